Source: an optimization exercise on an open RTL-to-GDS flow (aim: small area). Production flows keep margins and buffers that such runs may drop. RTL that was checked went through simulation tests only; none was proved equivalent to the original. Order is by start time. A run may have started before the one above it ended, and the first run may already hold edits. Some runs may be left out. An edit can pass the tests and still lose a function that they never use. The RTL of runs 2, 3, 10 and 11 was laid out without a check of its function. Power is estimated from default activity; no workload was simulated. The clock port is modelled as an ideal driver; clocking choices that lean on that would not hold on a real chip.

==> flow/design.v <==
package moa_pkg;
   localparam int CHANNELS   = 16;
   localparam int OVERSAMPLE = 16;
   localparam int FULL_SCALE = 4095;
   localparam int UV_PER_MV  = 1000;
   localparam int FUNC_W     = 3;
   localparam int CH_W       = 4;
   localparam int ADC_W      = 12;
   localparam int MV_W       = 16;
   localparam int UV_W       = 26;
   localparam int AGE_W      = 17;
   localparam int ACC_W      = 20;
   localparam int SCAN_W     = 8;
   localparam int CSR_IDX_W  = 2;
   localparam int CSR_DATA_W = 16;
   localparam int PROD_W     = 28;    
   localparam int DIV_W      = 38;    
   localparam int CH_AW      = (CHANNELS > 1) ? $clog2(CHANNELS) : 1;
   localparam logic [FUNC_W-1:0] FUNC_SAMPLE  = 3'd0;
   localparam logic [FUNC_W-1:0] FUNC_ERROR   = 3'd1;
   localparam logic [FUNC_W-1:0] FUNC_TICK    = 3'd2;
   localparam logic [FUNC_W-1:0] FUNC_READ    = 3'd3;
   localparam logic [FUNC_W-1:0] FUNC_CONVERT = 3'd4;
   localparam logic [CSR_IDX_W-1:0] CSR_VREFINT_CAL  = 2'd0;
   localparam logic [CSR_IDX_W-1:0] CSR_NOMINAL_MV   = 2'd1;
   localparam logic [CSR_IDX_W-1:0] CSR_VREF_CHANNEL = 2'd2;
   localparam logic [MV_W-1:0]  NOMINAL_MV_RESET = 16'd3300;
   localparam logic [MV_W-1:0]  MV_MAX           = 16'hFFFF;
   localparam logic [UV_W-1:0]  UV_MAX           = 26'h3FF_FFFF;
   localparam logic [ADC_W-1:0] ADC_MAX          = 12'hFFF;
   localparam logic [AGE_W-1:0] AGE_MAX          = 17'h1_FFFF;
   typedef struct packed {
      logic [FUNC_W-1:0] func;
      logic [CH_W-1:0]   channel;
      logic [ADC_W-1:0]  value;
      logic              last_of_scan;
      logic [MV_W-1:0]   max_age_ms;
   } req_type;
   typedef struct packed {
      logic [ADC_W-1:0] avg_raw;
      logic [MV_W-1:0]  vdda_mv;
      logic [UV_W-1:0]  microvolts;
      logic             ready_res;
      logic             fresh;
   } rsp_type;
   typedef struct packed {
      logic [ADC_W-1:0] vrefint_cal;
      logic [MV_W-1:0]  nominal_vdda_mv;
      logic [CH_W-1:0]  vref_channel;
   } cfg_type;
endpackage
module multichannel_oversample_averager (
   input  logic        clock,
   input  logic        reset,
   input  logic        req_valid,
   output logic        req_ready,
   input  logic [35:0] req_data,
   output logic        rsp_valid,
   input  logic        rsp_ready,
   output logic [55:0] rsp_data,
   input  logic        csr_valid,
   output logic        csr_ready,
   input  logic [1:0]  csr_index,
   input  logic [15:0] csr_data
);
   localparam logic [3:0] S_IDLE = 4'd0;
   localparam logic [3:0] S_CLR  = 4'd1;
   localparam logic [3:0] S_SYNC = 4'd2;
   localparam logic [3:0] S_ADD  = 4'd3;
   localparam logic [3:0] S_SWA  = 4'd4;
   localparam logic [3:0] S_SWB  = 4'd5;
   localparam logic [3:0] S_RNOW = 4'd6;
   localparam logic [3:0] S_PRE1 = 4'd7;
   localparam logic [3:0] S_MUL1 = 4'd8;
   localparam logic [3:0] S_DIV1 = 4'd9;
   localparam logic [3:0] S_RAVG = 4'd10;
   localparam logic [3:0] S_PRE2 = 4'd11;
   localparam logic [3:0] S_MUL2 = 4'd12;
   localparam logic [3:0] S_MUL3 = 4'd13;
   localparam logic [3:0] S_DIV2 = 4'd14;
   localparam logic [3:0] S_OUT  = 4'd15;
   wire [2:0]  r_func = req_data[35:33];
   wire [3:0]  r_ch   = req_data[32:29];
   wire [11:0] r_val  = req_data[28:17];
   wire        r_last = req_data[16];
   wire [15:0] r_age  = req_data[15:0];
   logic [11:0] cal;
   logic [15:0] nom;
   logic [3:0]  vch;
   always_ff @(posedge clock) begin
      if (reset) begin
         cal <= '0;
         nom <= 16'd3300;
         vch <= '0;
      end else if (csr_valid) begin
         case (csr_index)
            2'd0: cal <= csr_data[11:0];
            2'd1: nom <= csr_data;
            2'd2: vch <= csr_data[3:0];
            default: ;
         endcase
      end
   end
   assign csr_ready = 1'b1;
   logic [3:0]   st;
   logic [8:0]   ph;
   logic [3:0]   ch;
   logic         opk;       
   logic         flag;      
   logic [3:0]   scan;
   logic         rdy;
   logic [15:0]  age;
   logic         age_ovf;   
   logic         fresh;
   logic [11:0]  avg_r;
   logic [15:0]  mv;
   logic [39:0]  z;
   logic [511:0] ring;
   logic         cy;
   logic         clamp;
   wire [3:0] slot   = ph[8:5];
   wire [4:0] o      = ph[4:0];
   wire       o_last = &o;
   wire       accept = req_valid && (st == S_IDLE);
   wire [3:0] tgt    = (st == S_RNOW) ? vch : ch;
   wire       in_slot = (slot == tgt);
   wire       slot_end = in_slot && o_last;
   wire hout   = ring[511];
   wire addact = (st == S_ADD) && in_slot && (o < 5'd20);
   logic hin;
   always_comb begin
      hin = hout;
      if (st == S_CLR)
         hin = 1'b0;
      else if (st == S_SWA && o >= 5'd20)
         hin = ring[15] | clamp;
      else if (st == S_SWB && o < 5'd20)
         hin = 1'b0;
      else if (addact)
         hin = hout ^ avg_r[0] ^ cy;
   end
   always_ff @(posedge clock) begin
      ring  <= {ring[510:0], hin};
      cy    <= addact & ((hout & avg_r[0]) | (hout & cy) | (avg_r[0] & cy));
      if (o < 5'd16)
         clamp <= 1'b0;
      else if (o < 5'd20)
         clamp <= clamp | hout;
   end
   wire [11:0] mcand = (st == S_MUL1) ? cal : (st == S_MUL2) ? 12'd1000 : avg_r;
   wire [12:0] msum  = {1'b0, z[39:28]} + (z[0] ? {1'b0, mcand} : 13'd0);
   wire [11:0] dvs   = (st == S_DIV1) ? mv[11:0] : 12'hFFF;
   wire [13:0] trial = {1'b0, z[39:27]} - {2'b0, dvs};
   wire        ge    = ~trial[13];
   wire        skip  = (mv[11:0] == 12'd0) || (cal == 12'd0);
   wire [15:0] mv_q  = (|z[27:16]) ? 16'hFFFF : z[15:0];
   wire        run28 = ~(o[4] & o[3] & o[2]);
   always_ff @(posedge clock) begin
      case (st)
         S_PRE1: if (o_last) z <= {1'b0, mv[11:1], 12'd0, nom};
         S_MUL1, S_MUL2, S_MUL3: begin
            if (run28) z <= {msum, z[27:1]};
            if (st == S_MUL2 && o_last) z[38:28] <= '1;
         end
         S_DIV1, S_DIV2: if (run28) z <= ge ? {trial[11:0], z[26:0], 1'b1} : {z[38:0], 1'b0};
         S_PRE2: if (o_last) z <= {24'd0, mv};
         default: ;
      endcase
   end
   always_ff @(posedge clock) begin
      if (st == S_RNOW && in_slot && o >= 5'd20)
         mv[11:0] <= {hout, mv[11:1]};
      else if (st == S_PRE1 && o_last && skip)
         mv <= nom;
      else if (st == S_DIV1 && o_last)
         mv <= mv_q;
   end
   always_ff @(posedge clock) begin
      if (accept)
         avg_r <= r_val;
      else if ((st == S_ADD && in_slot) || (st == S_DIV2 && !flag))
         avg_r <= {1'b0, avg_r[11:1]};
      else if (st == S_RAVG && in_slot && o >= 5'd20)
         avg_r <= {hout, avg_r[11:1]};
   end
   always_ff @(posedge clock) begin
      if (accept) begin
         ch    <= r_ch;
         fresh <= rdy && !age_ovf && (age <= r_age);
      end
   end
   always_ff @(posedge clock) begin
      if (reset) begin
         st      <= S_CLR;
         ph      <= '0;
         scan    <= '0;
         rdy     <= 1'b0;
         age     <= '0;
         age_ovf <= 1'b0;
      end else begin
         ph <= ph + 1'b1;
         if (accept) begin
            case (r_func)
               3'd0: begin
                  st   <= S_SYNC;
                  opk  <= 1'b0;
                  flag <= r_last && (scan == 4'd15);
                  if (r_last) begin
                     scan <= scan + 1'b1;
                     if (scan == 4'd15) begin
                        age     <= '0;
                        age_ovf <= 1'b0;
                        rdy     <= 1'b1;
                     end
                  end
               end
               3'd1: rdy <= 1'b0;
               3'd2: {age_ovf, age} <= {age_ovf | (&age), age + 1'b1};
               3'd3, 3'd4: begin
                  st   <= S_SYNC;
                  opk  <= 1'b1;
                  flag <= (r_func == 3'd3);
               end
               default: ;
            endcase
         end
         case (st)
            S_CLR:  if (ph == 9'd511) st <= S_IDLE;
            S_SYNC: if (o_last) st <= opk ? S_RNOW : S_ADD;
            S_ADD:  if (slot_end) st <= flag ? S_SWA : S_IDLE;
            S_SWA:  if (slot_end) st <= S_SWB;
            S_SWB:  if (slot_end) st <= S_IDLE;
            S_RNOW: if (slot_end) st <= S_PRE1;
            S_PRE1: if (o_last) st <= !skip ? S_MUL1 : flag ? S_RAVG : S_PRE2;
            S_MUL1: if (o_last) st <= S_DIV1;
            S_DIV1: if (o_last) st <= flag ? S_RAVG : S_PRE2;
            S_RAVG: if (slot_end) st <= S_PRE2;
            S_PRE2: if (o_last) st <= S_MUL2;
            S_MUL2: if (o_last) st <= S_MUL3;
            S_MUL3: if (o_last) st <= S_DIV2;
            S_DIV2: if (o_last) st <= S_OUT;
            S_OUT:  if (rsp_ready) st <= S_IDLE;
            default: ;
         endcase
      end
   end
   assign req_ready = (st == S_IDLE);
   assign rsp_valid = (st == S_OUT);
   assign rsp_data  = {avg_r, mv, z[25:0], rdy, fresh};
endmodule
==> flow/run.sh <==
#!/bin/bash
# synth_recipe.tcl (not shown) runs the flow's synth.tcl, then flattens the netlist and writes it again
# the make line also repeats each setting of config.mk as NAME=value (left out here)
make -C /OpenROAD-flow-scripts/flow DESIGN_CONFIG=/design/flow/config.mk WORK_HOME=/design/flow/orfs CLKGATE_MAP_FILE= SYNTH_SCRIPT=/design/flow/synth_recipe.tcl finish
==> flow/config.mk <==
export PLATFORM = sky130hd
export DESIGN_NAME = multichannel_oversample_averager
export DESIGN_NICKNAME = multichannel_oversample_averager
export VERILOG_FILES = /design/flow/design.v
export SDC_FILE = /design/flow/constraint.sdc
export NUM_CORES = 4
export LEC_CHECK = 0
export CAP_MARGIN = 20
export CORE_MARGIN = 2
export CORE_UTILIZATION = 40
export SLEW_MARGIN = 20
==> flow/constraint.sdc <==
create_clock -name core_clock -period 9.0 [get_ports {clock}]
set_input_delay 1.8000 -clock core_clock [delete_from_list [all_inputs] [get_ports {clock}]]
set_output_delay 1.8000 -clock core_clock [all_outputs]
set_load 0.01 [all_outputs]
==> results of run 1 <==
[flip-flops by register name (all words and copies together), names as in the netlist]
signal	count
cal	12
st	4
scan	4
flag	1
z	40
ring	512
cy	1
age_ovf	1
nom	16
age	16
mv	16
vch	4
fresh	1
rdy	1
avg_r	12
ch	4
clamp	1
ph	9
opk	1
[per-layer routing]
metal | vias to the layer above | wire (um) | GRT usage | part of all wire
met1 | 5156 | 17200 | 0.201 | 0.47
met4 | 2 | 856 | 0.0476 | 0.023
met3 | 73 | 2510 | 0.0417 | 0.068
li1 | 5380 | - | - | -
met5 | - | 13 | 0 | 0.00035
met2 | 357 | 16100 | 0.226 | 0.44
[stage by stage]
| step | hold WS, ns | instances |
|---|---|---|
| floorplan | 0.310 | 1492 |
| global placement | 0.312 | 2157 |
| detailed placement | 0.312 | 2157 |
| CTS | 0.303 | 2269 |
| global route | 0.310 | 2269 |
| finish | 0.303 | 2271 |
[power by group through the flow]
stage	Clock [mW]	Combinational (mW)	Sequential, mW
after global placement	0	0.0646	3.03
after global routing	2.76	0.0721	2.97
final	2.57	0.0654	2.97
after detailed placement	0	0.0654	3.03
after CTS	2.65	0.0660	2.97
after floorplan	0	0.0280	3.03
[layout by cell type, fill, tap and decap left out, types with 35 or more instances in the layout]
cell type	n
ha_1	45
clkbuf_16	63
nor2_1	107
a21oi_1	50
nand2_1	120
edfxtp_1	75
nand3_1	35
dfxtp_1	581
clkdlybuf4s50_1	115
o21ai_0	56
[cell type report]
| cell class | count | area, um2 | share of cell area |
|---|---|---|---|
| diodes | 2 | 5.00 | 0.000220 |
| clock buffers | 78 | 1720 | 0.0756 |
| clock inverters | 34 | 355 | 0.0156 |
| inverters | 33 | 124 | 0.00543 |
| multi-input cells | 727 | 4710 | 0.207 |
| flip-flops and latches | 656 | 13900 | 0.609 |
| well taps | 615 | 769 | 0.0337 |
| repair buffers | 126 | 1230 | 0.0540 |
[worst max-delay path, delay by kind of cell, from the launching register on]
| family | cells | cell delay (ns) |
|---|---|---|
| buffers and inverters | 2 | 1.02 |
| DFF | 1 | 0.84 |
| and+or+nand+nor | 2 | 0.75 |
[final timing paths]
kind	startpoint	end	slack [ns]	cells past startpoint
max	st[0]$_SDFF_PP1_	rsp_valid	3.97	4
min reg2reg	ring[422]$_DFF_P_	ring[423]$_DFF_P_	0.30	0
max reg2reg	st[0]$_SDFF_PP1_	z[36]$_DFFE_PP_	4.61	10
min	ring[422]$_DFF_P_	ring[423]$_DFF_P_	0.30	0
[logic make-up (layout without fill, tap and decap cells)]
kind of cell,after synthesis,in the layout
buffers and inverters,109,271
flip-flops,656,656
adder cells (fa/ha/maj),48,48
XOR/XNOR,42,42
multiplexers,37,37
AO/OA/AOI/OAI,229,229
AND/OR/NAND/NOR,370,370
other,1,3
[cell usage after synthesis, types with 4 or more instances]
library cell,instances,share of area
o2111ai_1,4,0.0018
a31oi_1,6,0.0020
nand2b_1,10,0.0033
a211oi_1,7,0.0027
nand2_1,120,0.024
a21oi_1,50,0.013
nand3_1,35,0.0092
nor2b_1,19,0.0062
a22o_1,14,0.0064
o221a_2,6,0.0035
mux2_2,12,0.0071
dfxtp_1,581,0.61
a21o_1,10,0.0039
a222oi_1,17,0.0089
mux2i_1,25,0.013
nor2_2,4,0.0013
buf_4,32,0.013
edfxtp_1,75,0.12
nor3_1,8,0.0021
a221oi_1,4,0.0018
xnor2_1,13,0.0060
o211ai_1,6,0.0024
or3_1,4,0.0013
o21ai_0,56,0.015
o311ai_0,8,0.0037
o21a_1,6,0.0024
nor4_1,11,0.0036
o22ai_1,4,0.0013
ha_1,45,0.029
xor2_1,29,0.013
and3_1,13,0.0043
inv_1,32,0.0063
a22oi_1,6,0.0024
clkbuf_1,37,0.0073
buf_1,5,0.00098
nor2_1,108,0.021
nand4_1,15,0.0049
==> impl_metrics.json, run 1 <==
{
  "hpwl_mm": 23.9,
  "p_seq_frac": 0.529,
  "drtPass1Iterations": 7,
  "ys_ff_latch": 656,
  "slew-limit-headroom": 0.345,
  "dieWidth_um": 223,
  "synth_xor_area_frac": 0.0192,
  "die-height_um": 223,
  "worstPathRequired_ns": 7.20,
  "clk_pin_slew_ns": 0.06,
  "critical_path_class": "register to output pin",
  "yosys_most_used_dff": "dfxtp_1",
  "pre_cts_ws_ns": 4.66,
  "io_buffers": 116,
  "fin_ws_ns": 3.97,
  "cp-start-kind": "register",
  "grt_setup_unrepaired": "no",
  "num_vias": 10968,
  "first_global_vias": 10753,
  "row_count": 80,
  "skew_ns": 0.0224,
  "drc": 0,
  "final_hold_viol_count": 0,
  "p_leak_nw": 8.94,
  "initial_core_util": 0.403,
  "p_sw_mw": 1.11,
  "irDropWorstVdd_uv": 161,
  "grt-ovfl-total": 0,
  "antenna_left": 0,
  "placed_area_um2": 20700,
  "antenna_found_initial": 3,
  "cts_tree": "done",
  "cap_violations": 0,
  "synth_edf_count": 75,
  "final_area_um2": 22800,
  "slew_violations": 0,
  "vias_per_cell": 4.83,
  "min_period_ns": 5.03,
  "p_per_area_nw_per_um2": 246,
  "ys_async_sr_fraction": 0,
  "syn_to_final_growth_pct": 19.3,
  "crit_slowest_cell": "dfxtp_1",
  "postSynthAreaPerCell_um2": 12.8,
  "status": "timing/DRC/antenna clean",
  "synth-simple-area-share": 0.0905,
  "yosys_warnings": 1,
  "worstMarginPinSlew_ns": 0.980,
  "timing.final.crit_share": 0.559,
  "slowest_delay_ns": 0.84,
  "nets": 1710,
  "clock_power_share": 0.459,
  "holdBufCountCts": 0,
  "cts_max_level": 2,
  "cts.root.buffer_cell": "clkbuf_16",
  "dr.first_iter.drc_count": 854,
  "die_area_um2": 49600,
  "cp-end-kind": "output pin",
  "p_int_mw": 4.50,
  "clock.fmax_ghz": 0.199,
  "clock_sinks": 656,
  "routedWlPerCell_um": 16.1,
  "cts-resized-gates": 0,
  "cts_buffers": 59,
  "drive_gt1_frac": 0.0919,
  "finalSetupViolCount": 0,
  "critPathMaxFanout": 23,
  "global_route.usage.total": 0.147,
  "hp-class": "register to register",
  "switching_share": 0.198,
  "setup_tns_ns": 0,
  "nFillCells": 4200,
  "gp_congestion": 0.864,
  "arrival_ns": 3.23,
  "post_cts_buffers": 0,
  "combPwrFrac": 0.012,
  "netlist_instances": 1492,
  "grt_start_max_net_pins": 49,
  "insertion_delay_ns": 0.61,
  "grt_pass1_wl_mm": 58.6,
  "synth.net_count": 1599,
  "fin_util": 0.481,
  "netlist_area_um2": 19100,
  "core_area_um2": 47400,
  "crit_chain": "clkinv_1, nor2_1, and3_1, clkdlybuf4s50_1",
  "synthAdderAreaFrac": 0.0326,
  "ioPinCount": 118,
  "synthDistinctLibCells": 68,
  "synthMuxAreaShare": 0.0202,
  "ys_seq_area_frac": 0.726,
  "cts_buffer_depth": 3,
  "synth_compound_area_frac": 0.0833,
  "synth_comb_area_leader": "simple AND/OR/NAND/NOR gates",
  "p_total_mw": 5.61,
  "wirelength_mm": 36.7
}
==> run 2, diff against run 1 <==
--- a/flow/design.v
+++ b/flow/design.v
@@ -111,3 +111,4 @@
    logic         rdy;
-   logic [15:0]  age;
+   logic [15:0]  age;       
+   logic         age_cy;    
    logic         age_ovf;   
@@ -123,3 +124,4 @@
    wire       o_last = &o;
-   wire       accept = req_valid && (st == S_IDLE);
+   wire       idle   = (st == S_IDLE) && (ph[3:0] == 4'd0);
+   wire       accept = req_valid && idle;
    wire [3:0] tgt    = (st == S_RNOW) ? vch : ch;
@@ -149,7 +151,11 @@
    end
+   wire        mul   = (st == S_MUL1) || (st == S_MUL2) || (st == S_MUL3);
    wire [11:0] mcand = (st == S_MUL1) ? cal : (st == S_MUL2) ? 12'd1000 : avg_r;
-   wire [12:0] msum  = {1'b0, z[39:28]} + (z[0] ? {1'b0, mcand} : 13'd0);
-   wire [11:0] dvs   = (st == S_DIV1) ? mv[11:0] : 12'hFFF;
-   wire [13:0] trial = {1'b0, z[39:27]} - {2'b0, dvs};
-   wire        ge    = ~trial[13];
+   wire [12:0] alu_a = mul ? {1'b0, z[39:28]} : z[39:27];
+   wire [12:0] alu_b = mul ? (z[0] ? {1'b0, mcand} : 13'd0)
+                           : ((st == S_DIV1) ? {1'b1, ~mv[11:0]} : 13'h1000);
+   wire [13:0] alu   = {1'b0, alu_a} + {1'b0, alu_b} + {13'd0, ~mul};
+   wire [12:0] msum  = alu[12:0];
+   wire [11:0] trial = alu[11:0];
+   wire        ge    = alu[13];
    wire        skip  = (mv[11:0] == 12'd0) || (cal == 12'd0);
@@ -191,2 +197,11 @@
    end
+   wire age_tick = accept && (r_func == 3'd2);
+   wire age_inc  = age_tick | age_cy;
+   wire age_top  = (ph[3:0] == 4'd15);
+   always_ff @(posedge clock) begin
+      if (st == S_CLR || st == S_SWA)
+         age <= {1'b0, age[15:1]};
+      else
+         age <= {age[0] ^ age_inc, age[15:1]};
+   end
    always_ff @(posedge clock) begin
@@ -197,5 +212,8 @@
          rdy     <= 1'b0;
-         age     <= '0;
+         age_cy  <= 1'b0;
          age_ovf <= 1'b0;
       end else begin
+         age_cy <= age_inc && age[0] && !age_top;
+         if (age_inc && age[0] && age_top)
+            age_ovf <= 1'b1;
          ph <= ph + 1'b1;
@@ -210,3 +228,2 @@
                      if (scan == 4'd15) begin
-                        age     <= '0;
                         age_ovf <= 1'b0;
@@ -217,3 +234,2 @@
                3'd1: rdy <= 1'b0;
-               3'd2: {age_ovf, age} <= {age_ovf | (&age), age + 1'b1};
                3'd3, 3'd4: begin
@@ -246,3 +262,3 @@
    end
-   assign req_ready = (st == S_IDLE);
+   assign req_ready = idle;
    assign rsp_valid = (st == S_OUT);
--- a/flow/config.mk
+++ b/flow/config.mk
@@ -9,3 +9,7 @@
 export CORE_MARGIN = 2
-export CORE_UTILIZATION = 40
+export CORE_UTILIZATION = 60
+export CTS_BUF_LIST = sky130_fd_sc_hd__clkbuf_16
+export CTS_CLUSTER_DIAMETER = 80
+export CTS_CLUSTER_SIZE = 24
+export PLACE_DENSITY = 0.7
 export SLEW_MARGIN = 20
==> impl_metrics.json, run 2 <==
{
  "ys_seq_area_frac": 0.746,
  "yosysTopAreaCell": "dfxtp_1",
  "dr.first_iter.drc_count": 864,
  "drtPass1Iterations": 6,
  "p_sw_mw": 0.934,
  "die-height_um": 180,
  "top_register": "ring",
  "antenna_left": 0,
  "finalSetupViolCount": 0,
  "clock_sinks": 657,
  "netlist_instances": 1456,
  "nets": 1639,
  "cp_top_family": "compound AO/OA/AOI/OAI gates",
  "min_period_ns": 4.86,
  "timing.hold.ws_ns": 0.323,
  "ioPinCount": 118,
  "r2r_slack_ns": 4.14,
  "holdBufCountCts": 0,
  "first_global_vias": 10242,
  "fin_ws_ns": 4.14,
  "diodes": 0,
  "postSynthAreaPerCell_um2": 12.8,
  "p_per_area_nw_per_um2": 221,
  "row_count": 64,
  "dieWidth_um": 180,
  "wirelength_mm": 35.3,
  "grt_start_max_net_pins": 55,
  "routedWlPerCell_um": 18.1,
  "arrival_ns": 5.22,
  "cts_buffer_depth": 3,
  "startpoint": "st[3]$_SDFF_PP0_",
  "crit_slowest_cell": "buf_4",
  "post_cts_buffers": 0,
  "cap_violations": 0,
  "drive_gt1_frac": 0.0495,
  "hpwl_mm": 22.4,
  "core_area_um2": 30600,
  "timing.final.crit_share": 0.539,
  "clock_power_share": 0.347,
  "io_buffers": 116,
  "cp-end-kind": "register",
  "cp-start-kind": "register",
  "synth_edf_count": 75,
  "ff2ff_path_depth": 16,
  "largest_reg_flops": 512,
  "netlist_area_um2": 18600,
  "worst-path-stages": 16,
  "clk_pin_slew_ns": 0.10,
  "synthTopCellsByCount": "dfxtp_1, nand2_1, nor2_1",
  "cts_max_level": 2,
  "cp-endpoint": "z[39]$_DFFE_PP_",
  "critical_path_class": "register to register",
  "worst-path-buf-inv": 4,
  "status": "timing/DRC/antenna clean",
  "p_int_mw": 3.70,
  "drc": 0,
  "cts.root.buffer_cell": "clkbuf_16",
  "worstPathRequired_ns": 9.36,
  "ys_ff_latch": 657,
  "irDropWorstVdd_uv": 217,
  "pre_cts_ws_ns": 4.22,
  "reg_top3": "ring: 512 flops, z: 40 flops",
  "synthDistinctLibCells": 72,
  "synth.net_count": 1553,
  "final_area_um2": 21000,
  "final_common_cell": "dfxtp_1",
  "setup_tns_ns": 0,
  "clock.fmax_ghz": 0.206,
  "grt_setup_unrepaired": "no",
  "r2r_start": "st[3]$_SDFF_PP0_",
  "combPwrFrac": 0.013,
  "synth_top_cell_area_share": 0.625,
  "hp-class": "register to register",
  "final_hold_viol_count": 0,
  "slew-limit-headroom": 0.314,
  "initial_core_util": 0.610,
  "critPathMaxFanout": 52,
  "yosys_most_used_dff": "dfxtp_1",
  "cts-resized-gates": 0,
  "slowest_delay_ns": 0.47,
  "switching_share": 0.201,
  "p_seq_frac": 0.639,
  "gp_congestion": 0.925,
  "synth.most_common_cell": "dfxtp_1",
  "synthTopCellsByArea": "dfxtp_1, edfxtp_1, nand2_1, ha_1, nor2_1",
  "vias_per_cell": 5.33,
  "r2r_end": "z[39]$_DFFE_PP_",
  "global_route.usage.total": 0.215,
  "syn_to_final_growth_pct": 12.5,
  "ys_async_sr_fraction": 0,
  "insertion_delay_ns": 0.54,
  "yosys_warnings": 1,
  "cts_buffers": 34,
  "cts_tree": "done",
  "final_cell_mix": "dfxtp_1, nand2_1, clkdlybuf4s50_1, nor2_1, edfxtp_1",
  "nFillCells": 2171,
  "antenna_found_initial": 0,
  "placed_area_um2": 20000,
  "worstMarginPinSlew_ns": 1.03,
  "grt-ovfl-total": 0,
  "crit_chain": "buf_4, inv_1, nor3_2, buf_4, inv_2, nand2_1, nand2_1, fa_1, fa_1, a211oi_1, o21ai_1, a41o_1, a311oi_1, or2_1, a21oi_1, o32ai_1",
  "die_area_um2": 32500,
  "skew_ns": 0.0127,
  "grt_pass1_wl_mm": 56.1,
  "p_leak_nw": 8.32,
  "num_vias": 10406,
  "slew_violations": 0
}
run 2: power groups by stage:
stage	Combinational, mW	Clock, mW	Sequential (mW)
4_1_cts	0.0630	1.65	2.96
2_1_floorplan	0.0278	0	3.03
5_1_grt	0.0690	1.76	2.97
3_5_place_dp	0.0623	0	3.03
6_report	0.0625	1.61	2.96
3_3_place_gp	0.0609	0	3.03
run 2: layout make-up:
class / instances / area, um2 / area share
clock buffers: 34 / 851 / 0.0406
clock inverters: 15 / 134 / 0.00638
inverters: 40 / 150 / 0.00716
multi-input cells: 681 / 4200 / 0.200
flip-flops and latches: 657 / 13900 / 0.663
well taps: 396 / 495 / 0.0236
repair buffers: 128 / 1250 / 0.0594
run 2: through the flow:
step	cells	power, mW	util
detailed placement	1902	3.10	0.654
finish	1951	4.64	0.686
global route	1951	4.79	0.686
floorplan	1456	3.06	-
CTS	1951	4.68	0.686
global placement	1902	3.09	0.654
run 2: metal layers:
| layer | track usage | share of wire | vias to the layer above |
|---|---|---|---|
| met3 | 0.0346 | 0.060 | 51 |
| met2 | 0.340 | 0.46 | 307 |
| met4 | 0.0506 | 0.017 | 0 |
| li1 | - | - | 5093 |
| met5 | 0 | 0 | - |
| met1 | 0.314 | 0.47 | 4955 |
run 2: worst min-delay path by stage:
stage                                 start                 to  slack (ns)  depth (start not counted)
final                     ring[487]$_DFF_P_  ring[488]$_DFF_P_        0.32                          0
after global routing      ring[393]$_DFF_P_  ring[394]$_DFF_P_        0.33                          0
after CTS                 ring[487]$_DFF_P_  ring[488]$_DFF_P_        0.33                          0
after detailed placement   ring[25]$_DFF_P_   ring[26]$_DFF_P_        0.31                          0
after global placement    ring[482]$_DFF_P_  ring[483]$_DFF_P_        0.31                          0
after floorplan            ring[99]$_DFF_P_  ring[100]$_DFF_P_        0.31                          0
run 2: cell families after synthesis:
family                     synth area share
xor gates and xnor gates            0.00986
buffers and inverters                0.0305
muxes                                0.0168
adders and majority gates            0.0267
and+or+nand+nor                      0.0902
DFF                                   0.746
other                              0.000201
AOI/OAI and AO/OA                    0.0802
==> run 3, diff against run 2 <==
==> flow/flow/run.sh (new file) <==
#!/bin/bash
# Standard layout with two changes: ports get a small buffer (buf_1) instead of the
# default, and clock tree synthesis inserts no dummy loads.
set -euo pipefail
export BUFFER_PORTS_ARGS="-buffer_cell sky130_fd_sc_hd__buf_1"
export CTS_ARGS="-sink_clustering_enable -repair_clock_nets -dont_use_dummy_load -buf_list sky130_fd_sc_hd__clkbuf_16 -sink_clustering_size 24 -sink_clustering_max_diameter 80"
bash standard.sh > standard.log 2>&1
==> flow/standard.sh (new file) <==
#!/bin/bash
# synth_recipe.tcl (not shown) runs the flow's synth.tcl, then flattens the netlist and writes it again
# the make line also repeats each setting of config.mk as NAME=value (left out here)
make -C /OpenROAD-flow-scripts/flow DESIGN_CONFIG=/design/flow/config.mk WORK_HOME=/design/flow/orfs CLKGATE_MAP_FILE= SYNTH_SCRIPT=/design/flow/synth_recipe.tcl "${@:-finish}"
--- a/flow/config.mk
+++ b/flow/config.mk
@@ -10,5 +10,2 @@
 export CORE_UTILIZATION = 60
-export CTS_BUF_LIST = sky130_fd_sc_hd__clkbuf_16
-export CTS_CLUSTER_DIAMETER = 80
-export CTS_CLUSTER_SIZE = 24
 export PLACE_DENSITY = 0.7
removed: flow/run.sh
==> impl_metrics.json, run 3 <==
{
  "cp_common_cell": "fa_1",
  "irDropWorstVdd_uv": 211,
  "synthDistinctLibCells": 72,
  "global_route.usage.total": 0.210,
  "vias_per_cell": 5.36,
  "p_leak_nw": 7.94,
  "nets": 1638,
  "netlist_instances": 1456,
  "drive_gt1_frac": 0.0442,
  "grt-ovfl-total": 0,
  "slowest_delay_ns": 0.91,
  "initial_core_util": 0.610,
  "die_area_um2": 32500,
  "row_count": 64,
  "post_cts_buffers": 0,
  "ys_async_sr_fraction": 0,
  "cp-start-kind": "register",
  "synth_edf_count": 75,
  "synthTopCellsByCount": "dfxtp_1, nand2_1, nor2_1",
  "cts_buffers": 34,
  "die-height_um": 180,
  "grt_pass1_wl_mm": 55.0,
  "slew_violations": 0,
  "final_cell_mix": "dfxtp_1, nand2_1, buf_1, nor2_1, edfxtp_1",
  "cts.root.buffer_cell": "clkbuf_16",
  "synth_top_cell_area_share": 0.625,
  "cts-resized-gates": 0,
  "min_path_cells": 0,
  "r2r_end": "z[39]$_DFFE_PP_",
  "antenna_left": 0,
  "ys_ff_latch": 657,
  "hp-class": "register to register",
  "top_register": "ring",
  "io_buffers": 116,
  "wl_met1_mm": 16.0,
  "postSynthAreaPerCell_um2": 12.8,
  "p_per_area_nw_per_um2": 224,
  "synth.most_common_cell": "dfxtp_1",
  "clk_pin_slew_ns": 0.09,
  "wl_met3_mm": 2.36,
  "cts_buffer_depth": 3,
  "crit_slowest_cell": "dfxtp_1",
  "skew_ns": 0.0715,
  "wirelength_mm": 34.1,
  "yosys_warnings": 1,
  "synth.net_count": 1553,
  "ioPinCount": 118,
  "wl_met2_mm": 14.7,
  "ff2ff_path_depth": 15,
  "dr.first_iter.drc_count": 844,
  "yosysTopAreaCell": "dfxtp_1",
  "critical_path_class": "register to register",
  "cts_max_level": 2,
  "critPathMaxFanout": 52,
  "setup_tns_ns": 0,
  "synthTopCellsByArea": "dfxtp_1, edfxtp_1, nand2_1, ha_1, nor2_1",
  "num_vias": 10391,
  "core_area_um2": 30600,
  "worstHoldStart": "ring[488]$_DFF_P_",
  "holdBufCountCts": 0,
  "largest_reg_flops": 512,
  "clock_sinks": 657,
  "final_hold_viol_count": 0,
  "min_period_ns": 5.21,
  "top_layer": "met5",
  "final_common_cell": "dfxtp_1",
  "cp-end-kind": "register",
  "drc": 0,
  "clock.fmax_ghz": 0.192,
  "insertion_delay_ns": 0.54,
  "dieWidth_um": 180,
  "gp_congestion": 0.910,
  "syn_to_final_growth_pct": 7.96,
  "netlist_area_um2": 18600,
  "ys_seq_area_frac": 0.746,
  "worstPathRequired_ns": 9.29,
  "r2r_slack_ns": 3.79,
  "first_global_vias": 10082,
  "fin_util": 0.658,
  "hold_end": "ring[489]$_DFF_P_",
  "status": "timing/DRC/antenna clean",
  "arrival_ns": 5.50,
  "grt_start_max_net_pins": 55,
  "grt_setup_unrepaired": "no",
  "timing.final.crit_share": 0.578,
  "slew-limit-headroom": 0.234,
  "reg_top3": "ring: 512 flops, z: 40 flops",
  "routedWlPerCell_um": 17.6,
  "cts_tree": "done",
  "yosys_most_used_dff": "dfxtp_1",
  "antenna_found_initial": 3,
  "r2r_start": "st[0]$_SDFF_PP1_",
  "finalSetupViolCount": 0,
  "worstMarginPinSlew_ns": 1.15,
  "crit_chain": "inv_2, nor2_1, nor3_2, buf_4, nand2_1, o22ai_1, fa_1, fa_1, a211oi_1, o21ai_1, a41o_1, a311oi_1, or2_1, a21oi_1, o32ai_1",
  "hpwl_mm": 22.4,
  "drtPass1Iterations": 6,
  "cap_violations": 0
}
[run 3: worst max-delay path, delay by kind of cell (launching register included)]
kind	cells	cell delay (ns)
buf+inv	2	0.53
simple gates	4	0.90
compound gates	7	1.75
fa+ha+maj	2	0.88
flops	1	0.91
[run 3: cell type report]
class	instances	area [um2]
multi-input combinational	681	4210
tap	396	495
antenna	2	5.00
fill	2304	10500
inverter	40	150
timing repair buffer	127	519
clock buffer	34	851
sequential	657	13900
[run 3: worst max-delay path by stage]
stage	start	endpoint	slack, ns
4_1_cts	st[0]$_SDFF_PP1_	z[39]$_DFFE_PP_	3.91
2_1_floorplan	st[3]$_SDFF_PP0_	z[39]$_DFFE_PP_	4.89
5_1_grt	st[0]$_SDFF_PP1_	z[39]$_DFFE_PP_	3.47
3_3_place_gp	st[0]$_SDFF_PP1_	z[39]$_DFFE_PP_	4.07
3_5_place_dp	st[0]$_SDFF_PP1_	z[39]$_DFFE_PP_	3.99
6_report	st[0]$_SDFF_PP1_	z[39]$_DFFE_PP_	3.79
[run 3: layer usage]
layer | vias up | GRT usage
met4 | 2 | 0.0729
met3 | 69 | 0.0414
met1 | 4885 | 0.311
li1 | 5090 | -
met2 | 345 | 0.311
met5 | - | 0
[run 3: cells by family after synthesis]
logic type                 share of synthesized area
AOI/OAI and AO/OA                             0.0802
other                                       0.000201
adders and majority gates                     0.0267
xor gates and xnor gates                     0.00986
muxes                                         0.0168
buffers and inverters                         0.0305
DFF                                            0.746
and+or+nand+nor                               0.0902
[run 3: metrics by stage]
stage	instances	hold WS [ns]	power, mW	setup slack, ns	instance area [um2]
final	1937	0.295	4.51	3.79	20100
after global routing	1935	0.296	4.67	3.47	20100
after CTS	1935	0.296	4.56	3.91	20100
after detailed placement	1901	0.312	3.08	3.99	19300
after global placement	1901	0.310	3.08	4.07	19300
after floorplan	1456	0.310	3.06	4.89	18600
[run 3: power by group]
group / switching [mW] / internal [mW] / total, mW
Combinational: 0.0270 / 0.0189 / 0.0459
Sequential: 0.00673 / 2.96 / 2.96
Clock: 0.824 / 0.677 / 1.50
Total: 0.858 / 3.65 / 4.51
==> run 4, diff against run 3 <==
--- a/flow/design.v
+++ b/flow/design.v
@@ -66,17 +66,15 @@
    localparam logic [3:0] S_IDLE = 4'd0;
-   localparam logic [3:0] S_CLR  = 4'd1;
-   localparam logic [3:0] S_SYNC = 4'd2;
-   localparam logic [3:0] S_ADD  = 4'd3;
-   localparam logic [3:0] S_SWA  = 4'd4;
-   localparam logic [3:0] S_SWB  = 4'd5;
-   localparam logic [3:0] S_RNOW = 4'd6;
-   localparam logic [3:0] S_PRE1 = 4'd7;
-   localparam logic [3:0] S_MUL1 = 4'd8;
-   localparam logic [3:0] S_DIV1 = 4'd9;
-   localparam logic [3:0] S_RAVG = 4'd10;
-   localparam logic [3:0] S_PRE2 = 4'd11;
-   localparam logic [3:0] S_MUL2 = 4'd12;
-   localparam logic [3:0] S_MUL3 = 4'd13;
-   localparam logic [3:0] S_DIV2 = 4'd14;
-   localparam logic [3:0] S_OUT  = 4'd15;
+   localparam logic [3:0] S_CLR  = 4'd1;    
+   localparam logic [3:0] S_ADD  = 4'd2;    
+   localparam logic [3:0] S_SWA  = 4'd3;    
+   localparam logic [3:0] S_SWB  = 4'd4;    
+   localparam logic [3:0] S_RNOW = 4'd5;    
+   localparam logic [3:0] S_PRE1 = 4'd6;    
+   localparam logic [3:0] S_MUL1 = 4'd7;    
+   localparam logic [3:0] S_DIV1 = 4'd8;    
+   localparam logic [3:0] S_RAVG = 4'd9;    
+   localparam logic [3:0] S_MUL2 = 4'd10;   
+   localparam logic [3:0] S_MUL3 = 4'd11;   
+   localparam logic [3:0] S_DIV2 = 4'd12;   
+   localparam logic [3:0] S_OUT  = 4'd13;   
    wire [2:0]  r_func = req_data[35:33];
@@ -86,5 +84,21 @@
    wire [15:0] r_age  = req_data[15:0];
-   logic [11:0] cal;
-   logic [15:0] nom;
-   logic [3:0]  vch;
+   logic [11:0]  cal;
+   logic [15:0]  nom;
+   logic [3:0]   vch;
+   logic [3:0]   st;
+   logic [8:0]   ph;
+   logic [3:0]   ch;
+   logic         flag;      
+   logic [3:0]   scan;
+   logic         rdy;
+   logic [15:0]  age;
+   logic         age_cy;    
+   logic         age_ovf;   
+   logic         fresh;
+   logic [11:0]  avg_r;
+   logic [15:0]  mv;
+   logic [39:0]  z;
+   logic [511:0] ring;
+   logic         cy;
+   logic         clamp;
    always_ff @(posedge clock) begin
@@ -104,29 +118,12 @@
    assign csr_ready = 1'b1;
-   logic [3:0]   st;
-   logic [8:0]   ph;
-   logic [3:0]   ch;
-   logic         opk;       
-   logic         flag;      
-   logic [3:0]   scan;
-   logic         rdy;
-   logic [15:0]  age;       
-   logic         age_cy;    
-   logic         age_ovf;   
-   logic         fresh;
-   logic [11:0]  avg_r;
-   logic [15:0]  mv;
-   logic [39:0]  z;
-   logic [511:0] ring;
-   logic         cy;
-   logic         clamp;
-   wire [3:0] slot   = ph[8:5];
-   wire [4:0] o      = ph[4:0];
-   wire       o_last = &o;
-   wire       idle   = (st == S_IDLE) && (ph[3:0] == 4'd0);
-   wire       accept = req_valid && idle;
-   wire [3:0] tgt    = (st == S_RNOW) ? vch : ch;
-   wire       in_slot = (slot == tgt);
+   wire [3:0] slot     = ph[8:5];
+   wire [4:0] o        = ph[4:0];
+   wire       o_last   = &o;
+   wire       idle     = (st == S_IDLE) && o_last;
+   wire       accept   = req_valid && idle;
+   wire [3:0] tgt      = (st == S_RNOW) ? vch : ch;
+   wire       in_slot  = (slot == tgt);
    wire       slot_end = in_slot && o_last;
-   wire hout   = ring[511];
-   wire addact = (st == S_ADD) && in_slot && (o < 5'd20);
+   wire  hout   = ring[511];
+   wire  addact = (st == S_ADD) && in_slot && (o < 5'd20);
    logic hin;
@@ -137,3 +134,3 @@
       else if (st == S_SWA && o >= 5'd20)
-         hin = ring[15] | clamp;
+         hin = ring[15] | clamp;      
       else if (st == S_SWB && o < 5'd20)
@@ -144,4 +141,4 @@
    always_ff @(posedge clock) begin
-      ring  <= {ring[510:0], hin};
-      cy    <= addact & ((hout & avg_r[0]) | (hout & cy) | (avg_r[0] & cy));
+      ring <= {ring[510:0], hin};
+      cy   <= addact & ((hout & avg_r[0]) | (hout & cy) | (avg_r[0] & cy));
       if (o < 5'd16)
@@ -150,2 +147,10 @@
          clamp <= clamp | hout;
+   end
+   wire age_inc = (accept && r_func == 3'd2) | age_cy;
+   wire age_top = (ph[3:0] == 4'd14);
+   always_ff @(posedge clock) begin
+      if (st == S_CLR || st == S_SWA)
+         age <= {1'b0, age[15:1]};
+      else
+         age <= {age[0] ^ age_inc, age[15:1]};
    end
@@ -157,8 +162,6 @@
    wire [13:0] alu   = {1'b0, alu_a} + {1'b0, alu_b} + {13'd0, ~mul};
-   wire [12:0] msum  = alu[12:0];
-   wire [11:0] trial = alu[11:0];
    wire        ge    = alu[13];
    wire        skip  = (mv[11:0] == 12'd0) || (cal == 12'd0);
-   wire [15:0] mv_q  = (|z[27:16]) ? 16'hFFFF : z[15:0];
-   wire        run28 = ~(o[4] & o[3] & o[2]);
+   wire        ovf   = |z[27:16];
+   wire        run   = ~(o[4] & o[3] & o[2]) && !((st == S_MUL1 || st == S_DIV1) && skip);
    always_ff @(posedge clock) begin
@@ -167,7 +170,9 @@
          S_MUL1, S_MUL2, S_MUL3: begin
-            if (run28) z <= {msum, z[27:1]};
+            if (run) z <= {alu[12:0], z[27:1]};
             if (st == S_MUL2 && o_last) z[38:28] <= '1;
          end
-         S_DIV1, S_DIV2: if (run28) z <= ge ? {trial[11:0], z[26:0], 1'b1} : {z[38:0], 1'b0};
-         S_PRE2: if (o_last) z <= {24'd0, mv};
+         S_DIV1, S_DIV2: begin
+            if (run) z <= ge ? {alu[11:0], z[26:0], 1'b1} : {z[38:0], 1'b0};
+            if (st == S_DIV1 && o_last) z <= {24'd0, z[15:0] | {16{ovf}}};
+         end
          default: ;
@@ -178,6 +183,4 @@
          mv[11:0] <= {hout, mv[11:1]};
-      else if (st == S_PRE1 && o_last && skip)
-         mv <= nom;
       else if (st == S_DIV1 && o_last)
-         mv <= mv_q;
+         mv <= z[15:0] | {16{ovf}};
    end
@@ -194,13 +197,5 @@
          ch    <= r_ch;
+         flag  <= (r_func == 3'd0) ? (r_last && (scan == 4'd15)) : (r_func == 3'd3);
          fresh <= rdy && !age_ovf && (age <= r_age);
       end
-   end
-   wire age_tick = accept && (r_func == 3'd2);
-   wire age_inc  = age_tick | age_cy;
-   wire age_top  = (ph[3:0] == 4'd15);
-   always_ff @(posedge clock) begin
-      if (st == S_CLR || st == S_SWA)
-         age <= {1'b0, age[15:1]};
-      else
-         age <= {age[0] ^ age_inc, age[15:1]};
    end
@@ -215,2 +210,3 @@
       end else begin
+         ph     <= ph + 1'b1;
          age_cy <= age_inc && age[0] && !age_top;
@@ -218,3 +214,2 @@
             age_ovf <= 1'b1;
-         ph <= ph + 1'b1;
          if (accept) begin
@@ -222,5 +217,3 @@
                3'd0: begin
-                  st   <= S_SYNC;
-                  opk  <= 1'b0;
-                  flag <= r_last && (scan == 4'd15);
+                  st <= S_ADD;
                   if (r_last) begin
@@ -234,7 +227,3 @@
                3'd1: rdy <= 1'b0;
-               3'd3, 3'd4: begin
-                  st   <= S_SYNC;
-                  opk  <= 1'b1;
-                  flag <= (r_func == 3'd3);
-               end
+               3'd3, 3'd4: st <= S_RNOW;
                default: ;
@@ -244,3 +233,2 @@
             S_CLR:  if (ph == 9'd511) st <= S_IDLE;
-            S_SYNC: if (o_last) st <= opk ? S_RNOW : S_ADD;
             S_ADD:  if (slot_end) st <= flag ? S_SWA : S_IDLE;
@@ -249,7 +237,6 @@
             S_RNOW: if (slot_end) st <= S_PRE1;
-            S_PRE1: if (o_last) st <= !skip ? S_MUL1 : flag ? S_RAVG : S_PRE2;
+            S_PRE1: if (o_last) st <= S_MUL1;
             S_MUL1: if (o_last) st <= S_DIV1;
-            S_DIV1: if (o_last) st <= flag ? S_RAVG : S_PRE2;
-            S_RAVG: if (slot_end) st <= S_PRE2;
-            S_PRE2: if (o_last) st <= S_MUL2;
+            S_DIV1: if (o_last) st <= flag ? S_RAVG : S_MUL2;
+            S_RAVG: if (slot_end) st <= S_MUL2;
             S_MUL2: if (o_last) st <= S_MUL3;
==> impl_metrics.json, run 4 <==
{
  "status": "timing/DRC/antenna clean",
  "p_sw_mw": 0.869,
  "netlist_instances": 1420,
  "setup_tns_ns": 0,
  "synthDistinctLibCells": 74,
  "fin_ws_ns": 3.24,
  "die-height_um": 180,
  "holdBufCountCts": 0,
  "synth_compound_area_frac": 0.0878,
  "clk_pin_slew_ns": 0.09,
  "grt_setup_unrepaired": "no",
  "synth.most_common_cell": "dfxtp_1",
  "synthAdderAreaFrac": 0.0269,
  "gp_congestion": 0.921,
  "nFillCells": 2310,
  "p_per_area_nw_per_um2": 226,
  "yosys_warnings": 1,
  "reg_top3": "ring: 512 flops, z: 40 flops",
  "synthMuxAreaShare": 0.0146,
  "critical_path_class": "register to register",
  "final_common_cell": "dfxtp_1",
  "combPwrFrac": 0.015,
  "pre_cts_ws_ns": 3.40,
  "clock_power_share": 0.331,
  "cap_violations": 0,
  "largest_reg_flops": 512,
  "p_int_mw": 3.66,
  "grt-ovfl-total": 0,
  "cts_buffer_depth": 3,
  "synthTopCellsByCount": "dfxtp_1, nand2_1, nor2_1",
  "ys_seq_area_frac": 0.748,
  "timing.hold.ws_ns": 0.319,
  "antenna_found_initial": 4,
  "num_vias": 10203,
  "ys_async_sr_fraction": 0,
  "finalSetupViolCount": 0,
  "ioPinCount": 118,
  "final_hold_viol_count": 0,
  "core_area_um2": 30500,
  "clock_sinks": 656,
  "nets": 1607,
  "cts.root.buffer_cell": "clkbuf_16",
  "dieWidth_um": 180,
  "die_area_um2": 32300,
  "synth.net_count": 1517,
  "timing.final.crit_share": 0.640,
  "arrival_ns": 6.00,
  "post_cts_buffers": 0,
  "initial_core_util": 0.608,
  "slew-limit-headroom": 0.369,
  "worstPathRequired_ns": 9.24,
  "synth-simple-area-share": 0.0801,
  "yosys_most_used_dff": "dfxtp_1",
  "grt_pass1_wl_mm": 54.6,
  "hpwl_mm": 22.2,
  "regArea_um2": 13900,
  "netlist_area_um2": 18500,
  "grt_start_max_net_pins": 55,
  "cp-start-kind": "register",
  "drc": 0,
  "cts_tree": "done",
  "yosysTopAreaCell": "dfxtp_1",
  "synth_xor_area_frac": 0.00803,
  "slew_violations": 0,
  "synth_comb_area_leader": "compound AO/OA/AOI/OAI gates",
  "switching_share": 0.192,
  "vias_per_cell": 5.35,
  "top_register": "ring",
  "final_cell_mix": "dfxtp_1, nand2_1, buf_1, nor2_1, edfxtp_1",
  "drtPass1Iterations": 9,
  "cts-resized-gates": 0,
  "global_route.usage.total": 0.211,
  "clock.fmax_ghz": 0.174,
  "cts_buffers": 34,
  "postSynthAreaPerCell_um2": 13.1,
  "dr.first_iter.drc_count": 920,
  "min_period_ns": 5.76,
  "irDropWorstVdd_uv": 204,
  "worstMarginPinSlew_ns": 0.945,
  "routedWlPerCell_um": 17.9,
  "synth_top_cell_area_share": 0.628,
  "ys_ff_latch": 656,
  "insertion_delay_ns": 0.54,
  "wirelength_mm": 34.2,
  "cts_max_level": 2,
  "skew_ns": 0.0631,
  "drive_gt1_frac": 0.0491,
  "critPathMaxFanout": 53,
  "p_leak_nw": 7.84,
  "synth_edf_count": 74,
  "antenna_left": 0,
  "syn_to_final_growth_pct": 7.92,
  "cp-end-kind": "register",
  "first_global_vias": 9863,
  "hp-class": "register to register",
  "row_count": 64,
  "synthTopCellsByArea": "dfxtp_1, edfxtp_1, nand2_1, ha_1, nor2_1",
  "p_seq_frac": 0.654,
  "multi_input_area_um2": 4050,
  "io_buffers": 116
}
[run 4: cell types whose count changed in the layout (fill, tap and decap cells not counted), moves of 4 or more]
cell and delta:
a211oi_1 +4, a21oi_1 -16, a21oi_2 +10, a221oi_1 +8, inv_1 +16, inv_2 -4, nand2_1 -44, nor2_1 -21
nor3_1 +4, o21ai_0 +21, o21ai_1 +4, xnor2_1 -8, xor2_1 +4
[run 4: critical path, stage by stage (launching register included)]
cell	delay [ns]
dfxtp_1	0.90
nand2b_1	0.20
nor2_1	0.34
o21ai_4	0.21
inv_2	0.73
nand2_1	0.53
o22ai_1	0.32
inv_1	0.09
fa_1	0.41
nor2b_1	0.21
o2111a_1	0.26
o21ai_0	0.09
a211o_2	0.47
and3_1	0.25
a221o_1	0.25
a211o_1	0.22
[run 4: through the flow]
step / area [um2] / total power [mW] / instances / utilization
finish: 20000 / 4.53 / 1907 / 0.656
global route: 20000 / 4.68 / 1904 / 0.656
floorplan: 18500 / 3.07 / 1420 / -
global placement: 19200 / 3.09 / 1870 / 0.628
CTS: 20000 / 4.57 / 1904 / 0.656
detailed placement: 19200 / 3.10 / 1870 / 0.628
[run 4: final timing paths]
kind                                   startpoint                end  slack [ns]  cells past startpoint
worst min register to register  ring[509]$_DFF_P_  ring[510]$_DFF_P_        0.32                      0
worst max-delay path             st[2]$_SDFF_PP0_    z[38]$_DFFE_PP_        3.24                     15
worst min-delay path            ring[509]$_DFF_P_  ring[510]$_DFF_P_        0.32                      0
worst max register to register   st[2]$_SDFF_PP0_    z[38]$_DFFE_PP_        3.24                     15
[run 4: power groups by stage]
stage / clock network (mW) / registers (mW) / logic [mW]
6_report: 1.50 / 2.96 / 0.0681
2_1_floorplan: 0 / 3.03 / 0.0442
4_1_cts: 1.54 / 2.96 / 0.0678
3_5_place_dp: 0 / 3.03 / 0.0671
3_3_place_gp: 0 / 3.03 / 0.0654
5_1_grt: 1.64 / 2.96 / 0.0759
[run 4: cell type report]
type / count / share of cell area
Sequential cell: 656 / 0.693
Tap cell: 396 / 0.0248
Antenna cell: 3 / 0.000375
Multi-Input combinational cell: 636 / 0.202
Inverter: 52 / 0.00975
Clock buffer: 34 / 0.0425
Timing Repair Buffer: 130 / 0.0271
[run 4: logic make-up after synthesis]
| family | count (synthesis) |
|---|---|
| multiplexers | 27 |
| XOR/XNOR | 17 |
| adder cells (fa/ha/maj) | 38 |
| AND/OR/NAND/NOR | 317 |
| other | 1 |
| buffers and inverters | 128 |
| flip-flops | 656 |
| AO/OA/AOI/OAI | 236 |
[run 4: per-layer routing]
metal / share of wire / track usage / wire, um / up-vias
met4: 0.029 / 0.0699 / 1010 / 2
met5: 0.00038 / 0 / 13 / -
met3: 0.074 / 0.0486 / 2530 / 72
met1: 0.47 / 0.314 / 16200 / 4794
met2: 0.42 / 0.305 / 14500 / 348
li1: - / - / - / 4987
==> run 5, diff against run 4 <==
==> flow/flow/run.sh (replaced) <==
#!/bin/bash
# Standard layout with two changes: ports get a small buffer (buf_1) instead of the
# default, and clock tree synthesis inserts no dummy loads.
set -euo pipefail
export BUFFER_PORTS_ARGS="-buffer_cell sky130_fd_sc_hd__buf_1"
export CTS_ARGS="-sink_clustering_enable -repair_clock_nets -dont_use_dummy_load -buf_list sky130_fd_sc_hd__clkbuf_16 -sink_clustering_size 30 -sink_clustering_max_diameter 100"
bash standard.sh > standard.log 2>&1
--- a/flow/config.mk
+++ b/flow/config.mk
@@ -9,4 +9,4 @@
 export CORE_MARGIN = 2
-export CORE_UTILIZATION = 60
-export PLACE_DENSITY = 0.7
+export CORE_UTILIZATION = 75
+export PLACE_DENSITY = 0.85
 export SLEW_MARGIN = 20
==> impl_metrics.json, run 5 <==
{
  "finalNonFillerCells": 1821,
  "core_area_um2": 24300,
  "cap_violations": 0,
  "gp_congestion": 0.945,
  "ys_async_sr_fraction": 0,
  "ff2ff_path_depth": 15,
  "timing.final.crit_share": 0.626,
  "timing.hold.ws_ns": 0.316,
  "cp_top_family": "compound AO/OA/AOI/OAI gates",
  "cp-start-kind": "register",
  "hpwl_mm": 27.0,
  "worstPathRequired_ns": 9.34,
  "holdBufCountCts": 0,
  "yosys_warnings": 1,
  "drc": 0,
  "insertion_delay_ns": 0.59,
  "min_path_cells": 0,
  "yosysTopAreaCell": "dfxtp_1",
  "initial_core_util": 0.762,
  "wirelength_mm": 43.8,
  "grt_setup_unrepaired": "no",
  "cts_buffers": 25,
  "synthTopCellsByCount": "dfxtp_1, nand2_1, nor2_1",
  "slew-limit-headroom": 0.242,
  "grt_start_max_net_pins": 55,
  "cts.root.buffer_cell": "clkbuf_16",
  "cts_buffer_depth": 3,
  "startpoint": "st[0]$_SDFF_PP1_",
  "post_cts_buffers": 0,
  "antenna_found_initial": 1,
  "critPathMaxFanout": 53,
  "vias_per_cell": 6.18,
  "min_period_ns": 5.63,
  "io_buffers": 116,
  "synthDistinctLibCells": 74,
  "setup_tns_ns": 0,
  "synth.most_common_cell": "dfxtp_1",
  "cts_tree": "done",
  "worst-path-buf-inv": 3,
  "routedWlPerCell_um": 24.1,
  "dr.first_iter.drc_count": 1762,
  "synth_edf_count": 74,
  "clock.fmax_ghz": 0.178,
  "dieWidth_um": 161,
  "top_register": "ring",
  "largest_reg_flops": 512,
  "final_common_cell": "dfxtp_1",
  "hp-class": "register to register",
  "critical_path_class": "register to register",
  "netlist_area_um2": 18500,
  "cts-resized-gates": 0,
  "first_global_vias": 11290,
  "synth_top_cell_area_share": 0.628,
  "ys_seq_area_frac": 0.748,
  "finalSetupViolCount": 0,
  "irDropWorstVdd_uv": 234,
  "ys_ff_latch": 656,
  "crit_chain": "inv_2, nor2_1, o21ai_4, inv_2, nand2_1, o22ai_1, inv_1, fa_1, nor2b_1, o2111a_1, o21ai_0, a211o_2, and3_1, a221o_1, a211o_1",
  "crit_slowest_cell": "dfxtp_1",
  "drtPass1Iterations": 9,
  "clock_sinks": 656,
  "nets": 1595,
  "drive_gt1_frac": 0.0414,
  "worstHoldStart": "ring[417]$_DFF_P_",
  "cts_max_level": 1,
  "p_leak_nw": 7.72,
  "reg_top3": "ring: 512 flops, z: 40 flops",
  "nFillCells": 1215,
  "row_count": 57,
  "clk_pin_slew_ns": 0.12,
  "slowest_delay_ns": 0.88,
  "grt-ovfl-total": 0,
  "cp_common_cell": "inv_2",
  "ioPinCount": 118,
  "netlist_instances": 1420,
  "die-height_um": 161,
  "status": "timing/DRC/antenna clean",
  "num_vias": 11260,
  "worst-path-stages": 15,
  "regArea_um2": 13900,
  "synth.net_count": 1517,
  "grt_pass1_wl_mm": 66.6,
  "final_cell_mix": "dfxtp_1, nand2_1, buf_1, nor2_1, edfxtp_1",
  "die_area_um2": 26000,
  "slew_violations": 0,
  "final_hold_viol_count": 0,
  "dp_cells": 1795,
  "cp-end-kind": "register",
  "p_per_area_nw_per_um2": 222,
  "skew_ns": 0.0443,
  "worstMarginPinSlew_ns": 1.14,
  "arrival_ns": 5.97,
  "multi_input_area_um2": 4060,
  "postSynthAreaPerCell_um2": 13.1,
  "synthTopCellsByArea": "dfxtp_1, edfxtp_1, nand2_1, ha_1, nor2_1",
  "yosys_most_used_dff": "dfxtp_1",
  "syn_to_final_growth_pct": 6.11,
  "antenna_left": 0,
  "global_route.usage.total": 0.337,
  "p_total_mw": 4.37,
  "r2r_start": "st[0]$_SDFF_PP1_"
}
-- run 5: cell counts after synthesis --
Identical to the previous run, type by type.
-- run 5: worst paths after layout --
check | endpoint | slack, ns
setup / recovery | z[38]$_DFFE_PP_ | 3.37
hold / removal | ring[418]$_DFF_P_ | 0.32
setup reg to reg | z[38]$_DFFE_PP_ | 3.37
hold reg to reg | ring[418]$_DFF_P_ | 0.32
-- run 5: cell families after synthesis --
kind of cell	Yosys count	synth area share
flops	656	0.748
fa+ha+maj	38	0.0269
simple gates	317	0.0801
mux	27	0.0146
xor+xnor	17	0.00803
other cells	1	0.000202
compound gates	236	0.0878
buf+inv	128	0.0342
-- run 5: cell type report --
cell class,count,area share
multi-input combinational,636,0.206
antenna,1,0.000127
timing repair buffer,127,0.0264
clock buffer,25,0.0318
sequential,656,0.705
tap,324,0.0206
inverter,52,0.00992
-- run 5: worst reg2reg max path, cell delays in order (launching register included) --
cell      delay, ns
dfxtp_1        0.88
inv_2          0.14
nor2_1         0.36
o21ai_4        0.21
inv_2          0.74
nand2_1        0.51
o22ai_1        0.30
inv_1          0.09
fa_1           0.41
nor2b_1        0.20
o2111a_1       0.24
o21ai_0        0.10
a211o_2        0.48
and3_1         0.27
a221o_1        0.26
a211o_1        0.22
-- run 5: where the power goes --
group          internal, mW  switching (mW)  total [mW]
Clock                 0.502           0.826        1.33
Sequential             2.96          0.0122        2.97
Combinational        0.0253          0.0482      0.0735
-- run 5: layer usage --
layer  part of all wire  vias up  track usage  routed length, um
met5                  0        -            0                  0
met4              0.060        0        0.172               2640
met3               0.10      226       0.0709               4500
met2               0.46      817        0.534              20000
met1               0.38     5258        0.447              16700
li1                   -     4959            -                  -
-- run 5: stage by stage --
step,setup slack (ns),cell area [um2],util
2_1_floorplan,5.13,18500,-
3_3_place_gp,3.62,19000,0.783
3_5_place_dp,3.59,19000,0.783
4_1_cts,3.55,19700,0.809
5_1_grt,3.03,19700,0.809
6_report,3.37,19700,0.809
==> run 6, diff against run 5 <==
==> flow/flow/run.sh (replaced) <==
#!/bin/bash
# Standard layout with two changes: ports get a small buffer (buf_1) instead of the
# default, and clock tree synthesis inserts no dummy loads.
set -euo pipefail
export BUFFER_PORTS_ARGS="-buffer_cell sky130_fd_sc_hd__buf_1"
export CTS_ARGS="-sink_clustering_enable -repair_clock_nets -dont_use_dummy_load -buf_list sky130_fd_sc_hd__clkbuf_16 -sink_clustering_size 32 -sink_clustering_max_diameter 100"
bash standard.sh > standard.log 2>&1
--- a/flow/config.mk
+++ b/flow/config.mk
@@ -9,4 +9,4 @@
 export CORE_MARGIN = 2
-export CORE_UTILIZATION = 75
-export PLACE_DENSITY = 0.85
+export CORE_UTILIZATION = 60
+export PLACE_DENSITY = 0.7
 export SLEW_MARGIN = 20
==> impl_metrics.json, run 6 <==
{
  "worstPathRequired_ns": 9.30,
  "ys_ff_latch": 656,
  "placed_area_um2": 19200,
  "p_sw_mw": 0.826,
  "synth_top_cell_area_share": 0.628,
  "yosysTopAreaCell": "dfxtp_1",
  "timing.hold.ws_ns": 0.312,
  "clk_pin_slew_ns": 0.12,
  "hpwl_mm": 22.2,
  "critPathMaxFanout": 53,
  "slew-limit-headroom": 0.388,
  "ys_async_sr_fraction": 0,
  "first_global_vias": 9634,
  "synthDistinctLibCells": 74,
  "grt-ovfl-total": 0,
  "cts-resized-gates": 0,
  "critical_path_class": "register to register",
  "synth_edf_count": 74,
  "nets": 1597,
  "dieWidth_um": 180,
  "postSynthAreaPerCell_um2": 13.1,
  "setup_tns_ns": 0,
  "clock_sinks": 656,
  "gp_congestion": 0.921,
  "insertion_delay_ns": 0.58,
  "p_total_mw": 4.29,
  "cts_max_level": 1,
  "netlist_instances": 1420,
  "synthTopCellsByCount": "dfxtp_1, nand2_1, nor2_1",
  "cts.root.buffer_cell": "clkbuf_16",
  "status": "timing/DRC/antenna clean",
  "global_route.usage.total": 0.204,
  "antenna_found_initial": 4,
  "final_cell_mix": "dfxtp_1, nand2_1, buf_1, nor2_1, edfxtp_1",
  "synthTopCellsByArea": "dfxtp_1, edfxtp_1, nand2_1, ha_1, nor2_1",
  "cts_buffer_depth": 3,
  "min_period_ns": 5.76,
  "drtPass1Iterations": 8,
  "p_per_area_nw_per_um2": 217,
  "grt_setup_unrepaired": "no",
  "netlist_area_um2": 18500,
  "grt_pass1_wl_mm": 53.2,
  "cap_violations": 0,
  "cp-start-kind": "register",
  "drc": 0,
  "initial_core_util": 0.608,
  "combPwrFrac": 0.016,
  "cts_buffers": 24,
  "top_register": "ring",
  "post_cts_buffers": 0,
  "p_leak_nw": 7.72,
  "synth.most_common_cell": "dfxtp_1",
  "dr.first_iter.drc_count": 886,
  "syn_to_final_growth_pct": 6.57,
  "arrival_ns": 6.05,
  "num_vias": 10147,
  "finalSetupViolCount": 0,
  "switching_share": 0.193,
  "finalNonFillerCells": 1897,
  "antenna_left": 0,
  "yosys_warnings": 1,
  "grt_start_max_net_pins": 55,
  "p_seq_frac": 0.691,
  "io_buffers": 116,
  "routedWlPerCell_um": 17.6,
  "skew_ns": 0.0540,
  "slew_violations": 0,
  "yosys_most_used_dff": "dfxtp_1",
  "final_hold_viol_count": 0,
  "core_area_um2": 30500,
  "holdBufCountCts": 0,
  "clock.fmax_ghz": 0.174,
  "dp_cells": 1870,
  "timing.final.crit_share": 0.640,
  "reg_top3": "ring: 512 flops, z: 40 flops",
  "final_area_um2": 19800,
  "synth.net_count": 1517,
  "cp-end-kind": "register",
  "largest_reg_flops": 512,
  "vias_per_cell": 5.35,
  "cts_tree": "done",
  "ys_seq_area_frac": 0.748,
  "clock_power_share": 0.293,
  "hp-class": "register to register",
  "worstMarginPinSlew_ns": 0.916,
  "irDropWorstVdd_uv": 212,
  "die_area_um2": 32300,
  "final_common_cell": "dfxtp_1",
  "wirelength_mm": 33.4,
  "ioPinCount": 118,
  "row_count": 64,
  "die-height_um": 180,
  "p_int_mw": 3.46,
  "drive_gt1_frac": 0.0427
}
run 6: cell count changes in the layout (fill, tap and decap cells not counted):
cell	before	now
clkbuf_2	0	1
a21oi_2	9	10
buf_4	11	14
a21oi_4	1	0
buf_2	1	0
diode_2	1	3
clkbuf_16	25	24
run 6: cell type report:
cell class              instances  area (um2)
diodes                          3        7.51
fillers                      2335       10700
repair buffers                130         542
inverters                      52         195
flip-flops and latches        656       13900
well taps                     396         495
multi-input cells             636        4050
clock buffers                  24         601
run 6: kinds of logic (layout without fill, tap and decap cells):
kind of cell / count (synthesis) / count (layout) / synth area share
XOR/XNOR: 17 / 17 / 0.00803
AND/OR/NAND/NOR: 317 / 317 / 0.0801
multiplexers: 27 / 27 / 0.0146
AO/OA/AOI/OAI: 236 / 236 / 0.0878
flip-flops: 656 / 656 / 0.748
buffers and inverters: 128 / 206 / 0.0342
adder cells (fa/ha/maj): 38 / 38 / 0.0269
other: 1 / 4 / 0.000202
run 6: metrics by stage:
step            util  setup slack, ns
3_5_place_dp   0.628             3.40
5_1_grt        0.647             2.69
4_1_cts        0.647             3.31
3_3_place_gp   0.628             3.46
2_1_floorplan      -             5.13
6_report       0.648             3.24
run 6: power groups by stage:
stage / registers (mW) / clock network, mW / logic (mW)
2_1_floorplan: 3.03 / 0 / 0.0442
3_5_place_dp: 3.03 / 0 / 0.0671
6_report: 2.96 / 1.26 / 0.0681
5_1_grt: 2.96 / 1.39 / 0.0757
3_3_place_gp: 3.03 / 0 / 0.0654
4_1_cts: 2.96 / 1.30 / 0.0676
run 6: worst max-delay path, cell delays in order (launching register included):
cell      delay, ns
dfxtp_1        0.93
nand2b_1       0.20
nor2_1         0.34
o21ai_4        0.21
inv_2          0.71
nand2_1        0.50
o22ai_1        0.31
inv_1          0.09
fa_1           0.41
nor2b_1        0.21
o2111a_1       0.26
o21ai_0        0.09
a211o_2        0.47
and3_1         0.26
a221o_1        0.26
a211o_1        0.22
run 6: worst paths after layout:
kind / depth (start not counted) / slack, ns / to / startpoint
setup / recovery: 15 / 3.24 / z[38]$_DFFE_PP_ / st[2]$_SDFF_PP0_
hold / removal: 0 / 0.31 / ring[5]$_DFF_P_ / ring[4]$_DFF_P_
setup reg to reg: 15 / 3.24 / z[38]$_DFFE_PP_ / st[2]$_SDFF_PP0_
hold reg to reg: 0 / 0.31 / ring[5]$_DFF_P_ / ring[4]$_DFF_P_
run 6: layer usage:
metal	vias up	GRT usage	part of all wire	wire (um)
met1	4757	0.314	0.48	16100
met5	-	0	0.00039	13
met4	2	0.0647	0.034	1140
met3	64	0.0409	0.071	2360
met2	351	0.289	0.41	13800
li1	4973	-	-	-
==> run 7, diff against run 6 <==
--- a/flow/design.v
+++ b/flow/design.v
@@ -126,2 +126,7 @@
    wire       slot_end = in_slot && o_last;
+   wire       ring_st  = (st == S_ADD) || (st == S_SWA) || (st == S_SWB) ||
+                         (st == S_RNOW) || (st == S_RAVG);
+   wire       st_adv   = o_last && (!ring_st || in_slot) && (st != S_IDLE) &&
+                         (st != S_CLR || ph[8:5] == 4'd15);
+   wire       st_home  = (st == S_CLR) || (st == S_SWB) || (st == S_ADD && !flag);
    wire  hout   = ring[511];
@@ -231,18 +236,9 @@
          end
-         case (st)
-            S_CLR:  if (ph == 9'd511) st <= S_IDLE;
-            S_ADD:  if (slot_end) st <= flag ? S_SWA : S_IDLE;
-            S_SWA:  if (slot_end) st <= S_SWB;
-            S_SWB:  if (slot_end) st <= S_IDLE;
-            S_RNOW: if (slot_end) st <= S_PRE1;
-            S_PRE1: if (o_last) st <= S_MUL1;
-            S_MUL1: if (o_last) st <= S_DIV1;
-            S_DIV1: if (o_last) st <= flag ? S_RAVG : S_MUL2;
-            S_RAVG: if (slot_end) st <= S_MUL2;
-            S_MUL2: if (o_last) st <= S_MUL3;
-            S_MUL3: if (o_last) st <= S_DIV2;
-            S_DIV2: if (o_last) st <= S_OUT;
-            S_OUT:  if (rsp_ready) st <= S_IDLE;
-            default: ;
-         endcase
+         if (st == S_OUT) begin
+            if (rsp_ready) st <= S_IDLE;
+         end else if (st_adv) begin
+            if (st_home) st <= S_IDLE;
+            else if (st == S_DIV1 && !flag) st <= S_MUL2;
+            else st <= st + 1'b1;
+         end
       end
==> impl_metrics.json, run 7 <==
{
  "status": "timing/DRC/antenna clean",
  "clk_pin_slew_ns": 0.11,
  "grt_start_max_net_pins": 54,
  "first_global_vias": 9075,
  "finalNonFillerCells": 1861,
  "die-height_um": 179,
  "grt-ovfl-total": 0,
  "hp-class": "register to register",
  "ioPinCount": 118,
  "num_vias": 9682,
  "dieWidth_um": 179,
  "routedWlPerCell_um": 16.7,
  "netlist_area_um2": 18400,
  "post_cts_buffers": 0,
  "core_area_um2": 30300,
  "antenna_found_initial": 8,
  "arrival_ns": 6.05,
  "antenna_left": 0,
  "netlist_instances": 1387,
  "timing.final.crit_share": 0.642,
  "setup_tns_ns": 0,
  "ys_seq_area_frac": 0.755,
  "cts_tree": "done",
  "r2r_slack_ns": 3.22,
  "r2r_end": "z[28]$_DFFE_PP_",
  "cts-resized-gates": 0,
  "synth_edf_count": 74,
  "top_register": "ring",
  "yosys_warnings": 1,
  "ys_async_sr_fraction": 0,
  "p_per_area_nw_per_um2": 218,
  "synth.net_count": 1486,
  "grt_pass1_wl_mm": 48.7,
  "worstPathRequired_ns": 9.27,
  "synth.most_common_cell": "dfxtp_1",
  "drc": 0,
  "yosys_most_used_dff": "dfxtp_1",
  "hpwl_mm": 20.8,
  "startpoint": "st[2]$_SDFF_PP0_",
  "cts_max_level": 1,
  "die_area_um2": 32000,
  "finalSetupViolCount": 0,
  "drive_gt1_frac": 0.0384,
  "grt_setup_unrepaired": "no",
  "initial_core_util": 0.605,
  "pre_cts_ws_ns": 3.41,
  "synth_top_cell_area_share": 0.634,
  "gp_congestion": 0.927,
  "final_common_cell": "dfxtp_1",
  "slew_violations": 0,
  "critPathMaxFanout": 52,
  "drtPass1Iterations": 10,
  "final_cell_mix": "dfxtp_1, nand2_1, buf_1, nor2_1, edfxtp_1",
  "skew_ns": 0.0599,
  "insertion_delay_ns": 0.57,
  "vias_per_cell": 5.20,
  "clock.fmax_ghz": 0.173,
  "critical_path_class": "register to register",
  "cp-start-kind": "register",
  "final_hold_viol_count": 0,
  "io_buffers": 116,
  "irDropWorstVdd_uv": 229,
  "ys_ff_latch": 656,
  "yosysTopAreaCell": "dfxtp_1",
  "worstMarginPinSlew_ns": 1.06,
  "clock_sinks": 656,
  "reg_top3": "ring: 512 flops, z: 40 flops",
  "largest_reg_flops": 512,
  "dp_cells": 1832,
  "synthDistinctLibCells": 69,
  "slew-limit-headroom": 0.292,
  "postSynthAreaPerCell_um2": 13.2,
  "row_count": 64,
  "synthTopCellsByArea": "dfxtp_1, edfxtp_1, nand2_1, ha_1, mux2i_1",
  "cts.root.buffer_cell": "clkbuf_16",
  "p_leak_nw": 7.80,
  "wirelength_mm": 31.1,
  "global_route.usage.total": 0.194,
  "cts_buffers": 24,
  "cp-endpoint": "z[28]$_DFFE_PP_",
  "holdBufCountCts": 0,
  "fin_ws_ns": 3.22,
  "cap_violations": 0,
  "r2r_start": "st[2]$_SDFF_PP0_",
  "cp-end-kind": "register",
  "cts_buffer_depth": 3,
  "min_period_ns": 5.78,
  "syn_to_final_growth_pct": 6.59,
  "nets": 1561,
  "dr.first_iter.drc_count": 934,
  "synthTopCellsByCount": "dfxtp_1, nand2_1, nor2_1",
  "ff2ff_path_depth": 16
}
-- run 7: cell count changes after synthesis, sizes merged, moves of 4 or more --
cell    delta
nand3      -6
a211oi     -5
inv       -14
nand2     +13
buf        -4
mux2i      +7
nor3      -15
nand4      +4
o21ai     -16
a31oi      +6
xnor2      +4
nor2b      -6
a221oi     -6
-- run 7: per-layer routing --
| metal | wire length, um | global-route usage | share of wire | up-vias |
|---|---|---|---|---|
| met5 | 34 | 0 | 0.0011 | - |
| met4 | 898 | 0.0576 | 0.029 | 6 |
| met3 | 1980 | 0.0397 | 0.064 | 52 |
| met2 | 13000 | 0.286 | 0.42 | 277 |
| met1 | 15200 | 0.289 | 0.49 | 4519 |
| li1 | - | - | - | 4828 |
-- run 7: worst max-delay path, cell delays in order (launching register included) --
cell and delay [ns]:
dfxtp_1 0.73, clkinv_2 0.25, nor2_1 0.22, and2_1 0.37
a21oi_4 0.18, inv_2 0.70, nand2_1 0.50, o22ai_1 0.39
ha_1 0.17, and2_1 0.14, o2111ai_1 0.22, a31oi_1 0.28
a211oi_1 0.14, nor3_2 0.53, buf_4 0.31, mux2i_1 0.22
o211ai_1 0.10
-- run 7: report_power, final --
part | leakage (nW) | switching, mW | internal [mW] | total, mW
combinational | 2.14 | 0.0257 | 0.0188 | 0.0446
clock | 0.296 | 0.772 | 0.483 | 1.25
sequential | 5.36 | 0.00697 | 2.96 | 2.96
-- run 7: worst min-delay path by stage --
stage | from | end | depth (start not counted)
2_1_floorplan | ring[99]$_DFF_P_ | ring[100]$_DFF_P_ | 0
3_3_place_gp | ring[246]$_DFF_P_ | ring[247]$_DFF_P_ | 0
3_5_place_dp | ring[147]$_DFF_P_ | ring[148]$_DFF_P_ | 0
4_1_cts | ring[492]$_DFF_P_ | ring[493]$_DFF_P_ | 0
5_1_grt | ring[492]$_DFF_P_ | ring[493]$_DFF_P_ | 0
6_report | ring[492]$_DFF_P_ | ring[493]$_DFF_P_ | 0
-- run 7: cell type report --
class | instances | area, um2
Inverter | 38 | 144
Multi-Input combinational cell | 619 | 3970
Antenna cell | 5 | 12.5
Fill cell | 2303 | 10800
Tap cell | 396 | 495
Sequential cell | 656 | 13900
Clock buffer | 24 | 601
Timing Repair Buffer | 123 | 489
-- run 7: cell families after synthesis --
family | share of synthesized area
multiplexers | 0.0198
flip-flops | 0.755
AO/OA/AOI/OAI | 0.0793
other | 0.000204
XOR/XNOR | 0.00953
AND/OR/NAND/NOR | 0.0780
adder cells (fa/ha/maj) | 0.0281
buffers and inverters | 0.0301
-- run 7: metrics by stage --
stage,cell area [um2],total power [mW],util,hold slack [ns]
floorplan,18400,3.05,-,0.310
global placement,19000,3.07,0.625,0.310
detailed placement,19000,3.08,0.625,0.312
CTS,19600,4.30,0.645,0.270
global route,19600,4.40,0.645,0.277
finish,19600,4.26,0.645,0.280
==> run 8, diff against run 7 <==
--- a/flow/config.mk
+++ b/flow/config.mk
@@ -7,3 +7,3 @@
 export LEC_CHECK = 0
-export CAP_MARGIN = 20
+export CAP_MARGIN = 5
 export CORE_MARGIN = 2
@@ -11,2 +11,2 @@
 export PLACE_DENSITY = 0.7
-export SLEW_MARGIN = 20
+export SLEW_MARGIN = 5
==> impl_metrics.json, run 8 <==
{
  "first_global_vias": 9064,
  "routedWlPerCell_um": 16.9,
  "critical_path_class": "register to register",
  "synthDistinctLibCells": 69,
  "insertion_delay_ns": 0.58,
  "setup_tns_ns": 0,
  "grt_setup_unrepaired": "no",
  "cts_buffers": 24,
  "final_cell_mix": "dfxtp_1, nand2_1, buf_1, nor2_1, edfxtp_1",
  "drc": 0,
  "multi_input_area_um2": 3960,
  "synth_top_cell_area_share": 0.634,
  "num_vias": 9772,
  "holdBufCountCts": 0,
  "cts.root.buffer_cell": "clkbuf_16",
  "cts_tree": "done",
  "irDropWorstVdd_uv": 204,
  "ys_ff_latch": 656,
  "drive_gt1_frac": 0.0384,
  "clk_pin_slew_ns": 0.12,
  "critPathMaxFanout": 52,
  "timing.final.crit_share": 0.642,
  "gp_congestion": 0.927,
  "synthTopCellsByArea": "dfxtp_1, edfxtp_1, nand2_1, ha_1, mux2i_1",
  "initial_core_util": 0.605,
  "p_leak_nw": 7.80,
  "yosys_warnings": 1,
  "timing.hold.ws_ns": 0.276,
  "vias_per_cell": 5.25,
  "slew_violations": 0,
  "regArea_um2": 13900,
  "cp-end-kind": "register",
  "top_register": "ring",
  "drtPass1Iterations": 7,
  "netlist_area_um2": 18400,
  "grt-ovfl-total": 0,
  "synth_edf_count": 74,
  "wirelength_mm": 31.5,
  "p_total_mw": 4.27,
  "cts_buffer_depth": 3,
  "global_route.usage.total": 0.196,
  "arrival_ns": 6.05,
  "grt_start_max_net_pins": 54,
  "finalNonFillerCells": 1861,
  "worstMarginPinSlew_ns": 1.22,
  "antenna_left": 0,
  "ys_seq_area_frac": 0.755,
  "yosysTopAreaCell": "dfxtp_1",
  "die_area_um2": 32000,
  "worstPathRequired_ns": 9.27,
  "largest_reg_flops": 512,
  "clock_sinks": 656,
  "grt_pass1_wl_mm": 49.0,
  "fin_ws_ns": 3.22,
  "top_layer": "met5",
  "post_cts_buffers": 0,
  "hpwl_mm": 20.9,
  "wl_met3_mm": 2.12,
  "row_count": 64,
  "cts_max_level": 1,
  "wl_met2_mm": 13.2,
  "netlist_instances": 1387,
  "die-height_um": 179,
  "cp-start-kind": "register",
  "io_buffers": 116,
  "dieWidth_um": 179,
  "dp_cells": 1832,
  "syn_to_final_growth_pct": 6.56,
  "hp-class": "register to register",
  "pre_cts_ws_ns": 3.42,
  "final_common_cell": "dfxtp_1",
  "slew-limit-headroom": 0.182,
  "synth.most_common_cell": "dfxtp_1",
  "skew_ns": 0.0640,
  "nFillCells": 2308,
  "clock.fmax_ghz": 0.173,
  "core_area_um2": 30300,
  "min_period_ns": 5.78,
  "nets": 1561,
  "final_hold_viol_count": 0,
  "finalSetupViolCount": 0,
  "yosys_most_used_dff": "dfxtp_1",
  "reg_top3": "ring: 512 flops, z: 40 flops",
  "wl_met1_mm": 15.0,
  "cts-resized-gates": 0,
  "synth.net_count": 1486,
  "antenna_found_initial": 6,
  "status": "timing/DRC/antenna clean",
  "ioPinCount": 118,
  "p_per_area_nw_per_um2": 218,
  "synthTopCellsByCount": "dfxtp_1, nand2_1, nor2_1",
  "dr.first_iter.drc_count": 955,
  "ys_async_sr_fraction": 0,
  "cap_violations": 0,
  "postSynthAreaPerCell_um2": 13.2
}
-- run 8: cell count changes in the layout (fill, tap and decap cells not counted) --
| cell | change |
|---|---|
| nor3b_2 | +1 |
| nor3b_4 | -1 |
-- run 8: area by class of cell --
class / count / share of cell area
sequential: 656 / 0.709
multi-input combinational: 619 / 0.202
clock buffer: 24 / 0.0307
tap: 396 / 0.0253
timing repair buffer: 123 / 0.0250
inverter: 38 / 0.00735
antenna: 5 / 0.000639
-- run 8: path summary, 6_finish.rpt --
check                     from  slack, ns  depth (start not counted)           endpoint
max           st[2]$_SDFF_PP0_       3.22                         16    z[29]$_DFFE_PP_
min          ring[492]$_DFF_P_       0.28                          0  ring[493]$_DFF_P_
max reg2reg   st[2]$_SDFF_PP0_       3.22                         16    z[29]$_DFFE_PP_
min reg2reg  ring[492]$_DFF_P_       0.28                          0  ring[493]$_DFF_P_
-- run 8: power by group --
group | total, mW | leakage (nW) | internal (mW) | switching (mW)
Combinational | 0.0445 | 2.14 | 0.0187 | 0.0258
Clock | 1.26 | 0.296 | 0.482 | 0.779
Sequential | 2.96 | 5.36 | 2.96 | 0.00703
-- run 8: cells by family (layout without fill, tap and decap cells) --
logic type / count (synthesis) / in the layout / share of synthesized area
buffers and inverters: 112 / 185 / 0.0301
xor gates and xnor gates: 20 / 20 / 0.00953
adders and majority gates: 40 / 40 / 0.0281
and+or+nand+nor: 313 / 313 / 0.0780
other: 1 / 6 / 0.000204
muxes: 36 / 36 / 0.0198
DFF: 656 / 656 / 0.755
AOI/OAI and AO/OA: 209 / 209 / 0.0793
-- run 8: through the flow --
stage	util	instance area (um2)
finish	0.645	19600
CTS	0.645	19600
global route	0.645	19600
global placement	0.625	19000
detailed placement	0.625	19000
floorplan	-	18400
-- run 8: worst max-delay path, stage by stage (launching register included) --
cell and delay [ns]:
dfxtp_1 0.73, clkinv_2 0.25, nor2_1 0.21, and2_1 0.36, a21oi_4 0.17, inv_2 0.70
nand2_1 0.50, o22ai_1 0.39, ha_1 0.17, and2_1 0.14, o2111ai_1 0.21, a31oi_1 0.29
a211oi_1 0.14, nor3_2 0.55, buf_4 0.31, mux2i_1 0.21, o211ai_1 0.10
-- run 8: routing by layer --
layer / vias to the layer above / GRT usage
met5: - / 0
met2: 281 / 0.288
li1: 4825 / -
met3: 63 / 0.0397
met4: 4 / 0.0654
met1: 4599 / 0.290
==> run 9, diff against run 8 <==
--- a/flow/design.v
+++ b/flow/design.v
@@ -93,3 +93,3 @@
    logic         rdy;
-   logic [15:0]  age;
+   logic [15:0]  age_n;
    logic         age_cy;    
@@ -99,2 +99,3 @@
    logic [15:0]  mv;
+   wire  [11:0]  now = mv[15:4];
    logic [39:0]  z;
@@ -157,6 +158,8 @@
       if (st == S_CLR || st == S_SWA)
-         age <= {1'b0, age[15:1]};
+         age_n <= {1'b1, age_n[15:1]};
       else
-         age <= {age[0] ^ age_inc, age[15:1]};
-   end
+         age_n <= {age_n[0] ^ age_inc, age_n[15:1]};
+   end
+   wire [16:0] age_cmp = {1'b0, r_age} + {1'b0, age_n} + 17'd1;
+   wire        age_le  = age_cmp[16];
    wire        mul   = (st == S_MUL1) || (st == S_MUL2) || (st == S_MUL3);
@@ -165,6 +168,6 @@
    wire [12:0] alu_b = mul ? (z[0] ? {1'b0, mcand} : 13'd0)
-                           : ((st == S_DIV1) ? {1'b1, ~mv[11:0]} : 13'h1000);
+                           : ((st == S_DIV1) ? {1'b1, ~now} : 13'h1000);
    wire [13:0] alu   = {1'b0, alu_a} + {1'b0, alu_b} + {13'd0, ~mul};
    wire        ge    = alu[13];
-   wire        skip  = (mv[11:0] == 12'd0) || (cal == 12'd0);
+   wire        skip  = (now == 12'd0) || (cal == 12'd0);
    wire        ovf   = |z[27:16];
@@ -173,3 +176,3 @@
       case (st)
-         S_PRE1: if (o_last) z <= {1'b0, mv[11:1], 12'd0, nom};
+         S_PRE1: if (o_last) z <= {1'b0, now[11:1], 12'd0, nom};
          S_MUL1, S_MUL2, S_MUL3: begin
@@ -187,5 +190,5 @@
       if (st == S_RNOW && in_slot && o >= 5'd20)
-         mv[11:0] <= {hout, mv[11:1]};
-      else if (st == S_DIV1 && o_last)
-         mv <= z[15:0] | {16{ovf}};
+         mv <= {hout, mv[15:1]};
+      else if (st == S_MUL2 && !o[4])
+         mv <= {z[0], mv[15:1]};
    end
@@ -203,3 +206,3 @@
          flag  <= (r_func == 3'd0) ? (r_last && (scan == 4'd15)) : (r_func == 3'd3);
-         fresh <= rdy && !age_ovf && (age <= r_age);
+         fresh <= rdy && !age_ovf && age_le;
       end
@@ -216,4 +219,4 @@
          ph     <= ph + 1'b1;
-         age_cy <= age_inc && age[0] && !age_top;
-         if (age_inc && age[0] && age_top)
+         age_cy <= age_inc && !age_n[0] && !age_top;
+         if (age_inc && !age_n[0] && age_top)
             age_ovf <= 1'b1;
==> impl_metrics.json, run 9 <==
{
  "status": "timing/DRC/antenna clean",
  "yosysTopAreaCell": "dfxtp_1",
  "routedWlPerCell_um": 16.6,
  "grt_start_max_net_pins": 54,
  "crit_slowest_cell": "inv_2",
  "first_global_vias": 9166,
  "grt_pass1_wl_mm": 47.7,
  "critPathMaxFanout": 53,
  "hpwl_mm": 19.1,
  "cts_tree": "done",
  "final_hold_viol_count": 0,
  "worst-path-buf-inv": 2,
  "cts_max_level": 1,
  "min_path_cells": 0,
  "r2r_end": "z[38]$_DFFE_PP_",
  "yosys_most_used_dff": "dfxtp_1",
  "cp-start-kind": "register",
  "worstMarginPinSlew_ns": 1.16,
  "skew_ns": 0.0610,
  "dr.first_iter.drc_count": 779,
  "synthTopCellsByArea": "dfxtp_1, edfxtp_1, nand2_1, ha_1, mux2i_1",
  "die_area_um2": 31500,
  "holdBufCountCts": 0,
  "clock.fmax_ghz": 0.167,
  "antenna_found_initial": 0,
  "post_cts_buffers": 0,
  "insertion_delay_ns": 0.58,
  "synth_edf_count": 74,
  "vias_per_cell": 5.25,
  "global_route.usage.total": 0.190,
  "synth.most_common_cell": "dfxtp_1",
  "clk_pin_slew_ns": 0.12,
  "cts.root.buffer_cell": "clkbuf_16",
  "ioPinCount": 118,
  "synth.net_count": 1434,
  "grt_setup_unrepaired": "no",
  "largest_reg_flops": 512,
  "finalSetupViolCount": 0,
  "synthTopCellsByCount": "dfxtp_1, nand2_1, edfxtp_1",
  "cap_violations": 0,
  "row_count": 63,
  "dieWidth_um": 177,
  "grtUsageMet1": 0.280,
  "p_per_area_nw_per_um2": 223,
  "use_met2": 0.290,
  "fin_ws_ns": 3.02,
  "crit_chain": "ha_1, nand2_1, nor2_1, nor2_2, inv_2, nand2_1, o22ai_1, inv_1, fa_1, nor2b_2, o2111ai_2, a2111oi_2, o31a_1, o31a_1, mux2i_1, o211ai_1",
  "io_buffers": 116,
  "arrival_ns": 6.23,
  "gp_congestion": 0.874,
  "pre_cts_ws_ns": 3.20,
  "grt-ovfl-total": 0,
  "r2r_slack_ns": 3.02,
  "die-height_um": 177,
  "syn_to_final_growth_pct": 6.55,
  "slew_violations": 0,
  "netlist_instances": 1335,
  "irDropWorstVdd_uv": 218,
  "p_leak_nw": 7.59,
  "hp-class": "register to register",
  "postSynthAreaPerCell_um2": 13.5,
  "antenna_left": 0,
  "top_register": "ring",
  "setup_tns_ns": 0,
  "initial_core_util": 0.609,
  "yosys_warnings": 1,
  "core_area_um2": 29600,
  "nets": 1509,
  "timing.final.crit_share": 0.665,
  "reg_top3": "ring: 512 flops, z: 40 flops",
  "num_vias": 9439,
  "ys_ff_latch": 656,
  "clock_sinks": 656,
  "netlist_area_um2": 18100,
  "worstHoldStart": "ring[168]$_DFF_P_",
  "critical_path_class": "register to register",
  "worstPathRequired_ns": 9.25,
  "slowest_delay_ns": 0.71,
  "drtPass1Iterations": 7,
  "cts_buffer_depth": 3,
  "final_cell_mix": "dfxtp_1, nand2_1, buf_1, edfxtp_1, nor2_1",
  "drc": 0,
  "synthDistinctLibCells": 66,
  "cts_buffers": 25,
  "wirelength_mm": 29.9,
  "drive_gt1_frac": 0.0348,
  "slew-limit-headroom": 0.230,
  "hold_end": "ring[169]$_DFF_P_",
  "grt_busiest_layer": "met2",
  "cp-end-kind": "register",
  "r2r_start": "st[0]$_SDFF_PP1_",
  "diodes": 0,
  "cp_top_family": "compound AO/OA/AOI/OAI gates",
  "cts-resized-gates": 0,
  "met3_usage": 0.0293,
  "final_common_cell": "dfxtp_1",
  "ys_seq_area_frac": 0.768,
  "min_period_ns": 5.98,
  "ff2ff_path_depth": 16,
  "ys_async_sr_fraction": 0,
  "synth_top_cell_area_share": 0.645
}
==> run 9: kinds of logic after synthesis <==
logic type | after synthesis | share of synthesized area
adder cells (fa/ha/maj) | 40 | 0.0290
XOR/XNOR | 20 | 0.00970
flip-flops | 656 | 0.768
other | 1 | 0.000208
AND/OR/NAND/NOR | 285 | 0.0714
multiplexers | 34 | 0.0190
buffers and inverters | 103 | 0.0297
AO/OA/AOI/OAI | 196 | 0.0729
==> run 9: metal layers <==
metal  part of all wire  vias to the layer above
li1                   -                     4640
met1               0.48                     4438
met2               0.43                      303
met3              0.064                       58
met4              0.026                        0
met5                  0                        -
==> run 9: layout make-up <==
type,count,area (um2)
tap,390,488
fill,2277,10400
timing repair buffer,122,482
inverter,29,109
clock buffer,25,626
multi-input combinational,576,3670
sequential,656,13900
==> run 9: worst max path at each step <==
| stage | cells after the start | from | slack [ns] | end |
|---|---|---|---|---|
| 6_report | 16 | st[0]$_SDFF_PP1_ | 3.02 | z[38]$_DFFE_PP_ |
| 5_1_grt | 16 | st[0]$_SDFF_PP1_ | 2.49 | z[34]$_DFFE_PP_ |
| 4_1_cts | 16 | st[0]$_SDFF_PP1_ | 3.09 | z[38]$_DFFE_PP_ |
| 3_5_place_dp | 16 | st[0]$_SDFF_PP1_ | 3.20 | z[38]$_DFFE_PP_ |
| 3_3_place_gp | 16 | st[0]$_SDFF_PP1_ | 3.40 | z[29]$_DFFE_PP_ |
| 2_1_floorplan | 20 | st[0]$_SDFF_PP1_ | 5.12 | z[30]$_DFFE_PP_ |
==> run 9: metrics by stage <==
step / util / total power [mW] / std cells / cell area [um2] / hold slack [ns]
final: 0.649 / 4.29 / 1798 / 19200 / 0.281
after global routing: 0.649 / 4.43 / 1798 / 19200 / 0.280
after CTS: 0.649 / 4.33 / 1798 / 19200 / 0.286
after detailed placement: 0.628 / 3.08 / 1773 / 18600 / 0.312
after global placement: 0.628 / 3.08 / 1773 / 18600 / 0.311
after floorplan: - / 3.05 / 1335 / 18100 / 0.310
==> run 9: power breakdown <==
group	switching [mW]	total, mW	internal (mW)
Combinational	0.0286	0.0489	0.0203
Sequential	0.00628	2.96	2.96
Clock	0.780	1.28	0.501
Total	0.815	4.29	3.48
==> run 10, diff against run 9 <==
--- a/flow/design.v
+++ b/flow/design.v
@@ -99,2 +99,3 @@
    logic [15:0]  mv;
+   logic         mv_ovf;
    wire  [11:0]  now = mv[15:4];
@@ -167,3 +168,4 @@
    wire [12:0] alu_a = mul ? {1'b0, z[39:28]} : z[39:27];
-   wire [12:0] alu_b = mul ? (z[0] ? {1'b0, mcand} : 13'd0)
+   wire        mbit  = (st == S_MUL2) ? (!o[4] && (z[0] | mv_ovf)) : z[0];
+   wire [12:0] alu_b = mul ? (mbit ? {1'b0, mcand} : 13'd0)
                            : ((st == S_DIV1) ? {1'b1, ~now} : 13'h1000);
@@ -183,3 +185,3 @@
             if (run) z <= ge ? {alu[11:0], z[26:0], 1'b1} : {z[38:0], 1'b0};
-            if (st == S_DIV1 && o_last) z <= {24'd0, z[15:0] | {16{ovf}}};
+            if (st == S_DIV1 && o_last) z[39:28] <= '0;
          end
@@ -192,3 +194,7 @@
       else if (st == S_MUL2 && !o[4])
-         mv <= {z[0], mv[15:1]};
+         mv <= {z[0] | mv_ovf, mv[15:1]};
+   end
+   always_ff @(posedge clock) begin
+      if (st == S_DIV1 && o_last)
+         mv_ovf <= ovf;
    end
==> flow/flow/run.sh (replaced) <==
#!/bin/bash
# Standard layout with two changes: ports get a small buffer (buf_1) instead of the
# default, and clock tree synthesis inserts no dummy loads.
set -euo pipefail
export BUFFER_PORTS_ARGS="-buffer_cell sky130_fd_sc_hd__buf_1"
export CTS_ARGS="-sink_clustering_enable -repair_clock_nets -dont_use_dummy_load -buf_list sky130_fd_sc_hd__buf_12 -sink_clustering_size 28 -sink_clustering_max_diameter 90"
bash standard.sh > standard.log 2>&1
==> impl_metrics.json, run 10 <==
{
  "status": "timing/DRC/antenna clean",
  "timing.final.crit_share": 0.597,
  "p_per_area_nw_per_um2": 221,
  "slew-limit-headroom": 0.218,
  "cp-end-kind": "register",
  "die_area_um2": 31800,
  "synthAdderAreaFrac": 0.0287,
  "nets": 1524,
  "final_common_cell": "dfxtp_1",
  "cts_buffer_depth": 3,
  "netlist_instances": 1346,
  "grt_setup_unrepaired": "no",
  "die-height_um": 178,
  "first_global_vias": 9165,
  "hp-class": "register to register",
  "ff2ff_path_depth": 12,
  "synth.most_common_cell": "dfxtp_1",
  "grt-ovfl-total": 0,
  "grt_start_max_net_pins": 51,
  "drtPass1Iterations": 6,
  "clock_sinks": 657,
  "p_leak_nw": 7.69,
  "cts-resized-gates": 0,
  "yosys_warnings": 1,
  "timing.hold.ws_ns": 0.296,
  "final_hold_viol_count": 0,
  "finalNonFillerCells": 1817,
  "cts.root.buffer_cell": "buf_12",
  "synth_top_cell_area_share": 0.639,
  "yosys_most_used_dff": "dfxtp_1",
  "largest_reg_flops": 512,
  "setup_tns_ns": 0,
  "synthTopCellsByArea": "dfxtp_1, edfxtp_1, ha_1, nand2_1, mux2i_1",
  "post_cts_buffers": 0,
  "fin_ws_ns": 3.63,
  "nFillCells": 2251,
  "holdBufCountCts": 0,
  "dieWidth_um": 178,
  "dp_cells": 1786,
  "ys_seq_area_frac": 0.763,
  "drive_gt1_frac": 0.0323,
  "top_register": "ring",
  "antenna_left": 0,
  "initial_core_util": 0.612,
  "startpoint": "st[3]$_SDFF_PP0_",
  "num_vias": 9563,
  "cp-start-kind": "register",
  "synth.net_count": 1445,
  "vias_per_cell": 5.26,
  "worstPathRequired_ns": 9.26,
  "syn_to_final_growth_pct": 6.28,
  "yosysTopAreaCell": "dfxtp_1",
  "irDropWorstVdd_uv": 216,
  "critical_path_class": "register to register",
  "dr.first_iter.drc_count": 769,
  "synth_compound_area_frac": 0.0792,
  "fin_util": 0.650,
  "worstMarginPinSlew_ns": 1.17,
  "core_area_um2": 29800,
  "row_count": 63,
  "r2r_start": "st[3]$_SDFF_PP0_",
  "r2r_end": "z[36]$_DFFE_PP_",
  "clk_pin_slew_ns": 0.11,
  "synthMuxAreaShare": 0.0168,
  "postSynthAreaPerCell_um2": 13.5,
  "global_route.usage.total": 0.206,
  "grt_pass1_wl_mm": 50.6,
  "clock.fmax_ghz": 0.186,
  "r2r_slack_ns": 3.63,
  "cts_tree": "done",
  "cts_max_level": 1,
  "gp_congestion": 0.864,
  "insertion_delay_ns": 0.54,
  "finalSetupViolCount": 0,
  "cts_buffers": 27,
  "routedWlPerCell_um": 17.7,
  "ys_ff_latch": 657,
  "ys_async_sr_fraction": 0,
  "cap_violations": 0,
  "synth_xor_area_frac": 0.00865,
  "final_cell_mix": "dfxtp_1, nand2_1, buf_1, edfxtp_1, nor2_1",
  "critPathMaxFanout": 50,
  "skew_ns": 0.0510,
  "synthTopCellsByCount": "dfxtp_1, nand2_1, edfxtp_1",
  "netlist_area_um2": 18200,
  "reg_top3": "ring: 512 flops, z: 40 flops",
  "synth-simple-area-share": 0.0731,
  "slew_violations": 0,
  "drc": 0,
  "io_buffers": 116,
  "cp-endpoint": "z[36]$_DFFE_PP_",
  "synthDistinctLibCells": 67,
  "ioPinCount": 118,
  "synth_edf_count": 75,
  "synth_comb_area_leader": "compound AO/OA/AOI/OAI gates",
  "arrival_ns": 5.63,
  "wirelength_mm": 32.2,
  "antenna_found_initial": 6,
  "min_period_ns": 5.37,
  "pre_cts_ws_ns": 3.77,
  "hpwl_mm": 21.6
}
-- run 10: changes by cell type in the layout (fill, tap and decap cells not counted), moves of 7 or more --
cell and change:
nand2_1 -22, inv_1 +14, nand2b_1 +9, a21o_1 +9, o211ai_1 -7, buf_12 +27, a21oi_1 +8, and2_1 +9
clkbuf_16 -25, a211o_1 +8, o21ai_0 -29, nand3_1 +7
-- run 10: how the worst min path moves through the flow --
| stage | from | endpoint | slack, ns | cells past startpoint |
|---|---|---|---|---|
| after floorplan | ring[99]$_DFF_P_ | ring[100]$_DFF_P_ | 0.31 | 0 |
| after global placement | ring[481]$_DFF_P_ | ring[482]$_DFF_P_ | 0.31 | 0 |
| after detailed placement | ring[127]$_DFF_P_ | ring[128]$_DFF_P_ | 0.31 | 0 |
| after CTS | ring[464]$_DFF_P_ | ring[465]$_DFF_P_ | 0.30 | 0 |
| after global routing | ring[83]$_DFF_P_ | ring[84]$_DFF_P_ | 0.32 | 0 |
| final | ring[83]$_DFF_P_ | ring[84]$_DFF_P_ | 0.30 | 0 |
-- run 10: layout make-up --
cell class	count	area (um2)	area share
antenna	4	10.0	0.000517
clock buffer	27	541	0.0279
inverter	42	163	0.00840
multi-input combinational	576	3790	0.196
sequential	657	13900	0.718
tap	390	488	0.0252
timing repair buffer	121	474	0.0245
-- run 10: metal layers --
layer,GRT usage,routed length (um),up-vias
li1,-,-,4723
met1,0.300,15200,4513
met2,0.318,14200,269
met3,0.0396,2110,54
met4,0.0535,775,4
met5,0,25,-
-- run 10: logic make-up after synthesis --
kind of cell    Yosys count
xor+xnor                 18
compound gates          202
buf+inv                 113
flops                   657
mux                      30
other cells               1
fa+ha+maj                40
simple gates            285
-- run 10: power by group --
group          total, mW  leakage, nW  internal (mW)  switching (mW)
clock               1.27        0.254          0.467           0.807
sequential          2.96         5.43           2.96         0.00594
combinational     0.0475         2.01         0.0197          0.0278
total               4.29         7.69           3.45           0.841
-- run 10: stage by stage --
| stage | power, mW | area (um2) |
|---|---|---|
| floorplan | 3.06 | 18200 |
| finish | 4.29 | 19400 |
| detailed placement | 3.08 | 18800 |
| global placement | 3.08 | 18800 |
| global route | 4.43 | 19400 |
| CTS | 4.33 | 19400 |
-- run 10: critical path: stages, from the launching register on --
cell and delay (ns):
dfxtp_1 0.66, nor2b_1 0.57, a21o_4 0.57, clkinv_4 0.31
a211o_1 0.47, o22ai_1 0.24, ha_1 0.37, a2111o_1 0.40
a21o_1 0.18, a21o_1 0.20, a21oi_4 0.47, mux2_4 0.34
a221o_1 0.29
==> run 11, diff against run 10 <==
--- a/flow/design.v
+++ b/flow/design.v
@@ -99,5 +99,4 @@
    logic [15:0]  mv;
-   logic         mv_ovf;
    wire  [11:0]  now = mv[15:4];
-   logic [39:0]  z;
+   logic [37:0]  z;
    logic [511:0] ring;
@@ -167,5 +166,4 @@
    wire [11:0] mcand = (st == S_MUL1) ? cal : (st == S_MUL2) ? 12'd1000 : avg_r;
-   wire [12:0] alu_a = mul ? {1'b0, z[39:28]} : z[39:27];
-   wire        mbit  = (st == S_MUL2) ? (!o[4] && (z[0] | mv_ovf)) : z[0];
-   wire [12:0] alu_b = mul ? (mbit ? {1'b0, mcand} : 13'd0)
+   wire [12:0] alu_a = mul ? {1'b0, z[37:26]} : z[37:25];
+   wire [12:0] alu_b = mul ? (z[0] ? {1'b0, mcand} : 13'd0)
                            : ((st == S_DIV1) ? {1'b1, ~now} : 13'h1000);
@@ -174,14 +172,14 @@
    wire        skip  = (now == 12'd0) || (cal == 12'd0);
-   wire        ovf   = |z[27:16];
-   wire        run   = ~(o[4] & o[3] & o[2]) && !((st == S_MUL1 || st == S_DIV1) && skip);
+   wire        ovf   = |z[25:16];
+   wire        run   = (o < 5'd26) && !((st == S_MUL1 || st == S_DIV1) && skip);
    always_ff @(posedge clock) begin
       case (st)
-         S_PRE1: if (o_last) z <= {1'b0, now[11:1], 12'd0, nom};
+         S_PRE1: if (o_last) z <= {1'b0, now[11:1], 10'd0, nom};
          S_MUL1, S_MUL2, S_MUL3: begin
-            if (run) z <= {alu[12:0], z[27:1]};
-            if (st == S_MUL2 && o_last) z[38:28] <= '1;
+            if (run) z <= {alu[12:0], z[25:1]};
+            if (st == S_MUL2 && o_last) z[36:26] <= '1;
          end
          S_DIV1, S_DIV2: begin
-            if (run) z <= ge ? {alu[11:0], z[26:0], 1'b1} : {z[38:0], 1'b0};
-            if (st == S_DIV1 && o_last) z[39:28] <= '0;
+            if (run) z <= ge ? {alu[11:0], z[24:0], 1'b1} : {z[36:0], 1'b0};
+            if (st == S_DIV1 && o_last) z <= {22'd0, z[15:0] | {16{ovf}}};
          end
@@ -194,7 +192,3 @@
       else if (st == S_MUL2 && !o[4])
-         mv <= {z[0] | mv_ovf, mv[15:1]};
-   end
-   always_ff @(posedge clock) begin
-      if (st == S_DIV1 && o_last)
-         mv_ovf <= ovf;
+         mv <= {z[0], mv[15:1]};
    end
==> impl_metrics.json, run 11 <==
{
  "fin_ws_ns": 2.53,
  "ys_seq_area_frac": 0.759,
  "die-height_um": 178,
  "worstHoldStart": "ring[106]$_DFF_P_",
  "timing.final.crit_share": 0.719,
  "synth_top_cell_area_share": 0.641,
  "die_area_um2": 31700,
  "insertion_delay_ns": 0.54,
  "yosysTopAreaCell": "dfxtp_1",
  "ioPinCount": 118,
  "grt-ovfl-total": 0,
  "ys_async_sr_fraction": 0,
  "min_path_cells": 0,
  "row_count": 63,
  "finalSetupViolCount": 0,
  "synthTopCellsByCount": "dfxtp_1, nand2_1, edfxtp_1",
  "netlist_instances": 1355,
  "holdBufCountCts": 0,
  "slew_violations": 0,
  "worstPathRequired_ns": 9.19,
  "diodes": 0,
  "antenna_left": 0,
  "synth.most_common_cell": "dfxtp_1",
  "final_cell_mix": "dfxtp_1, nand2_1, buf_1, edfxtp_1, nor2_1",
  "hp-class": "register to register",
  "largest_reg_flops": 512,
  "yosys_warnings": 1,
  "pre_cts_ws_ns": 2.71,
  "netlist_area_um2": 18200,
  "crit_chain": "nand3b_1, o21ai_4, buf_4, clkinv_1, nand3_1, o22ai_1, fa_1, a21o_1, a221oi_1, nor4_1, nor2_1, mux2i_1, o211ai_1",
  "hpwl_mm": 20.7,
  "grt_pass1_wl_mm": 50.7,
  "num_vias": 9709,
  "io_buffers": 116,
  "hold_end": "ring[107]$_DFF_P_",
  "p_per_area_nw_per_um2": 222,
  "worstMarginPinSlew_ns": 1.21,
  "clock_sinks": 654,
  "slew-limit-headroom": 0.190,
  "global_route.usage.total": 0.203,
  "cts-resized-gates": 0,
  "ys_ff_latch": 654,
  "cts.root.buffer_cell": "buf_12",
  "grt_setup_unrepaired": "no",
  "cts_buffer_depth": 3,
  "ff2ff_path_depth": 13,
  "synthTopCellsByArea": "dfxtp_1, edfxtp_1, nand2_1, ha_1, mux2i_1",
  "slowest_delay_ns": 0.95,
  "initial_core_util": 0.612,
  "grt_start_max_net_pins": 56,
  "skew_ns": 0.0783,
  "antenna_found_initial": 0,
  "synth.net_count": 1454,
  "routedWlPerCell_um": 17.4,
  "cp_top_family": "simple AND/OR/NAND/NOR gates",
  "cap_violations": 0,
  "syn_to_final_growth_pct": 6.45,
  "drtPass1Iterations": 6,
  "setup_tns_ns": 0,
  "arrival_ns": 6.67,
  "cts_max_level": 1,
  "yosys_most_used_dff": "dfxtp_1",
  "clock.fmax_ghz": 0.154,
  "cp-start-kind": "register",
  "min_period_ns": 6.47,
  "drc": 0,
  "cts_tree": "done",
  "r2r_end": "z[30]$_DFFE_PP_",
  "cp-end-kind": "register",
  "critical_path_class": "register to register",
  "synthDistinctLibCells": 71,
  "final_common_cell": "dfxtp_1",
  "synth_edf_count": 72,
  "core_area_um2": 29700,
  "fin_util": 0.652,
  "p_leak_nw": 7.48,
  "dieWidth_um": 178,
  "worst-path-buf-inv": 2,
  "gp_congestion": 0.926,
  "first_global_vias": 9305,
  "top_register": "ring",
  "vias_per_cell": 5.33,
  "irDropWorstVdd_uv": 244,
  "drive_gt1_frac": 0.0384,
  "status": "timing/DRC/antenna clean",
  "cts_buffers": 28,
  "wirelength_mm": 31.8,
  "final_hold_viol_count": 0,
  "nets": 1533,
  "r2r_start": "st[2]$_SDFF_PP0_",
  "dr.first_iter.drc_count": 814,
  "r2r_slack_ns": 2.53,
  "post_cts_buffers": 0,
  "clk_pin_slew_ns": 0.10,
  "reg_top3": "ring: 512 flops, z: 38 flops",
  "critPathMaxFanout": 55,
  "crit_slowest_cell": "nor2_1",
  "postSynthAreaPerCell_um2": 13.4,
  "nFillCells": 2248
}
-- run 11: stage by stage --
| step | power [mW] | instances | instance area (um2) | hold WS [ns] |
|---|---|---|---|---|
| after floorplan | 3.04 | 1355 | 18200 | 0.310 |
| final | 4.29 | 1822 | 19400 | 0.291 |
| after global routing | 4.43 | 1822 | 19400 | 0.298 |
| after CTS | 4.33 | 1822 | 19400 | 0.288 |
| after global placement | 3.07 | 1794 | 18800 | 0.311 |
| after detailed placement | 3.07 | 1794 | 18800 | 0.312 |
-- run 11: cell families (layout without fill, tap and decap cells) --
logic type / after synthesis / after routing / share of synthesized area
AO/OA/AOI/OAI: 214 / 214 / 0.0816
XOR/XNOR: 18 / 18 / 0.00867
adder cells (fa/ha/maj): 40 / 40 / 0.0288
buffers and inverters: 96 / 173 / 0.0262
flip-flops: 654 / 654 / 0.759
multiplexers: 34 / 34 / 0.0191
other: 1 / 1 / 0.000206
AND/OR/NAND/NOR: 298 / 298 / 0.0761
-- run 11: area by class of cell --
cell class	instances	area (um2)	area share
clock buffer	28	561	0.0289
inverter	22	82.6	0.00426
multi-input combinational	605	3930	0.203
sequential	654	13800	0.713
tap	390	488	0.0252
timing repair buffer	123	489	0.0253
-- run 11: how the worst max path moves through the flow --
stage / start / endpoint / slack [ns] / cells after the start
after CTS: st[2]$_SDFF_PP0_ / z[30]$_DFFE_PP_ / 2.62 / 13
after global routing: st[0]$_SDFF_PP1_ / z[28]$_DFFE_PP_ / 2.04 / 14
after floorplan: st[0]$_SDFF_PP1_ / z[33]$_DFFE_PP_ / 4.90 / 16
after detailed placement: st[2]$_SDFF_PP0_ / z[27]$_DFFE_PP_ / 2.71 / 13
final: st[2]$_SDFF_PP0_ / z[30]$_DFFE_PP_ / 2.53 / 13
after global placement: st[2]$_SDFF_PP0_ / z[34]$_DFFE_PP_ / 2.91 / 13
-- run 11: layer usage --
metal | GRT usage | vias up | part of all wire
met5 | 0 | - | 0
met4 | 0.0577 | 0 | 0.027
met3 | 0.0322 | 47 | 0.062
met2 | 0.309 | 299 | 0.43
met1 | 0.303 | 4604 | 0.48
li1 | - | 4759 | -
-- run 11: power breakdown --
group	total [mW]	internal, mW	switching (mW)
combinational	0.0502	0.0211	0.0291
sequential	2.95	2.94	0.00651
clock	1.29	0.484	0.809
==> run 12, diff against run 11 <==
--- a/flow/design.v
+++ b/flow/design.v
@@ -100,3 +100,3 @@
    wire  [11:0]  now = mv[15:4];
-   logic [37:0]  z;
+   logic [39:0]  z;
    logic [511:0] ring;
@@ -166,3 +166,3 @@
    wire [11:0] mcand = (st == S_MUL1) ? cal : (st == S_MUL2) ? 12'd1000 : avg_r;
-   wire [12:0] alu_a = mul ? {1'b0, z[37:26]} : z[37:25];
+   wire [12:0] alu_a = mul ? {1'b0, z[39:28]} : z[39:27];
    wire [12:0] alu_b = mul ? (z[0] ? {1'b0, mcand} : 13'd0)
@@ -172,14 +172,14 @@
    wire        skip  = (now == 12'd0) || (cal == 12'd0);
-   wire        ovf   = |z[25:16];
-   wire        run   = (o < 5'd26) && !((st == S_MUL1 || st == S_DIV1) && skip);
+   wire        ovf   = |z[27:16];
+   wire        run   = ~(o[4] & o[3] & o[2]) && !((st == S_MUL1 || st == S_DIV1) && skip);
    always_ff @(posedge clock) begin
       case (st)
-         S_PRE1: if (o_last) z <= {1'b0, now[11:1], 10'd0, nom};
+         S_PRE1: if (o_last) z <= {1'b0, now[11:1], 12'd0, nom};
          S_MUL1, S_MUL2, S_MUL3: begin
-            if (run) z <= {alu[12:0], z[25:1]};
-            if (st == S_MUL2 && o_last) z[36:26] <= '1;
+            if (run) z <= {alu[12:0], z[27:1]};
+            if (st == S_MUL2 && o_last) z[38:28] <= '1;
          end
          S_DIV1, S_DIV2: begin
-            if (run) z <= ge ? {alu[11:0], z[24:0], 1'b1} : {z[36:0], 1'b0};
-            if (st == S_DIV1 && o_last) z <= {22'd0, z[15:0] | {16{ovf}}};
+            if (run) z <= ge ? {alu[11:0], z[26:0], 1'b1} : {z[38:0], 1'b0};
+            if (st == S_DIV1 && o_last) z <= {24'd0, z[15:0] | {16{ovf}}};
          end
==> impl_metrics.json, run 12 <==
{
  "yosys_warnings": 1,
  "synth.net_count": 1434,
  "worstPathRequired_ns": 9.18,
  "final_area_um2": 19200,
  "cp-end-kind": "register",
  "die_area_um2": 31500,
  "slew_violations": 0,
  "top_register": "ring",
  "critical_path_class": "register to register",
  "synthTopCellsByArea": "dfxtp_1, edfxtp_1, nand2_1, ha_1, mux2i_1",
  "global_route.usage.total": 0.188,
  "timing.hold.ws_ns": 0.280,
  "gp_congestion": 0.874,
  "cp-start-kind": "register",
  "yosys_most_used_dff": "dfxtp_1",
  "grt_pass1_wl_mm": 47.3,
  "post_cts_buffers": 0,
  "dieWidth_um": 177,
  "final_common_cell": "dfxtp_1",
  "worst-path-stages": 16,
  "ys_ff_latch": 656,
  "dr.first_iter.drc_count": 774,
  "ff2ff_path_depth": 16,
  "critPathMaxFanout": 53,
  "largest_reg_flops": 512,
  "clk_pin_slew_ns": 0.12,
  "die-height_um": 177,
  "routedWlPerCell_um": 16.5,
  "drive_gt1_frac": 0.0369,
  "hpwl_mm": 19.1,
  "syn_to_final_growth_pct": 6.19,
  "arrival_ns": 6.17,
  "antenna_found_initial": 0,
  "timing.final.crit_share": 0.666,
  "synthTopCellsByCount": "dfxtp_1, nand2_1, edfxtp_1",
  "skew_ns": 0.0897,
  "hp-class": "register to register",
  "irDropWorstVdd_uv": 181,
  "grt_start_max_net_pins": 54,
  "drtPass1Iterations": 8,
  "num_vias": 9488,
  "netlist_area_um2": 18100,
  "clock_sinks": 656,
  "final_hold_viol_count": 0,
  "wirelength_mm": 29.7,
  "dp_cells": 1773,
  "final_cell_mix": "dfxtp_1, nand2_1, buf_1, edfxtp_1, nor2_1",
  "finalSetupViolCount": 0,
  "worstMarginPinSlew_ns": 1.14,
  "row_count": 63,
  "yosysTopAreaCell": "dfxtp_1",
  "cts.root.buffer_cell": "buf_12",
  "holdBufCountCts": 0,
  "min_period_ns": 5.99,
  "cts-resized-gates": 0,
  "setup_tns_ns": 0,
  "cts_tree": "done",
  "ioPinCount": 118,
  "min_path_cells": 0,
  "first_global_vias": 9131,
  "crit_slowest_cell": "inv_2",
  "slew-limit-headroom": 0.239,
  "grt_setup_unrepaired": "no",
  "slowest_delay_ns": 0.71,
  "diodes": 0,
  "synth_edf_count": 74,
  "ys_seq_area_frac": 0.768,
  "cts_buffer_depth": 3,
  "postSynthAreaPerCell_um2": 13.5,
  "reg_top3": "ring: 512 flops, z: 40 flops",
  "io_buffers": 116,
  "worst-path-buf-inv": 2,
  "netlist_instances": 1335,
  "status": "timing/DRC/antenna clean",
  "initial_core_util": 0.609,
  "clock.fmax_ghz": 0.167,
  "cts_buffers": 28,
  "vias_per_cell": 5.27,
  "cts_max_level": 1,
  "insertion_delay_ns": 0.54,
  "finalNonFillerCells": 1801,
  "p_total_mw": 4.29,
  "p_leak_nw": 7.55,
  "ys_async_sr_fraction": 0,
  "synthDistinctLibCells": 66,
  "synth.most_common_cell": "dfxtp_1",
  "antenna_left": 0,
  "cap_violations": 0,
  "cp_top_family": "compound AO/OA/AOI/OAI gates",
  "p_per_area_nw_per_um2": 224,
  "drc": 0,
  "core_area_um2": 29600,
  "crit_chain": "ha_1, nand2_1, nor2_1, nor2_2, inv_2, nand2_1, o22ai_1, inv_1, fa_1, nor2b_2, o2111ai_2, a2111oi_2, o31a_1, o31a_1, mux2i_1, o211ai_1",
  "placed_area_um2": 18600,
  "grt-ovfl-total": 0,
  "synth_top_cell_area_share": 0.645,
  "nets": 1512
}
run 12: cell types whose count changed in the layout (fill, tap and decap cells not counted), sizes merged, moves of 7 or more:
| cell | previous run | this run |
|---|---|---|
| inv | 21 | 28 |
| o21ai | 36 | 54 |
| a21o | 13 | 6 |
| a222oi | 0 | 15 |
| nand2 | 154 | 145 |
| a22oi | 23 | 9 |
| o221ai | 16 | 1 |
run 12: cells by family (layout without fill, tap and decap cells):
family | Yosys count | in the layout | synth area share
fa+ha+maj | 40 | 40 | 0.0290
simple gates | 285 | 285 | 0.0714
other cells | 1 | 1 | 0.000208
flops | 656 | 656 | 0.768
xor+xnor | 20 | 20 | 0.00970
compound gates | 196 | 196 | 0.0729
buf+inv | 103 | 179 | 0.0297
mux | 34 | 34 | 0.0190
run 12: worst paths after layout:
check | startpoint | end | slack (ns)
setup reg to reg | st[0]$_SDFF_PP1_ | z[38]$_DFFE_PP_ | 3.01
setup / recovery | st[0]$_SDFF_PP1_ | z[38]$_DFFE_PP_ | 3.01
hold reg to reg | ring[156]$_DFF_P_ | ring[157]$_DFF_P_ | 0.28
hold / removal | ring[156]$_DFF_P_ | ring[157]$_DFF_P_ | 0.28
run 12: layout make-up:
cell class | count | area [um2]
repair buffers | 122 | 482
inverters | 29 | 109
multi-input cells | 576 | 3670
well taps | 390 | 488
flip-flops and latches | 656 | 13900
fillers | 2289 | 10500
clock buffers | 28 | 561
run 12: power breakdown:
part           switching (mW)  internal [mW]  leakage (nW)
clock network           0.798          0.483         0.263
registers             0.00629           2.96          5.35
logic                  0.0288         0.0203          1.93
run 12: worst reg2reg max path: stages, from the launching register on:
cell       delay, ns
dfxtp_1         0.45
ha_1            0.30
nand2_1         0.10
nor2_1          0.46
nor2_2          0.29
inv_2           0.72
nand2_1         0.48
o22ai_1         0.31
inv_1           0.09
fa_1            0.42
nor2b_2         0.16
o2111ai_2       0.17
a2111oi_2       0.44
o31a_1          0.23
o31a_1          0.64
mux2i_1         0.28
o211ai_1        0.11
run 12: layer usage:
layer,wire [um],track usage,up-vias
met5,0,0,-
met4,840,0.0584,0
met3,1870,0.0306,66
met2,12700,0.285,274
met1,14300,0.280,4496
li1,-,-,4652
run 12: per-stage QoR:
step / setup WS (ns) / utilization
2_1_floorplan: 5.12 / -
3_3_place_gp: 3.40 / 0.628
3_5_place_dp: 3.20 / 0.628
4_1_cts: 3.09 / 0.647
5_1_grt: 2.49 / 0.647
6_report: 3.01 / 0.647
==> run 13, diff against run 12 <==
--- a/flow/design.v
+++ b/flow/design.v
@@ -162,4 +162,8 @@
    end
-   wire [16:0] age_cmp = {1'b0, r_age} + {1'b0, age_n} + 17'd1;
-   wire        age_le  = age_cmp[16];
+   logic age_le;
+   always_comb begin
+      age_le = 1'b1;
+      for (int i = 0; i < 16; i++)
+         age_le = (r_age[i] & age_n[i]) | (age_le & (r_age[i] | age_n[i]));
+   end
    wire        mul   = (st == S_MUL1) || (st == S_MUL2) || (st == S_MUL3);
@@ -169,3 +173,12 @@
                            : ((st == S_DIV1) ? {1'b1, ~now} : 13'h1000);
-   wire [13:0] alu   = {1'b0, alu_a} + {1'b0, alu_b} + {13'd0, ~mul};
+   logic [13:0] alu;
+   logic [13:0] alu_c;
+   always_comb begin
+      alu_c[0] = ~mul;
+      for (int i = 0; i < 13; i++) begin
+         alu[i]     = alu_a[i] ^ alu_b[i] ^ alu_c[i];
+         alu_c[i+1] = (alu_a[i] & alu_b[i]) | (alu_a[i] & alu_c[i]) | (alu_b[i] & alu_c[i]);
+      end
+      alu[13] = alu_c[13];
+   end
    wire        ge    = alu[13];
==> impl_metrics.json, run 13 <==
{
  "status": "timing/DRC/antenna clean",
  "p_int_mw": 3.44,
  "top_register": "ring",
  "postSynthAreaPerCell_um2": 13.6,
  "grt-ovfl-total": 0,
  "clock_sinks": 656,
  "yosysTopAreaCell": "dfxtp_1",
  "global_route.usage.total": 0.191,
  "ys_seq_area_frac": 0.785,
  "timing.final.crit_share": 0.849,
  "synth_edf_count": 74,
  "critPathMaxFanout": 15,
  "critical_path_class": "register to register",
  "row_count": 62,
  "cts-resized-gates": 0,
  "drc": 0,
  "dp_cells": 1731,
  "worstPathRequired_ns": 9.20,
  "synth_compound_area_frac": 0.0652,
  "grt_setup_unrepaired": "no",
  "grt_start_max_net_pins": 56,
  "nets": 1459,
  "irDropWorstVdd_uv": 214,
  "wirelength_mm": 29.3,
  "switching_share": 0.195,
  "cts_buffer_depth": 3,
  "grt_pass1_wl_mm": 46.9,
  "reg_top3": "ring: 512 flops, z: 40 flops",
  "clock_power_share": 0.297,
  "initial_core_util": 0.613,
  "worstHoldStart": "ring[509]$_DFF_P_",
  "finalSetupViolCount": 0,
  "yosys_most_used_dff": "dfxtp_1",
  "yosys_warnings": 1,
  "ff2ff_path_depth": 22,
  "hold_end": "ring[510]$_DFF_P_",
  "die_area_um2": 30900,
  "slew_violations": 0,
  "arrival_ns": 7.85,
  "min_path_cells": 0,
  "ys_async_sr_fraction": 0,
  "p_per_area_nw_per_um2": 227,
  "synth_top_cell_area_share": 0.659,
  "netlist_area_um2": 17700,
  "largest_reg_flops": 512,
  "fin_util": 0.652,
  "synthTopCellsByArea": "dfxtp_1, edfxtp_1, nand2_1, a21oi_1, o22ai_1",
  "cap_violations": 0,
  "syn_to_final_growth_pct": 6.35,
  "combPwrFrac": 0.010,
  "cts_max_level": 1,
  "clock.fmax_ghz": 0.131,
  "core_area_um2": 28900,
  "slew-limit-headroom": 0.188,
  "hp-class": "register to register",
  "p_sw_mw": 0.833,
  "ioPinCount": 118,
  "die-height_um": 176,
  "routedWlPerCell_um": 16.6,
  "worstMarginPinSlew_ns": 1.21,
  "cts.root.buffer_cell": "buf_12",
  "ys_ff_latch": 656,
  "p_seq_frac": 0.693,
  "drtPass1Iterations": 6,
  "p_leak_nw": 7.20,
  "antenna_left": 0,
  "first_global_vias": 8684,
  "r2r_end": "z[28]$_DFFE_PP_",
  "cp-end-kind": "register",
  "drive_gt1_frac": 0.0320,
  "antenna_found_initial": 7,
  "min_period_ns": 7.64,
  "final_hold_viol_count": 0,
  "vias_per_cell": 5.23,
  "r2r_slack_ns": 1.36,
  "post_cts_buffers": 0,
  "final_common_cell": "dfxtp_1",
  "synthMuxAreaShare": 0.0170,
  "dieWidth_um": 176,
  "finalNonFillerCells": 1763,
  "multi_input_area_um2": 3360,
  "regArea_um2": 13900,
  "synth_comb_area_leader": "simple AND/OR/NAND/NOR gates",
  "num_vias": 9214,
  "synth.net_count": 1382,
  "synth.most_common_cell": "dfxtp_1",
  "cp-start-kind": "register",
  "nFillCells": 2163,
  "dr.first_iter.drc_count": 787,
  "startpoint": "st[3]$_SDFF_PP0_",
  "synth-simple-area-share": 0.0772,
  "holdBufCountCts": 0,
  "synth_xor_area_frac": 0.00545,
  "gp_congestion": 0.883,
  "skew_ns": 0.0755,
  "io_buffers": 116,
  "synthTopCellsByCount": "dfxtp_1, nand2_1, nor2_1",
  "synthDistinctLibCells": 57,
  "hpwl_mm": 18.8,
  "r2r_start": "st[3]$_SDFF_PP0_",
  "cts_tree": "done",
  "cts_buffers": 27,
  "final_cell_mix": "dfxtp_1, nand2_1, buf_1, nor2_1, edfxtp_1",
  "insertion_delay_ns": 0.54,
  "synthAdderAreaFrac": 0.0248,
  "setup_tns_ns": 0,
  "netlist_instances": 1299,
  "clk_pin_slew_ns": 0.11,
  "timing.hold.ws_ns": 0.265
}
==> run 13: changes by cell type in the layout (fill, tap and decap cells not counted), moves of 6 or more <==
cell,previous run,this run
fa_1,3,13
inv_1,27,13
a21oi_1,33,72
o22ai_1,21,50
xnor2_1,9,3
ha_1,37,11
o21ai_0,50,16
nand2_1,145,123
a21o_1,6,0
o211ai_1,10,0
a222oi_1,15,1
nor3_1,8,16
nor2_1,55,76
==> run 13: critical path, cell delays in order (launching register included) <==
cell and delay [ns]:
dfxtp_1 0.59, nor2b_1 0.44, o21ai_0 0.20, nand2_2 0.12
inv_2 0.04, nand3_1 0.30, o22ai_1 0.19, fa_1 0.42
fa_1 0.40, fa_1 0.40, fa_1 0.40, fa_1 0.41
fa_1 0.40, fa_1 0.40, fa_1 0.39, fa_1 0.39
fa_1 0.39, fa_1 0.39, fa_1 0.39, nor2_1 0.12
nor2_2 0.18, mux2i_1 0.23, o22ai_1 0.10
==> run 13: power groups by stage <==
stage	logic, mW	registers [mW]	clock network [mW]
after CTS	0.0427	2.96	1.31
after detailed placement	0.0425	3.03	0
after global routing	0.0473	2.96	1.41
final	0.0426	2.96	1.27
after floorplan	0.0229	3.02	0
after global placement	0.0412	3.03	0
==> run 13: worst max path at each step <==
stage / slack [ns] / to / depth (start not counted)
finish: 1.36 / z[28]$_DFFE_PP_ / 22
global route: 0.89 / z[0]$_DFFE_PP_ / 23
CTS: 1.38 / z[32]$_DFFE_PP_ / 22
detailed placement: 1.49 / z[28]$_DFFE_PP_ / 22
global placement: 1.55 / z[0]$_DFFE_PP_ / 23
floorplan: 1.97 / z[0]$_DFFE_PP_ / 26
==> run 13: per-layer routing <==
metal / wire length, um / share of wire / global-route usage / vias up
li1: - / - / - / 4490
met1: 14300 / 0.49 / 0.293 / 4373
met2: 12100 / 0.41 / 0.276 / 288
met3: 1990 / 0.068 / 0.0383 / 59
met4: 845 / 0.029 / 0.0561 / 4
met5: 27 / 0.00092 / 0 / -
==> run 13: cell families (layout without fill, tap and decap cells) <==
logic type / count (synthesis) / in the layout
AO/OA/AOI/OAI: 188 / 188
XOR/XNOR: 11 / 11
adder cells (fa/ha/maj): 28 / 28
buffers and inverters: 88 / 163
flip-flops: 656 / 656
multiplexers: 30 / 30
other: 1 / 6
AND/OR/NAND/NOR: 297 / 297
==> run 13: final cells by class <==
type / count / area share
Antenna cell: 5 / 0.000665
Multi-Input combinational cell: 555 / 0.179
Inverter: 14 / 0.00279
Sequential cell: 656 / 0.738
Clock buffer: 27 / 0.0287
Timing Repair Buffer: 122 / 0.0256
Tap cell: 384 / 0.0256
==> run 13: metrics by stage <==
stage / total power, mW / area (um2) / worst slack (ns)
global route: 4.42 / 18800 / 0.891
global placement: 3.07 / 18300 / 1.55
floorplan: 3.05 / 17700 / 1.97
CTS: 4.32 / 18800 / 1.38
finish: 4.27 / 18800 / 1.36
detailed placement: 3.07 / 18300 / 1.49
==> run 14, diff against run 13 <==
--- a/flow/config.mk
+++ b/flow/config.mk
@@ -9,4 +9,4 @@
 export CORE_MARGIN = 2
-export CORE_UTILIZATION = 60
-export PLACE_DENSITY = 0.7
+export CORE_UTILIZATION = 68
+export PLACE_DENSITY = 0.78
 export SLEW_MARGIN = 5
==> impl_metrics.json, run 14 <==
{
  "cts.root.buffer_cell": "buf_12",
  "wl_met3_mm": 2.27,
  "io_buffers": 116,
  "cts_buffers": 27,
  "drtPass1Iterations": 5,
  "dr.first_iter.drc_count": 902,
  "final_common_cell": "dfxtp_1",
  "core_area_um2": 25800,
  "fin_ws_ns": 1.15,
  "clock_power_share": 0.301,
  "clock.fmax_ghz": 0.127,
  "slew-limit-headroom": 0.194,
  "status": "timing/DRC/antenna clean",
  "grt_pass1_wl_mm": 50.1,
  "global_route.usage.total": 0.240,
  "worstPathRequired_ns": 9.20,
  "yosysTopAreaCell": "dfxtp_1",
  "worst-path-buf-inv": 1,
  "slew_violations": 0,
  "reg_top3": "ring: 512 flops, z: 40 flops",
  "r2r_slack_ns": 1.15,
  "cp_common_cell": "fa_1",
  "final_cell_mix": "dfxtp_1, nand2_1, buf_1, nor2_1, edfxtp_1",
  "antenna_left": 0,
  "synthTopCellsByCount": "dfxtp_1, nand2_1, nor2_1",
  "irDropWorstVdd_uv": 251,
  "r2r_end": "z[35]$_DFFE_PP_",
  "cp-start-kind": "register",
  "routedWlPerCell_um": 19.2,
  "critPathMaxFanout": 15,
  "ys_async_sr_fraction": 0,
  "diodes": 0,
  "first_global_vias": 8949,
  "syn_to_final_growth_pct": 5.93,
  "finalNonFillerCells": 1709,
  "fin_util": 0.727,
  "synthDistinctLibCells": 57,
  "crit_chain": "nor2b_1, o21ai_0, nand2_2, inv_2, nand3_1, o22ai_1, fa_1, fa_1, fa_1, fa_1, fa_1, fa_1, fa_1, fa_1, fa_1, fa_1, fa_1, fa_1, nor2_1, nor2_2, mux2i_1, o22ai_1",
  "min_path_cells": 0,
  "timing.final.crit_share": 0.872,
  "worstHoldStart": "ring[503]$_DFF_P_",
  "cap_violations": 0,
  "cts-resized-gates": 0,
  "p_seq_frac": 0.689,
  "initial_core_util": 0.686,
  "arrival_ns": 8.05,
  "synth_edf_count": 74,
  "p_per_area_nw_per_um2": 229,
  "hpwl_mm": 19.9,
  "ys_ff_latch": 656,
  "cp-end-kind": "register",
  "clk_pin_slew_ns": 0.12,
  "drc": 0,
  "worstMarginPinSlew_ns": 1.20,
  "die-height_um": 165,
  "min_period_ns": 7.85,
  "num_vias": 9291,
  "ff2ff_path_depth": 22,
  "cp_top_family": "adder cells",
  "r2r_start": "st[3]$_SDFF_PP0_",
  "hold_end": "ring[504]$_DFF_P_",
  "final_area_um2": 18700,
  "row_count": 59,
  "nets": 1459,
  "setup_tns_ns": 0,
  "combPwrFrac": 0.010,
  "p_int_mw": 3.44,
  "synth.most_common_cell": "dfxtp_1",
  "synth_top_cell_area_share": 0.659,
  "wirelength_mm": 32.7,
  "netlist_area_um2": 17700,
  "pre_cts_ws_ns": 1.32,
  "finalSetupViolCount": 0,
  "slowest_delay_ns": 0.61,
  "insertion_delay_ns": 0.53,
  "dieWidth_um": 165,
  "dp_cells": 1682,
  "p_sw_mw": 0.858,
  "synthTopCellsByArea": "dfxtp_1, edfxtp_1, nand2_1, a21oi_1, o22ai_1",
  "vias_per_cell": 5.44,
  "drive_gt1_frac": 0.0320,
  "holdBufCountCts": 0,
  "placed_area_um2": 18200,
  "crit_slowest_cell": "dfxtp_1",
  "wl_met2_mm": 15.4,
  "hp-class": "register to register",
  "cts_buffer_depth": 3,
  "grt_setup_unrepaired": "no",
  "postSynthAreaPerCell_um2": 13.6,
  "die_area_um2": 27300,
  "top_register": "ring",
  "skew_ns": 0.0650,
  "gp_congestion": 0.872,
  "grt_start_max_net_pins": 56,
  "critical_path_class": "register to register",
  "largest_reg_flops": 512,
  "cts_tree": "done",
  "clock_sinks": 656,
  "p_leak_nw": 7.20,
  "post_cts_buffers": 0,
  "yosys_warnings": 1,
  "ys_seq_area_frac": 0.785,
  "ioPinCount": 118,
  "yosys_most_used_dff": "dfxtp_1",
  "grt-ovfl-total": 0,
  "netlist_instances": 1299,
  "antenna_found_initial": 0,
  "final_hold_viol_count": 0,
  "top_layer": "met4",
  "synth.net_count": 1382,
  "switching_share": 0.200,
  "wl_met1_mm": 14.4,
  "cts_max_level": 1
}
-- run 14: cell types whose count changed in the layout (fill, tap and decap cells not counted), sizes merged --
cell and change:
diode -5
-- run 14: worst max path at each step --
stage | startpoint | end | slack, ns | cells past startpoint
finish | st[3]$_SDFF_PP0_ | z[35]$_DFFE_PP_ | 1.15 | 22
global route | st[3]$_SDFF_PP0_ | z[35]$_DFFE_PP_ | 0.71 | 22
CTS | st[3]$_SDFF_PP0_ | z[35]$_DFFE_PP_ | 1.28 | 22
detailed placement | st[3]$_SDFF_PP0_ | z[34]$_DFFE_PP_ | 1.32 | 22
global placement | st[3]$_SDFF_PP0_ | z[0]$_DFFE_PP_ | 1.44 | 22
floorplan | st[3]$_SDFF_PP0_ | z[0]$_DFFE_PP_ | 1.97 | 26
-- run 14: metrics by stage --
stage | total power, mW | hold slack, ns
global route | 4.40 | 0.297
CTS | 4.32 | 0.299
global placement | 3.07 | 0.311
finish | 4.30 | 0.297
detailed placement | 3.07 | 0.312
floorplan | 3.05 | 0.310
-- run 14: final cells by class --
cell class	instances	area [um2]
Sequential cell	656	13900
Fill cell	1628	7030
Multi-Input combinational cell	555	3360
Clock buffer	27	541
Timing Repair Buffer	122	482
Tap cell	335	419
Inverter	14	52.6
-- run 14: worst register-to-register path, stage by stage (launching register included) --
cell and delay [ns]:
dfxtp_1 0.61, nor2b_1 0.49, o21ai_0 0.23, nand2_2 0.13, inv_2 0.04, nand3_1 0.33
o22ai_1 0.24, fa_1 0.44, fa_1 0.39, fa_1 0.42, fa_1 0.40, fa_1 0.38
fa_1 0.41, fa_1 0.40, fa_1 0.39, fa_1 0.41, fa_1 0.40, fa_1 0.40
fa_1 0.41, nor2_1 0.13, nor2_2 0.18, mux2i_1 0.23, o22ai_1 0.10
-- run 14: logic make-up after synthesis --
group | after synthesis | share of synthesized area
fa+ha+maj | 28 | 0.0248
buf+inv | 88 | 0.0256
flops | 656 | 0.785
simple gates | 297 | 0.0772
compound gates | 188 | 0.0652
mux | 30 | 0.0170
xor+xnor | 11 | 0.00545
other cells | 1 | 0.000212
-- run 14: power groups by stage --
stage               clock [mW]  sequential (mW)  combinational [mW]
finish                    1.29             2.96              0.0441
global route              1.40             2.96              0.0484
CTS                       1.32             2.96              0.0439
detailed placement           0             3.03              0.0432
global placement             0             3.03              0.0419
floorplan                    0             3.02              0.0229
-- run 14: metal layers --
layer | vias up | GRT usage
met5 | - | 0
met4 | 0 | 0.0534
met3 | 47 | 0.0372
met2 | 337 | 0.395
met1 | 4415 | 0.341
li1 | 4492 | -
==> run 15, diff against run 14 <==
--- a/flow/config.mk
+++ b/flow/config.mk
@@ -9,4 +9,4 @@
 export CORE_MARGIN = 2
-export CORE_UTILIZATION = 68
-export PLACE_DENSITY = 0.78
+export CORE_UTILIZATION = 52
+export PLACE_DENSITY = 0.62
 export SLEW_MARGIN = 5
==> impl_metrics.json, run 15 <==
{
  "status": "timing/DRC/antenna clean",
  "synth.most_common_cell": "dfxtp_1",
  "post_cts_buffers": 0,
  "final_hold_viol_count": 0,
  "postSynthAreaPerCell_um2": 13.6,
  "synthTopCellsByCount": "dfxtp_1, nand2_1, nor2_1",
  "r2r_end": "z[33]$_DFFE_PP_",
  "nets": 1461,
  "ys_ff_latch": 656,
  "p_per_area_nw_per_um2": 226,
  "r2r_start": "st[3]$_SDFF_PP0_",
  "worstMarginPinSlew_ns": 0.977,
  "drive_gt1_frac": 0.0334,
  "die-height_um": 188,
  "synth_comb_area_leader": "simple AND/OR/NAND/NOR gates",
  "top_register": "ring",
  "first_global_vias": 8667,
  "antenna_left": 0,
  "min_path_cells": 0,
  "p_total_mw": 4.28,
  "routedWlPerCell_um": 16.5,
  "yosys_warnings": 1,
  "irDropWorstVdd_uv": 252,
  "synthAdderAreaFrac": 0.0248,
  "ys_async_sr_fraction": 0,
  "largest_reg_flops": 512,
  "ioPinCount": 118,
  "cts-resized-gates": 0,
  "row_count": 67,
  "grt_setup_unrepaired": "no",
  "synth_compound_area_frac": 0.0652,
  "worstPathRequired_ns": 9.23,
  "ys_seq_area_frac": 0.785,
  "fin_util": 0.563,
  "initial_core_util": 0.527,
  "ff2ff_path_depth": 22,
  "synth-simple-area-share": 0.0772,
  "cts_tree": "done",
  "setup_tns_ns": 0,
  "clock.fmax_ghz": 0.125,
  "cp-end-kind": "register",
  "cap_violations": 0,
  "io_buffers": 116,
  "p_leak_nw": 7.21,
  "cts_buffers": 27,
  "insertion_delay_ns": 0.53,
  "drtPass1Iterations": 5,
  "synthTopCellsByArea": "dfxtp_1, edfxtp_1, nand2_1, a21oi_1, o22ai_1",
  "hp-class": "register to register",
  "min_period_ns": 8.02,
  "syn_to_final_growth_pct": 6.84,
  "slew-limit-headroom": 0.346,
  "gp_congestion": 0.867,
  "num_vias": 9140,
  "final_area_um2": 18900,
  "worstHoldStart": "ring[159]$_DFF_P_",
  "netlist_instances": 1299,
  "hold_end": "ring[160]$_DFF_P_",
  "global_route.usage.total": 0.169,
  "reg_top3": "ring: 512 flops, z: 40 flops",
  "skew_ns": 0.0563,
  "dieWidth_um": 188,
  "placed_area_um2": 18300,
  "timing.final.crit_share": 0.891,
  "r2r_slack_ns": 0.98,
  "nFillCells": 2850,
  "clock_sinks": 656,
  "final_cell_mix": "dfxtp_1, nand2_1, buf_1, nor2_1, edfxtp_1",
  "synth_top_cell_area_share": 0.659,
  "arrival_ns": 8.25,
  "yosysTopAreaCell": "dfxtp_1",
  "synthDistinctLibCells": 57,
  "antenna_found_initial": 6,
  "finalSetupViolCount": 0,
  "holdBufCountCts": 0,
  "yosys_most_used_dff": "dfxtp_1",
  "dr.first_iter.drc_count": 629,
  "wirelength_mm": 30.1,
  "slew_violations": 0,
  "synthMuxAreaShare": 0.0170,
  "cts_max_level": 1,
  "hpwl_mm": 19.5,
  "synth_xor_area_frac": 0.00545,
  "grt-ovfl-total": 0,
  "core_area_um2": 33500,
  "grt_start_max_net_pins": 56,
  "final_common_cell": "dfxtp_1",
  "netlist_area_um2": 17700,
  "cp-start-kind": "register",
  "critical_path_class": "register to register",
  "synth.net_count": 1382,
  "cts_buffer_depth": 3,
  "die_area_um2": 35500,
  "critPathMaxFanout": 25,
  "cts.root.buffer_cell": "buf_12",
  "vias_per_cell": 5.01,
  "clk_pin_slew_ns": 0.11,
  "grt_pass1_wl_mm": 47.7,
  "drc": 0,
  "synth_edf_count": 74
}
-- run 15: cell counts after synthesis --
No cell type changed its count.
-- run 15: power by group --
| part | leakage, nW | internal [mW] | switching, mW |
|---|---|---|---|
| sequential | 5.34 | 2.95 | 0.00553 |
| combinational | 1.62 | 0.0175 | 0.0251 |
| clock | 0.254 | 0.467 | 0.809 |
-- run 15: critical path, cell delays in order, from the launching register on --
cell and delay [ns]:
dfxtp_1 0.60, nor2b_1 0.45, nand2_1 0.19, nand2_2 0.42, inv_2 0.07, nand3_1 0.33, o22ai_1 0.20, fa_1 0.41
fa_1 0.40, fa_1 0.39, fa_1 0.39, fa_1 0.39, fa_1 0.40, fa_1 0.42, fa_1 0.41, fa_1 0.40
fa_1 0.40, fa_1 0.39, fa_1 0.40, nor2_1 0.13, nor2_2 0.18, mux2i_1 0.23, o22ai_1 0.11
-- run 15: worst max-delay path by stage --
stage / start / slack [ns] / cells after the start / to
floorplan: st[3]$_SDFF_PP0_ / 1.97 / 26 / z[0]$_DFFE_PP_
global placement: st[3]$_SDFF_PP0_ / 1.28 / 23 / z[0]$_DFFE_PP_
detailed placement: st[3]$_SDFF_PP0_ / 1.19 / 22 / z[32]$_DFFE_PP_
CTS: st[3]$_SDFF_PP0_ / 1.11 / 22 / z[33]$_DFFE_PP_
global route: st[3]$_SDFF_PP0_ / 0.62 / 22 / z[35]$_DFFE_PP_
finish: st[3]$_SDFF_PP0_ / 0.98 / 22 / z[33]$_DFFE_PP_
-- run 15: kinds of logic after synthesis --
family | after synthesis
flip-flops | 656
AND/OR/NAND/NOR | 297
AO/OA/AOI/OAI | 188
buffers and inverters | 88
multiplexers | 30
adder cells (fa/ha/maj) | 28
XOR/XNOR | 11
other | 1
-- run 15: layout make-up --
type	count	area, um2	share of cell area
diodes	2	5.00	0.000265
clock buffers	27	541	0.0286
inverters	14	52.6	0.00278
multi-input cells	555	3360	0.178
flip-flops and latches	656	13900	0.734
well taps	448	561	0.0297
repair buffers	124	497	0.0263
-- run 15: metal layers --
metal | global-route usage | routed length [um] | up-vias
met5 | 0 | 38 | -
met4 | 0.0547 | 1020 | 8
met3 | 0.0328 | 1910 | 64
met2 | 0.240 | 12000 | 269
met1 | 0.259 | 15100 | 4295
li1 | - | - | 4504
-- run 15: per-stage QoR --
stage | hold WS, ns | std cells | setup WS, ns
2_1_floorplan | 0.310 | 1299 | 1.97
3_3_place_gp | 0.310 | 1797 | 1.28
3_5_place_dp | 0.312 | 1797 | 1.19
4_1_cts | 0.305 | 1824 | 1.11
5_1_grt | 0.307 | 1824 | 0.618
6_report | 0.294 | 1826 | 0.977
==> run 16, diff against run 15 <==
--- a/flow/design.v
+++ b/flow/design.v
@@ -99,4 +99,5 @@
    logic [15:0]  mv;
+   logic         mv_ovf;
    wire  [11:0]  now = mv[15:4];
-   logic [39:0]  z;
+   logic [37:0]  z;
    logic [511:0] ring;
@@ -170,4 +171,5 @@
    wire [11:0] mcand = (st == S_MUL1) ? cal : (st == S_MUL2) ? 12'd1000 : avg_r;
-   wire [12:0] alu_a = mul ? {1'b0, z[39:28]} : z[39:27];
-   wire [12:0] alu_b = mul ? (z[0] ? {1'b0, mcand} : 13'd0)
+   wire [12:0] alu_a = mul ? {1'b0, z[37:26]} : z[37:25];
+   wire        mbit  = (st == S_MUL2) ? (!o[4] && (z[0] | mv_ovf)) : z[0];
+   wire [12:0] alu_b = mul ? (mbit ? {1'b0, mcand} : 13'd0)
                            : ((st == S_DIV1) ? {1'b1, ~now} : 13'h1000);
@@ -185,14 +187,14 @@
    wire        skip  = (now == 12'd0) || (cal == 12'd0);
-   wire        ovf   = |z[27:16];
-   wire        run   = ~(o[4] & o[3] & o[2]) && !((st == S_MUL1 || st == S_DIV1) && skip);
+   wire        ovf   = |z[25:16];
+   wire        run   = (o < 5'd26) && !((st == S_MUL1 || st == S_DIV1) && skip);
    always_ff @(posedge clock) begin
       case (st)
-         S_PRE1: if (o_last) z <= {1'b0, now[11:1], 12'd0, nom};
+         S_PRE1: if (o_last) z <= {1'b0, now[11:1], 10'd0, nom};
          S_MUL1, S_MUL2, S_MUL3: begin
-            if (run) z <= {alu[12:0], z[27:1]};
-            if (st == S_MUL2 && o_last) z[38:28] <= '1;
+            if (run) z <= {alu[12:0], z[25:1]};
+            if (st == S_MUL2 && o_last) z[36:26] <= '1;
          end
          S_DIV1, S_DIV2: begin
-            if (run) z <= ge ? {alu[11:0], z[26:0], 1'b1} : {z[38:0], 1'b0};
-            if (st == S_DIV1 && o_last) z <= {24'd0, z[15:0] | {16{ovf}}};
+            if (run) z <= ge ? {alu[11:0], z[24:0], 1'b1} : {z[36:0], 1'b0};
+            if (st == S_DIV1 && o_last) z[37:26] <= '0;
          end
@@ -205,3 +207,7 @@
       else if (st == S_MUL2 && !o[4])
-         mv <= {z[0], mv[15:1]};
+         mv <= {z[0] | mv_ovf, mv[15:1]};
+   end
+   always_ff @(posedge clock) begin
+      if (st == S_DIV1 && o_last)
+         mv_ovf <= ovf;
    end
==> flow/flow/run.sh (replaced) <==
#!/bin/bash
# Standard layout with three changes:
#  - synthesis maps the logic with an area-oriented ABC script (flow/synth.tcl),
#  - ports get a small buffer (buf_1) instead of the default,
#  - clock tree synthesis uses buf_12 leaves and inserts no dummy loads.
set -euo pipefail
export BUFFER_PORTS_ARGS="-buffer_cell sky130_fd_sc_hd__buf_1"
export CTS_ARGS="-sink_clustering_enable -repair_clock_nets -dont_use_dummy_load -buf_list sky130_fd_sc_hd__buf_12 -sink_clustering_size 28 -sink_clustering_max_diameter 90"
bash standard.sh SYNTH_SCRIPT="$PWD/flow/synth.tcl" finish > standard.log 2>&1
==> flow/flow/abc_area.script (new file) <==
&get -n
&st
&syn2
&dch -f
&nf -a
&st
&syn2
&dch -f
&nf -a
&st
&dch -f
&nf -a
&put
==> flow/flow/synth.tcl (new file) <==
# The standard flow's synthesis script (synth_recipe.tcl, in the work folder), with one
# change: ABC maps the combinational logic with an area-oriented script
# (abc_area.script, beside this file) instead of ORFS's speed script.
# Registers are mapped before ABC runs, so they are the same as the standard flow's.
set flow_dir [file dirname [file normalize [info script]]]
set area_script [file join $flow_dir abc_area.script]
proc abc {args} {
   global area_script
   set i [lsearch -exact $args -script]
   if {$i >= 0} {
      set args [lreplace $args $i [expr {$i + 1}] -script $area_script]
   }
   yosys abc {*}$args
}
source [file join $flow_dir .. synth_recipe.tcl]
--- a/flow/config.mk
+++ b/flow/config.mk
@@ -9,4 +9,4 @@
 export CORE_MARGIN = 2
-export CORE_UTILIZATION = 52
-export PLACE_DENSITY = 0.62
+export CORE_UTILIZATION = 60
+export PLACE_DENSITY = 0.7
 export SLEW_MARGIN = 5
==> impl_metrics.json, run 16 <==
{
  "routedWlPerCell_um": 16.0,
  "hpwl_mm": 17.7,
  "cts_max_level": 1,
  "ys_ff_latch": 655,
  "row_count": 61,
  "r2r_start": "st[2]$_SDFF_PP0_",
  "ys_seq_area_frac": 0.809,
  "wirelength_mm": 27.5,
  "critPathMaxFanout": 16,
  "netlist_area_um2": 17100,
  "cts.root.buffer_cell": "buf_12",
  "dieWidth_um": 173,
  "setup_tns_ns": 0,
  "grt_setup_unrepaired": "no",
  "synth_top_cell_area_share": 0.681,
  "global_route.usage.total": 0.185,
  "cts_tree": "done",
  "clock.fmax_ghz": 0.120,
  "reg_top3": "ring: 512 flops, z: 38 flops",
  "worstPathRequired_ns": 9.29,
  "ys_async_sr_fraction": 0,
  "dr.first_iter.drc_count": 675,
  "die_area_um2": 29900,
  "nets": 1429,
  "synth_compound_area_frac": 0.0675,
  "gp_congestion": 0.948,
  "num_vias": 8809,
  "irDropWorstVdd_uv": 203,
  "die-height_um": 173,
  "drive_gt1_frac": 0.0290,
  "synthDistinctLibCells": 48,
  "nFillCells": 2091,
  "r2r_slack_ns": 0.68,
  "io_buffers": 116,
  "clock_sinks": 655,
  "slew-limit-headroom": 0.227,
  "synthAdderAreaFrac": 0.0232,
  "final_common_cell": "dfxtp_1",
  "grt-ovfl-total": 0,
  "netlist_instances": 1222,
  "slew_violations": 0,
  "antenna_found_initial": 3,
  "clk_pin_slew_ns": 0.11,
  "skew_ns": 0.0429,
  "synth_xor_area_frac": 0.00358,
  "hold_end": "ring[207]$_DFF_P_",
  "insertion_delay_ns": 0.52,
  "grt_start_max_net_pins": 55,
  "slowest_delay_ns": 0.58,
  "cp-end-kind": "register",
  "cap_violations": 0,
  "cts_buffers": 27,
  "ff2ff_path_depth": 22,
  "synth.net_count": 1305,
  "p_leak_nw": 7.04,
  "fin_util": 0.660,
  "ioPinCount": 118,
  "worstHoldStart": "ring[206]$_DFF_P_",
  "antenna_left": 0,
  "drc": 0,
  "largest_reg_flops": 512,
  "p_total_mw": 4.26,
  "placed_area_um2": 17900,
  "first_global_vias": 8482,
  "yosys_most_used_dff": "dfxtp_1",
  "cp-start-kind": "register",
  "synthMuxAreaShare": 0.00585,
  "core_area_um2": 27900,
  "top_register": "ring",
  "hp-class": "register to register",
  "status": "timing/DRC/antenna clean",
  "postSynthAreaPerCell_um2": 14.0,
  "finalSetupViolCount": 0,
  "synth_edf_count": 73,
  "post_cts_buffers": 0,
  "p_per_area_nw_per_um2": 231,
  "arrival_ns": 8.61,
  "synth.most_common_cell": "dfxtp_1",
  "cts_buffer_depth": 3,
  "initial_core_util": 0.613,
  "cts-resized-gates": 0,
  "final_hold_viol_count": 0,
  "final_cell_mix": "dfxtp_1, nand2_1, buf_1, edfxtp_1, nor2_1",
  "holdBufCountCts": 0,
  "grt_pass1_wl_mm": 44.8,
  "synth-simple-area-share": 0.0749,
  "syn_to_final_growth_pct": 7.63,
  "timing.final.crit_share": 0.925,
  "synth_comb_area_leader": "simple AND/OR/NAND/NOR gates",
  "critical_path_class": "register to register",
  "crit_slowest_cell": "dfxtp_1",
  "min_period_ns": 8.32,
  "r2r_end": "z[26]$_DFFE_PP_",
  "min_path_cells": 0,
  "worstMarginPinSlew_ns": 1.16,
  "crit_chain": "nor2b_1, nand2_1, nand2_2, clkinv_1, nand3_1, o22ai_1, fa_1, fa_1, fa_1, fa_1, fa_1, fa_1, fa_1, fa_1, fa_1, fa_1, fa_1, fa_1, o21ai_0, buf_4, nor2_1, o32ai_1",
  "yosysTopAreaCell": "dfxtp_1",
  "cp_common_cell": "fa_1",
  "final_area_um2": 18400,
  "drtPass1Iterations": 8,
  "vias_per_cell": 5.11,
  "synthTopCellsByCount": "dfxtp_1, nand2_1, edfxtp_1",
  "yosys_warnings": 1,
  "synthTopCellsByArea": "dfxtp_1, edfxtp_1, nand2_1, a21oi_1, nor2_1"
}
-- run 16: power by group --
group | switching, mW | total [mW] | internal [mW]
clock | 0.793 | 1.26 | 0.467
sequential | 0.00659 | 2.96 | 2.95
combinational | 0.0231 | 0.0384 | 0.0153
total | 0.822 | 4.26 | 3.43
-- run 16: cell type report --
cell class / instances / area, um2 / area share
Sequential cell: 655 / 13800 / 0.751
Multi-Input combinational cell: 523 / 3010 / 0.164
Clock buffer: 27 / 541 / 0.0293
Timing Repair Buffer: 124 / 497 / 0.0270
Tap cell: 378 / 473 / 0.0257
Inverter: 15 / 56.3 / 0.00306
Antenna cell: 1 / 2.50 / 0.000136
-- run 16: how the worst max path moves through the flow --
stage	startpoint	to	slack, ns	cells past startpoint
finish	st[2]$_SDFF_PP0_	z[26]$_DFFE_PP_	0.68	22
global route	st[2]$_SDFF_PP0_	z[29]$_DFFE_PP_	0.24	22
CTS	st[2]$_SDFF_PP0_	z[26]$_DFFE_PP_	0.74	22
detailed placement	st[2]$_SDFF_PP0_	z[26]$_DFFE_PP_	0.84	22
global placement	st[2]$_SDFF_PP0_	z[26]$_DFFE_PP_	1.05	22
floorplan	st[2]$_SDFF_PP0_	z[0]$_DFFE_PP_	0.35	21
-- run 16: logic make-up after synthesis --
kind of cell / count (synthesis)
compound gates: 175
xor+xnor: 7
fa+ha+maj: 24
buf+inv: 44
flops: 655
mux: 10
other cells: 1
simple gates: 306
-- run 16: stage by stage --
stage          hold slack [ns]  setup WS [ns]  cells
2_1_floorplan            0.310          0.351   1222
3_3_place_gp             0.310           1.05   1695
3_5_place_dp             0.312          0.837   1695
4_1_cts                  0.305          0.739   1722
5_1_grt                  0.309          0.243   1723
6_report                 0.303          0.679   1723
-- run 16: layer usage --
metal  vias up  share of wire  GRT usage
met5         -        0.00033          0
met4         2          0.037     0.0636
met3        74          0.062     0.0365
met2       264           0.42      0.273
li1       4351              -          -
met1      4118           0.48      0.275
-- run 16: worst max-delay path: cells and delay by family, from the launching register on --
kind | cells | cell delay [ns]
adder cells (fa/ha/maj) | 12 | 4.73
AND/OR/NAND/NOR | 5 | 1.47
AO/OA/AOI/OAI | 3 | 0.69
buffers and inverters | 2 | 0.64
flip-flops | 1 | 0.58
==> run 17, diff against run 16 <==
--- a/flow/design.v
+++ b/flow/design.v
@@ -99,5 +99,4 @@
    logic [15:0]  mv;
-   logic         mv_ovf;
    wire  [11:0]  now = mv[15:4];
-   logic [37:0]  z;
+   logic [39:0]  z;
    logic [511:0] ring;
@@ -171,5 +170,4 @@
    wire [11:0] mcand = (st == S_MUL1) ? cal : (st == S_MUL2) ? 12'd1000 : avg_r;
-   wire [12:0] alu_a = mul ? {1'b0, z[37:26]} : z[37:25];
-   wire        mbit  = (st == S_MUL2) ? (!o[4] && (z[0] | mv_ovf)) : z[0];
-   wire [12:0] alu_b = mul ? (mbit ? {1'b0, mcand} : 13'd0)
+   wire [12:0] alu_a = mul ? {1'b0, z[39:28]} : z[39:27];
+   wire [12:0] alu_b = mul ? (z[0] ? {1'b0, mcand} : 13'd0)
                            : ((st == S_DIV1) ? {1'b1, ~now} : 13'h1000);
@@ -187,14 +185,14 @@
    wire        skip  = (now == 12'd0) || (cal == 12'd0);
-   wire        ovf   = |z[25:16];
-   wire        run   = (o < 5'd26) && !((st == S_MUL1 || st == S_DIV1) && skip);
+   wire        ovf   = |z[27:16];
+   wire        run   = ~(o[4] & o[3] & o[2]) && !((st == S_MUL1 || st == S_DIV1) && skip);
    always_ff @(posedge clock) begin
       case (st)
-         S_PRE1: if (o_last) z <= {1'b0, now[11:1], 10'd0, nom};
+         S_PRE1: if (o_last) z <= {1'b0, now[11:1], 12'd0, nom};
          S_MUL1, S_MUL2, S_MUL3: begin
-            if (run) z <= {alu[12:0], z[25:1]};
-            if (st == S_MUL2 && o_last) z[36:26] <= '1;
+            if (run) z <= {alu[12:0], z[27:1]};
+            if (st == S_MUL2 && o_last) z[38:28] <= '1;
          end
          S_DIV1, S_DIV2: begin
-            if (run) z <= ge ? {alu[11:0], z[24:0], 1'b1} : {z[36:0], 1'b0};
-            if (st == S_DIV1 && o_last) z[37:26] <= '0;
+            if (run) z <= ge ? {alu[11:0], z[26:0], 1'b1} : {z[38:0], 1'b0};
+            if (st == S_DIV1 && o_last) z <= {24'd0, z[15:0] | {16{ovf}}};
          end
@@ -207,7 +205,3 @@
       else if (st == S_MUL2 && !o[4])
-         mv <= {z[0] | mv_ovf, mv[15:1]};
-   end
-   always_ff @(posedge clock) begin
-      if (st == S_DIV1 && o_last)
-         mv_ovf <= ovf;
+         mv <= {z[0], mv[15:1]};
    end
==> impl_metrics.json, run 17 <==
{
  "status": "timing/DRC/antenna clean",
  "cp-start-kind": "register",
  "post_cts_buffers": 0,
  "top_register": "ring",
  "insertion_delay_ns": 0.51,
  "hpwl_mm": 18.2,
  "final_hold_viol_count": 0,
  "fin_util": 0.651,
  "gp_congestion": 0.887,
  "clock_sinks": 656,
  "worstHoldStart": "ring[500]$_DFF_P_",
  "final_cell_mix": "dfxtp_1, nand2_1, buf_1, edfxtp_1, nor2_1",
  "synthTopCellsByCount": "dfxtp_1, nand2_1, edfxtp_1",
  "cts_buffers": 27,
  "worst-path-stages": 23,
  "p_per_area_nw_per_um2": 230,
  "synth.net_count": 1306,
  "nets": 1431,
  "synthDistinctLibCells": 50,
  "synth_edf_count": 74,
  "slew-limit-headroom": 0.223,
  "fin_ws_ns": 1.22,
  "netlist_instances": 1223,
  "setup_tns_ns": 0,
  "die-height_um": 173,
  "vias_per_cell": 5.14,
  "largest_reg_flops": 512,
  "routedWlPerCell_um": 16.3,
  "startpoint": "st[0]$_SDFF_PP1_",
  "synth.most_common_cell": "dfxtp_1",
  "pre_cts_ws_ns": 1.30,
  "netlist_area_um2": 17200,
  "grt-ovfl-total": 0,
  "cp_top_family": "adder cells",
  "crit_slowest_cell": "dfxtp_1",
  "dieWidth_um": 173,
  "row_count": 62,
  "drc": 0,
  "cts.root.buffer_cell": "buf_12",
  "wirelength_mm": 28.1,
  "final_common_cell": "dfxtp_1",
  "ioPinCount": 118,
  "worstPathRequired_ns": 9.22,
  "ys_async_sr_fraction": 0,
  "syn_to_final_growth_pct": 7.67,
  "num_vias": 8895,
  "yosysTopAreaCell": "dfxtp_1",
  "synth_top_cell_area_share": 0.677,
  "io_buffers": 116,
  "cts_buffer_depth": 3,
  "cp-end-kind": "register",
  "cts_tree": "done",
  "antenna_left": 0,
  "hp-class": "register to register",
  "grt_pass1_wl_mm": 45.0,
  "grt_setup_unrepaired": "no",
  "arrival_ns": 8.00,
  "die_area_um2": 30100,
  "r2r_start": "st[0]$_SDFF_PP1_",
  "cts_max_level": 1,
  "clk_pin_slew_ns": 0.10,
  "slowest_delay_ns": 0.42,
  "reg_top3": "ring: 512 flops, z: 40 flops",
  "yosys_most_used_dff": "dfxtp_1",
  "finalSetupViolCount": 0,
  "drive_gt1_frac": 0.0290,
  "clock.fmax_ghz": 0.129,
  "r2r_slack_ns": 1.22,
  "r2r_end": "z[29]$_DFFE_PP_",
  "critical_path_class": "register to register",
  "slew_violations": 0,
  "ff2ff_path_depth": 23,
  "cts-resized-gates": 0,
  "multi_input_area_um2": 3090,
  "first_global_vias": 8449,
  "dr.first_iter.drc_count": 694,
  "ys_seq_area_frac": 0.806,
  "p_leak_nw": 7.03,
  "worstMarginPinSlew_ns": 1.16,
  "irDropWorstVdd_uv": 201,
  "cp_common_cell": "fa_1",
  "grt_start_max_net_pins": 57,
  "holdBufCountCts": 0,
  "postSynthAreaPerCell_um2": 14.1,
  "timing.final.crit_share": 0.864,
  "diodes": 0,
  "cap_violations": 0,
  "regArea_um2": 13900,
  "antenna_found_initial": 0,
  "cp-endpoint": "z[29]$_DFFE_PP_",
  "core_area_um2": 28500,
  "skew_ns": 0.0480,
  "crit_chain": "clkinv_1, ha_1, nor2_1, a21oi_4, buf_4, nand2_1, o22ai_1, fa_1, fa_1, fa_1, fa_1, fa_1, fa_1, fa_1, fa_1, fa_1, fa_1, fa_1, fa_1, nor2_1, nor2_1, o21ai_0, o22ai_1",
  "nFillCells": 2192,
  "global_route.usage.total": 0.187,
  "min_period_ns": 7.78,
  "synthTopCellsByArea": "dfxtp_1, edfxtp_1, nand2_1, a21oi_1, fa_1",
  "critPathMaxFanout": 56,
  "yosys_warnings": 1,
  "drtPass1Iterations": 5,
  "ys_ff_latch": 656,
  "worst-path-buf-inv": 2,
  "initial_core_util": 0.605
}
-- run 17: changes by cell type after synthesis, sizes merged, moves of 9 or more --
cell,change
nor2,-11
o21ai,+10
o221ai,+15
nand2,-14
o22ai,+9
o32ai,-11
-- run 17: metal layers --
layer  up-vias  track usage  routed length (um)  share of wire
li1       4395            -                   -              -
met1      4188        0.280               13800           0.49
met2       267        0.281               11900           0.42
met3        45       0.0340                1700          0.061
met4         0       0.0516                 692          0.025
met5         -            0                   0              0
-- run 17: layout make-up --
type,instances,share of cell area
inverters,13,0.00263
flip-flops and latches,656,0.748
multi-input cells,525,0.167
clock buffers,27,0.0292
repair buffers,125,0.0272
well taps,384,0.0259
-- run 17: worst min-delay path by stage --
stage | to | slack, ns | depth (start not counted)
4_1_cts | ring[480]$_DFF_P_ | 0.30 | 0
5_1_grt | ring[480]$_DFF_P_ | 0.30 | 0
3_3_place_gp | ring[251]$_DFF_P_ | 0.31 | 0
2_1_floorplan | ring[100]$_DFF_P_ | 0.31 | 0
3_5_place_dp | ring[113]$_DFF_P_ | 0.31 | 0
6_report | ring[501]$_DFF_P_ | 0.29 | 0
-- run 17: cells by family (layout without fill, tap and decap cells) --
kind of cell             Yosys count  after routing  share of synthesized area
adder cells (fa/ha/maj)           24             24                     0.0231
buffers and inverters             42            165                     0.0155
XOR/XNOR                           6              6                    0.00305
multiplexers                       9              9                    0.00523
flip-flops                       656            656                      0.806
AND/OR/NAND/NOR                  285            285                     0.0709
AO/OA/AOI/OAI                    200            200                     0.0762
other                              1              1                   0.000218
-- run 17: stage by stage --
step                hold WS (ns)  std cells  total power, mW  cell area, um2
floorplan                  0.310       1223             3.04           17200
global placement           0.310       1703             3.06           18000
detailed placement         0.312       1703             3.07           18000
CTS                        0.298       1730             4.30           18500
global route               0.299       1730             4.40           18500
finish                     0.292       1730             4.26           18500
-- run 17: power breakdown --
group	internal, mW	switching (mW)
combinational	0.0153	0.0242
sequential	2.95	0.00578
clock	0.467	0.793
total	3.44	0.823
==> run 18, diff against run 17 <==
--- a/flow/design.v
+++ b/flow/design.v
@@ -99,4 +99,5 @@
    logic [15:0]  mv;
+   logic         mv_ovf;
    wire  [11:0]  now = mv[15:4];
-   logic [39:0]  z;
+   logic [37:0]  z;
    logic [511:0] ring;
@@ -170,4 +171,5 @@
    wire [11:0] mcand = (st == S_MUL1) ? cal : (st == S_MUL2) ? 12'd1000 : avg_r;
-   wire [12:0] alu_a = mul ? {1'b0, z[39:28]} : z[39:27];
-   wire [12:0] alu_b = mul ? (z[0] ? {1'b0, mcand} : 13'd0)
+   wire [12:0] alu_a = mul ? {1'b0, z[37:26]} : z[37:25];
+   wire        mbit  = (st == S_MUL2) ? (!o[4] && (z[0] | mv_ovf)) : z[0];
+   wire [12:0] alu_b = mul ? (mbit ? {1'b0, mcand} : 13'd0)
                            : ((st == S_DIV1) ? {1'b1, ~now} : 13'h1000);
@@ -185,14 +187,14 @@
    wire        skip  = (now == 12'd0) || (cal == 12'd0);
-   wire        ovf   = |z[27:16];
-   wire        run   = ~(o[4] & o[3] & o[2]) && !((st == S_MUL1 || st == S_DIV1) && skip);
+   wire        ovf   = |z[25:16];
+   wire        run   = (o < 5'd26) && !((st == S_MUL1 || st == S_DIV1) && skip);
    always_ff @(posedge clock) begin
       case (st)
-         S_PRE1: if (o_last) z <= {1'b0, now[11:1], 12'd0, nom};
+         S_PRE1: if (o_last) z <= {1'b0, now[11:1], 10'd0, nom};
          S_MUL1, S_MUL2, S_MUL3: begin
-            if (run) z <= {alu[12:0], z[27:1]};
-            if (st == S_MUL2 && o_last) z[38:28] <= '1;
+            if (run) z <= {alu[12:0], z[25:1]};
+            if (st == S_MUL2 && o_last) z[36:26] <= '1;
          end
          S_DIV1, S_DIV2: begin
-            if (run) z <= ge ? {alu[11:0], z[26:0], 1'b1} : {z[38:0], 1'b0};
-            if (st == S_DIV1 && o_last) z <= {24'd0, z[15:0] | {16{ovf}}};
+            if (run) z <= ge ? {alu[11:0], z[24:0], 1'b1} : {z[36:0], 1'b0};
+            if (st == S_DIV1 && o_last) z[37:26] <= '0;
          end
@@ -205,3 +207,7 @@
       else if (st == S_MUL2 && !o[4])
-         mv <= {z[0], mv[15:1]};
+         mv <= {z[0] | mv_ovf, mv[15:1]};
+   end
+   always_ff @(posedge clock) begin
+      if (st == S_DIV1 && o_last)
+         mv_ovf <= ovf;
    end
==> flow/flow/abc_area.script (replaced) <==
&get -n
&st
&deepsyn -T 60
&dch -f
&nf -a
&st
&syn2
&dch -f
&nf -a
&put
--- a/flow/flow/synth.tcl
+++ b/flow/flow/synth.tcl
@@ -2,3 +2,4 @@
 # change: ABC maps the combinational logic with an area-oriented script
-# (abc_area.script, beside this file) instead of ORFS's speed script.
+# (abc_area.script, beside this file: a 60-second &deepsyn run, then area
+# mapping) instead of ORFS's speed script.
 # Registers are mapped before ABC runs, so they are the same as the standard flow's.
==> impl_metrics.json, run 18 <==
{
  "num_vias": 8351,
  "syn_to_final_growth_pct": 7.73,
  "r2r_slack_ns": 1.01,
  "status": "timing/DRC/antenna clean",
  "min_path_cells": 0,
  "netlist_area_um2": 17000,
  "synth-simple-area-share": 0.0569,
  "critical_path_class": "register to register",
  "cts.root.buffer_cell": "buf_12",
  "antenna_left": 0,
  "yosys_most_used_dff": "dfxtp_1",
  "synth_top_cell_area_share": 0.686,
  "ys_async_sr_fraction": 0,
  "io_buffers": 116,
  "cts_buffer_depth": 3,
  "critPathMaxFanout": 16,
  "synthAdderAreaFrac": 0.0234,
  "synthDistinctLibCells": 41,
  "row_count": 61,
  "netlist_instances": 1150,
  "ys_seq_area_frac": 0.815,
  "irDropWorstVdd_uv": 172,
  "wl_met1_mm": 12.9,
  "placed_area_um2": 17800,
  "nFillCells": 2086,
  "ff2ff_path_depth": 23,
  "setup_tns_ns": 0,
  "top_register": "ring",
  "synthTopCellsByCount": "dfxtp_1, nor2_1, edfxtp_1",
  "final_cell_mix": "dfxtp_1, buf_1, nor2_1, edfxtp_1, nand2_1",
  "final_area_um2": 18300,
  "diodes": 0,
  "synth_compound_area_frac": 0.0702,
  "clk_pin_slew_ns": 0.11,
  "top_layer": "met4",
  "multi_input_area_um2": 2890,
  "routedWlPerCell_um": 15.9,
  "ys_ff_latch": 655,
  "clock_sinks": 655,
  "reg_top3": "ring: 512 flops, z: 38 flops",
  "die_area_um2": 29700,
  "slew_violations": 0,
  "wl_met3_mm": 1.62,
  "nets": 1358,
  "clock.fmax_ghz": 0.125,
  "gp_congestion": 0.886,
  "cp-start-kind": "register",
  "holdBufCountCts": 0,
  "worstPathRequired_ns": 9.23,
  "yosysTopAreaCell": "dfxtp_1",
  "insertion_delay_ns": 0.53,
  "synth.net_count": 1233,
  "finalSetupViolCount": 0,
  "timing.hold.ws_ns": 0.282,
  "yosys_warnings": 1,
  "timing.final.crit_share": 0.888,
  "synth.most_common_cell": "dfxtp_1",
  "grt_pass1_wl_mm": 42.0,
  "largest_reg_flops": 512,
  "antenna_found_initial": 0,
  "grt_setup_unrepaired": "no",
  "initial_core_util": 0.610,
  "cp-end-kind": "register",
  "synth_edf_count": 73,
  "hpwl_mm": 16.6,
  "synthTopCellsByArea": "dfxtp_1, edfxtp_1, nor2_1, a22o_1, fa_1",
  "cts_buffers": 27,
  "dieWidth_um": 172,
  "ioPinCount": 118,
  "die-height_um": 172,
  "first_global_vias": 7969,
  "final_common_cell": "dfxtp_1",
  "regArea_um2": 13800,
  "wl_met2_mm": 11.0,
  "vias_per_cell": 5.06,
  "drtPass1Iterations": 5,
  "final_hold_viol_count": 0,
  "grt_start_max_net_pins": 52,
  "cts_tree": "done",
  "arrival_ns": 8.22,
  "synthMuxAreaShare": 0.0124,
  "cts_max_level": 1,
  "drive_gt1_frac": 0.0299,
  "min_period_ns": 7.99,
  "hp-class": "register to register",
  "dr.first_iter.drc_count": 548,
  "cts-resized-gates": 0,
  "p_leak_nw": 7.00,
  "grt-ovfl-total": 0,
  "core_area_um2": 27900,
  "slew-limit-headroom": 0.390,
  "p_per_area_nw_per_um2": 233,
  "global_route.usage.total": 0.180,
  "synth_xor_area_frac": 0.00619,
  "synth_comb_area_leader": "compound AO/OA/AOI/OAI gates",
  "wirelength_mm": 26.2,
  "post_cts_buffers": 0,
  "cap_violations": 0,
  "skew_ns": 0.0705,
  "postSynthAreaPerCell_um2": 14.8,
  "worstMarginPinSlew_ns": 0.915,
  "drc": 0
}
-- run 18: cell types whose count changed in the layout (fill, tap and decap cells not counted), moves of 4 or more --
cell,previous run,this run
nand2_1,163,55
nor2_1,59,110
a21oi_1,56,16
a22o_1,12,34
o221ai_1,15,0
o22ai_1,33,20
a221oi_1,0,12
mux2i_1,9,21
o21ai_0,26,34
xor2_1,1,8
a222oi_1,4,0
-- run 18: worst max-delay path, stage by stage, from the launching register on --
cell and delay, ns:
dfxtp_1 0.69, clkinv_1 0.25, nor2_1 0.33, o21ai_0 0.15, nand2_1 0.12, clkinv_1 0.36
nor2_1 0.20, nor2_1 0.09, fa_1 0.41, fa_1 0.41, fa_1 0.40, fa_1 0.39
fa_1 0.39, fa_1 0.39, fa_1 0.39, fa_1 0.40, fa_1 0.39, fa_1 0.38
fa_1 0.39, fa_1 0.40, o21ai_1 0.17, buf_4 0.27, mux2i_1 0.23, o21ai_0 0.09
-- run 18: final timing paths --
path / end / from
setup reg to reg: z[35]$_DFFE_PP_ / st[3]$_SDFF_PP0_
hold / removal: ring[114]$_DFF_P_ / ring[113]$_DFF_P_
setup / recovery: z[35]$_DFFE_PP_ / st[3]$_SDFF_PP0_
hold reg to reg: ring[114]$_DFF_P_ / ring[113]$_DFF_P_
-- run 18: cell families (layout without fill, tap and decap cells) --
logic type | count (synthesis) | after routing
AOI/OAI and AO/OA | 169 | 169
adders and majority gates | 24 | 24
and+or+nand+nor | 225 | 225
xor gates and xnor gates | 12 | 12
buffers and inverters | 43 | 166
DFF | 655 | 655
muxes | 21 | 21
other | 1 | 1
-- run 18: final cells by class --
type | count | share of cell area
Tap cell | 378 | 0.0258
Inverter | 14 | 0.00287
Clock buffer | 27 | 0.0295
Timing Repair Buffer | 125 | 0.0275
Sequential cell | 655 | 0.756
Multi-Input combinational cell | 452 | 0.158
-- run 18: metal layers --
layer	vias to the layer above	global-route usage
met4	0	0.0482
met5	-	0
li1	4142	-
met1	3951	0.273
met2	212	0.264
met3	46	0.0391
-- run 18: power breakdown --
| group | switching [mW] | internal (mW) | total (mW) |
|---|---|---|---|
| Combinational | 0.0217 | 0.0162 | 0.0379 |
| Sequential | 0.00498 | 2.95 | 2.95 |
| Clock | 0.798 | 0.467 | 1.27 |
| Total | 0.825 | 3.43 | 4.26 |
-- run 18: metrics by stage --
step                total power [mW]   util  std cells  setup WS [ns]
global placement                3.06  0.638       1624           1.32
global route                    4.39  0.657       1651          0.557
detailed placement              3.06  0.638       1624           1.10
CTS                             4.30  0.657       1651           1.04
finish                          4.26  0.657       1651           1.01
floorplan                       3.04      -       1150          0.144
==> run 19, diff against run 18 <==
--- a/flow/design.v
+++ b/flow/design.v
@@ -70,7 +70,7 @@
    localparam logic [3:0] S_SWB  = 4'd4;    
-   localparam logic [3:0] S_RNOW = 4'd5;    
-   localparam logic [3:0] S_PRE1 = 4'd6;    
-   localparam logic [3:0] S_MUL1 = 4'd7;    
-   localparam logic [3:0] S_DIV1 = 4'd8;    
-   localparam logic [3:0] S_RAVG = 4'd9;    
+   localparam logic [3:0] S_RAVG = 4'd5;    
+   localparam logic [3:0] S_RNOW = 4'd6;    
+   localparam logic [3:0] S_PRE1 = 4'd7;    
+   localparam logic [3:0] S_MUL1 = 4'd8;    
+   localparam logic [3:0] S_DIV1 = 4'd9;    
    localparam logic [3:0] S_MUL2 = 4'd10;   
@@ -89,3 +89,2 @@
    logic [8:0]   ph;
-   logic [3:0]   ch;
    logic         flag;      
@@ -125,2 +124,3 @@
    wire       accept   = req_valid && idle;
+   wire [3:0] ch       = z[3:0];
    wire [3:0] tgt      = (st == S_RNOW) ? vch : ch;
@@ -191,2 +191,3 @@
       case (st)
+         S_IDLE: if (accept) z[3:0] <= r_ch;
          S_PRE1: if (o_last) z <= {1'b0, now[11:1], 10'd0, nom};
@@ -223,3 +224,2 @@
       if (accept) begin
-         ch    <= r_ch;
          flag  <= (r_func == 3'd0) ? (r_last && (scan == 4'd15)) : (r_func == 3'd3);
@@ -254,3 +254,4 @@
                3'd1: rdy <= 1'b0;
-               3'd3, 3'd4: st <= S_RNOW;
+               3'd3: st <= S_RAVG;
+               3'd4: st <= S_RNOW;
                default: ;
@@ -262,3 +263,2 @@
             if (st_home) st <= S_IDLE;
-            else if (st == S_DIV1 && !flag) st <= S_MUL2;
             else st <= st + 1'b1;
==> impl_metrics.json, run 19 <==
{
  "ys_ff_latch": 651,
  "placed_area_um2": 17800,
  "die_area_um2": 29700,
  "routedWlPerCell_um": 15.8,
  "cap_violations": 0,
  "final_cell_mix": "dfxtp_1, nor2_1, buf_1, nand2_1",
  "drtPass1Iterations": 5,
  "ys_async_sr_fraction": 0,
  "finalNonFillerCells": 1704,
  "final_area_um2": 18300,
  "grt_pass1_wl_mm": 43.5,
  "post_cts_buffers": 0,
  "dp_cells": 1676,
  "dr.first_iter.drc_count": 623,
  "irDropWorstVdd_uv": 207,
  "cp_common_cell": "fa_1",
  "status": "timing/DRC/antenna clean",
  "first_global_vias": 8232,
  "drive_gt1_frac": 0.0309,
  "worstMarginPinSlew_ns": 1.23,
  "synth_edf_count": 69,
  "wirelength_mm": 26.9,
  "drc": 0,
  "cp-start-kind": "register",
  "p_int_mw": 3.41,
  "antenna_found_initial": 1,
  "holdBufCountCts": 0,
  "initial_core_util": 0.610,
  "synth_top_cell_area_share": 0.686,
  "postSynthAreaPerCell_um2": 14.1,
  "clock.fmax_ghz": 0.119,
  "synth.most_common_cell": "dfxtp_1",
  "vias_per_cell": 5.07,
  "r2r_slack_ns": 0.61,
  "nets": 1410,
  "slowest_delay_ns": 0.49,
  "yosys_most_used_dff": "dfxtp_1",
  "p_sw_mw": 0.820,
  "grt_setup_unrepaired": "no",
  "final_common_cell": "dfxtp_1",
  "p_seq_frac": 0.693,
  "timing.final.crit_share": 0.932,
  "largest_reg_flops": 512,
  "syn_to_final_growth_pct": 7.91,
  "worstPathRequired_ns": 9.32,
  "synthDistinctLibCells": 46,
  "netlist_instances": 1201,
  "clock_power_share": 0.298,
  "p_leak_nw": 6.89,
  "hp-class": "register to register",
  "grt_start_max_net_pins": 55,
  "combPwrFrac": 0.009,
  "die-height_um": 172,
  "r2r_start": "st[0]$_SDFF_PP1_",
  "antenna_left": 0,
  "finalSetupViolCount": 0,
  "critical_path_class": "register to register",
  "grt-ovfl-total": 0,
  "global_route.usage.total": 0.185,
  "reg_top3": "ring: 512 flops, z: 38 flops",
  "switching_share": 0.194,
  "synthTopCellsByArea": "dfxtp_1, edfxtp_1, nor2_1, o21ai_0, nand2_1",
  "r2r_end": "z[36]$_DFFE_PP_",
  "num_vias": 8646,
  "ioPinCount": 118,
  "min_period_ns": 8.39,
  "setup_tns_ns": 0,
  "final_hold_viol_count": 0,
  "gp_congestion": 0.883,
  "cts.root.buffer_cell": "buf_12",
  "cts_buffers": 27,
  "arrival_ns": 8.71,
  "p_total_mw": 4.23,
  "insertion_delay_ns": 0.52,
  "cts_tree": "done",
  "p_per_area_nw_per_um2": 231,
  "synthTopCellsByCount": "dfxtp_1, nor2_1, nand2_1",
  "fin_util": 0.658,
  "synth.net_count": 1284,
  "cp-endpoint": "z[36]$_DFFE_PP_",
  "crit_slowest_cell": "o21ai_0",
  "startpoint": "st[0]$_SDFF_PP1_",
  "cp-end-kind": "register",
  "top_register": "ring",
  "hpwl_mm": 16.9,
  "io_buffers": 116,
  "cts_buffer_depth": 3,
  "slew-limit-headroom": 0.176,
  "yosys_warnings": 1,
  "yosysTopAreaCell": "dfxtp_1",
  "slew_violations": 0,
  "cts_max_level": 1,
  "clock_sinks": 651,
  "skew_ns": 0.0800,
  "critPathMaxFanout": 9,
  "ff2ff_path_depth": 25,
  "cts-resized-gates": 0,
  "clk_pin_slew_ns": 0.12,
  "row_count": 61,
  "dieWidth_um": 172,
  "core_area_um2": 27900,
  "netlist_area_um2": 17000,
  "ys_seq_area_frac": 0.808
}
==> run 19: cell count changes after synthesis, sizes merged, moves of 12 or more <==
| cell | delta |
|---|---|
| a22o | -21 |
| mux2i | -12 |
| o21ai | +33 |
| nand2b | +20 |
| nor2 | +15 |
| nand2 | +22 |
==> run 19: worst min-delay path by stage <==
stage	cells after the start	slack [ns]	start	end
2_1_floorplan	0	0.31	ring[99]$_DFF_P_	ring[100]$_DFF_P_
3_3_place_gp	0	0.31	ring[104]$_DFF_P_	ring[105]$_DFF_P_
3_5_place_dp	0	0.31	ring[135]$_DFF_P_	ring[136]$_DFF_P_
4_1_cts	0	0.29	ring[245]$_DFF_P_	ring[246]$_DFF_P_
5_1_grt	0	0.29	ring[245]$_DFF_P_	ring[246]$_DFF_P_
6_report	0	0.28	ring[245]$_DFF_P_	ring[246]$_DFF_P_
==> run 19: metrics by stage <==
stage	setup slack, ns	hold WS (ns)
after floorplan	0.447	0.310
after global placement	0.957	0.311
after detailed placement	0.725	0.312
after CTS	0.644	0.294
after global routing	0.0963	0.289
final	0.609	0.283
==> run 19: cell type report <==
cell class / instances / area, um2
flip-flops and latches: 651 / 13700
fillers: 2083 / 9520
multi-input cells: 507 / 3030
clock buffers: 27 / 541
repair buffers: 126 / 512
well taps: 378 / 473
inverters: 14 / 52.6
diodes: 1 / 2.50
==> run 19: cells by family after synthesis <==
group           synth area share
flops                      0.808
xor+xnor                 0.00722
mux                      0.00530
compound gates            0.0663
fa+ha+maj                 0.0234
simple gates              0.0740
buf+inv                   0.0159
other cells             0.000221
==> run 19: routing by layer <==
metal	part of all wire	GRT usage	up-vias
met2	0.42	0.272	227
met1	0.50	0.283	4089
li1	-	-	4273
met5	0	0	-
met4	0.023	0.0522	0
met3	0.059	0.0314	57
==> run 19: power groups by stage <==
stage	registers (mW)	logic, mW	clock network, mW
2_1_floorplan	3.00	0.0180	0
3_5_place_dp	3.00	0.0382	0
3_3_place_gp	3.00	0.0375	0
4_1_cts	2.93	0.0385	1.30
5_1_grt	2.94	0.0437	1.40
6_report	2.93	0.0384	1.26
==> run 19: critical path, delay by kind of cell (launching register included) <==
| family | cells | cell delay (ns) |
|---|---|---|
| AOI/OAI and AO/OA | 7 | 1.66 |
| and+or+nand+nor | 2 | 0.55 |
| adders and majority gates | 13 | 5.14 |
| DFF | 1 | 0.40 |
| buffers and inverters | 3 | 0.47 |

port drivers added, routing unchanged:
The results above use ideal ports. As a check the final layouts listed here were re-extracted and re-timed, cells and wires unchanged.
Step 1 assumes that a clkbuf_16 drives the clock port and a buf_2 every other input.
Step 2, shift: input delay + t, output delay - t, t = (earliest + latest rising clock arrival at the registers) / 2. This alone moves slack from input paths to output paths.
Slacks: ideal ports / drivers / drivers and shift; pairs: ideal ports / drivers.
run	shift t [ns]	setup WS [ns]	worst hold slack (ns)	worst setup path at the end	slew at the worst register clock pin (ns)
run 1	0.654	3.971 / 3.919 / 4.573	0.303 / 0.303 / 0.303	register to output	0.07 / 0.07
run 2	0.591	4.145 / 4.145 / 4.145	0.323 / 0.323 / 0.323	register to register	0.10 / 0.10
run 3	0.554	3.794 / 3.794 / 3.794	0.295 / 0.295 / 0.295	register to register	0.10 / 0.10
run 4	0.560	3.237 / 3.237 / 3.237	0.319 / 0.319 / 0.319	register to register	0.09 / 0.09
run 5	0.625	3.370 / 3.370 / 3.370	0.316 / 0.316 / 0.316	register to register	0.13 / 0.13
run 6	0.602	3.244 / 3.244 / 3.244	0.312 / 0.312 / 0.312	register to register	0.12 / 0.12
run 7	0.591	3.218 / 3.218 / 3.218	0.280 / 0.280 / 0.280	register to register	0.12 / 0.12
run 8	0.599	3.221 / 3.221 / 3.221	0.276 / 0.276 / 0.276	register to register	0.12 / 0.12
run 9	0.593	3.018 / 3.018 / 3.018	0.281 / 0.281 / 0.281	register to register	0.12 / 0.12
run 10	0.564	3.628 / 3.628 / 3.628	0.296 / 0.296 / 0.296	register to register	0.11 / 0.11
run 11	0.550	2.525 / 2.525 / 2.525	0.291 / 0.291 / 0.291	register to register	0.11 / 0.11
run 12	0.543	3.007 / 3.007 / 3.007	0.280 / 0.280 / 0.280	register to register	0.12 / 0.12
run 13	0.554	1.356 / 1.356 / 1.356	0.265 / 0.265 / 0.265	register to register	0.11 / 0.11
run 14	0.551	1.149 / 1.149 / 1.149	0.297 / 0.297 / 0.297	register to register	0.12 / 0.12
run 15	0.552	0.977 / 0.977 / 0.977	0.294 / 0.294 / 0.294	register to register	0.11 / 0.11
run 16	0.550	0.679 / 0.679 / 0.679	0.303 / 0.303 / 0.303	register to register	0.11 / 0.11
run 17	0.542	1.222 / 1.222 / 1.222	0.292 / 0.292 / 0.292	register to register	0.11 / 0.11
run 18	0.547	1.008 / 1.008 / 1.008	0.282 / 0.282 / 0.282	register to register	0.11 / 0.11
run 19	0.534	0.609 / 0.609 / 0.609	0.283 / 0.283 / 0.283	register to register	0.12 / 0.12
After both steps setup and hold are still met in every run listed.
